Background: an optimization exercise with open tools, aiming at small area, a short achievable clock period and few clock cycles. Do not read the settings as production practice.
RTL that was checked went through simulation tests only; none was proved equivalent to the original.
The runs stand in the order in which they began. Some may have run side by side, so a run need not build on the results above it, and the first need not be the original design.
Not every run is shown, and edits may drop behaviour that the tests do not exercise.
Function not checked in runs 1 and 2: the RTL went through the layout flow alone.

`run.sh`:
```
#!/bin/bash
# synth_recipe.tcl (not shown) runs the flow's synth.tcl, then flattens the netlist and writes it again
# the make line also repeats each setting of config.mk as NAME=value (left out here)
make -C /OpenROAD-flow-scripts/flow DESIGN_CONFIG=/design/flow/config.mk WORK_HOME=/design/flow/orfs CLKGATE_MAP_FILE= SYNTH_SCRIPT=/design/flow/synth_recipe.tcl finish
```
`config.mk`:
```
export PLATFORM = sky130hd
export DESIGN_NAME = wasm_module_stream_parser
export DESIGN_NICKNAME = wasm_module_stream_parser
export VERILOG_FILES = /design/flow/design.v
export SDC_FILE = /design/flow/constraint.sdc
export NUM_CORES = 4
export LEC_CHECK = 0
export CAP_MARGIN = 20
export CORE_MARGIN = 2
export CORE_UTILIZATION = 40
export SLEW_MARGIN = 20
```
`constraint.sdc`:
```
create_clock -name core_clock -period 13.5 [get_ports {clk}]
set_input_delay 2.7000 -clock core_clock [delete_from_list [all_inputs] [get_ports {clk}]]
set_output_delay 2.7000 -clock core_clock [all_outputs]
set_load 0.01 [all_outputs]
```
`design.v`:
```
package wmsp_pkg;
  localparam int LENGTH_BITS_DEF = 32;
  localparam logic [31:0] HDR_MAGIC = 32'h6D73_6100;
  localparam logic [7:0]  FUNC_FORM  = 8'h60;
  localparam int OUT_DEPTH = 4;
  typedef enum logic [3:0] {
    EV_HDR_OK    = 4'd0,
    EV_BAD_HDR   = 4'd1,
    EV_SEC_START = 4'd2,
    EV_TRUNC     = 4'd3,
    EV_PARAM     = 4'd4,
    EV_RESULT    = 4'd5,
    EV_FUNCTYPE  = 4'd6,
    EV_NAMEBYTE  = 4'd7,
    EV_EXPORT    = 4'd8,
    EV_BODY      = 4'd9,
    EV_LOCALS    = 4'd10,
    EV_CODEBYTE  = 4'd11,
    EV_END       = 4'd12
  } event_t;
  localparam logic [7:0] SID_TYPES   = 8'd1;
  localparam logic [7:0] SID_FUNCS   = 8'd3;
  localparam logic [7:0] SID_EXPORTS = 8'd7;
  localparam logic [7:0] SID_BODIES  = 8'd10;
  typedef struct packed {
    logic [3:0]  event_res;
    logic [7:0]  section_id;
    logic [31:0] entry_index;
    logic [7:0]  kind;
    logic [63:0] value;
    logic        last;
  } result_t;
endpackage
module wasm_module_stream_parser #(
  parameter int LENGTH_BITS = wmsp_pkg::LENGTH_BITS_DEF
) (
  input  logic        clk,
  input  logic        rst_n,
  input  logic        in_valid,
  output logic        in_ready,
  input  logic [7:0]  in_data,
  output logic        out_valid,
  input  logic        out_ready,
  output logic [3:0]  out_event,
  output logic [7:0]  out_section_id,
  output logic [31:0] out_entry_index,
  output logic [7:0]  out_kind,
  output logic [63:0] out_value,
  output logic        out_last,
  input  logic        cfg_valid,
  output logic        cfg_ready,
  input  logic [31:0] cfg_module_length
);
  typedef enum logic [4:0] {
    S_DONE   = 5'd0,  S_HDR    = 5'd1,  S_SECID  = 5'd2,  S_SECSIZE = 5'd3,
    S_SKIP   = 5'd4,  S_COUNT  = 5'd5,  S_TFORM  = 5'd6,  S_TNPAR   = 5'd7,
    S_TPAR   = 5'd8,  S_TNRES  = 5'd9,  S_TRES   = 5'd10, S_FIDX    = 5'd11,
    S_ELEN   = 5'd12, S_ENAME  = 5'd13, S_EKIND  = 5'd14, S_EIDX    = 5'd15,
    S_CSIZE  = 5'd16, S_LCOUNT = 5'd17, S_LN     = 5'd18, S_LTYPE   = 5'd19,
    S_CBYTE  = 5'd20
  } st_t;
  localparam logic [2:0] X_NONE = 3'd0, X_T = 3'd1, X_F = 3'd2, X_X = 3'd3, X_B = 3'd4;
  localparam logic [2:0] V_HOLD = 3'd0, V_LEB = 3'd1, V_HDR = 3'd2, V_ZERO = 3'd3,
                         V_MLEN = 3'd4;
  logic        ib_v;
  logic [7:0]  ib_d;
  logic        cfg_pend_r, pend_end_r;
  logic        ov_r, olast_r, osec_r;
  logic [3:0]  oev_r;
  logic [2:0]  osel_r;
  logic [7:0]  okind_r;
  logic [63:0] oval_r;
  st_t         st_r;
  logic [3:0]  k_r;                  
  logic        acc_nz_r, acc_hi_r;   
  logic [31:0] mlen_r;
  logic [31:0] rem_r, mrest_r, srest_r;
  logic [31:0] ent_r, items_r;
  logic [7:0]  sec_r;
  logic [31:0] tl_r, fl_r, bl_r, x_r;
  logic        x_inc_r;
  logic out_free, proc, work;
  assign out_free  = !ov_r || out_ready;
  assign in_ready  = !ib_v || (out_free && !cfg_pend_r);
  assign cfg_ready = in_ready;
  assign proc      = ib_v && out_free && !cfg_pend_r;
  assign work      = proc && (st_r != S_DONE);
  logic [7:0]  b;
  logic        at_lim, leb_done, leb_ph;
  logic [63:0] v;
  logic        vz, v_hi;
  logic [32:0] sum;
  logic        fits;
  logic        sk_t, sk_f, sk_e, sk_c;
  logic        ent_last, items_last, srest_z, mrest_z;
  assign b        = ib_d;
  assign at_lim   = (rem_r == 32'd1);
  assign leb_done = !b[7] || (k_r == 4'd9) || at_lim;
  assign leb_ph   = (st_r == S_SECSIZE) || (st_r == S_COUNT) || (st_r == S_TNPAR) ||
                    (st_r == S_TNRES) || (st_r == S_FIDX) || (st_r == S_ELEN) ||
                    (st_r == S_EIDX) || (st_r == S_CSIZE) || (st_r == S_LCOUNT) ||
                    (st_r == S_LN);
  always_comb begin
    v = (k_r == 4'd0) ? 64'd0 : oval_r;
    for (int g = 0; g < 9; g++) begin
      if (k_r == 4'(g)) v[7*g +: 7] = b[6:0];
    end
    if (k_r == 4'd9) v[63] = b[0];
  end
  logic b_nz, b_hi;
  always_comb begin
    b_nz = (k_r == 4'd9) ? b[0] : (b[6:0] != 7'd0);
    b_hi = (k_r == 4'd4) ? (b[6:4] != 3'd0) : (k_r > 4'd4) && b_nz;
  end
  assign vz   = !((acc_nz_r && k_r != 4'd0) || b_nz);
  assign v_hi = (acc_hi_r && k_r != 4'd0) || b_hi;
  assign sum  = {1'b0, rem_r} + {1'b0, ~v[31:0]};
  assign fits = sum[32] && !v_hi;
  assign sk_t = (sec_r == wmsp_pkg::SID_TYPES);
  assign sk_f = (sec_r == wmsp_pkg::SID_FUNCS);
  assign sk_e = (sec_r == wmsp_pkg::SID_EXPORTS);
  assign sk_c = (sec_r == wmsp_pkg::SID_BODIES);
  assign ent_last   = (ent_r == 32'd1);
  assign items_last = (items_r == 32'd1);
  assign srest_z    = (srest_r == 32'd0);
  assign mrest_z    = (mrest_r == 32'd0);
  function automatic logic [31:0] sat32(logic [63:0] x);
    sat32 = (x[63:32] != 32'd0) ? 32'hFFFF_FFFF : x[31:0];
  endfunction
  st_t         st_n;
  logic [3:0]  k_n;
  logic [31:0] rem_n, mrest_n, srest_n, ent_n, items_n;
  logic        e0_v, e1_v;
  logic [3:0]  e0_ev;
  logic [2:0]  e0_sel;
  logic        e0_sec;
  logic [2:0]  vmode;
  logic        vtrunc, vbyte;
  logic [7:0]  kind_n;
  logic        inc_t, inc_f, inc_b, set_x_inc;
  logic        level_s, level_b;
  logic        nx_ent;    
  st_t         nx_start;
  logic        push;
  always_comb begin
    st_n = st_r;  k_n = k_r;
    rem_n = rem_r - 32'd1;  mrest_n = mrest_r;  srest_n = srest_r;
    ent_n = ent_r;  items_n = items_r;
    e0_v = 1'b0;  e1_v = 1'b0;  e0_ev = wmsp_pkg::EV_CODEBYTE;  e0_sel = X_NONE;
    e0_sec = 1'b1;
    vmode = V_HOLD;  vtrunc = 1'b0;  vbyte = 1'b0;
    kind_n = 8'd0;
    inc_t = 1'b0;  inc_f = 1'b0;  inc_b = 1'b0;  set_x_inc = 1'b0;
    nx_ent = 1'b0;  nx_start = S_TFORM;  push = 1'b0;
    level_s = 1'b0;  level_b = 1'b0;
    if (leb_ph) begin
      vmode = V_LEB;
      k_n = leb_done ? 4'd0 : k_r + 4'd1;
    end
    unique case (st_r)
      S_HDR: begin
        vmode = V_HDR;
        k_n = k_r + 4'd1;
        if (k_r == 4'd0 && rem_r[31:3] == 29'd0) begin
          e0_v = 1'b1; e0_ev = wmsp_pkg::EV_BAD_HDR; e0_sec = 1'b0; vmode = V_ZERO;
          st_n = S_DONE;
        end else if (k_r == 4'd3 && {b, oval_r[31:8]} != wmsp_pkg::HDR_MAGIC) begin
          e0_v = 1'b1; e0_ev = wmsp_pkg::EV_BAD_HDR; e0_sec = 1'b0;
          st_n = S_DONE;
        end else if (k_r == 4'd7) begin
          e0_v = 1'b1; e0_ev = wmsp_pkg::EV_HDR_OK; e0_sec = 1'b0;
          k_n = 4'd0;
          st_n = S_SECID;
          if (at_lim) begin
            e1_v = 1'b1; st_n = S_DONE;
          end
        end
      end
      S_SECID: begin
        st_n = S_SECSIZE;
        k_n = 4'd0;
        if (at_lim) begin
          e0_v = 1'b1; e0_ev = wmsp_pkg::EV_SEC_START; vmode = V_ZERO;
          e1_v = 1'b1; st_n = S_DONE;
        end
      end
      S_SECSIZE: if (leb_done) begin
        e0_v = 1'b1;
        if (!fits) begin
          e0_ev = wmsp_pkg::EV_TRUNC;
          st_n = S_DONE;
        end else begin
          e0_ev = wmsp_pkg::EV_SEC_START;
          if (vz) begin
            st_n = S_SECID;
            if (at_lim) begin
              e1_v = 1'b1; st_n = S_DONE;
            end
          end else begin
            rem_n = v[31:0];
            mrest_n = sum[31:0];
            st_n = (sk_t || sk_f || sk_e || sk_c) ? S_COUNT : S_SKIP;
          end
        end
      end
      S_SKIP: level_s = 1'b1;
      S_COUNT: begin
        level_s = 1'b1;
        if (leb_done) begin
          if (vz) begin
            st_n = S_SKIP;
          end else begin
            ent_n = sat32(v);
            st_n = sk_t ? S_TFORM : sk_f ? S_FIDX : sk_e ? S_ELEN : S_CSIZE;
          end
        end
      end
      S_TFORM: begin
        level_s = 1'b1;
        if (b == wmsp_pkg::FUNC_FORM) begin
          e0_v = 1'b1; e0_ev = wmsp_pkg::EV_FUNCTYPE; e0_sel = X_T; vmode = V_LEB; vbyte = 1'b1;
          inc_t = 1'b1;
          st_n = S_TNPAR;
        end else begin
          nx_ent = 1'b1; nx_start = S_TFORM;
        end
      end
      S_TNPAR: begin
        level_s = 1'b1;
        if (leb_done) begin
          items_n = sat32(v);
          st_n = vz ? S_TNRES : S_TPAR;
        end
      end
      S_TPAR: begin
        level_s = 1'b1;
        e0_v = 1'b1; e0_ev = wmsp_pkg::EV_PARAM; e0_sel = X_T; vmode = V_LEB; vbyte = 1'b1;
        items_n = items_r - 32'd1;
        if (items_last) st_n = S_TNRES;
      end
      S_TNRES: begin
        level_s = 1'b1;
        if (leb_done) begin
          items_n = sat32(v);
          if (vz) begin
            nx_ent = 1'b1; nx_start = S_TFORM;
          end else begin
            st_n = S_TRES;
          end
        end
      end
      S_TRES: begin
        level_s = 1'b1;
        e0_v = 1'b1; e0_ev = wmsp_pkg::EV_RESULT; e0_sel = X_T; vmode = V_LEB; vbyte = 1'b1;
        items_n = items_r - 32'd1;
        if (items_last) begin
          nx_ent = 1'b1; nx_start = S_TFORM;
        end
      end
      S_FIDX: begin
        level_s = 1'b1;
        if (leb_done) begin
          e0_v = 1'b1; e0_ev = wmsp_pkg::EV_FUNCTYPE; e0_sel = X_F; vtrunc = 1'b1;
          inc_f = 1'b1;
          nx_ent = 1'b1; nx_start = S_FIDX;
        end
      end
      S_ELEN: begin
        level_s = 1'b1;
        if (leb_done) begin
          items_n = v[31:0];
          st_n = (fits && !vz) ? S_ENAME : S_EKIND;
        end
      end
      S_ENAME: begin
        level_s = 1'b1;
        e0_v = 1'b1; e0_ev = wmsp_pkg::EV_NAMEBYTE; e0_sel = X_X; vmode = V_LEB; vbyte = 1'b1;
        items_n = items_r - 32'd1;
        if (items_last) st_n = S_EKIND;
      end
      S_EKIND: begin
        level_s = 1'b1;
        kind_n = b;
        k_n = 4'd0;
        if (at_lim) begin
          e0_v = 1'b1; e0_ev = wmsp_pkg::EV_EXPORT; e0_sel = X_X; vmode = V_ZERO;
          set_x_inc = 1'b1;
          nx_ent = 1'b1; nx_start = S_ELEN;
        end else begin
          st_n = S_EIDX;
        end
      end
      S_EIDX: begin
        level_s = 1'b1;
        kind_n = okind_r;
        if (leb_done) begin
          e0_v = 1'b1; e0_ev = wmsp_pkg::EV_EXPORT; e0_sel = X_X; vtrunc = 1'b1;
          set_x_inc = 1'b1;
          nx_ent = 1'b1; nx_start = S_ELEN;
        end
      end
      S_CSIZE: begin
        level_s = 1'b1;
        if (leb_done) begin
          e0_v = 1'b1;
          if (!fits) begin
            e0_ev = wmsp_pkg::EV_TRUNC;
            st_n = S_SKIP;
          end else begin
            e0_ev = wmsp_pkg::EV_BODY; e0_sel = X_B;
            inc_b = 1'b1;
            if (vz) begin
              nx_ent = 1'b1; nx_start = S_CSIZE;
            end else begin
              push = 1'b1;
              rem_n = v[31:0];
              srest_n = sum[31:0];
              st_n = S_LCOUNT;
            end
          end
        end
      end
      S_LCOUNT: begin
        level_b = 1'b1;
        if (leb_done) begin
          items_n = sat32(v);
          st_n = vz ? S_CBYTE : S_LN;
        end
      end
      S_LN: begin
        level_b = 1'b1;
        if (leb_done) st_n = S_LTYPE;
      end
      S_LTYPE: begin
        level_b = 1'b1;
        e0_v = 1'b1; e0_ev = wmsp_pkg::EV_LOCALS; e0_sel = X_B; vmode = V_HOLD;
        kind_n = b;
        items_n = items_r - 32'd1;
        st_n = items_last ? S_CBYTE : S_LN;
      end
      S_CBYTE: begin
        level_b = 1'b1;
        e0_v = 1'b1; e0_ev = wmsp_pkg::EV_CODEBYTE; e0_sel = X_B; vmode = V_LEB; vbyte = 1'b1;
      end
      default: st_n = S_DONE;
    endcase
    if (level_b && at_lim) begin
      nx_ent = 1'b1; nx_start = S_CSIZE;
      rem_n = srest_r;
    end
    if (nx_ent) begin
      if (ent_last) begin
        st_n = S_SKIP;
      end else begin
        ent_n = ent_r - 32'd1;
        st_n = nx_start;
      end
    end
    if ((level_s && at_lim && !push) || (level_b && at_lim && srest_z)) begin
      rem_n = mrest_r;
      st_n = S_SECID;
      k_n = 4'd0;
      if (mrest_z) begin
        e1_v = 1'b1;
        st_n = S_DONE;
      end
    end
  end
  logic do_end;      
  logic do_e0;       
  logic restart;     
  assign restart = cfg_pend_r && out_free;
  assign do_e0   = work && e0_v;
  assign do_end  = out_free && (pend_end_r || (work && e1_v && !e0_v));
  always_ff @(posedge clk) begin
    if (!rst_n) begin
      ib_v <= 1'b0;
    end else if (in_valid && in_ready) begin
      ib_v <= 1'b1;
    end else if (proc) begin
      ib_v <= 1'b0;
    end
  end
  always_ff @(posedge clk) begin
    if (in_valid && in_ready) ib_d <= in_data;
  end
  always_ff @(posedge clk) begin
    if (!rst_n) begin
      cfg_pend_r <= 1'b0;
    end else if (cfg_valid && cfg_ready) begin
      cfg_pend_r <= 1'b1;
    end else if (out_free) begin
      cfg_pend_r <= 1'b0;
    end
  end
  always_ff @(posedge clk) begin
    if (!rst_n) begin
      ov_r <= 1'b0;
      pend_end_r <= 1'b0;
    end else if (out_free) begin
      ov_r <= pend_end_r || (work && (e0_v || e1_v));
      pend_end_r <= !pend_end_r && work && e0_v && e1_v;
    end
  end
  always_ff @(posedge clk) begin
    if (do_end) begin
      oev_r   <= wmsp_pkg::EV_END;
      osel_r  <= X_NONE;
      osec_r  <= 1'b0;
      olast_r <= 1'b1;
    end else if (do_e0) begin
      oev_r   <= e0_ev;
      osel_r  <= e0_sel;
      osec_r  <= e0_sec;
      olast_r <= !e1_v;
    end
  end
  always_ff @(posedge clk) begin
    if (do_end) begin
      okind_r <= 8'd0;
    end else if (work) begin
      okind_r <= kind_n;
    end
  end
  always_ff @(posedge clk) begin
    if (do_end) begin
      oval_r <= {32'd0, mlen_r};
    end else if (work) begin
      unique case (vmode)
        V_LEB: begin
          oval_r <= v;
          if (vbyte) oval_r[7] <= b[7];
          if (vtrunc) oval_r[63:32] <= 32'd0;
        end
        V_HDR:  oval_r <= {32'd0, b, oval_r[31:8]};
        V_ZERO: oval_r <= 64'd0;
        default: ;
      endcase
    end
  end
  always_ff @(posedge clk) begin
    if (work && leb_ph) begin
      acc_nz_r <= (acc_nz_r && k_r != 4'd0) || b_nz;
      acc_hi_r <= v_hi;
    end
  end
  always_ff @(posedge clk) begin
    if (!rst_n) begin
      st_r <= S_DONE;
    end else if (restart) begin
      st_r <= (rem_r == 32'd0) ? S_DONE : S_HDR;
    end else if (work) begin
      st_r <= st_n;
    end
  end
  always_ff @(posedge clk) begin
    if (cfg_valid && cfg_ready) begin
      rem_r <= cfg_module_length;
    end else if (work) begin
      rem_r <= rem_n;
    end
  end
  always_ff @(posedge clk) begin
    if (restart) begin
      mlen_r <= rem_r;
      k_r <= 4'd0;
    end else if (work) begin
      k_r <= k_n;
    end
  end
  always_ff @(posedge clk) begin
    if (work) begin
      mrest_r <= mrest_n;
      srest_r <= srest_n;
      ent_r   <= ent_n;
      items_r <= items_n;
      if (st_r == S_SECID) sec_r <= b;
    end
  end
  logic [31:0] inc_in, inc_out;
  assign inc_in  = x_inc_r ? x_r : inc_t ? tl_r : inc_f ? fl_r : bl_r;
  assign inc_out = inc_in + 32'd1;
  always_ff @(posedge clk) begin
    if (restart) begin
      tl_r <= '1; fl_r <= '1; bl_r <= '1; x_r <= '0;
      x_inc_r <= 1'b0;
    end else begin
      if (work && inc_t) tl_r <= inc_out;
      if (work && inc_f) fl_r <= inc_out;
      if (work && inc_b) bl_r <= inc_out;
      if (x_inc_r && out_free) begin
        x_r <= inc_out;
        x_inc_r <= 1'b0;
      end else if (work && set_x_inc) begin
        x_inc_r <= 1'b1;
      end
    end
  end
  assign out_valid       = ov_r;
  assign out_event       = oev_r;
  assign out_section_id  = osec_r ? sec_r : 8'd0;
  assign out_kind        = okind_r;
  assign out_value       = oval_r;
  assign out_last        = olast_r;
  always_comb begin
    unique case (osel_r)
      X_T:     out_entry_index = tl_r;
      X_F:     out_entry_index = fl_r;
      X_X:     out_entry_index = x_r;
      X_B:     out_entry_index = bl_r;
      default: out_entry_index = 32'd0;
    endcase
  end
endmodule
```
==> results by group, run 1 <==
Status
  – Outcome: complete, no violations

Synth
  – Yosys cell types: 94
  – Synthesized-area fraction occupied by adder cells: 2.353%
  – Warnings from Yosys: 1
  – Yosys top cell by area: edfxtp_1
  – Main synth FF type: edfxtp_1
  – Post-synthesis simple-gate area fraction: 21.49%
  – Mux cell area share after synthesis: 1.098%
  – Largest family of logic cells by synthesized area: compound AO/OA/AOI/OAI gates
  – Largest cells by area after synthesis: edfxtp_1, dfxtp_1, nand2_1, nor2_1, o21ai_0
  – Async SR Flop Fraction: 0%
  – Post-Syn Area: 25310 um2
  – Compound-Gate Fraction of Synth Area: 23.61%
  – Syn nets: 2989
  – Xor/xnor share of the synthesized area: 3.733%
  – FF+latch count, synth: 433
  – Top-area cell type share of the netlist area: 28.71%
  – Post-synth EDFFs: 242
  – Sequential area share after synthesis: 43.82%
  – Mapped Cells: 2897
  – Avg Synthesized Cell Area: 8.736 um2

STA
  – Fmax: 132.9 MHz
  – Slew HR: 18.56%
  – RSZ-0062 raised after global routing: no
  – Hold Vio Cnt, Final: 0
  – Final critical-path required period: 7.525 ns
  – Final Skew: 0.03904 ns
  – Fin. max-slew vios: 0
  – # setup viols final: 0
  – Crit share post-route: 55.74%
  – Setup TNS: 0 ns
  – Hold WS: 0.4801 ns
  – Slew at the pin closest to its max-slew limit: 1.222 ns

Worst setup path
  – Reg2reg setup slack: 6.47 ns
  – R2R Path End: oval_r[10]$_DFFE_PP_
  – WP buf/inv: 2
  – CP arrival: 4.82 ns
  – Worst reg2reg path startpoint: k_r[2]$_SDFFE_PP0P_
  – CP Class: in -> out
  – Critical path peak fanout: 11
  – Cells along the critical path: clkdlybuf4s50_1 > nor2b_1 > o21ai_0 > clkdlybuf4s50_1
  – CP peak stage delay: 0.60 ns
  – Levels on crit path: 4
  – Startpoint types: input pin
  – Critical path's slowest cell: clkdlybuf4s50_1
  – CP Data Required Time: 10.80 ns
  – Critical Path End Type: output port
  – R2r worst-path depth: 19
  – Top delay family on crit path: buffers and inverters
  – Most frequent CP cell: clkdlybuf4s50_1

Clock tree
  – CTS Sinks: 433
  – Root Driver: clkbuf_16
  – Clock buffer depth: 3
  – Cts repair resizes: 0
  – Num CTS Buffers: 50
  – Worst-Skew Late Latency: 0.62 ns
  – Clock transition at path regs: 0.06 ns
  – Post-CTS setup buffer count: 0
  – TritonCTS clock tree: done
  – H-tree depth: 2
  – CTS Hold Bufs: 0

Min path
  – Worst Hold Depth: 2
  – Hold endpoint: oev_r[1]$_SDFFE_PP0P_
  – Hold WC Path Type: reg -> reg
  – HP Start: oev_r[1]$_SDFFE_PP0P_

Global route
  – Total global routing overflow: 0
  – Largest net degree at the start of global routing: 70
  – Global-route wire length before repair: 141200 um
  – Number of global-route vias before repair: 23010
  – GR Util All Layers: 27.38%
  – Initial antenna violation count: 3

Layout
  – Layout area overhead: 17.04%
  – Layout Utilization: 47.13%
  – Register area: 11090 um2
  – Nets: 3088
  – Proportion of layout cells with a drive suffix above 1: 7.209%
  – Final antenna diode count: 0
  – Max reg flops: 64
  – Fill count: 6143
  – Design Area, Final: 29620 um2
  – Area taken by multi-input logic gates: 13350 um2
  – Top reg by flops: oval_r

Floorplanning
  – Die width: 255.5 um
  – Initial Util: 40.27%
  – Die area: 65300 um2
  – IO Pins: 165
  – Row count: 92
  – Total core area: 62850 um2
  – Die span in y: 255.5 um

Detailed routing
  – WL/cell: 23.83 um
  – Post-Route WL: 92570 um
  – DR vias: 24220
  – Via-per-instance ratio: 6.236
  – First-pass DRT Iterations: 8
  – Initial DRC Count: 2707
  – DR DRC count: 0
  – Detail Route Antenna Nets: 0

Place
  – DP HPWL: 63830 um
  – Placement Cell Area: 27880 um2
  – PortBufs: 164
  – Final GP Congestion: 0.9411

Flow run
  – Max cap viols: 0
-- synth_stat cells, types with 24 or more instances --
library cell and count:
a211oi_1 65, a21o_1 24, a21oi_1 180, a22oi_1 132, a31oi_1 24, and2_1 31, clkbuf_1 159, dfxtp_1 191
edfxtp_1 242, ha_1 46, inv_1 62, nand2_1 363, nand2b_1 33, nand3_1 68, nand4_1 27, nor2_1 287
nor3_1 113, nor4_1 52, o211ai_1 124, o21ai_0 205, or3_1 27, xnor2_1 48, xor2_1 58
-- kinds of logic after synthesis --
group	count (synthesis)
and+or+nand+nor	1125
AOI/OAI and AO/OA	908
DFF	433
buffers and inverters	250
xor gates and xnor gates	107
adders and majority gates	47
muxes	27
-- layout make-up --
type | instances | area share [%]
clock buffer | 69 | 4.951
clock inverter | 25 | 0.7899
inverter | 63 | 0.7983
multi-input combinational | 2214 | 45.06
sequential | 433 | 37.44
tap | 846 | 3.574
timing repair buffer | 234 | 7.384
-- tightest hold or removal path, delay by kind of cell, from the launching register on --
kind               cells  cell delay [ns]
AOI/OAI and AO/OA      2             0.12
DFF                    1             0.31
-- how the worst max path moves through the flow --
stage / start / to
detailed placement: out_ready / in_ready
floorplan: k_r[0]$_SDFFE_PP0P_ / mrest_r[0]$_DFFE_PP_
global placement: out_ready / in_ready
global route: out_ready / in_ready
CTS: out_ready / in_ready
finish: out_ready / in_ready
-- stage by stage --
step                setup WS [ns]  instances
floorplan                   5.899       2897
global placement            5.983       3789
detailed placement          5.986       3789
CTS                         5.973       3883
global route                5.800       3884
finish                      5.975       3884
-- layout by cell type, fill, tap and decap left out, types with 31 or more instances in the layout --
cell             instances
nand2_1                361
nor2_1                 285
edfxtp_1               242
o21ai_0                204
dfxtp_1                191
a21oi_1                177
clkdlybuf4s50_1        164
a22oi_1                132
o211ai_1               124
nor3_1                 113
buf_4                   69
nand3_1                 67
a211oi_1                65
inv_1                   60
xor2_1                  58
clkbuf_16               53
nor4_1                  51
xnor2_1                 48
ha_1                    46
nand2b_1                33
and2_1                  31
-- per-layer routing --
metal / vias up / part of all wire (%) / GRT usage, %
met5: - / 0 / 0
met1: 11790 / 44 / 39.26
li1: 11050 / - / -
met3: 165 / 8.6 / 4.189
met4: 0 / 2.7 / 8.415
met2: 1221 / 45 / 42.46
Power of run 1 is not shown: the default activity estimate is doubtful for this run.
==> inputs of run 2 (changes only) <==
--- a/config.mk
+++ b/config.mk
@@ -5,7 +5,8 @@
 export SDC_FILE = /design/flow/constraint.sdc
 export NUM_CORES = 4
 export LEC_CHECK = 0
+export ABC_CLOCK_PERIOD_IN_PS = 5000
 export CAP_MARGIN = 20
 export CORE_MARGIN = 2
-export CORE_UTILIZATION = 40
+export CORE_UTILIZATION = 60
 export SLEW_MARGIN = 20
==> run 2 against run 1 <==
  * Synthesized cell count unchanged
  * Maximum frequency up 2.1%
  * Clock-buffer cell count down 10
  * Final cell count down 7.9%
  * Utilization up 23 points
  * Global-route usage up 14 points
  * Cell area down 1.2%
  * Sequential share of layout area up 0.45 points
  * Flip-flop and latch count unchanged
  * Setup slack better by 0.15 ns
  * Non-clock buffer count up 6
==> results by group, run 2 <==
STA
  – # setup viols final: 0 (unchanged)
  – Hold Vio Cnt, Final: 0 (unchanged)
  – Fin. max-slew vios: 0 (unchanged)
  – Hold WS: 0.4785 ns (-0.001606 ns)
  – RSZ-0062 raised after global routing: no
  – Fmax: 135.7 MHz (+2.1%)
  – Final critical-path required period: 7.370 ns (-0.1549 ns)
  – Final Skew: 0.04193 ns (+0.002891 ns)
  – Setup TNS: 0 ns (unchanged)
  – Slew at the pin closest to its max-slew limit: 1.207 ns (-0.01423 ns)
  – Crit share post-route: 54.59% (-1.1 points)
  – Slew HR: 19.50% (+0.95 points)

Clock tree
  – CTS Sinks: 433 (unchanged)
  – Root Driver: clkbuf_16
  – H-tree depth: 2 (unchanged)
  – Post-CTS setup buffer count: 0 (unchanged)
  – Worst-Skew Late Latency: 0.62 ns (about the same)
  – Cts repair resizes: 0 (unchanged)
  – Clock transition at path regs: 0.06 ns (about the same)
  – TritonCTS clock tree: done
  – Num CTS Buffers: 48 (-4.0%)
  – Clock buffer depth: 3 (unchanged)
  – CTS Hold Bufs: 0 (unchanged)

Detailed routing
  – Post-Route WL: 92030 um (-0.58%)
  – Via-per-instance ratio: 7.041 (+13%)
  – DR DRC count: 0 (unchanged)
  – First-pass DRT Iterations: 7 (-1)
  – DR vias: 25200 (+4.0%)
  – Initial DRC Count: 3754 (+39%)
  – Detail Route Antenna Nets: 0 (unchanged)
  – WL/cell: 25.71 um (+7.9%)

Synth
  – Yosys cell types: 94 (unchanged)
  – Mapped Cells: 2897 (unchanged)
  – Avg Synthesized Cell Area: 8.736 um2 (unchanged)
  – Top-area cell type share of the netlist area: 28.71% (unchanged)
  – Post-Syn Area: 25310 um2 (unchanged)
  – Dominant cell by count in the synthesized netlist: nand2_1
  – Largest cells by area after synthesis: edfxtp_1, dfxtp_1, nand2_1, nor2_1, o21ai_0
  – Post-synth EDFFs: 242 (unchanged)
  – Largest family of logic cells by synthesized area: compound AO/OA/AOI/OAI gates
  – Warnings from Yosys: 1 (unchanged)
  – Mux cell area share after synthesis: 1.098% (unchanged)
  – Yosys top cell by area: edfxtp_1
  – Top cells by count, synth: nand2_1, nor2_1, edfxtp_1
  – FF+latch count, synth: 433 (unchanged)
  – Post-synthesis simple-gate area fraction: 21.49% (unchanged)
  – Compound-Gate Fraction of Synth Area: 23.61% (unchanged)
  – Async SR Flop Fraction: 0% (unchanged)
  – Syn nets: 2989 (unchanged)
  – Sequential area share after synthesis: 43.82% (unchanged)
  – Synthesized-area fraction occupied by adder cells: 2.353% (unchanged)
  – Main synth FF type: edfxtp_1
  – Xor/xnor share of the synthesized area: 3.733% (unchanged)

Global route
  – Largest net degree at the start of global routing: 69 (-1.4%)
  – Total global routing overflow: 0 (unchanged)
  – GR Util All Layers: 41.04% (+14 points)
  – Initial antenna violation count: 0 (-3)
  – Number of global-route vias before repair: 23490 (+2.1%)
  – Global-route wire length before repair: 139300 um (-1.4%)

Layout
  – Proportion of layout cells with a drive suffix above 1: 7.338% (+0.13 points)
  – Layout area overhead: 15.65%
  – Nets: 3092 (+0.13%)
  – Top reg by flops: oval_r
  – Most common cell after layout, fill and taps aside: nand2_1
  – Max reg flops: 64 (unchanged)
  – Commonest non-fill, non-tap cells in the layout: nand2_1, nor2_1, edfxtp_1

Flow run
  – Max cap viols: 0 (unchanged)

Status
  – Outcome: complete, no violations

Min path
  – Hold WC Path Type: reg -> reg

Worst setup path
  – R2R Path End: oval_r[25]$_DFFE_PP_
  – CP Class: in -> out
  – Worst reg2reg path startpoint: k_r[0]$_SDFFE_PP0P_
  – Reg2reg setup slack: 6.27 ns (-0.20 ns)
  – CP arrival: 4.67 ns (-0.15 ns)
  – Critical path peak fanout: 11 (unchanged)
  – Critical Path End Type: output port
  – CP Data Required Time: 10.80 ns (about the same)
  – R2r worst-path depth: 19 (unchanged)
  – CP endpoint: cfg_ready
  – Worst Setup SP: out_ready
  – Startpoint types: input pin

Floorplanning
  – Die area: 43840 um2 (-33%)
  – IO Pins: 165 (unchanged)
  – Die span in y: 209.4 um (-18%)
  – Initial Util: 60.61% (+20 points)
  – Row count: 75 (-18%)
  – Die width: 209.4 um (-18%)
  – Total core area: 41760 um2 (-34%)

Place
  – DP HPWL: 62740 um (-1.7%)
  – PortBufs: 164 (unchanged)
  – Final GP Congestion: 1.007 (+7.0%)
## run 2: cell counts after synthesis
Identical to the previous run, type by type.
## run 2: layer usage
layer | share of wire, % | vias to the layer above | GRT usage, % | wire length (um)
met5 | 0 | - | 0 | 0
met4 | 6.0 | 0 | 21.01 | 5542
met3 | 11 | 383 | 8.290 | 10500
met2 | 44 | 1812 | 63.24 | 40830
met1 | 38 | 11940 | 55.18 | 35160
li1 | - | 11070 | - | -
## run 2: how the worst min path moves through the flow
stage	startpoint	to	slack, ns	cells after the start
2_1_floorplan	x_r[28]$_SDFFE_PP0P_	x_r[28]$_SDFFE_PP0P_	0.43	1
3_3_place_gp	x_r[4]$_SDFFE_PP0P_	x_r[4]$_SDFFE_PP0P_	0.45	2
3_5_place_dp	x_r[28]$_SDFFE_PP0P_	x_r[28]$_SDFFE_PP0P_	0.46	1
4_1_cts	x_r[28]$_SDFFE_PP0P_	x_r[28]$_SDFFE_PP0P_	0.47	1
5_1_grt	x_r[28]$_SDFFE_PP0P_	x_r[28]$_SDFFE_PP0P_	0.50	1
6_report	x_r[28]$_SDFFE_PP0P_	x_r[28]$_SDFFE_PP0P_	0.48	1
## run 2: kinds of logic after synthesis
| family | Yosys count |
|---|---|
| xor+xnor | 107 |
| simple gates | 1125 |
| flops | 433 |
| compound gates | 908 |
| buf+inv | 250 |
| fa+ha+maj | 47 |
| mux | 27 |
## run 2: metrics by stage
| stage | worst slack [ns] | instance area (um2) | utilization [%] | instances |
|---|---|---|---|---|
| global route | 6.049 | 29270 | 70.09 | 3578 |
| detailed placement | 6.208 | 27550 | 65.96 | 3488 |
| global placement | 6.204 | 27520 | 65.91 | 3487 |
| CTS | 6.160 | 29230 | 70.00 | 3577 |
| floorplan | 5.899 | 25310 | - | 2897 |
| finish | 6.130 | 29270 | 70.09 | 3579 |
## run 2: cell type report
class                   instances  area [um2]
diodes                          1       2.502
clock buffers                  59        1368
clock inverters                30       320.3
fillers                      3283       12490
inverters                      63       236.5
multi-input cells            2214       13340
flip-flops and latches        433       11090
well taps                     539       674.4
repair buffers                240        2236
## run 2: critical path, cell delays in order
cell	delay, ns
clkdlybuf4s50_1	0.45
nor2b_1	0.58
o21ai_0	0.20
buf_4	0.24
clkdlybuf4s50_1	0.49
Power of run 2 is not shown: the default activity estimate is doubtful for this run.
==> inputs of run 3 (changes only) <==
--- a/design.v
+++ b/design.v
@@ -60,10 +60,9 @@
     S_CBYTE  = 5'd20
   } st_t;
   localparam logic [2:0] X_NONE = 3'd0, X_T = 3'd1, X_F = 3'd2, X_X = 3'd3, X_B = 3'd4;
-  localparam logic [2:0] V_HOLD = 3'd0, V_LEB = 3'd1, V_HDR = 3'd2, V_ZERO = 3'd3,
-                         V_MLEN = 3'd4;
-  logic        ib_v;
-  logic [7:0]  ib_d;
+  localparam logic [1:0] V_HOLD = 2'd0, V_LEB = 2'd1, V_HDR = 2'd2, V_ZERO = 2'd3;
+  logic        ib_v, ib1_v;
+  logic [7:0]  ib_d, ib1_d;
   logic        cfg_pend_r, pend_end_r;
   logic        ov_r, olast_r, osec_r;
   logic [3:0]  oev_r;
@@ -71,18 +70,18 @@
   logic [7:0]  okind_r;
   logic [63:0] oval_r;
   st_t         st_r;
-  logic [3:0]  k_r;                  
+  logic [9:0]  k_r;                  
   logic        acc_nz_r, acc_hi_r;   
   logic [31:0] mlen_r;
   logic [31:0] rem_r, mrest_r, srest_r;
   logic [31:0] ent_r, items_r;
   logic [7:0]  sec_r;
   logic [31:0] tl_r, fl_r, bl_r, x_r;
-  logic        x_inc_r;
+  logic        x_inc_r, bl_xtra_r;
   logic out_free, proc, work;
   assign out_free  = !ov_r || out_ready;
-  assign in_ready  = !ib_v || (out_free && !cfg_pend_r);
-  assign cfg_ready = in_ready;
+  assign in_ready  = !ib1_v;
+  assign cfg_ready = !ib_v && !ib1_v;
   assign proc      = ib_v && out_free && !cfg_pend_r;
   assign work      = proc && (st_r != S_DONE);
   logic [7:0]  b;
@@ -95,25 +94,25 @@
   logic        ent_last, items_last, srest_z, mrest_z;
   assign b        = ib_d;
   assign at_lim   = (rem_r == 32'd1);
-  assign leb_done = !b[7] || (k_r == 4'd9) || at_lim;
+  assign leb_done = !b[7] || k_r[9] || at_lim;
   assign leb_ph   = (st_r == S_SECSIZE) || (st_r == S_COUNT) || (st_r == S_TNPAR) ||
                     (st_r == S_TNRES) || (st_r == S_FIDX) || (st_r == S_ELEN) ||
                     (st_r == S_EIDX) || (st_r == S_CSIZE) || (st_r == S_LCOUNT) ||
                     (st_r == S_LN);
   always_comb begin
-    v = (k_r == 4'd0) ? 64'd0 : oval_r;
+    v = k_r[0] ? 64'd0 : oval_r;
     for (int g = 0; g < 9; g++) begin
-      if (k_r == 4'(g)) v[7*g +: 7] = b[6:0];
+      if (k_r[g]) v[7*g +: 7] = b[6:0];
     end
-    if (k_r == 4'd9) v[63] = b[0];
+    if (k_r[9]) v[63] = b[0];
   end
   logic b_nz, b_hi;
   always_comb begin
-    b_nz = (k_r == 4'd9) ? b[0] : (b[6:0] != 7'd0);
-    b_hi = (k_r == 4'd4) ? (b[6:4] != 3'd0) : (k_r > 4'd4) && b_nz;
+    b_nz = k_r[9] ? b[0] : (b[6:0] != 7'd0);
+    b_hi = k_r[4] ? (b[6:4] != 3'd0) : (k_r[9:5] != 5'd0) && b_nz;
   end
-  assign vz   = !((acc_nz_r && k_r != 4'd0) || b_nz);
-  assign v_hi = (acc_hi_r && k_r != 4'd0) || b_hi;
+  assign vz   = !((acc_nz_r && !k_r[0]) || b_nz);
+  assign v_hi = (acc_hi_r && !k_r[0]) || b_hi;
   assign sum  = {1'b0, rem_r} + {1'b0, ~v[31:0]};
   assign fits = sum[32] && !v_hi;
   assign sk_t = (sec_r == wmsp_pkg::SID_TYPES);
@@ -128,48 +127,48 @@
     sat32 = (x[63:32] != 32'd0) ? 32'hFFFF_FFFF : x[31:0];
   endfunction
   st_t         st_n;
-  logic [3:0]  k_n;
-  logic [31:0] rem_n, mrest_n, srest_n, ent_n, items_n;
+  logic [9:0]  k_n;
+  logic [31:0] rem_n, ent_n, items_n;
   logic        e0_v, e1_v;
   logic [3:0]  e0_ev;
   logic [2:0]  e0_sel;
   logic        e0_sec;
-  logic [2:0]  vmode;
+  logic [1:0]  vmode;
   logic        vtrunc, vbyte;
   logic [7:0]  kind_n;
   logic        inc_t, inc_f, inc_b, set_x_inc;
   logic        level_s, level_b;
   logic        nx_ent;    
   st_t         nx_start;
-  logic        push;
+  logic        push_b;
   always_comb begin
     st_n = st_r;  k_n = k_r;
-    rem_n = rem_r - 32'd1;  mrest_n = mrest_r;  srest_n = srest_r;
+    rem_n = rem_r - 32'd1;
     ent_n = ent_r;  items_n = items_r;
     e0_v = 1'b0;  e1_v = 1'b0;  e0_ev = wmsp_pkg::EV_CODEBYTE;  e0_sel = X_NONE;
     e0_sec = 1'b1;
     vmode = V_HOLD;  vtrunc = 1'b0;  vbyte = 1'b0;
     kind_n = 8'd0;
     inc_t = 1'b0;  inc_f = 1'b0;  inc_b = 1'b0;  set_x_inc = 1'b0;
-    nx_ent = 1'b0;  nx_start = S_TFORM;  push = 1'b0;
+    nx_ent = 1'b0;  nx_start = S_TFORM;  push_b = 1'b0;
     level_s = 1'b0;  level_b = 1'b0;
     if (leb_ph) begin
       vmode = V_LEB;
-      k_n = leb_done ? 4'd0 : k_r + 4'd1;
+      k_n = leb_done ? 10'd1 : {k_r[8:0], 1'b0};
     end
     unique case (st_r)
       S_HDR: begin
         vmode = V_HDR;
-        k_n = k_r + 4'd1;
-        if (k_r == 4'd0 && rem_r[31:3] == 29'd0) begin
+        k_n = {k_r[8:0], 1'b0};
+        if (k_r[0] && rem_r[31:3] == 29'd0) begin
           e0_v = 1'b1; e0_ev = wmsp_pkg::EV_BAD_HDR; e0_sec = 1'b0; vmode = V_ZERO;
           st_n = S_DONE;
-        end else if (k_r == 4'd3 && {b, oval_r[31:8]} != wmsp_pkg::HDR_MAGIC) begin
+        end else if (k_r[3] && {b, oval_r[31:8]} != wmsp_pkg::HDR_MAGIC) begin
           e0_v = 1'b1; e0_ev = wmsp_pkg::EV_BAD_HDR; e0_sec = 1'b0;
           st_n = S_DONE;
-        end else if (k_r == 4'd7) begin
+        end else if (k_r[7]) begin
           e0_v = 1'b1; e0_ev = wmsp_pkg::EV_HDR_OK; e0_sec = 1'b0;
-          k_n = 4'd0;
+          k_n = 10'd1;
           st_n = S_SECID;
           if (at_lim) begin
             e1_v = 1'b1; st_n = S_DONE;
@@ -178,7 +177,7 @@
       end
       S_SECID: begin
         st_n = S_SECSIZE;
-        k_n = 4'd0;
+        k_n = 10'd1;
         if (at_lim) begin
           e0_v = 1'b1; e0_ev = wmsp_pkg::EV_SEC_START; vmode = V_ZERO;
           e1_v = 1'b1; st_n = S_DONE;
@@ -186,21 +185,18 @@
       end
       S_SECSIZE: if (leb_done) begin
         e0_v = 1'b1;
-        if (!fits) begin
+        e0_ev = wmsp_pkg::EV_SEC_START;
+        if (vz) begin
+          st_n = S_SECID;
+          if (at_lim) begin
+            e1_v = 1'b1; st_n = S_DONE;
+          end
+        end else if (fits) begin
+          rem_n = v[31:0];
+          st_n = (sk_t || sk_f || sk_e || sk_c) ? S_COUNT : S_SKIP;
+        end else begin
           e0_ev = wmsp_pkg::EV_TRUNC;
           st_n = S_DONE;
-        end else begin
-          e0_ev = wmsp_pkg::EV_SEC_START;
-          if (vz) begin
-            st_n = S_SECID;
-            if (at_lim) begin
-              e1_v = 1'b1; st_n = S_DONE;
-            end
-          end else begin
-            rem_n = v[31:0];
-            mrest_n = sum[31:0];
-            st_n = (sk_t || sk_f || sk_e || sk_c) ? S_COUNT : S_SKIP;
-          end
         end
       end
       S_SKIP: level_s = 1'b1;
@@ -281,7 +277,7 @@
       S_EKIND: begin
         level_s = 1'b1;
         kind_n = b;
-        k_n = 4'd0;
+        k_n = 10'd1;
         if (at_lim) begin
           e0_v = 1'b1; e0_ev = wmsp_pkg::EV_EXPORT; e0_sel = X_X; vmode = V_ZERO;
           set_x_inc = 1'b1;
@@ -303,20 +299,17 @@
         level_s = 1'b1;
         if (leb_done) begin
           e0_v = 1'b1;
-          if (!fits) begin
-            e0_ev = wmsp_pkg::EV_TRUNC;
-            st_n = S_SKIP;
+          e0_ev = wmsp_pkg::EV_BODY; e0_sel = X_B;
+          inc_b = 1'b1;
+          if (vz) begin
+            nx_ent = 1'b1; nx_start = S_CSIZE;
+          end else if (fits) begin
+            push_b = 1'b1;
+            rem_n = v[31:0];
+            st_n = S_LCOUNT;
           end else begin
-            e0_ev = wmsp_pkg::EV_BODY; e0_sel = X_B;
-            inc_b = 1'b1;
-            if (vz) begin
-              nx_ent = 1'b1; nx_start = S_CSIZE;
-            end else begin
-              push = 1'b1;
-              rem_n = v[31:0];
-              srest_n = sum[31:0];
-              st_n = S_LCOUNT;
-            end
+            e0_ev = wmsp_pkg::EV_TRUNC; e0_sel = X_NONE;
+            st_n = S_SKIP;
           end
         end
       end
@@ -356,41 +349,44 @@
         st_n = nx_start;
       end
     end
-    if ((level_s && at_lim && !push) || (level_b && at_lim && srest_z)) begin
+    if ((level_s && at_lim && !push_b) || (level_b && at_lim && srest_z)) begin
       rem_n = mrest_r;
       st_n = S_SECID;
-      k_n = 4'd0;
+      k_n = 10'd1;
       if (mrest_z) begin
         e1_v = 1'b1;
         st_n = S_DONE;
       end
     end
   end
-  logic do_end;      
-  logic do_e0;       
+  logic wk;          
   logic restart;     
+  logic push;
+  assign wk      = ib_v && !cfg_pend_r && (st_r != S_DONE);
   assign restart = cfg_pend_r && out_free;
-  assign do_e0   = work && e0_v;
-  assign do_end  = out_free && (pend_end_r || (work && e1_v && !e0_v));
+  assign push    = in_valid && in_ready;
   always_ff @(posedge clk) begin
     if (!rst_n) begin
-      ib_v <= 1'b0;
-    end else if (in_valid && in_ready) begin
-      ib_v <= 1'b1;
+      ib_v  <= 1'b0;
+      ib1_v <= 1'b0;
     end else if (proc) begin
-      ib_v <= 1'b0;
+      ib_v  <= ib1_v || push;
+      ib1_v <= 1'b0;
+    end else if (!ib_v) begin
+      ib_v  <= push;
+    end else begin
+      ib1_v <= ib1_v || push;
     end
   end
   always_ff @(posedge clk) begin
-    if (in_valid && in_ready) ib_d <= in_data;
+    if (proc || !ib_v) ib_d <= (proc && ib1_v) ? ib1_d : in_data;
+    if (ib_v && !proc && !ib1_v) ib1_d <= in_data;
   end
   always_ff @(posedge clk) begin
     if (!rst_n) begin
       cfg_pend_r <= 1'b0;
-    end else if (cfg_valid && cfg_ready) begin
-      cfg_pend_r <= 1'b1;
-    end else if (out_free) begin
-      cfg_pend_r <= 1'b0;
+    end else if (cfg_valid && cfg_ready || out_free) begin
+      cfg_pend_r <= cfg_valid && cfg_ready;
     end
   end
   always_ff @(posedge clk) begin
@@ -398,103 +394,76 @@
       ov_r <= 1'b0;
       pend_end_r <= 1'b0;
     end else if (out_free) begin
-      ov_r <= pend_end_r || (work && (e0_v || e1_v));
-      pend_end_r <= !pend_end_r && work && e0_v && e1_v;
+      ov_r <= pend_end_r || (wk && e0_v);
+      pend_end_r <= wk && e1_v;
     end
   end
   always_ff @(posedge clk) begin
-    if (do_end) begin
-      oev_r   <= wmsp_pkg::EV_END;
-      osel_r  <= X_NONE;
-      osec_r  <= 1'b0;
-      olast_r <= 1'b1;
-    end else if (do_e0) begin
-      oev_r   <= e0_ev;
-      osel_r  <= e0_sel;
-      osec_r  <= e0_sec;
-      olast_r <= !e1_v;
+    if (out_free && (pend_end_r || (wk && e0_v))) begin
+      oev_r   <= pend_end_r ? wmsp_pkg::EV_END : e0_ev;
+      osel_r  <= pend_end_r ? X_NONE : e0_sel;
+      osec_r  <= !pend_end_r && e0_sec;
+      olast_r <= pend_end_r || !e1_v;
     end
   end
   always_ff @(posedge clk) begin
-    if (do_end) begin
-      okind_r <= 8'd0;
-    end else if (work) begin
-      okind_r <= kind_n;
-    end
+    if (out_free && (pend_end_r || wk)) okind_r <= kind_n & {8{!pend_end_r}};
+  end
+  logic [63:0] oval_d;
+  always_comb begin
+    unique case (vmode)
+      V_HDR:   oval_d = {32'd0, b, oval_r[31:8]};
+      default: begin
+        oval_d = v;
+        if (vbyte) oval_d[7] = b[7];
+        oval_d[63:32] = v[63:32] & {32{!vtrunc}};
+      end
+    endcase
+    oval_d = oval_d & {64{vmode != V_ZERO}};
+    if (pend_end_r) oval_d = {32'd0, mlen_r};
   end
   always_ff @(posedge clk) begin
-    if (do_end) begin
-      oval_r <= {32'd0, mlen_r};
-    end else if (work) begin
-      unique case (vmode)
-        V_LEB: begin
-          oval_r <= v;
-          if (vbyte) oval_r[7] <= b[7];
-          if (vtrunc) oval_r[63:32] <= 32'd0;
-        end
-        V_HDR:  oval_r <= {32'd0, b, oval_r[31:8]};
-        V_ZERO: oval_r <= 64'd0;
-        default: ;
-      endcase
-    end
+    if (out_free && (pend_end_r || (wk && vmode != V_HOLD))) oval_r <= oval_d;
   end
   always_ff @(posedge clk) begin
     if (work && leb_ph) begin
-      acc_nz_r <= (acc_nz_r && k_r != 4'd0) || b_nz;
+      acc_nz_r <= (acc_nz_r && !k_r[0]) || b_nz;
       acc_hi_r <= v_hi;
     end
   end
   always_ff @(posedge clk) begin
     if (!rst_n) begin
       st_r <= S_DONE;
-    end else if (restart) begin
-      st_r <= (rem_r == 32'd0) ? S_DONE : S_HDR;
-    end else if (work) begin
-      st_r <= st_n;
+    end else if (out_free && (cfg_pend_r || wk)) begin
+      st_r <= cfg_pend_r ? ((rem_r == 32'd0) ? S_DONE : S_HDR) : st_n;
     end
   end
   always_ff @(posedge clk) begin
-    if (cfg_valid && cfg_ready) begin
-      rem_r <= cfg_module_length;
-    end else if (work) begin
-      rem_r <= rem_n;
-    end
+    if (cfg_valid && cfg_ready || work) rem_r <= (cfg_valid && cfg_ready) ? cfg_module_length : rem_n;
   end
   always_ff @(posedge clk) begin
-    if (restart) begin
-      mlen_r <= rem_r;
-      k_r <= 4'd0;
-    end else if (work) begin
-      k_r <= k_n;
-    end
+    if (restart) mlen_r <= rem_r;
+    if (out_free && (cfg_pend_r || wk)) k_r <= cfg_pend_r ? 10'd1 : k_n;
   end
   always_ff @(posedge clk) begin
+    if (work && st_r == S_SECSIZE) mrest_r <= sum[31:0];
+    if (work && st_r == S_CSIZE) srest_r <= sum[31:0];
     if (work) begin
-      mrest_r <= mrest_n;
-      srest_r <= srest_n;
       ent_r   <= ent_n;
       items_r <= items_n;
-      if (st_r == S_SECID) sec_r <= b;
     end
+    if (work && st_r == S_SECID) sec_r <= b;
   end
   logic [31:0] inc_in, inc_out;
   assign inc_in  = x_inc_r ? x_r : inc_t ? tl_r : inc_f ? fl_r : bl_r;
   assign inc_out = inc_in + 32'd1;
   always_ff @(posedge clk) begin
-    if (restart) begin
-      tl_r <= '1; fl_r <= '1; bl_r <= '1; x_r <= '0;
-      x_inc_r <= 1'b0;
-    end else begin
-      if (work && inc_t) tl_r <= inc_out;
-      if (work && inc_f) fl_r <= inc_out;
-      if (work && inc_b) bl_r <= inc_out;
-      if (x_inc_r && out_free) begin
-        x_r <= inc_out;
-        x_inc_r <= 1'b0;
-      end else if (work && set_x_inc) begin
-        x_inc_r <= 1'b1;
-      end
-    end
+    if (out_free && (cfg_pend_r || wk && inc_t)) tl_r <= cfg_pend_r ? '1 : inc_out;
+    if (out_free && (cfg_pend_r || wk && inc_f)) fl_r <= cfg_pend_r ? '1 : inc_out;
+    if (out_free && (cfg_pend_r || wk && inc_b && !bl_xtra_r)) bl_r <= cfg_pend_r ? '1 : inc_out;
+    if (out_free && (cfg_pend_r || wk && inc_b)) bl_xtra_r <= !cfg_pend_r && !vz && !fits;
+    if (out_free && (cfg_pend_r || x_inc_r))     x_r  <= cfg_pend_r ? '0 : inc_out;
+    if (out_free) x_inc_r <= !cfg_pend_r && !x_inc_r && wk && set_x_inc;
   end
   assign out_valid       = ov_r;
   assign out_event       = oev_r;
--- a/config.mk
+++ b/config.mk
@@ -5,8 +5,7 @@
 export SDC_FILE = /design/flow/constraint.sdc
 export NUM_CORES = 4
 export LEC_CHECK = 0
-export ABC_CLOCK_PERIOD_IN_PS = 5000
 export CAP_MARGIN = 20
 export CORE_MARGIN = 2
-export CORE_UTILIZATION = 60
+export CORE_UTILIZATION = 40
 export SLEW_MARGIN = 20
==> run 3 against run 2 <==
  * Global-route usage shrank 14 points
  * Via count shrank 12%
  * Flip-flop and latch count grew 16
  * Synthesized area grew 0.28%
  * Critical path depth grew 9
  * Final cell count shrank 0.11%
  * Synthesized cell count shrank 12%
  * Clock skew shrank 0.017 ns
  * First-iteration DRC count shrank 30%
  * Sequential share of layout area grew 6.7 points
  * Setup slack gained 1.3 ns
==> results by group, run 3 <==
Status
  – Outcome: complete, no violations

STA
  – # setup viols final: 0 (unchanged)
  – Hold Vio Cnt, Final: 0 (unchanged)
  – Slew at the pin closest to its max-slew limit: 1.116 ns (-0.09127 ns)
  – Crit share post-route: 45.20% (-9.4 points)
  – RSZ-0062 raised after global routing: no
  – Final Skew: 0.02483 ns (-0.01710 ns)
  – Slew HR: 24.90% (+5.4 points)
  – Fmax: 163.9 MHz (+21%)
  – Fin. max-slew vios: 0 (unchanged)
  – Final critical-path required period: 6.102 ns (-1.268 ns)
  – Setup TNS: 0 ns (unchanged)

Worst setup path
  – CP Data Required Time: 13.82 ns (+3.02 ns)
  – Critical path peak fanout: 26 (+15)
  – CP arrival: 6.42 ns (+1.75 ns)
  – Critical Path End Type: register
  – Critical path's slowest cell: nor3b_1
  – CP Class: reg -> reg
  – Top delay family on crit path: simple AND/OR/NAND/NOR gates
  – Most frequent CP cell: nand4_1
  – WP buf/inv: 2 (-1)
  – CP peak stage delay: 0.72 ns (+0.14 ns)
  – Startpoint types: register
  – Cells along the critical path: inv_1 > ha_1 > nor3b_1 > nand4_1 > o31a_1 > buf_4 > nor2_8 > mux2i_1 > a221o_1 > nor4_2 > nand4_1 > nor4_1 > xor2_1 > nand2_1

Floorplanning
  – IO Pins: 165 (unchanged)
  – Die span in y: 255.9 um (+22%)
  – Initial Util: 40.38% (-20 points)
  – Die area: 65480 um2 (+49%)
  – Total core area: 62850 um2 (+51%)
  – Row count: 92 (+23%)
  – Die width: 255.9 um (+22%)

Clock tree
  – Cts repair resizes: 0 (unchanged)
  – Clock buffer depth: 3 (unchanged)
  – Clock transition at path regs: 0.07 ns (about the same)
  – H-tree depth: 2 (unchanged)
  – CTS Hold Bufs: 0 (unchanged)
  – Num CTS Buffers: 49 (+2.1%)
  – Root Driver: clkbuf_16
  – CTS Sinks: 449 (+3.7%)
  – Worst-Skew Late Latency: 0.61 ns (about the same)
  – Post-CTS setup buffer count: 0 (unchanged)
  – TritonCTS clock tree: done

Global route
  – Number of global-route vias before repair: 21230 (-9.6%)
  – Initial antenna violation count: 1 (+1)
  – GRT Max-Usage Layer: met2
  – Global-route wire length before repair: 134700 um (-3.3%)
  – Total global routing overflow: 0 (unchanged)
  – GRT met3 Usage: 3.872% (-4.4 points)
  – Largest net degree at the start of global routing: 85 (+23%)
  – Met1 Use GR: 36.32% (-19 points)
  – GR Util All Layers: 26.79% (-14 points)
  – Routing usage on met2: 43.79% (-19 points)

Synth
  – Main synth FF type: edfxtp_1
  – FF+latch count, synth: 449 (+3.7%)
  – Mapped Cells: 2556 (-12%)
  – Sequential area share after synthesis: 52.73% (+8.9 points)
  – Yosys top cell by area: edfxtp_1
  – Syn nets: 2638 (-12%)
  – Async SR Flop Fraction: 0% (unchanged)
  – Warnings from Yosys: 1 (unchanged)
  – Top cells by count, synth: edfxtp_1, nand2_1, nor2_1
  – Largest cells by area after synthesis: edfxtp_1, nand2_1, nor2_1, a22oi_1, o21ai_0
  – Post-synth EDFFs: 439 (+81%)
  – Top-area cell type share of the netlist area: 51.94% (+23 points)
  – Avg Synthesized Cell Area: 9.929 um2 (+14%)
  – Yosys cell types: 77 (-18%)
  – Dominant cell by count in the synthesized netlist: edfxtp_1
  – Post-Syn Area: 25380 um2 (+0.28%)

Detailed routing
  – DR DRC count: 0 (unchanged)
  – First-pass DRT Iterations: 6 (-1)
  – DR vias: 22190 (-12%)
  – Post-Route WL: 90990 um (-1.1%)
  – Via-per-instance ratio: 6.207 (-12%)
  – Detail Route Antenna Nets: 0 (unchanged)
  – WL/cell: 25.45 um (-1.0%)
  – Initial DRC Count: 2621 (-30%)

Layout
  – Final antenna diode count: 0 (-1)
  – Nets: 2772 (-10%)
  – Commonest non-fill, non-tap cells in the layout: edfxtp_1, nand2_1, nor2_1
  – Most common cell after layout, fill and taps aside: edfxtp_1
  – Top reg by flops: oval_r
  – Layout Utilization: 47.72% (-22 points)
  – Max reg flops: 64 (unchanged)
  – Layout area overhead: 18.19%
  – Proportion of layout cells with a drive suffix above 1: 7.878% (+0.54 points)

Place
  – PortBufs: 164 (unchanged)
  – Final GP Congestion: 1.024 (+1.7%)
  – DP HPWL: 62620 um (-0.19%)

Min path
  – Hold WC Path Type: reg -> reg

Flow run
  – Max cap viols: 0 (unchanged)
## run 3: layout make-up
class                   instances  area (um2)
multi-input cells            1887       11270
clock inverters                33       519.2
clock buffers                  57        1297
well taps                     846        1059
inverters                      65       244.0
repair buffers                238        2221
flip-flops and latches        449       13380
fillers                      5893       32860
## run 3: path summary, 6_finish.rpt
path	startpoint	end	slack, ns	cells past startpoint
worst max-delay path	rem_r[1]$_DFFE_PP_	fl_r[30]$_DFFE_PP_	7.40	14
worst min-delay path	mlen_r[8]$_DFFE_PP_	oval_r[8]$_DFFE_PP_	0.53	2
worst min register to register	mlen_r[8]$_DFFE_PP_	oval_r[8]$_DFFE_PP_	0.53	2
worst max register to register	rem_r[1]$_DFFE_PP_	fl_r[30]$_DFFE_PP_	7.40	14
## run 3: layer usage
| metal | vias up | share of wire (%) |
|---|---|---|
| li1 | 9935 | - |
| met1 | 10850 | 41 |
| met2 | 1215 | 47 |
| met3 | 188 | 8.6 |
| met4 | 2 | 3.4 |
| met5 | - | 0.014 |
## run 3: cells by family (layout without fill, tap and decap cells)
group                    after synthesis  in the layout  synth area share (%)
AND/OR/NAND/NOR                      969            969                 17.71
AO/OA/AOI/OAI                        720            720                 18.46
flip-flops                           449            449                 52.73
buffers and inverters                220            393                 3.362
XOR/XNOR                             118            118                 4.072
multiplexers                          41             41                 1.726
adder cells (fa/ha/maj)               39             39                 1.933
## run 3: stage by stage
step                      area (um2)  setup WS (ns)  std cells  hold WS [ns]
after floorplan                25380          5.261       2556        0.4244
after global placement         28140          7.769       3483        0.5192
after detailed placement       28150          7.616       3484        0.5147
after CTS                      29960          7.500       3574        0.5301
after global routing           30000          7.187       3575        0.5442
final                          30000          7.398       3575        0.5281
## run 3: tightest hold or removal path, cell delays in order (launching register included)
cell and delay [ns]:
edfxtp_1 0.32, nand2_1 0.05, o21ai_0 0.06
Testbench counts for the RTL of run 3, summed over its fixed seeds: cycles 31,454.
Power of run 3 is not shown: the default activity estimate is doubtful for this run.
==> inputs of run 4 (changes only) <==
--- a/design.v
+++ b/design.v
@@ -74,6 +74,7 @@
   logic        acc_nz_r, acc_hi_r;   
   logic [31:0] mlen_r;
   logic [31:0] rem_r, mrest_r, srest_r;
+  logic        at_lim;               
   logic [31:0] ent_r, items_r;
   logic [7:0]  sec_r;
   logic [31:0] tl_r, fl_r, bl_r, x_r;
@@ -85,7 +86,7 @@
   assign proc      = ib_v && out_free && !cfg_pend_r;
   assign work      = proc && (st_r != S_DONE);
   logic [7:0]  b;
-  logic        at_lim, leb_done, leb_ph;
+  logic        leb_done, leb_ph;
   logic [63:0] v;
   logic        vz, v_hi;
   logic [32:0] sum;
@@ -93,7 +94,6 @@
   logic        sk_t, sk_f, sk_e, sk_c;
   logic        ent_last, items_last, srest_z, mrest_z;
   assign b        = ib_d;
-  assign at_lim   = (rem_r == 32'd1);
   assign leb_done = !b[7] || k_r[9] || at_lim;
   assign leb_ph   = (st_r == S_SECSIZE) || (st_r == S_COUNT) || (st_r == S_TNPAR) ||
                     (st_r == S_TNRES) || (st_r == S_FIDX) || (st_r == S_ELEN) ||
@@ -129,6 +129,7 @@
   st_t         st_n;
   logic [9:0]  k_n;
   logic [31:0] rem_n, ent_n, items_n;
+  logic        alim_n;
   logic        e0_v, e1_v;
   logic [3:0]  e0_ev;
   logic [2:0]  e0_sel;
@@ -143,7 +144,7 @@
   logic        push_b;
   always_comb begin
     st_n = st_r;  k_n = k_r;
-    rem_n = rem_r - 32'd1;
+    rem_n = rem_r - 32'd1;  alim_n = (rem_r == 32'd2);
     ent_n = ent_r;  items_n = items_r;
     e0_v = 1'b0;  e1_v = 1'b0;  e0_ev = wmsp_pkg::EV_CODEBYTE;  e0_sel = X_NONE;
     e0_sec = 1'b1;
@@ -192,7 +193,7 @@
             e1_v = 1'b1; st_n = S_DONE;
           end
         end else if (fits) begin
-          rem_n = v[31:0];
+          rem_n = v[31:0];  alim_n = (v[31:0] == 32'd1);
           st_n = (sk_t || sk_f || sk_e || sk_c) ? S_COUNT : S_SKIP;
         end else begin
           e0_ev = wmsp_pkg::EV_TRUNC;
@@ -305,7 +306,7 @@
             nx_ent = 1'b1; nx_start = S_CSIZE;
           end else if (fits) begin
             push_b = 1'b1;
-            rem_n = v[31:0];
+            rem_n = v[31:0];  alim_n = (v[31:0] == 32'd1);
             st_n = S_LCOUNT;
           end else begin
             e0_ev = wmsp_pkg::EV_TRUNC; e0_sel = X_NONE;
@@ -339,7 +340,7 @@
     endcase
     if (level_b && at_lim) begin
       nx_ent = 1'b1; nx_start = S_CSIZE;
-      rem_n = srest_r;
+      rem_n = srest_r;  alim_n = (srest_r == 32'd1);
     end
     if (nx_ent) begin
       if (ent_last) begin
@@ -350,7 +351,7 @@
       end
     end
     if ((level_s && at_lim && !push_b) || (level_b && at_lim && srest_z)) begin
-      rem_n = mrest_r;
+      rem_n = mrest_r;  alim_n = (mrest_r == 32'd1);
       st_n = S_SECID;
       k_n = 10'd1;
       if (mrest_z) begin
@@ -439,7 +440,10 @@
     end
   end
   always_ff @(posedge clk) begin
-    if (cfg_valid && cfg_ready || work) rem_r <= (cfg_valid && cfg_ready) ? cfg_module_length : rem_n;
+    if (cfg_valid && cfg_ready || work) begin
+      rem_r  <= (cfg_valid && cfg_ready) ? cfg_module_length : rem_n;
+      at_lim <= (cfg_valid && cfg_ready) ? (cfg_module_length == 32'd1) : alim_n;
+    end
   end
   always_ff @(posedge clk) begin
     if (restart) mlen_r <= rem_r;
@@ -455,7 +459,7 @@
     if (work && st_r == S_SECID) sec_r <= b;
   end
   logic [31:0] inc_in, inc_out;
-  assign inc_in  = x_inc_r ? x_r : inc_t ? tl_r : inc_f ? fl_r : bl_r;
+  assign inc_in  = x_inc_r ? x_r : (st_r == S_TFORM) ? tl_r : (st_r == S_FIDX) ? fl_r : bl_r;
   assign inc_out = inc_in + 32'd1;
   always_ff @(posedge clk) begin
     if (out_free && (cfg_pend_r || wk && inc_t)) tl_r <= cfg_pend_r ? '1 : inc_out;
==> run 4 against run 3 <==
  * Cell area is 2.4% higher
  * Clock-buffer cell count is 6 higher
  * Die area is 3.7% higher
  * Synthesized cell count is 5.2% higher
  * Critical endpoint is now rem_r[28]$_DFFE_PP_
==> results by group, run 4 <==
STA
  – Slew at the pin closest to its max-slew limit: 1.163 ns (+0.04668 ns)
  – Final critical-path required period: 5.897 ns (-0.2054 ns)
  – Fmax: 169.6 MHz (+3.5%)
  – # setup viols final: 0 (unchanged)
  – Fin. max-slew vios: 0 (unchanged)
  – Setup TNS: 0 ns (unchanged)
  – Slew HR: 21.76% (-3.1 points)
  – Hold Vio Cnt, Final: 0 (unchanged)
  – Final Skew: 0.02634 ns (+0.001506 ns)
  – Crit share post-route: 43.68% (-1.5 points)
  – Hold WS: 0.5457 ns (+0.01758 ns)
  – RSZ-0062 raised after global routing: no

Synth
  – Mux cell area share after synthesis: 0.9790% (-0.75 points)
  – Compound-Gate Fraction of Synth Area: 20.06% (+1.6 points)
  – Post-Syn Area: 26330 um2 (+3.7%)
  – Main synth FF type: edfxtp_1
  – Top-area cell type share of the netlist area: 50.19% (-1.8 points)
  – Syn nets: 2770 (+5.0%)
  – Top cells by count, synth: edfxtp_1, nand2_1, nor2_1
  – Mapped Cells: 2689 (+5.2%)
  – Dominant cell by count in the synthesized netlist: edfxtp_1
  – FF+latch count, synth: 450 (+0.22%)
  – Post-synthesis simple-gate area fraction: 18.28% (+0.57 points)
  – Yosys cell types: 93 (+21%)
  – Yosys top cell by area: edfxtp_1
  – Synthesized-area fraction occupied by adder cells: 1.896% (-0.036 points)
  – Largest cells by area after synthesis: edfxtp_1, nand2_1, nor2_1, a22oi_1, a21oi_1
  – Post-synth EDFFs: 440 (+0.23%)
  – Avg Synthesized Cell Area: 9.791 um2 (-1.4%)
  – Largest family of logic cells by synthesized area: compound AO/OA/AOI/OAI gates
  – Xor/xnor share of the synthesized area: 3.759% (-0.31 points)
  – Sequential area share after synthesis: 50.95% (-1.8 points)
  – Async SR Flop Fraction: 0% (unchanged)
  – Warnings from Yosys: 1 (unchanged)

Place
  – DP HPWL: 65810 um (+5.1%)
  – Placement Cell Area: 29000 um2 (+3.0%)
  – Dpl cells: 3611 (+3.6%)
  – Final GP Congestion: 1.001 (-2.3%)
  – PortBufs: 164 (unchanged)

Min path
  – Hold endpoint: oval_r[7]$_DFFE_PP_
  – Hold WC Path Type: reg -> reg
  – HP Start: mlen_r[7]$_DFFE_PP_
  – Worst Hold Depth: 2 (unchanged)

Clock tree
  – Clock transition at path regs: 0.06 ns (about the same)
  – H-tree depth: 2 (unchanged)
  – CTS Sinks: 450 (+0.22%)
  – TritonCTS clock tree: done
  – Num CTS Buffers: 51 (+4.1%)
  – Post-CTS setup buffer count: 0 (unchanged)
  – Root Driver: clkbuf_16
  – Clock buffer depth: 3 (unchanged)
  – CTS Hold Bufs: 0 (unchanged)
  – Cts repair resizes: 0 (unchanged)
  – Worst-Skew Late Latency: 0.61 ns (about the same)

Detailed routing
  – Via-per-instance ratio: 6.279 (+1.2%)
  – DR vias: 23280 (+4.9%)
  – Post-Route WL: 94050 um (+3.4%)
  – Detail Route Antenna Nets: 0 (unchanged)
  – Initial DRC Count: 2609 (-0.46%)
  – First-pass DRT Iterations: 6 (unchanged)
  – WL/cell: 25.37 um (-0.32%)
  – DR DRC count: 0 (unchanged)

Worst setup path
  – Critical Path End Type: register
  – Worst reg2reg path startpoint: k_r[0]$_SDFFCE_PP1P_
  – R2r worst-path depth: 17 (+3)
  – CP Class: reg -> reg
  – CP Data Required Time: 13.81 ns (about the same)
  – CP arrival: 6.21 ns (-0.21 ns)
  – R2R Path End: rem_r[28]$_DFFE_PP_
  – Startpoint types: register
  – Critical path peak fanout: 35 (+35%)
  – Reg2reg setup slack: 7.60 ns (+0.21 ns)

Global route
  – Number of global-route vias before repair: 22280 (+4.9%)
  – Total global routing overflow: 0 (unchanged)
  – Largest net degree at the start of global routing: 75 (-12%)
  – GRT Max-Usage Layer: met2
  – Routing usage on met2: 44.17% (+0.38 points)
  – Initial antenna violation count: 2 (+1)
  – Met1 Use GR: 36.31% (about the same)
  – Global-route wire length before repair: 140200 um (+4.1%)
  – GR Util All Layers: 27.06% (+0.27 points)
  – GRT met3 Usage: 4.099% (+0.23 points)

Layout
  – Commonest non-fill, non-tap cells in the layout: edfxtp_1, nand2_1, nor2_1
  – Nets: 2882 (+4.0%)
  – Layout area overhead: 16.61%
  – Final antenna diode count: 0 (unchanged)
  – Proportion of layout cells with a drive suffix above 1: 7.492% (-0.39 points)
  – Design Area, Final: 30700 um2 (+2.4%)
  – Non-Filler Instances: 3707 (+3.7%)
  – Most common cell after layout, fill and taps aside: edfxtp_1
  – Fill count: 6112 (+3.7%)
  – Top reg by flops: oval_r
  – Max reg flops: 64 (unchanged)

Floorplanning
  – Row count: 94 (+2.2%)
  – Die area: 67890 um2 (+3.7%)
  – IO Pins: 165 (unchanged)
  – Initial Util: 40.19% (-0.19 points)
  – Die width: 260.6 um (+1.8%)
  – Total core area: 65510 um2 (+4.2%)
  – Die span in y: 260.6 um (+1.8%)

Status
  – Outcome: complete, no violations

Flow run
  – Max cap viols: 0 (unchanged)
-- run 4: cell types whose count changed in the layout (fill, tap and decap cells not counted), moves of 18 or more --
cell       delta
o22ai_1      -32
o211ai_1     +28
o2bb2ai_1    +28
nand3_1      +43
inv_1        +40
nor2_1       -28
a21oi_1      +24
and3_1       +18
-- run 4: worst max path at each step --
stage	startpoint	cells after the start	endpoint
after floorplan	out_ready	5	tl_r[0]$_DFFE_PP_
after global placement	out_ready	9	oval_r[37]$_SDFFCE_PP0P_
after detailed placement	k_r[0]$_SDFFCE_PP1P_	17	rem_r[26]$_DFFE_PP_
after CTS	k_r[0]$_SDFFCE_PP1P_	17	rem_r[26]$_DFFE_PP_
after global routing	k_r[0]$_SDFFCE_PP1P_	16	k_r[8]$_SDFFCE_PP0P_
final	k_r[0]$_SDFFCE_PP1P_	17	rem_r[28]$_DFFE_PP_
-- run 4: critical path, stage by stage, from the launching register on --
cell and delay [ns]:
edfxtp_1 0.85, buf_4 0.34, mux2_2 0.41, inv_1 0.09, ha_1 0.17, inv_1 0.06, fa_1 0.43, nor2b_1 0.18
o31a_1 0.23, o311ai_0 0.21, and4b_1 0.29, or4b_4 0.57, a21oi_1 0.24, or2_2 0.23, o21ai_4 0.13, buf_4 0.33
nor2_4 0.58, a31oi_1 0.20
-- run 4: final cells by class --
type	instances	area [um2]	area share, %
Multi-Input combinational cell	1962	11980	39.03
Timing Repair Buffer	231	2157	7.026
Inverter	105	394.1	1.284
Clock buffer	63	1341	4.369
Tap cell	864	1081	3.521
Clock inverter	32	327.8	1.068
Sequential cell	450	13420	43.70
-- run 4: per-layer routing --
metal	vias up	routed length [um]
li1	10440	-
met1	11430	38190
met2	1216	44130
met3	187	8153
met4	4	3552
met5	-	21
-- run 4: per-stage QoR --
stage | util (%) | setup slack [ns]
floorplan | - | 7.296
global placement | 44.27 | 7.470
detailed placement | 44.27 | 7.352
CTS | 46.82 | 7.331
global route | 46.86 | 7.274
finish | 46.86 | 7.603
-- run 4: cell families after synthesis --
family,Yosys count
simple gates,1008
compound gates,777
flops,450
buf+inv,277
xor+xnor,113
fa+ha+maj,40
mux,24
Testbench counts for the RTL of run 4, summed over its fixed seeds: cycles 31,454.
Power of run 4 is not shown: the default activity estimate is doubtful for this run.
==> inputs of run 5 (changes only) <==
--- a/design.v
+++ b/design.v
@@ -59,7 +59,7 @@
     S_CSIZE  = 5'd16, S_LCOUNT = 5'd17, S_LN     = 5'd18, S_LTYPE   = 5'd19,
     S_CBYTE  = 5'd20
   } st_t;
-  localparam logic [2:0] X_NONE = 3'd0, X_T = 3'd1, X_F = 3'd2, X_X = 3'd3, X_B = 3'd4;
+  localparam logic [2:0] X_T = 3'd0, X_F = 3'd1, X_X = 3'd2, X_B = 3'd3, X_NONE = 3'd4;
   localparam logic [1:0] V_HOLD = 2'd0, V_LEB = 2'd1, V_HDR = 2'd2, V_ZERO = 2'd3;
   logic        ib_v, ib1_v;
   logic [7:0]  ib_d, ib1_d;
@@ -458,9 +458,21 @@
     end
     if (work && st_r == S_SECID) sec_r <= b;
   end
-  logic [31:0] inc_in, inc_out;
-  assign inc_in  = x_inc_r ? x_r : (st_r == S_TFORM) ? tl_r : (st_r == S_FIDX) ? fl_r : bl_r;
-  assign inc_out = inc_in + 32'd1;
+  logic [1:0]  csel;
+  logic [31:0] cnt, inc_out;
+  always_comb begin
+    if (ov_r) csel = osel_r[1:0];
+    else if (st_r == S_TFORM) csel = X_T[1:0];
+    else if (st_r == S_FIDX) csel = X_F[1:0];
+    else csel = X_B[1:0];
+    unique case (csel)
+      2'd0:    cnt = tl_r;
+      2'd1:    cnt = fl_r;
+      2'd2:    cnt = x_r;
+      default: cnt = bl_r;
+    endcase
+  end
+  assign inc_out = cnt + 32'd1;
   always_ff @(posedge clk) begin
     if (out_free && (cfg_pend_r || wk && inc_t)) tl_r <= cfg_pend_r ? '1 : inc_out;
     if (out_free && (cfg_pend_r || wk && inc_f)) fl_r <= cfg_pend_r ? '1 : inc_out;
@@ -475,13 +487,5 @@
   assign out_kind        = okind_r;
   assign out_value       = oval_r;
   assign out_last        = olast_r;
-  always_comb begin
-    unique case (osel_r)
-      X_T:     out_entry_index = tl_r;
-      X_F:     out_entry_index = fl_r;
-      X_X:     out_entry_index = x_r;
-      X_B:     out_entry_index = bl_r;
-      default: out_entry_index = 32'd0;
-    endcase
-  end
+  assign out_entry_index = cnt & {32{!osel_r[2]}};
 endmodule
==> run 5 against run 4 <==
  * Synthesized cell count decreased by 8.7%
  * Register-to-register slack improved by 0.80 ns
  * Setup slack got worse by 0.67 ns
  * Worst hold slack got worse by 0.0051 ns
  * Maximum frequency decreased by 10%
  * Synthesized area decreased by 1.7%
  * Largest cell class unchanged
  * Final cell count decreased by 5.8%
  * Die area decreased by 1.7%
  * First-iteration DRC count increased by 4.7%
==> results by group, run 5 <==
Status
  – Outcome: complete, no violations

Worst setup path
  – Critical path's slowest cell: buf_4
  – CP Class: reg -> out
  – CP Data Required Time: 10.80 ns (-3.01 ns)
  – CP arrival: 3.86 ns (-2.35 ns)
  – CP peak stage delay: 0.60 ns (-0.25 ns)
  – Most frequent CP cell: buf_4
  – Levels on crit path: 8 (-9)
  – WP buf/inv: 3 (-1)
  – Critical path peak fanout: 49 (+40%)
  – Top delay family on crit path: buffers and inverters
  – Cells along the critical path: buf_4 > nand3b_1 > o31ai_4 > buf_4 > mux2_2 > o21ai_0 > nor2_1 > clkdlybuf4s50_1
  – R2r worst-path depth: 17 (unchanged)
  – Startpoint types: register
  – Critical Path End Type: output port

STA
  – Slew HR: 27.87% (+6.1 points)
  – Final Skew: 0.02952 ns (+0.003183 ns)
  – Fin. max-slew vios: 0 (unchanged)
  – RSZ-0062 raised after global routing: no
  – Fmax: 152.4 MHz (-10%)
  – Slew at the pin closest to its max-slew limit: 1.072 ns (-0.09082 ns)
  – Final critical-path required period: 6.564 ns (+0.6668 ns)
  – Hold Vio Cnt, Final: 0 (unchanged)
  – # setup viols final: 0 (unchanged)
  – Setup TNS: 0 ns (unchanged)
  – Crit share post-route: 48.62% (+4.9 points)

Detailed routing
  – Post-Route WL: 88090 um (-6.3%)
  – DR vias: 21570 (-7.4%)
  – Initial DRC Count: 2732 (+4.7%)
  – WL/cell: 25.22 um (-0.59%)
  – Via-per-instance ratio: 6.174 (-1.7%)
  – Detail Route Antenna Nets: 0 (unchanged)
  – DR DRC count: 0 (unchanged)
  – First-pass DRT Iterations: 8 (+2)

Floorplanning
  – Total core area: 64230 um2 (-2.0%)
  – Die width: 258.3 um (-0.85%)
  – Die area: 66730 um2 (-1.7%)
  – Row count: 93 (-1.1%)
  – Die span in y: 258.3 um (-0.85%)
  – IO Pins: 165 (unchanged)
  – Initial Util: 40.28% (+0.091 points)

Layout
  – Proportion of layout cells with a drive suffix above 1: 10.99% (+3.5 points)
  – Top reg by flops: oval_r
  – Commonest non-fill, non-tap cells in the layout: edfxtp_1, nand2_1, nor2_1
  – Most common cell after layout, fill and taps aside: edfxtp_1
  – Max reg flops: 64 (unchanged)
  – Layout area overhead: 17.66%
  – Final antenna diode count: 0 (unchanged)
  – Nets: 2676 (-7.1%)

Synth
  – Main synth FF type: edfxtp_1
  – Avg Synthesized Cell Area: 10.54 um2 (+7.7%)
  – Yosys top cell by area: edfxtp_1
  – Warnings from Yosys: 1 (unchanged)
  – FF+latch count, synth: 450 (unchanged)
  – Dominant cell by count in the synthesized netlist: edfxtp_1
  – Largest cells by area after synthesis: edfxtp_1, nand2_1, nor2_1, mux4_2, o21ai_0
  – Sequential area share after synthesis: 51.84% (+0.90 points)
  – Top-area cell type share of the netlist area: 51.07% (+0.88 points)
  – Top cells by count, synth: edfxtp_1, nand2_1, nor2_1
  – Mapped Cells: 2454 (-8.7%)
  – Syn nets: 2536 (-8.4%)
  – Async SR Flop Fraction: 0% (unchanged)
  – Post-synth EDFFs: 440 (unchanged)
  – Yosys cell types: 99 (+6.5%)
  – Post-Syn Area: 25870 um2 (-1.7%)

Clock tree
  – Root Driver: clkbuf_16
  – Clock buffer depth: 3 (unchanged)
  – H-tree depth: 2 (unchanged)
  – Num CTS Buffers: 53 (+3.9%)
  – CTS Sinks: 450 (unchanged)
  – Post-CTS setup buffer count: 0 (unchanged)
  – Clock transition at path regs: 0.06 ns (about the same)
  – Cts repair resizes: 0 (unchanged)
  – CTS Hold Bufs: 0 (unchanged)
  – TritonCTS clock tree: done
  – Worst-Skew Late Latency: 0.60 ns (about the same)

Min path
  – Hold WC Path Type: reg -> reg
  – Worst Hold Depth: 2 (unchanged)

Global route
  – Initial antenna violation count: 2 (unchanged)
  – GR Util All Layers: 25.66% (-1.4 points)
  – Largest net degree at the start of global routing: 67 (-11%)
  – Total global routing overflow: 0 (unchanged)
  – Global-route wire length before repair: 130800 um (-6.7%)
  – Number of global-route vias before repair: 20380 (-8.5%)

Place
  – DP HPWL: 60670 um (-7.8%)
  – PortBufs: 164 (unchanged)
  – Final GP Congestion: 0.9357 (-6.5%)

Flow run
  – Max cap viols: 0 (unchanged)
## run 5: cell type report
cell class / count / area, um2
fillers: 5869 / 33790
inverters: 39 / 146.4
well taps: 855 / 1070
repair buffers: 241 / 2247
clock buffers: 59 / 1370
multi-input cells: 1809 / 11760
flip-flops and latches: 450 / 13420
clock inverters: 40 / 435.4
## run 5: logic make-up after synthesis
kind of cell	after synthesis	share of synthesized area, %
mux	86	5.034
flops	450	51.84
fa+ha+maj	40	1.934
xor+xnor	112	3.791
buf+inv	195	3.124
simple gates	1000	19.60
compound gates	571	14.67
## run 5: metrics by stage
step	instances	hold WS (ns)	util (%)	area [um2]	setup slack [ns]
after floorplan	2454	0.4206	-	25870	4.992
after global placement	3392	0.5273	44.50	28580	7.505
after detailed placement	3394	0.5308	44.57	28630	7.501
after CTS	3493	0.5502	47.38	30430	6.847
after global routing	3493	0.5573	47.39	30440	6.656
final	3493	0.5406	47.39	30440	6.936
## run 5: routing by layer
layer	track usage [%]	share of wire (%)
met1	37.14	43
met2	38.19	43
met3	3.883	8.9
met4	11.32	4.4
met5	0	0.026
## run 5: path summary, 6_finish.rpt
kind / from / to / slack, ns
worst max-delay path: st_r[1]$_SDFFE_PN0P_ / out_entry_index[25] / 6.94
worst min-delay path: mlen_r[7]$_DFFE_PP_ / oval_r[7]$_DFFE_PP_ / 0.54
worst max register to register: k_r[0]$_SDFFCE_PP1P_ / rem_r[29]$_DFFE_PP_ / 8.40
worst min register to register: mlen_r[7]$_DFFE_PP_ / oval_r[7]$_DFFE_PP_ / 0.54
## run 5: worst reg2reg max path, stage by stage (launching register included)
cell and delay, ns:
edfxtp_1 0.33, buf_4 0.40, mux2_2 0.52, inv_1 0.15, ha_1 0.18, inv_1 0.06
fa_1 0.43, nor2b_1 0.18, nor3_1 0.07, o21ai_0 0.39, a31oi_1 0.26, a211oi_2 0.48
o21ai_2 0.08, buf_4 0.27, or2_1 0.28, buf_4 0.24, a31oi_1 0.37, a31oi_1 0.14
Testbench counts for the RTL of run 5, summed over its fixed seeds: cycles 31,454.
Power of run 5 is not shown: the default activity estimate is doubtful for this run.
==> inputs of run 6 (changes only) <==
--- a/design.v
+++ b/design.v
@@ -59,7 +59,7 @@
     S_CSIZE  = 5'd16, S_LCOUNT = 5'd17, S_LN     = 5'd18, S_LTYPE   = 5'd19,
     S_CBYTE  = 5'd20
   } st_t;
-  localparam logic [2:0] X_T = 3'd0, X_F = 3'd1, X_X = 3'd2, X_B = 3'd3, X_NONE = 3'd4;
+  localparam logic [2:0] X_NONE = 3'd0, X_T = 3'd1, X_F = 3'd2, X_X = 3'd3, X_B = 3'd4;
   localparam logic [1:0] V_HOLD = 2'd0, V_LEB = 2'd1, V_HDR = 2'd2, V_ZERO = 2'd3;
   logic        ib_v, ib1_v;
   logic [7:0]  ib_d, ib1_d;
@@ -458,21 +458,9 @@
     end
     if (work && st_r == S_SECID) sec_r <= b;
   end
-  logic [1:0]  csel;
-  logic [31:0] cnt, inc_out;
-  always_comb begin
-    if (ov_r) csel = osel_r[1:0];
-    else if (st_r == S_TFORM) csel = X_T[1:0];
-    else if (st_r == S_FIDX) csel = X_F[1:0];
-    else csel = X_B[1:0];
-    unique case (csel)
-      2'd0:    cnt = tl_r;
-      2'd1:    cnt = fl_r;
-      2'd2:    cnt = x_r;
-      default: cnt = bl_r;
-    endcase
-  end
-  assign inc_out = cnt + 32'd1;
+  logic [31:0] inc_in, inc_out;
+  assign inc_in  = x_inc_r ? x_r : (st_r == S_TFORM) ? tl_r : (st_r == S_FIDX) ? fl_r : bl_r;
+  assign inc_out = inc_in + 32'd1;
   always_ff @(posedge clk) begin
     if (out_free && (cfg_pend_r || wk && inc_t)) tl_r <= cfg_pend_r ? '1 : inc_out;
     if (out_free && (cfg_pend_r || wk && inc_f)) fl_r <= cfg_pend_r ? '1 : inc_out;
@@ -487,5 +475,13 @@
   assign out_kind        = okind_r;
   assign out_value       = oval_r;
   assign out_last        = olast_r;
-  assign out_entry_index = cnt & {32{!osel_r[2]}};
+  always_comb begin
+    unique case (osel_r)
+      X_T:     out_entry_index = tl_r;
+      X_F:     out_entry_index = fl_r;
+      X_X:     out_entry_index = x_r;
+      X_B:     out_entry_index = bl_r;
+      default: out_entry_index = 32'd0;
+    endcase
+  end
 endmodule
==> flow/run.sh (new file) <==
#!/bin/bash
# Layout flow: the standard flow (standard synthesis, floorplan, power
# grid, placement, CTS, routing), with two changes to how cells are chosen:
#  - every input and output port still gets its own buffer, but a plain
#    sky130_fd_sc_hd__buf_1 instead of the default delay buffer;
#  - clock tree synthesis uses clkbuf_8 buffers and inserts no dummy loads.
# The constraints (constraint.sdc, clock period) are the standard flow's, unchanged.
# All of the make output goes to flow.log in this folder; each ORFS step
# also writes its own log under orfs/logs/.
set -euo pipefail
cd "$(dirname "$0")/.."
export BUFFER_PORTS_ARGS="-buffer_cell sky130_fd_sc_hd__buf_1"
export CTS_ARGS="-sink_clustering_enable -repair_clock_nets -dont_use_dummy_load -buf_list sky130_fd_sc_hd__clkbuf_8"
if ! bash standard.sh finish > flow.log 2>&1; then
  tail -n 40 flow.log
  exit 1
fi
==> standard.sh (new file) <==
#!/bin/bash
# synth_recipe.tcl (not shown) runs the flow's synth.tcl, then flattens the netlist and writes it again
# the make line also repeats each setting of config.mk as NAME=value (left out here)
make -C /OpenROAD-flow-scripts/flow DESIGN_CONFIG=/design/flow/config.mk WORK_HOME=/design/flow/orfs CLKGATE_MAP_FILE= SYNTH_SCRIPT=/design/flow/synth_recipe.tcl "${@:-finish}"
removed: run.sh
==> run 6 against run 5 <==
  * Wire length rose by 3.1%
  * Utilization fell by 3.0 points
  * First-iteration DRC count fell by 6.0%
  * Maximum frequency rose by 13%
  * Final cell count rose by 5.8%
  * Cell area fell by 4.4%
  * Via count rose by 7.2%
  * Critical path depth rose by 8
  * Synthesized cell count rose by 9.6%
  * Synthesized area rose by 1.8%
  * Setup slack improved by 0.76 ns
  * Clock-buffer cell count rose by 22
  * Largest cell class unchanged
==> results by group, run 6 <==
STA
  – Final critical-path required period: 5.805 ns (-0.7591 ns)
  – Final Skew: 0.1032 ns (+0.07371 ns)
  – Fmax: 172.3 MHz (+13%)
  – RSZ-0062 raised after global routing: no
  – Crit share post-route: 43.00% (-5.6 points)
  – # setup viols final: 0 (unchanged)
  – Setup TNS: 0 ns (unchanged)
  – Hold Vio Cnt, Final: 0 (unchanged)
  – Slew at the pin closest to its max-slew limit: 1.140 ns (+0.06815 ns)
  – Slew HR: 23.29% (-4.6 points)
  – Fin. max-slew vios: 0 (unchanged)

Synth
  – Warnings from Yosys: 1 (unchanged)
  – Yosys top cell by area: edfxtp_1
  – Sequential area share after synthesis: 50.95% (-0.90 points)
  – Dominant cell by count in the synthesized netlist: edfxtp_1
  – Post-synth EDFFs: 440 (unchanged)
  – Post-Syn Area: 26330 um2 (+1.8%)
  – Syn nets: 2770 (+9.2%)
  – Top-area cell type share of the netlist area: 50.19% (-0.88 points)
  – Yosys cell types: 93 (-6.1%)
  – Largest cells by area after synthesis: edfxtp_1, nand2_1, nor2_1, a22oi_1, a21oi_1
  – Mapped Cells: 2689 (+9.6%)
  – Top cells by count, synth: edfxtp_1, nand2_1, nor2_1
  – Main synth FF type: edfxtp_1
  – Async SR Flop Fraction: 0% (unchanged)
  – FF+latch count, synth: 450 (unchanged)
  – Avg Synthesized Cell Area: 9.791 um2 (-7.1%)

Floorplanning
  – Die span in y: 260.6 um (+0.86%)
  – Row count: 94 (+1.1%)
  – Die area: 67890 um2 (+1.7%)
  – Initial Util: 40.19% (-0.091 points)
  – IO Pins: 165 (unchanged)
  – Total core area: 65510 um2 (+2.0%)
  – Die width: 260.6 um (+0.86%)

Detailed routing
  – Post-Route WL: 90830 um (+3.1%)
  – WL/cell: 24.58 um (-2.5%)
  – DR DRC count: 0 (unchanged)
  – First-pass DRT Iterations: 6 (-2)
  – Initial DRC Count: 2567 (-6.0%)
  – Via-per-instance ratio: 6.254 (+1.3%)
  – DR vias: 23110 (+7.2%)
  – Detail Route Antenna Nets: 0 (unchanged)

Clock tree
  – Post-CTS setup buffer count: 0 (unchanged)
  – Clock buffer depth: 3 (unchanged)
  – Cts repair resizes: 0 (unchanged)
  – CTS Sinks: 450 (unchanged)
  – Root Driver: clkbuf_8
  – H-tree depth: 3 (+1)
  – CTS Hold Bufs: 0 (unchanged)
  – TritonCTS clock tree: done
  – Num CTS Buffers: 81 (+53%)
  – Clock transition at path regs: 0.06 ns (about the same)
  – Worst-Skew Late Latency: 0.71 ns (+0.11 ns)

Global route
  – GRT met3 Usage: 4.643% (+0.76 points)
  – Global-route wire length before repair: 136500 um (+4.3%)
  – GRT Max-Usage Layer: met2
  – Total global routing overflow: 0 (unchanged)
  – Largest net degree at the start of global routing: 75 (+12%)
  – Number of global-route vias before repair: 22320 (+9.5%)
  – Met1 Use GR: 35.27% (-1.9 points)
  – Routing usage on met2: 41.97% (+3.8 points)
  – Initial antenna violation count: 2 (unchanged)
  – GR Util All Layers: 26.32% (+0.65 points)

Flow run
  – Max cap viols: 0 (unchanged)

Worst setup path
  – R2r worst-path depth: 16 (-1)
  – Reg2reg setup slack: 7.70 ns (-0.70 ns)
  – Worst reg2reg path startpoint: k_r[0]$_SDFFCE_PP1P_
  – Critical Path End Type: register
  – R2R Path End: rem_r[9]$_DFFE_PP_
  – CP Data Required Time: 13.87 ns (+3.07 ns)
  – CP peak stage delay: 0.61 ns (about the same)
  – Cells along the critical path: buf_4 > inv_1 > nand2_1 > o21ai_0 > inv_1 > ha_1 > nand2_1 > a221oi_2 > and2_1 > or4b_4 > a21oi_1 > or2_2 > o21ai_4 > buf_4 > nor2_4 > a31oi_1
  – CP Class: reg -> reg
  – Critical path peak fanout: 35 (-29%)
  – CP arrival: 6.18 ns (+2.32 ns)
  – Critical path's slowest cell: o21ai_0
  – Startpoint types: register

Min path
  – Worst Hold Depth: 0 (-2)
  – Hold WC Path Type: reg -> reg
  – Hold endpoint: sec_r[5]$_DFFE_PP_
  – HP Start: ib_d[5]$_DFFE_PP_

Layout
  – Most common cell after layout, fill and taps aside: edfxtp_1
  – Commonest non-fill, non-tap cells in the layout: edfxtp_1, nand2_1, nor2_1
  – Layout area overhead: 10.57%
  – Max reg flops: 64 (unchanged)
  – Nets: 2912 (+8.8%)
  – Proportion of layout cells with a drive suffix above 1: 7.741% (-3.3 points)
  – Top reg by flops: oval_r

Place
  – DP HPWL: 63740 um (+5.1%)
  – PortBufs: 164 (unchanged)
  – Final GP Congestion: 0.9591 (+2.5%)

Status
  – Outcome: complete, no violations
run 6: changes by cell type after synthesis, moves of 24 or more:
| cell | before | now |
|---|---|---|
| o22ai_1 | 38 | 9 |
| mux2_2 | 43 | 14 |
| mux4_2 | 31 | 0 |
| a221oi_1 | 19 | 43 |
| nor2b_1 | 62 | 18 |
| nor2_1 | 231 | 277 |
| nand2_1 | 270 | 305 |
| nand3_1 | 38 | 83 |
| a22oi_1 | 62 | 111 |
| or3_1 | 49 | 16 |
| a21oi_1 | 104 | 157 |
| inv_1 | 37 | 104 |
| o2bb2ai_1 | 1 | 29 |
| clkbuf_1 | 117 | 152 |
run 6: worst max-delay path, delay by kind of cell, from the launching register on:
family	cells	cell delay (ns)
compound gates	5	1.39
buf+inv	4	1.22
simple gates	6	1.74
fa+ha+maj	1	0.45
flops	1	0.60
run 6: final cells by class:
cell class,count,area (um2)
diodes,2,5.005
clock buffers,81,1115
fillers,6235,36400
inverters,105,394.1
multi-input cells,1962,11980
flip-flops and latches,450,13420
well taps,864,1081
repair buffers,231,1119
run 6: how the worst max path moves through the flow:
stage,from,to,slack (ns),depth (start not counted)
after floorplan,out_ready,tl_r[0]$_DFFE_PP_,7.30,5
after global placement,k_r[0]$_SDFFCE_PP1P_,rem_r[25]$_DFFE_PP_,7.76,17
after detailed placement,k_r[0]$_SDFFCE_PP1P_,rem_r[2]$_DFFE_PP_,7.58,16
after CTS,k_r[0]$_SDFFCE_PP1P_,rem_r[2]$_DFFE_PP_,7.52,16
after global routing,k_r[0]$_SDFFCE_PP1P_,rem_r[4]$_DFFE_PP_,7.44,16
final,k_r[0]$_SDFFCE_PP1P_,rem_r[9]$_DFFE_PP_,7.70,16
run 6: cells by family after synthesis:
family	after synthesis	share of synthesized area, %
fa+ha+maj	40	1.896
xor+xnor	113	3.759
simple gates	1008	18.28
flops	450	50.95
mux	24	0.9790
buf+inv	277	4.073
compound gates	777	20.06
run 6: per-layer routing:
metal / routed length [um] / share of wire [%]
met3: 8074 / 8.9
met1: 37120 / 41
met4: 3800 / 4.2
met5: 0 / 0
met2: 41840 / 46
run 6: metrics by stage:
| stage | instance area [um2] | hold slack [ns] | util [%] | setup WS, ns | instances |
|---|---|---|---|---|---|
| 2_1_floorplan | 26330 | 0.4244 | - | 7.296 | 2689 |
| 3_3_place_gp | 27970 | 0.4361 | 42.69 | 7.761 | 3610 |
| 3_5_place_dp | 27970 | 0.4523 | 42.70 | 7.580 | 3610 |
| 4_1_cts | 29090 | 0.4663 | 44.40 | 7.524 | 3691 |
| 5_1_grt | 29110 | 0.4980 | 44.44 | 7.436 | 3695 |
| 6_report | 29110 | 0.4616 | 44.44 | 7.695 | 3695 |
Testbench counts for the RTL of run 6, summed over its fixed seeds: cycles 31,454.
Power of run 6 is not shown: the default activity estimate is doubtful for this run.
==> inputs of run 7 (changes only) <==
--- a/design.v
+++ b/design.v
@@ -57,7 +57,7 @@
     S_TPAR   = 5'd8,  S_TNRES  = 5'd9,  S_TRES   = 5'd10, S_FIDX    = 5'd11,
     S_ELEN   = 5'd12, S_ENAME  = 5'd13, S_EKIND  = 5'd14, S_EIDX    = 5'd15,
     S_CSIZE  = 5'd16, S_LCOUNT = 5'd17, S_LN     = 5'd18, S_LTYPE   = 5'd19,
-    S_CBYTE  = 5'd20
+    S_CBYTE  = 5'd20, S_SKIPT  = 5'd21
   } st_t;
   localparam logic [2:0] X_NONE = 3'd0, X_T = 3'd1, X_F = 3'd2, X_X = 3'd3, X_B = 3'd4;
   localparam logic [1:0] V_HOLD = 2'd0, V_LEB = 2'd1, V_HDR = 2'd2, V_ZERO = 2'd3;
@@ -141,7 +141,6 @@
   logic        level_s, level_b;
   logic        nx_ent;    
   st_t         nx_start;
-  logic        push_b;
   always_comb begin
     st_n = st_r;  k_n = k_r;
     rem_n = rem_r - 32'd1;  alim_n = (rem_r == 32'd2);
@@ -151,7 +150,7 @@
     vmode = V_HOLD;  vtrunc = 1'b0;  vbyte = 1'b0;
     kind_n = 8'd0;
     inc_t = 1'b0;  inc_f = 1'b0;  inc_b = 1'b0;  set_x_inc = 1'b0;
-    nx_ent = 1'b0;  nx_start = S_TFORM;  push_b = 1'b0;
+    nx_ent = 1'b0;  nx_start = S_TFORM;
     level_s = 1'b0;  level_b = 1'b0;
     if (leb_ph) begin
       vmode = V_LEB;
@@ -192,15 +191,18 @@
           if (at_lim) begin
             e1_v = 1'b1; st_n = S_DONE;
           end
-        end else if (fits) begin
-          rem_n = v[31:0];  alim_n = (v[31:0] == 32'd1);
-          st_n = (sk_t || sk_f || sk_e || sk_c) ? S_COUNT : S_SKIP;
         end else begin
-          e0_ev = wmsp_pkg::EV_TRUNC;
-          st_n = S_DONE;
+          rem_n = v[31:0];  alim_n = (v[31:0] == 32'd1);
+          if (fits) begin
+            st_n = (sk_t || sk_f || sk_e || sk_c) ? S_COUNT : S_SKIP;
+          end else begin
+            e0_ev = wmsp_pkg::EV_TRUNC;
+            st_n = S_DONE;
+          end
         end
       end
       S_SKIP: level_s = 1'b1;
+      S_SKIPT: items_n = items_r - 32'd1;
       S_COUNT: begin
         level_s = 1'b1;
         if (leb_done) begin
@@ -304,13 +306,15 @@
           inc_b = 1'b1;
           if (vz) begin
             nx_ent = 1'b1; nx_start = S_CSIZE;
-          end else if (fits) begin
-            push_b = 1'b1;
-            rem_n = v[31:0];  alim_n = (v[31:0] == 32'd1);
-            st_n = S_LCOUNT;
           end else begin
-            e0_ev = wmsp_pkg::EV_TRUNC; e0_sel = X_NONE;
-            st_n = S_SKIP;
+            rem_n = v[31:0];  alim_n = (v[31:0] == 32'd1);
+            items_n = rem_r - 32'd1;
+            if (fits) begin
+              st_n = S_LCOUNT;
+            end else begin
+              e0_ev = wmsp_pkg::EV_TRUNC; e0_sel = X_NONE;
+              st_n = S_SKIPT;
+            end
           end
         end
       end
@@ -350,7 +354,7 @@
         st_n = nx_start;
       end
     end
-    if ((level_s && at_lim && !push_b) || (level_b && at_lim && srest_z)) begin
+    if ((level_s && at_lim) || (level_b && at_lim && srest_z) || (st_r == S_SKIPT && items_last)) begin
       rem_n = mrest_r;  alim_n = (mrest_r == 32'd1);
       st_n = S_SECID;
       k_n = 10'd1;
@@ -424,7 +428,7 @@
     if (pend_end_r) oval_d = {32'd0, mlen_r};
   end
   always_ff @(posedge clk) begin
-    if (out_free && (pend_end_r || (wk && vmode != V_HOLD))) oval_r <= oval_d;
+    if (out_free && (pend_end_r || (wk && st_r != S_LTYPE))) oval_r <= oval_d;
   end
   always_ff @(posedge clk) begin
     if (work && leb_ph) begin
==> run 7 against run 6 <==
  * Via count up 6.7%
  * Non-clock buffer count up 2
  * Worst hold slack better by 0.075 ns
  * Clock skew down 0.020 ns
  * Wire length up 11%
  * Critical endpoint is now osel_r[2]$_SDFFCE_PP0P_
  * Largest cell class unchanged
  * Highest routed layer is now met5
==> results by group, run 7 <==
Clock tree
  – CTS Hold Bufs: 0 (unchanged)
  – H-tree depth: 3 (unchanged)
  – CTS Sinks: 450 (unchanged)
  – Clock buffer depth: 3 (unchanged)
  – Worst-Skew Late Latency: 0.69 ns (-0.02 ns)
  – Post-CTS setup buffer count: 0 (unchanged)
  – Num CTS Buffers: 79 (-2.5%)
  – Root Driver: clkbuf_8
  – Clock transition at path regs: 0.05 ns (about the same)
  – TritonCTS clock tree: done
  – Cts repair resizes: 0 (unchanged)

Worst setup path
  – Critical path's slowest cell: edfxtp_1
  – R2R Path End: osel_r[2]$_SDFFCE_PP0P_
  – R2r worst-path depth: 11 (-5)
  – CP Class: reg -> reg
  – Critical path peak fanout: 19 (-46%)
  – Reg2reg setup slack: 8.08 ns (+0.38 ns)
  – CP peak stage delay: 0.89 ns (+0.28 ns)
  – Cells along the critical path: nor2_1 > a22oi_1 > ha_1 > a21o_1 > a2111oi_0 > a211oi_1 > a32o_1 > a311oi_1 > nor2_1 > o31ai_1 > a211oi_1
  – WP buf/inv: 0 (-4)
  – Worst Setup SP: k_r[0]$_SDFFCE_PP1P_
  – Worst reg2reg path startpoint: k_r[0]$_SDFFCE_PP1P_
  – CP arrival: 5.79 ns (-0.39 ns)
  – Startpoint types: register
  – CP Data Required Time: 13.87 ns (about the same)
  – Top delay family on crit path: compound AO/OA/AOI/OAI gates
  – Critical Path End Type: register

Place
  – Final GP Congestion: 1.022 (+6.6%)
  – PortBufs: 164 (unchanged)
  – DP HPWL: 70100 um (+10%)
  – Placement Cell Area: 28740 um2 (+2.7%)

Global route
  – GR Util All Layers: 28.12% (+1.8 points)
  – Largest net degree at the start of global routing: 75 (unchanged)
  – Initial antenna violation count: 4 (+2)
  – Total global routing overflow: 0 (unchanged)
  – Number of global-route vias before repair: 23680 (+6.1%)
  – Global-route wire length before repair: 150000 um (+9.9%)

Floorplanning
  – Total core area: 67160 um2 (+2.5%)
  – Die span in y: 264.2 um (+1.4%)
  – Row count: 95 (+1.1%)
  – Die width: 264.2 um (+1.4%)
  – Die area: 69810 um2 (+2.8%)
  – Initial Util: 40.33% (+0.14 points)
  – IO Pins: 165 (unchanged)

Synth
  – FF+latch count, synth: 450 (unchanged)
  – Largest cells by area after synthesis: edfxtp_1, a21oi_1, o21ai_0, nand2_1, nor2_1
  – Top cells by count, synth: edfxtp_1, nand2_1, nor2_1
  – Async SR Flop Fraction: 0% (unchanged)
  – Avg Synthesized Cell Area: 9.757 um2 (-0.35%)
  – Dominant cell by count in the synthesized netlist: edfxtp_1
  – Warnings from Yosys: 1 (unchanged)
  – Syn nets: 2857 (+3.1%)
  – Post-synth EDFFs: 440 (unchanged)
  – Top-area cell type share of the netlist area: 48.78% (-1.4 points)
  – Post-Syn Area: 27080 um2 (+2.9%)
  – Mapped Cells: 2776 (+3.2%)
  – Yosys cell types: 86 (-7.5%)
  – Yosys top cell by area: edfxtp_1
  – Sequential area share after synthesis: 49.52% (-1.4 points)
  – Main synth FF type: edfxtp_1

Layout
  – Max reg flops: 64 (unchanged)
  – Nets: 2987 (+2.6%)
  – Layout area overhead: 10.22%
  – Design Area, Final: 29850 um2 (+2.5%)
  – Proportion of layout cells with a drive suffix above 1: 8.230% (+0.49 points)
  – Most common cell after layout, fill and taps aside: edfxtp_1
  – Top reg by flops: oval_r
  – Commonest non-fill, non-tap cells in the layout: edfxtp_1, nand2_1, nor2_1

STA
  – Setup TNS: 0 ns (unchanged)
  – Final critical-path required period: 5.422 ns (-0.3825 ns)
  – RSZ-0062 raised after global routing: no
  – Crit share post-route: 40.16% (-2.8 points)
  – Hold Vio Cnt, Final: 0 (unchanged)
  – Final Skew: 0.08356 ns (-0.01967 ns)
  – Slew HR: 24.52% (+1.2 points)
  – Fmax: 184.4 MHz (+7.1%)
  – Fin. max-slew vios: 0 (unchanged)
  – Slew at the pin closest to its max-slew limit: 1.132 ns (-0.008013 ns)
  – # setup viols final: 0 (unchanged)

Min path
  – Hold WC Path Type: reg -> reg
  – HP Start: mlen_r[24]$_DFFE_PP_
  – Hold endpoint: oval_r[24]$_DFFE_PP_
  – Worst Hold Depth: 1 (+1)

Detailed routing
  – WL/cell: 26.71 um (+8.7%)
  – DR vias: 24660 (+6.7%)
  – First-pass DRT Iterations: 6 (unchanged)
  – Post-Route WL: 101000 um (+11%)
  – Via-per-instance ratio: 6.525 (+4.3%)
  – DR DRC count: 0 (unchanged)
  – Initial DRC Count: 3100 (+21%)
  – Detail Route Antenna Nets: 0 (unchanged)

Status
  – Outcome: complete, no violations

Flow run
  – Max cap viols: 0 (unchanged)
## run 7: changes by cell type after synthesis, moves of 15 or more
cell,before,now
a21oi_1,157,201
nor3_1,64,83
xor2_1,49,30
o2bb2ai_1,29,2
a311oi_1,2,17
o21ai_0,150,185
nor2_1,277,233
nand2_1,305,241
or3_1,16,33
o22ai_1,9,24
mux2_2,14,29
## run 7: per-stage QoR
| step | hold WS (ns) | utilization [%] | instances | setup slack [ns] |
|---|---|---|---|---|
| floorplan | 0.4244 | - | 2776 | 5.501 |
| global placement | 0.5258 | 42.79 | 3697 | 7.734 |
| detailed placement | 0.5325 | 42.79 | 3697 | 7.669 |
| CTS | 0.5440 | 44.41 | 3776 | 8.184 |
| global route | 0.5696 | 44.45 | 3778 | 7.814 |
| finish | 0.5362 | 44.45 | 3779 | 8.078 |
## run 7: how the worst max path moves through the flow
stage | depth (start not counted) | endpoint
2_1_floorplan | 3 | oval_r[0]$_DFFE_PP_
6_report | 11 | osel_r[2]$_SDFFCE_PP0P_
3_3_place_gp | 11 | oval_r[0]$_DFFE_PP_
3_5_place_dp | 11 | oval_r[1]$_DFFE_PP_
5_1_grt | 11 | osel_r[2]$_SDFFCE_PP0P_
4_1_cts | 4 | out_entry_index[15]
## run 7: cells by family after synthesis
group	after synthesis	synth area share, %
simple gates	998	18.74
compound gates	846	20.56
flops	450	49.52
buf+inv	291	4.084
xor+xnor	99	3.201
mux	53	2.093
fa+ha+maj	39	1.802
## run 7: metal layers
layer	GRT usage (%)	vias to the layer above	share of wire [%]
met3	5.313	269	9.7
met2	44.40	1504	46
met1	37.39	12000	40
met4	13.07	4	4.4
li1	-	10880	-
met5	0	-	0.024
## run 7: final cells by class
| class | instances | area (um2) |
|---|---|---|
| diodes | 2 | 5.005 |
| fillers | 6462 | 37310 |
| inverters | 107 | 401.6 |
| well taps | 873 | 1092 |
| clock buffers | 79 | 1087 |
| multi-input cells | 2035 | 12710 |
| repair buffers | 233 | 1146 |
| flip-flops and latches | 450 | 13410 |
Testbench counts for the RTL of run 7, summed over its fixed seeds: cycles 31,454.
Power of run 7 is not shown: the default activity estimate is doubtful for this run.
==> inputs of run 8 (changes only) <==
--- a/config.mk
+++ b/config.mk
@@ -7,5 +7,5 @@
 export LEC_CHECK = 0
 export CAP_MARGIN = 20
 export CORE_MARGIN = 2
-export CORE_UTILIZATION = 40
+export CORE_UTILIZATION = 55
 export SLEW_MARGIN = 20
==> run 8 against run 7 <==
  * Die area decreased by 27%
  * Non-clock buffer count decreased by 3
  * Synthesized area unchanged
  * Clock-buffer cell count unchanged
  * Maximum frequency decreased by 0.22%
  * Sequential share of layout area increased by 0.46 points
  * First-iteration DRC count increased by 24%
==> results by group, run 8 <==
Status
  – Outcome: complete, no violations

STA
  – Fin. max-slew vios: 0 (unchanged)
  – Slew HR: 21.47% (-3.1 points)
  – # setup viols final: 0 (unchanged)
  – Final critical-path required period: 5.434 ns (+0.01178 ns)
  – Hold Vio Cnt, Final: 0 (unchanged)
  – Crit share post-route: 40.25% (+0.087 points)
  – Slew at the pin closest to its max-slew limit: 1.175 ns (+0.04250 ns)
  – Setup TNS: 0 ns (unchanged)
  – RSZ-0062 raised after global routing: no
  – Fmax: 184.0 MHz (-0.22%)
  – Final Skew: 0.04776 ns (-0.03580 ns)

Clock tree
  – TritonCTS clock tree: done
  – Clock transition at path regs: 0.05 ns (about the same)
  – H-tree depth: 3 (unchanged)
  – CTS Hold Bufs: 0 (unchanged)
  – Root Driver: clkbuf_8
  – Cts repair resizes: 0 (unchanged)
  – Post-CTS setup buffer count: 0 (unchanged)
  – Worst-Skew Late Latency: 0.67 ns (-0.02 ns)
  – Clock buffer depth: 3 (unchanged)
  – Num CTS Buffers: 79 (unchanged)
  – CTS Sinks: 450 (unchanged)

Detailed routing
  – Initial DRC Count: 3837 (+24%)
  – Via-per-instance ratio: 6.893 (+5.6%)
  – Detail Route Antenna Nets: 0 (unchanged)
  – DR vias: 24580 (-0.32%)
  – Post-Route WL: 96980 um (-3.9%)
  – WL/cell: 27.20 um (+1.8%)
  – DR DRC count: 0 (unchanged)
  – First-pass DRT Iterations: 6 (unchanged)

Synth
  – Sequential area share after synthesis: 49.52% (unchanged)
  – Top cells by count, synth: edfxtp_1, nand2_1, nor2_1
  – Yosys cell types: 86 (unchanged)
  – Mapped Cells: 2776 (unchanged)
  – FF+latch count, synth: 450 (unchanged)
  – Avg Synthesized Cell Area: 9.757 um2 (unchanged)
  – Top-area cell type share of the netlist area: 48.78% (unchanged)
  – Largest cells by area after synthesis: edfxtp_1, a21oi_1, o21ai_0, nand2_1, nor2_1
  – Post-Syn Area: 27080 um2 (unchanged)
  – Post-synth EDFFs: 440 (unchanged)
  – Syn nets: 2857 (unchanged)
  – Dominant cell by count in the synthesized netlist: edfxtp_1
  – Async SR Flop Fraction: 0% (unchanged)
  – Main synth FF type: edfxtp_1
  – Yosys top cell by area: edfxtp_1
  – Warnings from Yosys: 1 (unchanged)

Worst setup path
  – Most frequent CP cell: inv_1
  – Top delay family on crit path: simple AND/OR/NAND/NOR gates
  – CP Data Required Time: 14.01 ns (+0.14 ns)
  – Critical path peak fanout: 33 (+14)
  – Critical path's slowest cell: nor2b_1
  – CP arrival: 5.95 ns (+0.16 ns)
  – CP Class: in -> reg
  – WP buf/inv: 4 (+4)
  – Cells along the critical path: buf_1 > nor2b_1 > inv_1 > nand2_1 > or2_2 > inv_1 > buf_4 > nor2_1 > nor4_1 > a31o_2 > mux2_2 > o311a_1
  – Critical Path End Type: register
  – Startpoint types: input pin
  – CP peak stage delay: 0.79 ns (-0.10 ns)

Layout
  – Non-Filler Instances: 3566 (-5.6%)
  – Max reg flops: 64 (unchanged)
  – Proportion of layout cells with a drive suffix above 1: 8.135% (-0.095 points)
  – Layout area overhead: 9.096%
  – Design Area, Final: 29550 um2 (-1.0%)
  – Nets: 2984 (-0.10%)
  – Fill count: 4239 (-34%)
  – Top reg by flops: oval_r
  – Most common cell after layout, fill and taps aside: edfxtp_1
  – Commonest non-fill, non-tap cells in the layout: edfxtp_1, nand2_1, nor2_1

Place
  – Final GP Congestion: 0.9969 (-2.5%)
  – DP HPWL: 68660 um (-2.1%)
  – Placement Cell Area: 28450 um2 (-0.98%)
  – PortBufs: 164 (unchanged)
  – Dpl cells: 3486 (-5.7%)

Global route
  – GR Util All Layers: 37.63% (+9.5 points)
  – Total global routing overflow: 0 (unchanged)
  – Number of global-route vias before repair: 22970 (-3.0%)
  – Initial antenna violation count: 2 (-2)
  – Largest net degree at the start of global routing: 74 (-1.3%)
  – Global-route wire length before repair: 143400 um (-4.4%)

Floorplanning
  – Die width: 225.9 um (-14%)
  – Die span in y: 225.9 um (-14%)
  – Total core area: 48750 um2 (-27%)
  – Initial Util: 55.56% (+15 points)
  – IO Pins: 165 (unchanged)
  – Die area: 51040 um2 (-27%)
  – Row count: 81 (-15%)

Min path
  – Hold WC Path Type: reg -> reg

Flow run
  – Max cap viols: 0 (unchanged)
[run 8: cell counts after synthesis]
No cell type changed its count.
[run 8: layout make-up]
class | instances | area (um2) | area share, %
antenna | 1 | 2.502 | 0.008469
clock buffer | 79 | 1087 | 3.680
inverter | 107 | 401.6 | 1.359
multi-input combinational | 2035 | 12700 | 42.98
sequential | 450 | 13410 | 45.40
tap | 664 | 830.8 | 2.812
timing repair buffer | 230 | 1111 | 3.760
[run 8: logic make-up (layout without fill, tap and decap cells)]
logic type               Yosys count  count (layout)  share of synthesized area (%)
AND/OR/NAND/NOR                  998             998                          18.74
flip-flops                       450             450                          49.52
buffers and inverters            291             416                          4.084
adder cells (fa/ha/maj)           39              39                          1.802
multiplexers                      53              53                          2.093
other                              0               1                              0
XOR/XNOR                          99              99                          3.201
AO/OA/AOI/OAI                    846             846                          20.56
[run 8: through the flow]
stage | util [%] | hold WS [ns] | setup slack [ns]
floorplan | - | 0.4244 | 5.501
global placement | 58.37 | 0.4334 | 7.602
detailed placement | 58.37 | 0.4470 | 7.466
CTS | 60.60 | 0.4560 | 8.154
global route | 60.61 | 0.4734 | 7.912
finish | 60.61 | 0.4526 | 8.066
[run 8: final timing paths]
kind | from | to | slack (ns) | cells past startpoint
setup / recovery | out_ready | st_r[1]$_SDFFE_PN0P_ | 8.07 | 12
setup reg to reg | k_r[0]$_SDFFCE_PP1P_ | osel_r[2]$_SDFFCE_PP0P_ | 8.13 | 13
hold / removal | ib_d[2]$_DFFE_PP_ | sec_r[2]$_DFFE_PP_ | 0.45 | 0
hold reg to reg | ib_d[2]$_DFFE_PP_ | sec_r[2]$_DFFE_PP_ | 0.45 | 0
[run 8: worst register-to-register path: cells and delay by family (launching register included)]
family                     cells  cell delay [ns]
AOI/OAI and AO/OA              6             2.62
adders and majority gates      1             0.26
and+or+nand+nor                3             0.54
buffers and inverters          3             0.81
DFF                            1             0.87
[run 8: per-layer routing]
metal	vias up	part of all wire, %	GRT usage [%]
met4	2	4.2	15.81
met2	1604	44	56.82
met5	-	0.0031	0
met1	11850	41	54.05
li1	10860	-	-
met3	263	11	5.907
Power of run 8 is not shown: the default activity estimate is doubtful for this run.
==> inputs of run 9 (changes only) <==
--- a/design.v
+++ b/design.v
@@ -70,7 +70,7 @@
   logic [7:0]  okind_r;
   logic [63:0] oval_r;
   st_t         st_r;
-  logic [9:0]  k_r;                  
+  logic [8:0]  tk_r;                 
   logic        acc_nz_r, acc_hi_r;   
   logic [31:0] mlen_r;
   logic [31:0] rem_r, mrest_r, srest_r;
@@ -94,25 +94,30 @@
   logic        sk_t, sk_f, sk_e, sk_c;
   logic        ent_last, items_last, srest_z, mrest_z;
   assign b        = ib_d;
-  assign leb_done = !b[7] || k_r[9] || at_lim;
+  logic [9:0]  k_r;                  
+  always_comb begin
+    k_r[0] = !tk_r[0];
+    for (int g = 1; g < 9; g++) k_r[g] = tk_r[g-1] && !tk_r[g];
+    k_r[9] = tk_r[8];
+  end
+  assign leb_done = !b[7] || tk_r[8] || at_lim;
   assign leb_ph   = (st_r == S_SECSIZE) || (st_r == S_COUNT) || (st_r == S_TNPAR) ||
                     (st_r == S_TNRES) || (st_r == S_FIDX) || (st_r == S_ELEN) ||
                     (st_r == S_EIDX) || (st_r == S_CSIZE) || (st_r == S_LCOUNT) ||
                     (st_r == S_LN);
   always_comb begin
-    v = k_r[0] ? 64'd0 : oval_r;
     for (int g = 0; g < 9; g++) begin
-      if (k_r[g]) v[7*g +: 7] = b[6:0];
+      v[7*g +: 7] = tk_r[g] ? oval_r[7*g +: 7] : (b[6:0] & {7{k_r[g]}});
     end
-    if (k_r[9]) v[63] = b[0];
+    v[63] = tk_r[8] && b[0];
   end
   logic b_nz, b_hi;
   always_comb begin
-    b_nz = k_r[9] ? b[0] : (b[6:0] != 7'd0);
-    b_hi = k_r[4] ? (b[6:4] != 3'd0) : (k_r[9:5] != 5'd0) && b_nz;
+    b_nz = tk_r[8] ? b[0] : (b[6:0] != 7'd0);
+    b_hi = k_r[4] ? (b[6:4] != 3'd0) : tk_r[4] && b_nz;
   end
-  assign vz   = !((acc_nz_r && !k_r[0]) || b_nz);
-  assign v_hi = (acc_hi_r && !k_r[0]) || b_hi;
+  assign vz   = !((acc_nz_r && tk_r[0]) || b_nz);
+  assign v_hi = (acc_hi_r && tk_r[0]) || b_hi;
   assign sum  = {1'b0, rem_r} + {1'b0, ~v[31:0]};
   assign fits = sum[32] && !v_hi;
   assign sk_t = (sec_r == wmsp_pkg::SID_TYPES);
@@ -127,7 +132,7 @@
     sat32 = (x[63:32] != 32'd0) ? 32'hFFFF_FFFF : x[31:0];
   endfunction
   st_t         st_n;
-  logic [9:0]  k_n;
+  logic [8:0]  k_n;
   logic [31:0] rem_n, ent_n, items_n;
   logic        alim_n;
   logic        e0_v, e1_v;
@@ -142,7 +147,7 @@
   logic        nx_ent;    
   st_t         nx_start;
   always_comb begin
-    st_n = st_r;  k_n = k_r;
+    st_n = st_r;  k_n = tk_r;
     rem_n = rem_r - 32'd1;  alim_n = (rem_r == 32'd2);
     ent_n = ent_r;  items_n = items_r;
     e0_v = 1'b0;  e1_v = 1'b0;  e0_ev = wmsp_pkg::EV_CODEBYTE;  e0_sel = X_NONE;
@@ -154,12 +159,12 @@
     level_s = 1'b0;  level_b = 1'b0;
     if (leb_ph) begin
       vmode = V_LEB;
-      k_n = leb_done ? 10'd1 : {k_r[8:0], 1'b0};
+      k_n = leb_done ? 9'd0 : {tk_r[7:0], 1'b1};
     end
     unique case (st_r)
       S_HDR: begin
         vmode = V_HDR;
-        k_n = {k_r[8:0], 1'b0};
+        k_n = {tk_r[7:0], 1'b1};
         if (k_r[0] && rem_r[31:3] == 29'd0) begin
           e0_v = 1'b1; e0_ev = wmsp_pkg::EV_BAD_HDR; e0_sec = 1'b0; vmode = V_ZERO;
           st_n = S_DONE;
@@ -168,7 +173,7 @@
           st_n = S_DONE;
         end else if (k_r[7]) begin
           e0_v = 1'b1; e0_ev = wmsp_pkg::EV_HDR_OK; e0_sec = 1'b0;
-          k_n = 10'd1;
+          k_n = 9'd0;
           st_n = S_SECID;
           if (at_lim) begin
             e1_v = 1'b1; st_n = S_DONE;
@@ -177,7 +182,7 @@
       end
       S_SECID: begin
         st_n = S_SECSIZE;
-        k_n = 10'd1;
+        k_n = 9'd0;
         if (at_lim) begin
           e0_v = 1'b1; e0_ev = wmsp_pkg::EV_SEC_START; vmode = V_ZERO;
           e1_v = 1'b1; st_n = S_DONE;
@@ -280,7 +285,7 @@
       S_EKIND: begin
         level_s = 1'b1;
         kind_n = b;
-        k_n = 10'd1;
+        k_n = 9'd0;
         if (at_lim) begin
           e0_v = 1'b1; e0_ev = wmsp_pkg::EV_EXPORT; e0_sel = X_X; vmode = V_ZERO;
           set_x_inc = 1'b1;
@@ -357,7 +362,7 @@
     if ((level_s && at_lim) || (level_b && at_lim && srest_z) || (st_r == S_SKIPT && items_last)) begin
       rem_n = mrest_r;  alim_n = (mrest_r == 32'd1);
       st_n = S_SECID;
-      k_n = 10'd1;
+      k_n = 9'd0;
       if (mrest_z) begin
         e1_v = 1'b1;
         st_n = S_DONE;
@@ -432,7 +437,7 @@
   end
   always_ff @(posedge clk) begin
     if (work && leb_ph) begin
-      acc_nz_r <= (acc_nz_r && !k_r[0]) || b_nz;
+      acc_nz_r <= (acc_nz_r && tk_r[0]) || b_nz;
       acc_hi_r <= v_hi;
     end
   end
@@ -451,7 +456,7 @@
   end
   always_ff @(posedge clk) begin
     if (restart) mlen_r <= rem_r;
-    if (out_free && (cfg_pend_r || wk)) k_r <= cfg_pend_r ? 10'd1 : k_n;
+    if (out_free && (cfg_pend_r || wk)) tk_r <= cfg_pend_r ? 9'd0 : k_n;
   end
   always_ff @(posedge clk) begin
     if (work && st_r == S_SECSIZE) mrest_r <= sum[31:0];
--- a/config.mk
+++ b/config.mk
@@ -7,5 +7,5 @@
 export LEC_CHECK = 0
 export CAP_MARGIN = 20
 export CORE_MARGIN = 2
-export CORE_UTILIZATION = 55
+export CORE_UTILIZATION = 40
 export SLEW_MARGIN = 20
==> run 9 against run 8 <==
  * Maximum frequency shrank 1.6%
  * Synthesized area grew 0.99%
  * Clock skew grew 0.044 ns
  * Sequential share of layout area shrank 0.96 points
  * Final cell count grew 7.2%
  * First-iteration DRC count shrank 17%
  * Synthesized cell count grew 1.9%
  * Utilization shrank 16 points
  * Setup slack lost 0.086 ns
  * Wire length shrank 0.58%
  * Flip-flop and latch count shrank 1
  * Non-clock buffer count grew 10
  * Critical endpoint is now out_entry_index[23]
  * Largest cell class unchanged
==> results by group, run 9 <==
Clock tree
  – Worst-Skew Late Latency: 0.69 ns (+0.02 ns)
  – Num CTS Buffers: 80 (+1.3%)
  – Root Driver: clkbuf_8
  – Clock buffer depth: 3 (unchanged)
  – Post-CTS setup buffer count: 0 (unchanged)
  – Clock transition at path regs: 0.06 ns (about the same)
  – H-tree depth: 3 (unchanged)
  – TritonCTS clock tree: done
  – CTS Hold Bufs: 0 (unchanged)
  – CTS Sinks: 449 (-0.22%)
  – Cts repair resizes: 0 (unchanged)

Synth
  – Top cells by count, synth: edfxtp_1, nand2_1, nor2_1
  – FF+latch count, synth: 449 (-0.22%)
  – Top-area cell type share of the netlist area: 48.19% (-0.59 points)
  – Largest cells by area after synthesis: edfxtp_1, nand2_1, o21ai_0, a21oi_1, nor2_1
  – Sequential area share after synthesis: 48.93% (-0.60 points)
  – Warnings from Yosys: 1 (unchanged)
  – Post-Syn Area: 27350 um2 (+0.99%)
  – Dominant cell by count in the synthesized netlist: edfxtp_1
  – Yosys top cell by area: edfxtp_1
  – Async SR Flop Fraction: 0% (unchanged)
  – Syn nets: 2911 (+1.9%)
  – Main synth FF type: edfxtp_1
  – Mapped Cells: 2830 (+1.9%)
  – Avg Synthesized Cell Area: 9.666 um2 (-0.93%)
  – Post-synth EDFFs: 439 (-0.23%)
  – Yosys cell types: 93 (+8.1%)

Detailed routing
  – DR vias: 24450 (-0.54%)
  – Detail Route Antenna Nets: 0 (unchanged)
  – DR DRC count: 0 (unchanged)
  – First-pass DRT Iterations: 6 (unchanged)
  – Via-per-instance ratio: 6.395 (-7.2%)
  – Post-Route WL: 96420 um (-0.58%)
  – Initial DRC Count: 3189 (-17%)
  – WL/cell: 25.22 um (-7.3%)

Place
  – PortBufs: 164 (unchanged)
  – Dpl cells: 3740 (+7.3%)
  – Final GP Congestion: 0.9534 (-4.4%)
  – DP HPWL: 66660 um (-2.9%)
  – Pre-CTS WS: 7.989 ns (+0.5230 ns)

Worst setup path
  – CP Data Required Time: 10.80 ns (-3.21 ns)
  – R2R Path End: tk_r[7]$_SDFFCE_PP0P_
  – Cells along the critical path: nor3b_2 > buf_4 > a22oi_1 > nand2_1 > buf_1
  – Top delay family on crit path: simple AND/OR/NAND/NOR gates
  – Worst Setup SP: osel_r[0]$_SDFFCE_PP0P_
  – Worst reg2reg path startpoint: st_r[4]$_SDFFE_PN0P_
  – Startpoint types: register
  – Critical Path End Type: output port
  – Reg2reg setup slack: 8.29 ns (+0.16 ns)
  – CP arrival: 2.82 ns (-3.13 ns)
  – CP peak stage delay: 0.81 ns (+0.02 ns)
  – Critical path's slowest cell: nor3b_2
  – CP Class: reg -> out
  – Critical path peak fanout: 23 (-30%)
  – WP buf/inv: 2 (-2)
  – R2r worst-path depth: 8 (-5)

STA
  – Crit share post-route: 40.88% (+0.63 points)
  – Slew HR: 19.48% (-2.0 points)
  – Hold Vio Cnt, Final: 0 (unchanged)
  – Final Skew: 0.09188 ns (+0.04411 ns)
  – Fin. max-slew vios: 0 (unchanged)
  – Slew at the pin closest to its max-slew limit: 1.205 ns (+0.03073 ns)
  – Final critical-path required period: 5.519 ns (+0.08561 ns)
  – Fmax: 181.2 MHz (-1.6%)
  – # setup viols final: 0 (unchanged)
  – RSZ-0062 raised after global routing: no
  – Setup TNS: 0 ns (unchanged)
  – Final worst slack: 7.981 ns (-0.08561 ns)

Floorplanning
  – Initial Util: 40.59% (-15 points)
  – IO Pins: 165 (unchanged)
  – Total core area: 67400 um2 (+38%)
  – Die width: 265.5 um (+18%)
  – Die span in y: 265.5 um (+18%)
  – Row count: 95 (+17%)
  – Die area: 70490 um2 (+38%)

Global route
  – Total global routing overflow: 0 (unchanged)
  – Global-route wire length before repair: 144100 um (+0.49%)
  – Largest net degree at the start of global routing: 77 (+4.1%)
  – GR Util All Layers: 26.60% (-11 points)
  – Initial antenna violation count: 6 (+4)
  – Number of global-route vias before repair: 23260 (+1.2%)

Layout
  – Area taken by multi-input logic gates: 12950 um2 (+2.0%)
  – Non-Filler Instances: 3823 (+7.2%)
  – Proportion of layout cells with a drive suffix above 1: 8.345% (+0.21 points)
  – Max reg flops: 64 (unchanged)
  – Layout Utilization: 44.69% (-16 points)
  – Top reg by flops: oval_r
  – Commonest non-fill, non-tap cells in the layout: edfxtp_1, nand2_1, nor2_1
  – Fill count: 6394 (+51%)
  – Register area: 13380 um2 (-0.22%)
  – Layout area overhead: 10.11%
  – Nets: 3031 (+1.6%)
  – Most common cell after layout, fill and taps aside: edfxtp_1

Flow run
  – Max cap viols: 0 (unchanged)

Min path
  – Hold WC Path Type: reg -> reg
  – HP Start: ib1_d[7]$_DFFE_PP_
  – Worst Hold Depth: 1 (+1)
  – Hold endpoint: ib_d[7]$_DFFE_PP_

Status
  – Outcome: complete, no violations
[run 9: through the flow]
stage	instance area, um2	hold WS (ns)
after detailed placement	28970	0.5337
after global placement	28940	0.5327
final	30120	0.5433
after global routing	30120	0.5591
after CTS	30080	0.5456
after floorplan	27350	0.4244
[run 9: area by class of cell]
type | count | area share (%)
timing repair buffer | 240 | 4.063
antenna | 2 | 0.01662
clock buffer | 80 | 3.656
sequential | 449 | 44.44
multi-input combinational | 2083 | 43.00
inverter | 96 | 1.196
tap | 873 | 3.627
[run 9: logic make-up (layout without fill, tap and decap cells)]
kind of cell	Yosys count	after routing	synth area share, %
simple gates	1028	1028	19.43
compound gates	865	865	20.39
flops	449	449	48.93
buf+inv	298	416	4.263
xor+xnor	98	98	3.138
mux	53	53	2.068
fa+ha+maj	39	39	1.784
other cells	0	2	0
[run 9: worst max-delay path by stage]
stage	to	slack [ns]	cells after the start
2_1_floorplan	oval_r[0]$_DFFE_PP_	5.16	4
3_3_place_gp	tk_r[2]$_SDFFCE_PP0P_	7.97	8
3_5_place_dp	tk_r[6]$_SDFFCE_PP0P_	7.99	8
4_1_cts	out_entry_index[30]	7.90	5
5_1_grt	out_entry_index[23]	7.79	5
6_report	out_entry_index[23]	7.98	5
[run 9: metal layers]
metal  vias to the layer above  routed length [um]  GRT usage, %
li1                      10950                   -             -
met1                     11970               40980         37.00
met2                      1297               43020         41.21
met3                       231                9217         5.332
met4                         6                3167         9.421
met5                         -                  43             0
Testbench counts for the RTL of run 9, summed over its fixed seeds: cycles 31,454.
Power of run 9 is not shown: the default activity estimate is doubtful for this run.
==> inputs of run 10 (changes only) <==
--- a/design.v
+++ b/design.v
@@ -400,12 +400,9 @@
     end
   end
   always_ff @(posedge clk) begin
-    if (!rst_n) begin
-      ov_r <= 1'b0;
-      pend_end_r <= 1'b0;
-    end else if (out_free) begin
-      ov_r <= pend_end_r || (wk && e0_v);
-      pend_end_r <= wk && e1_v;
+    if (!rst_n || out_free) begin
+      ov_r <= rst_n && (pend_end_r || (wk && e0_v));
+      pend_end_r <= rst_n && wk && e1_v;
     end
   end
   always_ff @(posedge clk) begin
@@ -442,11 +439,8 @@
     end
   end
   always_ff @(posedge clk) begin
-    if (!rst_n) begin
-      st_r <= S_DONE;
-    end else if (out_free && (cfg_pend_r || wk)) begin
-      st_r <= cfg_pend_r ? ((rem_r == 32'd0) ? S_DONE : S_HDR) : st_n;
-    end
+    if (!rst_n || (out_free && (cfg_pend_r || wk)))
+      st_r <= st_t'((cfg_pend_r ? ((rem_r == 32'd0) ? S_DONE : S_HDR) : st_n) & {5{rst_n}});
   end
   always_ff @(posedge clk) begin
     if (cfg_valid && cfg_ready || work) begin
==> run 10 against run 9 <==
  * Critical path depth rose by 5
  * Synthesized cell count rose by 0.28%
  * Final cell count rose by 0.31%
  * Via count rose by 0.72%
  * Critical path type is now reg -> reg
  * Wire length rose by 5.6%
  * Clock-buffer cell count rose by 2
  * Still clean
  * Utilization fell by 0.11 points
==> results by group, run 10 <==
STA
  – Crit share post-route: 39.27% (-1.6 points)
  – Fin. max-slew vios: 0 (unchanged)
  – Hold WS: 0.4959 ns (-0.04737 ns)
  – Fmax: 188.6 MHz (+4.1%)
  – # setup viols final: 0 (unchanged)
  – Slew at the pin closest to its max-slew limit: 1.040 ns (-0.1653 ns)
  – Setup TNS: 0 ns (unchanged)
  – Hold Vio Cnt, Final: 0 (unchanged)
  – RSZ-0062 raised after global routing: no
  – Slew HR: 30.40% (+11 points)
  – Final worst slack: 8.198 ns (+0.2175 ns)
  – Final critical-path required period: 5.302 ns (-0.2175 ns)
  – Final Skew: 0.09457 ns (+0.002696 ns)

Synth
  – Post-Syn Area: 27360 um2 (about the same)
  – FF+latch count, synth: 449 (unchanged)
  – Syn nets: 2919 (+0.27%)
  – Synthesized-area fraction occupied by adder cells: 1.820% (+0.036 points)
  – Compound-Gate Fraction of Synth Area: 20.27% (-0.12 points)
  – Main synth FF type: edfxtp_1
  – Post-synth EDFFs: 446 (+1.6%)
  – Mapped Cells: 2838 (+0.28%)
  – Top-area cell type share of the netlist area: 48.95% (+0.76 points)
  – Largest family of logic cells by synthesized area: compound AO/OA/AOI/OAI gates
  – Warnings from Yosys: 1 (unchanged)
  – Async SR Flop Fraction: 0% (unchanged)
  – Avg Synthesized Cell Area: 9.640 um2 (-0.27%)
  – Sequential area share after synthesis: 49.17% (+0.25 points)
  – Largest cells by area after synthesis: edfxtp_1, a21oi_1, nand2_1, nor2_1, o21ai_0
  – Mux cell area share after synthesis: 2.017% (-0.051 points)
  – Top cells by count, synth: edfxtp_1, nand2_1, nor2_1
  – Yosys top cell by area: edfxtp_1
  – Yosys cell types: 103 (+11%)
  – Dominant cell by count in the synthesized netlist: edfxtp_1
  – Xor/xnor share of the synthesized area: 3.522% (+0.38 points)
  – Post-synthesis simple-gate area fraction: 18.92% (-0.51 points)

Worst setup path
  – R2r worst-path depth: 10 (+2)
  – Reg2reg setup slack: 8.20 ns (-0.09 ns)
  – Top delay family on crit path: simple AND/OR/NAND/NOR gates
  – Worst Setup SP: st_r[2]$_DFFE_PP_
  – Critical path peak fanout: 60 (+160%)
  – CP endpoint: x_r[25]$_SDFFCE_PP0P_
  – CP peak stage delay: 0.71 ns (-0.10 ns)
  – Critical Path End Type: register
  – CP Data Required Time: 13.92 ns (+3.12 ns)
  – Startpoint types: register
  – Worst reg2reg path startpoint: st_r[2]$_DFFE_PP_
  – CP Class: reg -> reg
  – Levels on crit path: 10 (+5)
  – Critical path's slowest cell: nand4_1
  – WP buf/inv: 2 (unchanged)
  – R2R Path End: x_r[25]$_SDFFCE_PP0P_
  – Cells along the critical path: buf_4 > nand3b_1 > nor2_1 > buf_4 > a211oi_1 > or4_1 > o21ai_2 > nand4_1 > a2111oi_2 > mux2_1
  – Most frequent CP cell: buf_4
  – CP arrival: 5.72 ns (+2.90 ns)

Global route
  – Total global routing overflow: 0 (unchanged)
  – Number of global-route vias before repair: 23770 (+2.2%)
  – Initial antenna violation count: 5 (-1)
  – GR Util All Layers: 28.21% (+1.6 points)
  – Global-route wire length before repair: 151200 um (+4.9%)
  – Largest net degree at the start of global routing: 85 (+10%)

Layout
  – Fill count: 6493 (+1.5%)
  – Top reg by flops: oval_r
  – Most common cell after layout, fill and taps aside: edfxtp_1
  – Commonest non-fill, non-tap cells in the layout: edfxtp_1, nand2_1, nor2_1
  – Max reg flops: 64 (unchanged)
  – Proportion of layout cells with a drive suffix above 1: 8.615% (+0.27 points)
  – Layout area overhead: 9.815%
  – Nets: 3043 (+0.40%)

Floorplanning
  – Die area: 70500 um2 (about the same)
  – IO Pins: 165 (unchanged)
  – Die span in y: 265.5 um (about the same)
  – Row count: 95 (unchanged)
  – Initial Util: 40.59% (about the same)
  – Total core area: 67400 um2 (unchanged)
  – Die width: 265.5 um (about the same)

Detailed routing
  – WL/cell: 26.54 um (+5.2%)
  – Detail Route Antenna Nets: 0 (unchanged)
  – First-pass DRT Iterations: 6 (unchanged)
  – DR vias: 24620 (+0.72%)
  – Via-per-instance ratio: 6.421 (+0.40%)
  – Initial DRC Count: 3409 (+6.9%)
  – Post-Route WL: 101800 um (+5.6%)
  – DR DRC count: 0 (unchanged)

Clock tree
  – Root Driver: clkbuf_8
  – Worst-Skew Late Latency: 0.71 ns (+0.02 ns)
  – Post-CTS setup buffer count: 0 (unchanged)
  – Clock buffer depth: 3 (unchanged)
  – Num CTS Buffers: 82 (+2.5%)
  – TritonCTS clock tree: done
  – H-tree depth: 3 (unchanged)
  – CTS Hold Bufs: 0 (unchanged)
  – Cts repair resizes: 0 (unchanged)
  – Clock transition at path regs: 0.06 ns (about the same)
  – CTS Sinks: 449 (unchanged)

Min path
  – Hold WC Path Type: reg -> reg

Place
  – Final GP Congestion: 0.9848 (+3.3%)
  – DP HPWL: 70710 um (+6.1%)
  – Pre-CTS WS: 8.185 ns (+0.1960 ns)
  – PortBufs: 164 (unchanged)

Flow run
  – Max cap viols: 0 (unchanged)

Status
  – Outcome: complete, no violations
==> run 10: worst register-to-register path, stage by stage, from the launching register on <==
cell,delay (ns)
edfxtp_1,0.32
buf_4,0.52
nand3b_1,0.68
nor2_1,0.50
buf_4,0.32
a211oi_1,0.09
or4_1,0.57
o21ai_2,0.26
nand4_1,0.71
a2111oi_2,0.71
mux2_1,0.36
==> run 10: cells by family (layout without fill, tap and decap cells) <==
family          Yosys count  in the layout
compound gates          853            853
xor+xnor                110            110
fa+ha+maj                40             40
buf+inv                 292            414
flops                   449            449
mux                      52             52
other cells               0              2
simple gates           1042           1042
==> run 10: area by class of cell <==
type | count | area (um2) | area share (%)
well taps | 873 | 1092 | 3.636
diodes | 2 | 5.005 | 0.01666
multi-input cells | 2097 | 12850 | 42.79
inverters | 98 | 367.9 | 1.224
repair buffers | 234 | 1141 | 3.798
clock buffers | 82 | 1129 | 3.757
flip-flops and latches | 449 | 13450 | 44.78
==> run 10: worst min path at each step <==
stage	cells past startpoint	slack, ns	to	startpoint
5_1_grt	1	0.51	ib_d[1]$_DFFE_PP_	ib1_d[1]$_DFFE_PP_
4_1_cts	1	0.49	ib_d[1]$_DFFE_PP_	ib1_d[1]$_DFFE_PP_
2_1_floorplan	0	0.42	sec_r[2]$_DFFE_PP_	ib_d[2]$_DFFE_PP_
3_5_place_dp	2	0.53	oval_r[7]$_DFFE_PP_	mlen_r[7]$_DFFE_PP_
6_report	1	0.50	ib_d[1]$_DFFE_PP_	ib1_d[1]$_DFFE_PP_
3_3_place_gp	2	0.54	oval_r[7]$_DFFE_PP_	mlen_r[7]$_DFFE_PP_
==> run 10: per-layer routing <==
metal	global-route usage (%)	up-vias	routed length, um
li1	-	10910	-
met1	36.58	12020	40410
met2	45.61	1362	47380
met3	4.527	331	8218
met4	14.52	2	5753
met5	0	-	14
==> run 10: metrics by stage <==
step / cells / utilization, % / area, um2
2_1_floorplan: 2838 / - / 27360
3_3_place_gp: 3751 / 42.89 / 28900
3_5_place_dp: 3751 / 42.89 / 28910
4_1_cts: 3833 / 44.57 / 30040
5_1_grt: 3835 / 44.58 / 30040
6_report: 3835 / 44.58 / 30040
Testbench counts for the RTL of run 10, summed over its fixed seeds: cycles 31,454.
Power of run 10 is not shown: the default activity estimate is doubtful for this run.
==> inputs of run 11 (changes only) <==
--- a/design.v
+++ b/design.v
@@ -52,12 +52,12 @@
   input  logic [31:0] cfg_module_length
 );
   typedef enum logic [4:0] {
-    S_DONE   = 5'd0,  S_HDR    = 5'd1,  S_SECID  = 5'd2,  S_SECSIZE = 5'd3,
-    S_SKIP   = 5'd4,  S_COUNT  = 5'd5,  S_TFORM  = 5'd6,  S_TNPAR   = 5'd7,
-    S_TPAR   = 5'd8,  S_TNRES  = 5'd9,  S_TRES   = 5'd10, S_FIDX    = 5'd11,
-    S_ELEN   = 5'd12, S_ENAME  = 5'd13, S_EKIND  = 5'd14, S_EIDX    = 5'd15,
-    S_CSIZE  = 5'd16, S_LCOUNT = 5'd17, S_LN     = 5'd18, S_LTYPE   = 5'd19,
-    S_CBYTE  = 5'd20, S_SKIPT  = 5'd21
+    S_DONE   = 5'b00000, S_HDR    = 5'b00001, S_SECID  = 5'b00010, S_SKIP   = 5'b00011,
+    S_TFORM  = 5'b00100, S_TPAR   = 5'b00101, S_TRES   = 5'b00110, S_ENAME  = 5'b00111,
+    S_LTYPE  = 5'b01000, S_CBYTE  = 5'b01001, S_EKIND  = 5'b01010, S_SKIPT  = 5'b01011,
+    S_SECSIZE = 5'b10000, S_COUNT = 5'b10001, S_TNPAR  = 5'b10010, S_TNRES  = 5'b10011,
+    S_FIDX   = 5'b10100, S_ELEN   = 5'b10101, S_EIDX   = 5'b10110, S_CSIZE  = 5'b10111,
+    S_LCOUNT = 5'b11000, S_LN     = 5'b11001
   } st_t;
   localparam logic [2:0] X_NONE = 3'd0, X_T = 3'd1, X_F = 3'd2, X_X = 3'd3, X_B = 3'd4;
   localparam logic [1:0] V_HOLD = 2'd0, V_LEB = 2'd1, V_HDR = 2'd2, V_ZERO = 2'd3;
@@ -101,10 +101,7 @@
     k_r[9] = tk_r[8];
   end
   assign leb_done = !b[7] || tk_r[8] || at_lim;
-  assign leb_ph   = (st_r == S_SECSIZE) || (st_r == S_COUNT) || (st_r == S_TNPAR) ||
-                    (st_r == S_TNRES) || (st_r == S_FIDX) || (st_r == S_ELEN) ||
-                    (st_r == S_EIDX) || (st_r == S_CSIZE) || (st_r == S_LCOUNT) ||
-                    (st_r == S_LN);
+  assign leb_ph   = st_r[4];
   always_comb begin
     for (int g = 0; g < 9; g++) begin
       v[7*g +: 7] = tk_r[g] ? oval_r[7*g +: 7] : (b[6:0] & {7{k_r[g]}});
==> run 11 against run 10 <==
  * Die area shrank 3.9%
  * Flip-flop and latch count is the same
  * Cell area shrank 3.7%
  * Wire length shrank 8.0%
  * Global-route usage shrank 1.2 points
  * Clock-buffer cell count shrank 2
  * Sequential share of layout area grew 1.7 points
  * First-iteration DRC count shrank 17%
  * Critical endpoint is now oev_r[3]$_SDFFCE_PP1P_
  * Setup slack lost 0.29 ns
  * Non-clock buffer count shrank 14
  * Utilization grew 0.13 points
  * Clock skew shrank 0.0042 ns
==> results by group, run 11 <==
Global route
  – GR Util All Layers: 27.02% (-1.2 points)
  – Number of global-route vias before repair: 21930 (-7.8%)
  – Global-route wire length before repair: 138400 um (-8.4%)
  – Total global routing overflow: 0 (unchanged)
  – Initial antenna violation count: 2 (-3)
  – Largest net degree at the start of global routing: 68 (-20%)

Synth
  – Post-Syn Area: 26270 um2 (-4.0%)
  – Dominant cell by count in the synthesized netlist: edfxtp_1
  – Post-synth EDFFs: 446 (unchanged)
  – Async SR Flop Fraction: 0% (unchanged)
  – FF+latch count, synth: 449 (unchanged)
  – Largest cells by area after synthesis: edfxtp_1, nand2_1, o21ai_0, nor2_1, a21oi_1
  – Mapped Cells: 2709 (-4.5%)
  – Warnings from Yosys: 1 (unchanged)
  – Sequential area share after synthesis: 51.22% (+2.0 points)
  – Top cells by count, synth: edfxtp_1, nand2_1, nor2_1
  – Avg Synthesized Cell Area: 9.696 um2 (+0.58%)
  – Main synth FF type: edfxtp_1
  – Syn nets: 2790 (-4.4%)
  – Top-area cell type share of the netlist area: 50.99% (+2.0 points)
  – Yosys cell types: 97 (-5.8%)
  – Yosys top cell by area: edfxtp_1

Detailed routing
  – First-pass DRT Iterations: 6 (unchanged)
  – DR DRC count: 0 (unchanged)
  – Initial DRC Count: 2831 (-17%)
  – Detail Route Antenna Nets: 0 (unchanged)
  – Via-per-instance ratio: 6.249 (-2.7%)
  – Post-Route WL: 93610 um (-8.0%)
  – DR vias: 23070 (-6.3%)
  – WL/cell: 25.35 um (-4.5%)

STA
  – Crit share post-route: 41.44% (+2.2 points)
  – Setup TNS: 0 ns (unchanged)
  – Fmax: 178.8 MHz (-5.2%)
  – Slew HR: 21.54% (-8.9 points)
  – Hold Vio Cnt, Final: 0 (unchanged)
  – Final Skew: 0.09038 ns (-0.004191 ns)
  – RSZ-0062 raised after global routing: no
  – Hold WS: 0.4906 ns (-0.005318 ns)
  – Slew at the pin closest to its max-slew limit: 1.147 ns (+0.1071 ns)
  – # setup viols final: 0 (unchanged)
  – Fin. max-slew vios: 0 (unchanged)
  – Final critical-path required period: 5.594 ns (+0.2926 ns)

Worst setup path
  – R2R Path End: oev_r[3]$_SDFFCE_PP1P_
  – Worst reg2reg path startpoint: tk_r[0]$_SDFFCE_PP0P_
  – Reg2reg setup slack: 7.91 ns (-0.29 ns)
  – CP endpoint: oev_r[3]$_SDFFCE_PP1P_
  – CP Class: reg -> reg
  – Startpoint types: register
  – Critical path peak fanout: 20 (-67%)
  – Worst Setup SP: tk_r[0]$_SDFFCE_PP0P_
  – CP peak stage delay: 1.05 ns (+0.34 ns)
  – CP Data Required Time: 13.83 ns (-0.09 ns)
  – Cells along the critical path: mux2i_1 > ha_1 > fa_1 > a211oi_1 > o21ai_0 > a31o_2 > a31oi_1 > a2111oi_0 > buf_4 > o2111ai_1 > nand2_1 > o21ai_0 > o31a_1 > o2111ai_1
  – CP arrival: 5.93 ns (+0.21 ns)
  – Critical path's slowest cell: edfxtp_1
  – R2r worst-path depth: 14 (+4)
  – Critical Path End Type: register

Clock tree
  – Clock buffer depth: 3 (unchanged)
  – Worst-Skew Late Latency: 0.68 ns (-0.03 ns)
  – Post-CTS setup buffer count: 0 (unchanged)
  – Num CTS Buffers: 80 (-2.4%)
  – Cts repair resizes: 0 (unchanged)
  – Clock transition at path regs: 0.06 ns (about the same)
  – CTS Hold Bufs: 0 (unchanged)
  – H-tree depth: 3 (unchanged)
  – Root Driver: clkbuf_8
  – TritonCTS clock tree: done
  – CTS Sinks: 449 (unchanged)

Floorplanning
  – Die span in y: 260.2 um (-2.0%)
  – Total core area: 64700 um2 (-4.0%)
  – Die area: 67730 um2 (-3.9%)
  – IO Pins: 165 (unchanged)
  – Row count: 93 (-2.1%)
  – Initial Util: 40.60% (about the same)
  – Die width: 260.2 um (-2.0%)

Flow run
  – Max cap viols: 0 (unchanged)

Layout
  – Fill count: 6263 (-3.5%)
  – Layout area overhead: 10.12%
  – Top reg by flops: oval_r
  – Most common cell after layout, fill and taps aside: edfxtp_1
  – Non-Filler Instances: 3692 (-3.7%)
  – Max reg flops: 64 (unchanged)
  – Nets: 2918 (-4.1%)
  – Proportion of layout cells with a drive suffix above 1: 7.302% (-1.3 points)
  – Register area: 13450 um2 (unchanged)
  – Commonest non-fill, non-tap cells in the layout: edfxtp_1, nand2_1, nor2_1
  – Layout Utilization: 44.71% (+0.13 points)
  – Area taken by multi-input logic gates: 12050 um2 (-6.3%)

Status
  – Outcome: complete, no violations

Place
  – DP HPWL: 64210 um (-9.2%)
  – Dpl cells: 3610 (-3.8%)
  – Final GP Congestion: 0.9208 (-6.5%)
  – PortBufs: 164 (unchanged)

Min path
  – Worst Hold Depth: 0 (-1)
  – Hold WC Path Type: reg -> reg
run 11: metrics by stage:
step	area [um2]	setup WS, ns
after floorplan	26270	7.378
after global placement	27810	8.275
after detailed placement	27820	8.088
after CTS	28920	8.022
after global routing	28920	7.692
final	28920	7.906
run 11: logic make-up (layout without fill, tap and decap cells):
group / after synthesis / count (layout) / synth area share (%)
buffers and inverters: 231 / 357 / 3.497
AO/OA/AOI/OAI: 801 / 801 / 19.35
multiplexers: 33 / 33 / 1.320
AND/OR/NAND/NOR: 1036 / 1036 / 18.75
flip-flops: 449 / 449 / 51.22
XOR/XNOR: 119 / 119 / 3.968
adder cells (fa/ha/maj): 40 / 40 / 1.896
other: 0 / 2 / 0
run 11: worst min-delay path by stage:
stage | from | endpoint | slack, ns
2_1_floorplan | rem_r[10]$_DFFE_PP_ | mlen_r[10]$_DFFE_PP_ | 0.42
3_3_place_gp | ib_d[2]$_DFFE_PP_ | sec_r[2]$_DFFE_PP_ | 0.47
3_5_place_dp | ib_d[3]$_DFFE_PP_ | sec_r[3]$_DFFE_PP_ | 0.48
4_1_cts | mlen_r[30]$_DFFE_PP_ | oval_r[30]$_DFFE_PP_ | 0.48
5_1_grt | ib_d[3]$_DFFE_PP_ | sec_r[3]$_DFFE_PP_ | 0.51
6_report | ib_d[3]$_DFFE_PP_ | sec_r[3]$_DFFE_PP_ | 0.49
run 11: critical path: cells and delay by family, from the launching register on:
| family | cells | cell delay (ns) |
|---|---|---|
| compound gates | 9 | 2.55 |
| flops | 1 | 1.05 |
| fa+ha+maj | 2 | 0.83 |
| mux | 1 | 0.40 |
| simple gates | 1 | 0.26 |
| buf+inv | 1 | 0.19 |
run 11: layout make-up:
type	count	share of cell area [%]
inverter	57	0.7397
sequential	449	46.51
antenna	2	0.01730
clock buffer	80	3.807
tap	855	3.699
multi-input combinational	2029	41.64
timing repair buffer	220	3.582
run 11: per-layer routing:
| metal | vias up | wire length, um | GRT usage, % | part of all wire (%) |
|---|---|---|---|---|
| met3 | 228 | 8831 | 5.244 | 9.4 |
| met5 | - | 0 | 0 | 0 |
| met4 | 0 | 4045 | 12.37 | 4.3 |
| li1 | 10380 | - | - | - |
| met1 | 11220 | 39620 | 37.96 | 42 |
| met2 | 1242 | 41110 | 40.27 | 44 |
Testbench counts for the RTL of run 11, summed over its fixed seeds: cycles 31,454.
Power of run 11 is not shown: the default activity estimate is doubtful for this run.
==> inputs of run 12 (changes only) <==
==> flow/run.sh (replaced) <==
#!/bin/bash
# Layout flow: the standard flow (standard synthesis, floorplan, power
# grid, placement, CTS, routing), with these changes to how cells are chosen:
#  - every input and output port still gets its own buffer, but a plain
#    sky130_fd_sc_hd__buf_1 instead of the default delay buffer;
#  - clock tree synthesis uses clkbuf_8 buffers and inserts no dummy loads;
#  - timing repair aims for 9 ns of setup slack at the (unchanged) clock
#    period, so that it works on paths that already meet it.
# The constraints (constraint.sdc, clock period) are the standard flow's, unchanged.
# All of the make output goes to flow.log in this folder; each ORFS step
# also writes its own log under orfs/logs/.
set -euo pipefail
cd "$(dirname "$0")/.."
export BUFFER_PORTS_ARGS="-buffer_cell sky130_fd_sc_hd__buf_1"
export SETUP_SLACK_MARGIN=9
export CTS_ARGS="-sink_clustering_enable -repair_clock_nets -dont_use_dummy_load -buf_list sky130_fd_sc_hd__clkbuf_8"
if ! bash standard.sh finish > flow.log 2>&1; then
  tail -n 40 flow.log
  exit 1
fi
==> run 12 against run 11 <==
  * Via count is 2.0% higher
  * Sequential share of layout area is 1.6 points lower
  * Clock-buffer cell count is 2 higher
  * Critical path type is now reg -> out
==> results by group, run 12 <==
Layout
  – Fill count: 6177 (-1.4%)
  – Register area: 13450 um2 (unchanged)
  – Layout area overhead: 13.99%
  – Area taken by multi-input logic gates: 12410 um2 (+3.0%)
  – Layout Utilization: 46.28% (+1.6 points)
  – Proportion of layout cells with a drive suffix above 1: 12.00% (+4.7 points)
  – Commonest non-fill, non-tap cells in the layout: edfxtp_1, nand2_1, nor2_1
  – Nets: 2958 (+1.4%)
  – Max reg flops: 64 (unchanged)
  – Most common cell after layout, fill and taps aside: edfxtp_1
  – Top reg by flops: oval_r

Worst setup path
  – R2R Path End: ent_r[5]$_DFFE_PP_
  – WP buf/inv: 4 (+3)
  – Cells along the critical path: buf_6 > nor3b_4 > buf_6 > clkbuf_16 > a22oi_1 > nand2_1 > buf_2
  – Critical Path End Type: output port
  – Startpoint types: register
  – Reg2reg setup slack: 9.06 ns (+1.15 ns)
  – CP Class: reg -> out
  – Critical path's slowest cell: edfxtp_1
  – Top delay family on crit path: buffers and inverters
  – R2r worst-path depth: 9 (-5)
  – CP arrival: 2.16 ns (-3.77 ns)
  – Critical path peak fanout: 8 (-60%)
  – Most frequent CP cell: buf_6
  – CP peak stage delay: 0.44 ns (-0.61 ns)
  – Worst reg2reg path startpoint: st_r[3]$_DFFE_PP_
  – CP Data Required Time: 10.80 ns (-3.03 ns)

Synth
  – Largest cells by area after synthesis: edfxtp_1, nand2_1, o21ai_0, nor2_1, a21oi_1
  – Warnings from Yosys: 1 (unchanged)
  – Yosys cell types: 97 (unchanged)
  – Main synth FF type: edfxtp_1
  – Dominant cell by count in the synthesized netlist: edfxtp_1
  – Sequential area share after synthesis: 51.22% (unchanged)
  – Avg Synthesized Cell Area: 9.696 um2 (unchanged)
  – Post-Syn Area: 26270 um2 (unchanged)
  – Yosys top cell by area: edfxtp_1
  – Post-synth EDFFs: 446 (unchanged)
  – Syn nets: 2790 (unchanged)
  – FF+latch count, synth: 449 (unchanged)
  – Top cells by count, synth: edfxtp_1, nand2_1, nor2_1
  – Mapped Cells: 2709 (unchanged)
  – Top-area cell type share of the netlist area: 50.99% (unchanged)
  – Async SR Flop Fraction: 0% (unchanged)

STA
  – Final worst slack: 8.635 ns (+0.7294 ns)
  – Fin. max-slew vios: 0 (unchanged)
  – Final Skew: 0.08497 ns (-0.005415 ns)
  – Final critical-path required period: 4.865 ns (-0.7294 ns)
  – RSZ-0062 raised after global routing: yes
  – Hold Vio Cnt, Final: 0 (unchanged)
  – Slew HR: 31.71% (+10 points)
  – Fmax: 205.6 MHz (+15%)
  – Crit share post-route: 36.04% (-5.4 points)
  – Slew at the pin closest to its max-slew limit: 1.024 ns (-0.1228 ns)
  – Setup TNS: 0 ns (unchanged)
  – # setup viols final: 0 (unchanged)

Min path
  – Hold endpoint: oval_r[20]$_DFFE_PP_
  – Worst Hold Depth: 2 (+2)
  – Hold WC Path Type: reg -> reg
  – HP Start: mlen_r[20]$_DFFE_PP_

Place
  – Final GP Congestion: 1.022 (+11%)
  – Pre-CTS WS: 8.289 ns (+0.2012 ns)
  – DP HPWL: 66260 um (+3.2%)
  – PortBufs: 164 (unchanged)

Detailed routing
  – Via-per-instance ratio: 6.305 (+0.89%)
  – DR DRC count: 0 (unchanged)
  – WL/cell: 26.14 um (+3.1%)
  – DR vias: 23520 (+2.0%)
  – Post-Route WL: 97520 um (+4.2%)
  – Detail Route Antenna Nets: 0 (unchanged)
  – Initial DRC Count: 3112 (+9.9%)
  – First-pass DRT Iterations: 9 (+3)

Floorplanning
  – Die area: 67730 um2 (unchanged)
  – Total core area: 64700 um2 (unchanged)
  – Die span in y: 260.2 um (unchanged)
  – IO Pins: 165 (unchanged)
  – Row count: 93 (unchanged)
  – Die width: 260.2 um (unchanged)
  – Initial Util: 40.60% (unchanged)

Clock tree
  – Clock buffer depth: 3 (unchanged)
  – CTS Sinks: 449 (unchanged)
  – Num CTS Buffers: 82 (+2.5%)
  – Root Driver: clkbuf_8
  – H-tree depth: 3 (unchanged)
  – TritonCTS clock tree: done
  – Clock transition at path regs: 0.06 ns (about the same)
  – Worst-Skew Late Latency: 0.69 ns (about the same)

Global route
  – Global-route wire length before repair: 143300 um (+3.5%)
  – Largest net degree at the start of global routing: 72 (+5.9%)
  – Total global routing overflow: 0 (unchanged)
  – GR Util All Layers: 28.14% (+1.1 points)
  – Initial antenna violation count: 2 (unchanged)
  – Number of global-route vias before repair: 22550 (+2.8%)

Flow run
  – Max cap viols: 0 (unchanged)

Status
  – Outcome: complete, no violations
[run 12: cell counts after synthesis]
Identical to the previous run, type by type.
[run 12: through the flow]
| stage | instance area (um2) | hold WS, ns | cells |
|---|---|---|---|
| after global routing | 29940 | 0.5500 | 3731 |
| after global placement | 27910 | 0.5074 | 3622 |
| after detailed placement | 27910 | 0.5146 | 3622 |
| final | 29940 | 0.5286 | 3731 |
| after CTS | 29550 | 0.5287 | 3725 |
| after floorplan | 26330 | 0.4244 | 2709 |
[run 12: worst register-to-register path: stages (launching register included)]
cell and delay, ns:
edfxtp_1 0.56, inv_1 0.51, nand2_1 0.29, nor2_1 0.62
nand3_1 0.81, nand2_2 0.61, o21ai_0 0.15, nor2_1 0.11
a21oi_1 0.11, a21oi_1 0.42
[run 12: worst max-delay path by stage]
stage | start | to | slack [ns] | depth (start not counted)
global placement | tk_r[0]$_SDFFCE_PP0P_ | oev_r[1]$_SDFFCE_PP0P_ | 8.34 | 13
global route | osel_r[0]$_SDFFCE_PP0P_ | out_entry_index[16] | 8.59 | 6
finish | osel_r[2]$_SDFFCE_PP0P_ | out_entry_index[28] | 8.64 | 7
floorplan | out_ready | mrest_r[0]$_DFFE_PP_ | 8.79 | 3
detailed placement | tk_r[0]$_SDFFCE_PP0P_ | oev_r[1]$_SDFFCE_PP0P_ | 8.29 | 13
CTS | osel_r[2]$_SDFFCE_PP0P_ | out_entry_index[3] | 8.59 | 7
[run 12: repair_timing]
item                                    CTS  global route
pin swaps                                 9            39
cloned                                    4             4
endpoints found under the setup margin   94           135
hold buffers                              0             0
setup buffers                            17             1
endpoints found under the hold margin     0             0
resized for setup                        85            59
[run 12: logic make-up (layout without fill, tap and decap cells)]
logic type      count (synthesis)  count (layout)  share of synthesized area (%)
fa+ha+maj                      40              40                          1.896
other cells                     0               1                              0
xor+xnor                      119             119                          3.968
buf+inv                       231             396                          3.497
compound gates                801             801                          19.35
flops                         449             449                          51.22
mux                            33              33                          1.320
simple gates                 1036            1037                          18.75
[run 12: layout make-up]
cell class,count,area share (%)
Sequential cell,449,44.93
Multi-Input combinational cell,2030,41.44
Timing Repair Buffer,257,5.550
Clock buffer,82,3.769
Tap cell,855,3.573
Inverter,57,0.7272
Antenna cell,1,0.008358
[run 12: per-layer routing]
metal,up-vias,share of wire (%),global-route usage (%)
li1,10490,-,-
met1,11340,41,38.51
met2,1417,43,42.16
met3,280,10,6.462
met4,2,5.1,13.37
met5,-,0.019,0
Power of run 12 is not shown: the default activity estimate is doubtful for this run.
==> inputs of run 13 (changes only) <==
--- a/design.v
+++ b/design.v
@@ -59,14 +59,14 @@
     S_FIDX   = 5'b10100, S_ELEN   = 5'b10101, S_EIDX   = 5'b10110, S_CSIZE  = 5'b10111,
     S_LCOUNT = 5'b11000, S_LN     = 5'b11001
   } st_t;
-  localparam logic [2:0] X_NONE = 3'd0, X_T = 3'd1, X_F = 3'd2, X_X = 3'd3, X_B = 3'd4;
+  localparam logic [3:0] X_NONE = 4'b0000, X_T = 4'b0001, X_F = 4'b0010, X_X = 4'b0100, X_B = 4'b1000;
   localparam logic [1:0] V_HOLD = 2'd0, V_LEB = 2'd1, V_HDR = 2'd2, V_ZERO = 2'd3;
   logic        ib_v, ib1_v;
   logic [7:0]  ib_d, ib1_d;
   logic        cfg_pend_r, pend_end_r;
   logic        ov_r, olast_r, osec_r;
   logic [3:0]  oev_r;
-  logic [2:0]  osel_r;
+  logic [3:0]  osel_r;
   logic [7:0]  okind_r;
   logic [63:0] oval_r;
   st_t         st_r;
@@ -134,7 +134,7 @@
   logic        alim_n;
   logic        e0_v, e1_v;
   logic [3:0]  e0_ev;
-  logic [2:0]  e0_sel;
+  logic [3:0]  e0_sel;
   logic        e0_sec;
   logic [1:0]  vmode;
   logic        vtrunc, vbyte;
@@ -476,12 +476,7 @@
   assign out_value       = oval_r;
   assign out_last        = olast_r;
   always_comb begin
-    unique case (osel_r)
-      X_T:     out_entry_index = tl_r;
-      X_F:     out_entry_index = fl_r;
-      X_X:     out_entry_index = x_r;
-      X_B:     out_entry_index = bl_r;
-      default: out_entry_index = 32'd0;
-    endcase
+    out_entry_index = (tl_r & {32{osel_r[0]}}) | (fl_r & {32{osel_r[1]}}) |
+                      (x_r & {32{osel_r[2]}}) | (bl_r & {32{osel_r[3]}});
   end
 endmodule
==> run 13 against run 12 <==
  * Still clean
  * Synthesized area grew 1.7%
  * Flip-flop and latch count grew 1
  * Setup slack gained 0.39 ns
  * Worst hold slack lost 0.048 ns
  * Critical endpoint is now out_entry_index[0]
==> results by group, run 13 <==
Status
  – Outcome: complete, no violations

STA
  – Fmax: 223.7 MHz (+8.8%)
  – Crit share post-route: 33.12% (-2.9 points)
  – Slew HR: 24.87% (-6.8 points)
  – Final Skew: 0.08776 ns (+0.002794 ns)
  – Setup TNS: 0 ns (unchanged)
  – Hold Vio Cnt, Final: 0 (unchanged)
  – Slew at the pin closest to its max-slew limit: 1.123 ns (+0.09847 ns)
  – Final critical-path required period: 4.471 ns (-0.3943 ns)
  – Fin. max-slew vios: 0 (unchanged)
  – # setup viols final: 0 (unchanged)
  – RSZ-0062 raised after global routing: yes

Detailed routing
  – Via-per-instance ratio: 6.327 (+0.36%)
  – DR vias: 23630 (+0.47%)
  – Post-Route WL: 96770 um (-0.77%)
  – First-pass DRT Iterations: 6 (-3)
  – Detail Route Antenna Nets: 0 (unchanged)
  – Initial DRC Count: 2793 (-10%)
  – WL/cell: 25.91 um (-0.88%)
  – DR DRC count: 0 (unchanged)

Clock tree
  – TritonCTS clock tree: done
  – Clock buffer depth: 3 (unchanged)
  – H-tree depth: 3 (unchanged)
  – Root Driver: clkbuf_8
  – Num CTS Buffers: 82 (unchanged)
  – Worst-Skew Late Latency: 0.69 ns (about the same)
  – Clock transition at path regs: 0.06 ns (about the same)
  – CTS Hold Bufs: 0 (unchanged)
  – CTS Sinks: 450 (+0.22%)

Synth
  – FF+latch count, synth: 450 (+0.22%)
  – Yosys cell types: 102 (+5.2%)
  – Top cells by count, synth: edfxtp_1, nand2_1, nor2_1
  – Main synth FF type: edfxtp_1
  – Mapped Cells: 2731 (+0.81%)
  – Yosys top cell by area: edfxtp_1
  – Post-Syn Area: 26720 um2 (+1.7%)
  – Dominant cell by count in the synthesized netlist: edfxtp_1
  – Avg Synthesized Cell Area: 9.784 um2 (+0.91%)
  – Largest cells by area after synthesis: edfxtp_1, nand2_1, nor2_1, o21ai_0, a21oi_1
  – Post-synth EDFFs: 447 (+0.22%)
  – Async SR Flop Fraction: 0% (unchanged)
  – Syn nets: 2812 (+0.79%)
  – Sequential area share after synthesis: 50.46% (-0.76 points)
  – Top-area cell type share of the netlist area: 50.23% (-0.76 points)
  – Warnings from Yosys: 1 (unchanged)

Floorplanning
  – Initial Util: 40.50% (-0.10 points)
  – Row count: 94 (+1.1%)
  – Die width: 262.5 um (+0.85%)
  – Total core area: 65980 um2 (+2.0%)
  – Die area: 68890 um2 (+1.7%)
  – IO Pins: 165 (unchanged)
  – Die span in y: 262.5 um (+0.85%)

Worst setup path
  – CP endpoint: out_entry_index[0]
  – R2R Path End: olast_r$_DFFE_PP_
  – Cells along the critical path: buf_6 > a22oi_1 > nand2_1 > buf_1
  – CP arrival: 1.77 ns (-0.39 ns)
  – Critical path peak fanout: 32 (+24)
  – Reg2reg setup slack: 9.16 ns (+0.10 ns)
  – CP Class: reg -> out
  – R2r worst-path depth: 10 (+1)
  – Critical path's slowest cell: edfxtp_1
  – CP Data Required Time: 10.80 ns (about the same)
  – Startpoint types: register
  – CP peak stage delay: 0.34 ns (-0.10 ns)
  – Worst Setup SP: osel_r[1]$_SDFFCE_PP0P_
  – Worst reg2reg path startpoint: st_r[1]$_DFFE_PP_
  – Critical Path End Type: output port

Layout
  – Most common cell after layout, fill and taps aside: edfxtp_1
  – Design Area, Final: 29620 um2 (-1.1%)
  – Nets: 2952 (-0.20%)
  – Max reg flops: 64 (unchanged)
  – Proportion of layout cells with a drive suffix above 1: 9.202% (-2.8 points)
  – Top reg by flops: oval_r
  – Commonest non-fill, non-tap cells in the layout: edfxtp_1, nand2_1, nor2_1
  – Layout area overhead: 10.84%

Global route
  – Initial antenna violation count: 5 (+3)
  – Largest net degree at the start of global routing: 85 (+18%)
  – Number of global-route vias before repair: 22630 (+0.35%)
  – Total global routing overflow: 0 (unchanged)
  – Global-route wire length before repair: 144300 um (+0.73%)
  – GR Util All Layers: 27.28% (-0.86 points)

Place
  – Placement Cell Area: 28300 um2 (+1.4%)
  – PortBufs: 164 (unchanged)
  – DP HPWL: 67080 um (+1.2%)
  – Final GP Congestion: 0.9772 (-4.4%)

Flow run
  – Max cap viols: 0 (unchanged)

Min path
  – Hold WC Path Type: reg -> reg
## run 13: changes by cell type after synthesis, moves of 20 or more
| cell | delta |
|---|---|
| o21ai_0 | -62 |
| nand2_1 | -54 |
| a211oi_1 | +35 |
| o22ai_1 | -27 |
| a21oi_1 | +24 |
| nand3b_1 | +22 |
| a31oi_1 | +21 |
| o211ai_1 | -20 |
## run 13: worst min-delay path by stage
stage	from	endpoint	slack (ns)	cells past startpoint
after detailed placement	ib_d[6]$_DFFE_PP_	sec_r[6]$_DFFE_PP_	0.47	0
after global routing	ib_d[6]$_DFFE_PP_	sec_r[6]$_DFFE_PP_	0.51	0
after CTS	ib_d[6]$_DFFE_PP_	sec_r[6]$_DFFE_PP_	0.49	0
final	ib_d[6]$_DFFE_PP_	sec_r[6]$_DFFE_PP_	0.48	0
after global placement	ib_d[6]$_DFFE_PP_	sec_r[6]$_DFFE_PP_	0.47	0
after floorplan	rem_r[10]$_DFFE_PP_	mlen_r[10]$_DFFE_PP_	0.42	0
## run 13: cell families after synthesis
| logic type | count (synthesis) | share of synthesized area [%] |
|---|---|---|
| fa+ha+maj | 40 | 1.864 |
| buf+inv | 241 | 3.798 |
| simple gates | 1061 | 19.45 |
| compound gates | 772 | 18.63 |
| xor+xnor | 118 | 3.868 |
| mux | 49 | 1.934 |
| flops | 450 | 50.46 |
## run 13: repair_timing
item,4_1_cts,5_1_grt
pin swaps,1,3
gates resized for setup,13,24
setup buffers,3,1
endpoints found under the setup margin,51,80
gates cloned,0,1
## run 13: worst max-delay path: cells and delay by family, from the launching register on
kind	cells	cell delay (ns)
buffers and inverters	2	0.49
flip-flops	1	0.34
AO/OA/AOI/OAI	1	0.12
AND/OR/NAND/NOR	1	0.16
## run 13: per-stage QoR
step | util (%) | hold slack (ns) | setup WS (ns) | instances
6_report | 44.89 | 0.4809 | 9.029 | 3735
5_1_grt | 44.88 | 0.5097 | 8.936 | 3734
4_1_cts | 44.72 | 0.4862 | 8.968 | 3731
3_5_place_dp | 42.89 | 0.4651 | 8.170 | 3646
3_3_place_gp | 42.89 | 0.4703 | 8.326 | 3646
2_1_floorplan | - | 0.4206 | 8.841 | 2731
## run 13: final cells by class
| cell class | instances | area, um2 |
|---|---|---|
| timing repair buffer | 243 | 1254 |
| antenna | 2 | 5.005 |
| tap | 864 | 1081 |
| timing repair inverter | 1 | 5.005 |
| sequential | 450 | 13480 |
| inverter | 53 | 206.4 |
| multi-input combinational | 2040 | 12450 |
| fill | 6285 | 36360 |
| clock buffer | 82 | 1129 |
## run 13: per-layer routing
| metal | up-vias | wire (um) | GRT usage (%) | part of all wire, % |
|---|---|---|---|---|
| met1 | 11600 | 40110 | 37.66 | 41 |
| met3 | 207 | 9465 | 5.079 | 9.8 |
| met4 | 4 | 3473 | 10.80 | 3.6 |
| met5 | - | 23 | 0 | 0.024 |
| met2 | 1268 | 43690 | 42.45 | 45 |
| li1 | 10550 | - | - | - |
Testbench counts for the RTL of run 13, summed over its fixed seeds: cycles 31,454.
Power of run 13 is not shown: the default activity estimate is doubtful for this run.
==> inputs of run 14 (changes only) <==
--- a/design.v
+++ b/design.v
@@ -59,14 +59,14 @@
     S_FIDX   = 5'b10100, S_ELEN   = 5'b10101, S_EIDX   = 5'b10110, S_CSIZE  = 5'b10111,
     S_LCOUNT = 5'b11000, S_LN     = 5'b11001
   } st_t;
-  localparam logic [3:0] X_NONE = 4'b0000, X_T = 4'b0001, X_F = 4'b0010, X_X = 4'b0100, X_B = 4'b1000;
+  localparam logic [2:0] X_NONE = 3'd0, X_T = 3'd1, X_F = 3'd2, X_X = 3'd3, X_B = 3'd4;
   localparam logic [1:0] V_HOLD = 2'd0, V_LEB = 2'd1, V_HDR = 2'd2, V_ZERO = 2'd3;
   logic        ib_v, ib1_v;
   logic [7:0]  ib_d, ib1_d;
   logic        cfg_pend_r, pend_end_r;
   logic        ov_r, olast_r, osec_r;
   logic [3:0]  oev_r;
-  logic [3:0]  osel_r;
+  logic [2:0]  osel_r;
   logic [7:0]  okind_r;
   logic [63:0] oval_r;
   st_t         st_r;
@@ -134,7 +134,7 @@
   logic        alim_n;
   logic        e0_v, e1_v;
   logic [3:0]  e0_ev;
-  logic [3:0]  e0_sel;
+  logic [2:0]  e0_sel;
   logic        e0_sec;
   logic [1:0]  vmode;
   logic        vtrunc, vbyte;
@@ -476,7 +476,12 @@
   assign out_value       = oval_r;
   assign out_last        = olast_r;
   always_comb begin
-    out_entry_index = (tl_r & {32{osel_r[0]}}) | (fl_r & {32{osel_r[1]}}) |
-                      (x_r & {32{osel_r[2]}}) | (bl_r & {32{osel_r[3]}});
+    unique case (osel_r)
+      X_T:     out_entry_index = tl_r;
+      X_F:     out_entry_index = fl_r;
+      X_X:     out_entry_index = x_r;
+      X_B:     out_entry_index = bl_r;
+      default: out_entry_index = 32'd0;
+    endcase
   end
 endmodule
--- a/flow/run.sh
+++ b/flow/run.sh
@@ -4,7 +4,7 @@
 #  - every input and output port still gets its own buffer, but a plain
 #    sky130_fd_sc_hd__buf_1 instead of the default delay buffer;
 #  - clock tree synthesis uses clkbuf_8 buffers and inserts no dummy loads;
-#  - timing repair aims for 9 ns of setup slack at the (unchanged) clock
+#  - timing repair aims for 10 ns of setup slack at the (unchanged) clock
 #    period, so that it works on paths that already meet it.
 # The constraints (constraint.sdc, clock period) are the standard flow's, unchanged.
 # All of the make output goes to flow.log in this folder; each ORFS step
@@ -12,7 +12,7 @@
 set -euo pipefail
 cd "$(dirname "$0")/.."
 export BUFFER_PORTS_ARGS="-buffer_cell sky130_fd_sc_hd__buf_1"
-export SETUP_SLACK_MARGIN=9
+export SETUP_SLACK_MARGIN=10
 export CTS_ARGS="-sink_clustering_enable -repair_clock_nets -dont_use_dummy_load -buf_list sky130_fd_sc_hd__clkbuf_8"
 if ! bash standard.sh finish > flow.log 2>&1; then
   tail -n 40 flow.log
==> run 14 against run 13 <==
  * Maximum frequency decreased by 10%
  * Critical endpoint is now out_entry_index[6]
  * Non-clock buffer count increased by 327
  * Final cell count increased by 8.4%
  * Global-route usage increased by 4.2 points
  * Critical path type unchanged
  * Critical path depth increased by 4
  * Register-to-register slack improved by 0.51 ns
  * Cell area increased by 18%
  * Sequential share of layout area decreased by 7.1 points
==> results by group, run 14 <==
Status
  – Outcome: complete, no violations

Layout
  – Area taken by multi-input logic gates: 14300 um2 (+15%)
  – Nets: 3276 (+11%)
  – Commonest non-fill, non-tap cells in the layout: edfxtp_1, nand2_1, buf_4
  – Most common cell after layout, fill and taps aside: edfxtp_1
  – Layout area overhead: 33.41%
  – Register area: 13460 um2 (-0.17%)
  – Max reg flops: 64 (unchanged)
  – Top reg by flops: oval_r
  – Fill count: 5678 (-9.7%)
  – Proportion of layout cells with a drive suffix above 1: 31.10% (+22 points)

Clock tree
  – Num CTS Buffers: 84 (+2.4%)
  – Clock transition at path regs: 0.06 ns (about the same)
  – CTS Sinks: 449 (-0.22%)
  – Clock buffer depth: 3 (unchanged)
  – Root Driver: clkbuf_8
  – Worst-Skew Late Latency: 0.70 ns (about the same)
  – TritonCTS clock tree: done
  – H-tree depth: 3 (unchanged)
  – CTS Hold Bufs: 0 (unchanged)

Worst setup path
  – CP peak stage delay: 0.46 ns (+0.12 ns)
  – Critical Path End Type: output port
  – Critical path's slowest cell: edfxtp_1
  – WP buf/inv: 5 (+3)
  – CP Class: reg -> out
  – Startpoint types: register
  – Cells along the critical path: buf_6 > nor3b_4 > buf_6 > buf_12 > buf_16 > a22oi_1 > nand2_1 > buf_2
  – Levels on crit path: 8 (+4)
  – R2r worst-path depth: 17 (+7)
  – Critical path peak fanout: 8 (-75%)
  – CP Data Required Time: 10.80 ns (about the same)
  – Most frequent CP cell: buf_6
  – Top delay family on crit path: buffers and inverters
  – CP arrival: 2.27 ns (+0.50 ns)

Floorplanning
  – Total core area: 64700 um2 (-1.9%)
  – Initial Util: 40.60% (+0.10 points)
  – Die area: 67730 um2 (-1.7%)
  – IO Pins: 165 (unchanged)
  – Die width: 260.2 um (-0.84%)
  – Row count: 93 (-1.1%)
  – Die span in y: 260.2 um (-0.84%)

Synth
  – Async SR Flop Fraction: 0% (unchanged)
  – Top cells by count, synth: edfxtp_1, nand2_1, nor2_1
  – Avg Synthesized Cell Area: 9.696 um2 (-0.91%)
  – Syn nets: 2790 (-0.78%)
  – Synthesized-area fraction occupied by adder cells: 1.896% (+0.032 points)
  – FF+latch count, synth: 449 (-0.22%)
  – Largest family of logic cells by synthesized area: compound AO/OA/AOI/OAI gates
  – Dominant cell by count in the synthesized netlist: edfxtp_1
  – Warnings from Yosys: 1 (unchanged)
  – Mux cell area share after synthesis: 1.320% (-0.61 points)
  – Compound-Gate Fraction of Synth Area: 19.35% (+0.72 points)
  – Main synth FF type: edfxtp_1
  – Yosys cell types: 97 (-4.9%)
  – Xor/xnor share of the synthesized area: 3.968% (+0.10 points)
  – Yosys top cell by area: edfxtp_1
  – Top-area cell type share of the netlist area: 50.99% (+0.76 points)
  – Largest cells by area after synthesis: edfxtp_1, nand2_1, o21ai_0, nor2_1, a21oi_1
  – Post-synth EDFFs: 446 (-0.22%)
  – Mapped Cells: 2709 (-0.81%)
  – Post-synthesis simple-gate area fraction: 18.75% (-0.70 points)
  – Sequential area share after synthesis: 51.22% (+0.76 points)
  – Post-Syn Area: 26270 um2 (-1.7%)

Global route
  – GR Util All Layers: 31.49% (+4.2 points)
  – Routing usage on met2: 50.18% (+7.7 points)
  – GRT Max-Usage Layer: met2
  – Total global routing overflow: 0 (unchanged)
  – GRT met3 Usage: 6.696% (+1.6 points)
  – Number of global-route vias before repair: 24270 (+7.3%)
  – Global-route wire length before repair: 159100 um (+10%)
  – Initial antenna violation count: 4 (-1)
  – Met1 Use GR: 40.98% (+3.3 points)
  – Largest net degree at the start of global routing: 72 (-15%)

STA
  – Final Skew: 0.09344 ns (+0.005682 ns)
  – Final critical-path required period: 4.967 ns (+0.4959 ns)
  – RSZ-0062 raised after global routing: yes
  – Slew at the pin closest to its max-slew limit: 1.024 ns (-0.09860 ns)
  – Setup TNS: 0 ns (unchanged)
  – Fin. max-slew vios: 0 (unchanged)
  – Hold Vio Cnt, Final: 0 (unchanged)
  – # setup viols final: 0 (unchanged)
  – Fmax: 201.3 MHz (-10%)
  – Slew HR: 31.00% (+6.1 points)
  – Crit share post-route: 36.79% (+3.7 points)

Place
  – PortBufs: 164 (unchanged)
  – Final GP Congestion: 1.000 (+2.4%)
  – DP HPWL: 69330 um (+3.4%)

Detailed routing
  – Via-per-instance ratio: 6.350 (+0.36%)
  – Post-Route WL: 112100 um (+16%)
  – Detail Route Antenna Nets: 0 (unchanged)
  – Initial DRC Count: 3097 (+11%)
  – DR vias: 25710 (+8.8%)
  – DR DRC count: 0 (unchanged)
  – First-pass DRT Iterations: 8 (+2)
  – WL/cell: 27.68 um (+6.8%)

Min path
  – Worst Hold Depth: 2 (+2)
  – Hold WC Path Type: reg -> reg

Flow run
  – Max cap viols: 0 (unchanged)
## run 14: metal layers
metal,wire [um],share of wire (%)
met5,9,0.0080
met4,6533,5.8
met3,11440,10
met2,51010,46
met1,43070,38
## run 14: through the flow
step	area (um2)	instances	hold slack, ns	util [%]	worst slack [ns]
global route	35040	4049	0.5105	54.16	8.454
floorplan	26830	2709	0.4244	-	9.225
CTS	32700	3927	0.4862	50.55	8.559
detailed placement	28240	3623	0.5134	43.66	8.092
finish	35040	4049	0.4855	54.16	8.533
global placement	28240	3623	0.5161	43.66	8.178
## run 14: worst min-delay path: stages (launching register included)
cell and delay (ns):
edfxtp_1 0.32, nand2_1 0.05, o21ai_0 0.07
## run 14: cell families after synthesis
logic type	after synthesis
adder cells (fa/ha/maj)	40
XOR/XNOR	119
buffers and inverters	231
AO/OA/AOI/OAI	801
multiplexers	33
AND/OR/NAND/NOR	1036
flip-flops	449
## run 14: layout make-up
| type | count | area share (%) |
|---|---|---|
| clock buffer | 84 | 3.299 |
| multi-input combinational | 2031 | 40.81 |
| timing repair inverter | 2 | 0.04285 |
| tap | 855 | 3.053 |
| antenna | 1 | 0.007142 |
| sequential | 449 | 38.42 |
| timing repair buffer | 570 | 13.62 |
| inverter | 57 | 0.7499 |
## run 14: timing repair
item | in CTS | in global routing
setup buffers | 208 | 112
resized for setup | 314 | 359
gates cloned | 12 | 9
hold endpoints to repair | 0 | 0
setup endpoints to repair | 755 | 373
pin swaps | 85 | 100
## run 14: path summary, 6_finish.rpt
check                          startpoint                    to  slack [ns]
hold / removal       mlen_r[23]$_DFFE_PP_  oval_r[23]$_DFFE_PP_        0.49
setup reg to reg    tk_r[0]$_SDFFCE_PP0P_     st_r[4]$_DFFE_PP_        9.67
setup / recovery  osel_r[0]$_SDFFCE_PP0P_    out_entry_index[6]        8.53
hold reg to reg      mlen_r[23]$_DFFE_PP_  oval_r[23]$_DFFE_PP_        0.49
Testbench counts for the RTL of run 14, summed over its fixed seeds: cycles 31,454.
Power of run 14 is not shown: the default activity estimate is doubtful for this run.
==> inputs of run 15 (changes only) <==
--- a/design.v
+++ b/design.v
@@ -59,14 +59,14 @@
     S_FIDX   = 5'b10100, S_ELEN   = 5'b10101, S_EIDX   = 5'b10110, S_CSIZE  = 5'b10111,
     S_LCOUNT = 5'b11000, S_LN     = 5'b11001
   } st_t;
-  localparam logic [2:0] X_NONE = 3'd0, X_T = 3'd1, X_F = 3'd2, X_X = 3'd3, X_B = 3'd4;
+  localparam logic [3:0] X_NONE = 4'b0000, X_T = 4'b0001, X_F = 4'b0010, X_X = 4'b0100, X_B = 4'b1000;
   localparam logic [1:0] V_HOLD = 2'd0, V_LEB = 2'd1, V_HDR = 2'd2, V_ZERO = 2'd3;
   logic        ib_v, ib1_v;
   logic [7:0]  ib_d, ib1_d;
   logic        cfg_pend_r, pend_end_r;
   logic        ov_r, olast_r, osec_r;
   logic [3:0]  oev_r;
-  logic [2:0]  osel_r;
+  logic [3:0]  osel_r;
   logic [7:0]  okind_r;
   logic [63:0] oval_r;
   st_t         st_r;
@@ -134,7 +134,7 @@
   logic        alim_n;
   logic        e0_v, e1_v;
   logic [3:0]  e0_ev;
-  logic [2:0]  e0_sel;
+  logic [3:0]  e0_sel;
   logic        e0_sec;
   logic [1:0]  vmode;
   logic        vtrunc, vbyte;
@@ -476,12 +476,7 @@
   assign out_value       = oval_r;
   assign out_last        = olast_r;
   always_comb begin
-    unique case (osel_r)
-      X_T:     out_entry_index = tl_r;
-      X_F:     out_entry_index = fl_r;
-      X_X:     out_entry_index = x_r;
-      X_B:     out_entry_index = bl_r;
-      default: out_entry_index = 32'd0;
-    endcase
+    out_entry_index = (tl_r & {32{osel_r[0]}}) | (fl_r & {32{osel_r[1]}}) |
+                      (x_r & {32{osel_r[2]}}) | (bl_r & {32{osel_r[3]}});
   end
 endmodule
--- a/flow/run.sh
+++ b/flow/run.sh
@@ -4,7 +4,7 @@
 #  - every input and output port still gets its own buffer, but a plain
 #    sky130_fd_sc_hd__buf_1 instead of the default delay buffer;
 #  - clock tree synthesis uses clkbuf_8 buffers and inserts no dummy loads;
-#  - timing repair aims for 10 ns of setup slack at the (unchanged) clock
+#  - timing repair aims for 9.5 ns of setup slack at the (unchanged) clock
 #    period, so that it works on paths that already meet it.
 # The constraints (constraint.sdc, clock period) are the standard flow's, unchanged.
 # All of the make output goes to flow.log in this folder; each ORFS step
@@ -12,7 +12,7 @@
 set -euo pipefail
 cd "$(dirname "$0")/.."
 export BUFFER_PORTS_ARGS="-buffer_cell sky130_fd_sc_hd__buf_1"
-export SETUP_SLACK_MARGIN=10
+export SETUP_SLACK_MARGIN=9.5
 export CTS_ARGS="-sink_clustering_enable -repair_clock_nets -dont_use_dummy_load -buf_list sky130_fd_sc_hd__clkbuf_8"
 if ! bash standard.sh finish > flow.log 2>&1; then
   tail -n 40 flow.log
==> run 15 against run 14 <==
  * Cell area decreased by 11%
  * Critical path type unchanged
  * Sequential share of layout area increased by 5.1 points
  * Still clean on timing, DRC and antenna
  * Register-to-register slack worse by 0.15 ns
  * Largest cell class is now flip-flops and latches
  * Synthesized cell count up 0.81%
  * Die area increased by 1.7%
==> results by group, run 15 <==
Place
  – Final GP Congestion: 0.9703 (-3.0%)
  – PortBufs: 164 (unchanged)
  – DP HPWL: 67890 um (-2.1%)
  – Pre-CTS WS: 8.057 ns (-0.03448 ns)

Layout
  – Layout area overhead: 16.07%
  – Most common cell after layout, fill and taps aside: edfxtp_1
  – Nets: 3057 (-6.7%)
  – Layout Utilization: 47.01% (-7.2 points)
  – Proportion of layout cells with a drive suffix above 1: 16.68% (-14 points)
  – Top reg by flops: oval_r
  – Max reg flops: 64 (unchanged)
  – Commonest non-fill, non-tap cells in the layout: edfxtp_1, nand2_1, nor2_1

STA
  – RSZ-0062 raised after global routing: yes
  – Hold Vio Cnt, Final: 0 (unchanged)
  – Final Skew: 0.09514 ns (+0.001702 ns)
  – Final worst slack: 9.027 ns (+0.4936 ns)
  – Slew HR: 32.32% (+1.3 points)
  – # setup viols final: 0 (unchanged)
  – Fmax: 223.6 MHz (+11%)
  – Hold WS: 0.4918 ns (+0.006312 ns)
  – Final critical-path required period: 4.473 ns (-0.4936 ns)
  – Fin. max-slew vios: 0 (unchanged)
  – Slew at the pin closest to its max-slew limit: 1.012 ns (-0.01226 ns)
  – Crit share post-route: 33.13% (-3.7 points)
  – Setup TNS: 0 ns (unchanged)

Worst setup path
  – Critical path's slowest cell: edfxtp_1
  – R2r worst-path depth: 11 (-6)
  – CP Class: reg -> out
  – WP buf/inv: 3 (-2)
  – Critical Path End Type: output port
  – Top delay family on crit path: buffers and inverters
  – R2R Path End: olast_r$_DFFE_PP_
  – Worst reg2reg path startpoint: st_r[3]$_DFFE_PP_
  – Reg2reg setup slack: 9.52 ns (-0.15 ns)
  – CP peak stage delay: 0.37 ns (-0.09 ns)
  – Critical path peak fanout: 6 (-2)
  – Levels on crit path: 5 (-3)
  – CP Data Required Time: 10.80 ns (about the same)
  – CP arrival: 1.77 ns (-0.50 ns)
  – Cells along the critical path: buf_6 > buf_12 > a22oi_2 > nand2_1 > buf_2
  – Startpoint types: register

Detailed routing
  – DR vias: 24270 (-5.6%)
  – First-pass DRT Iterations: 6 (-2)
  – DR DRC count: 0 (unchanged)
  – Via-per-instance ratio: 6.323 (-0.42%)
  – Detail Route Antenna Nets: 0 (unchanged)
  – WL/cell: 26.42 um (-4.6%)
  – Initial DRC Count: 3154 (+1.8%)
  – Post-Route WL: 101400 um (-9.5%)

Synth
  – Top-area cell type share of the netlist area: 50.23% (-0.76 points)
  – Largest cells by area after synthesis: edfxtp_1, nand2_1, nor2_1, o21ai_0, a21oi_1
  – Mapped Cells: 2731 (+0.81%)
  – Yosys top cell by area: edfxtp_1
  – Async SR Flop Fraction: 0% (unchanged)
  – Sequential area share after synthesis: 50.46% (-0.76 points)
  – Avg Synthesized Cell Area: 9.784 um2 (+0.91%)
  – Post-synth EDFFs: 447 (+0.22%)
  – Post-Syn Area: 26720 um2 (+1.7%)
  – Top cells by count, synth: edfxtp_1, nand2_1, nor2_1
  – Warnings from Yosys: 1 (unchanged)
  – Main synth FF type: edfxtp_1
  – Yosys cell types: 102 (+5.2%)
  – FF+latch count, synth: 450 (+0.22%)
  – Dominant cell by count in the synthesized netlist: edfxtp_1
  – Syn nets: 2812 (+0.79%)

Global route
  – Largest net degree at the start of global routing: 82 (+14%)
  – Total global routing overflow: 0 (unchanged)
  – GR Util All Layers: 28.36% (-3.1 points)
  – Initial antenna violation count: 1 (-3)
  – Number of global-route vias before repair: 23120 (-4.8%)
  – Global-route wire length before repair: 149300 um (-6.1%)

Clock tree
  – Root Driver: clkbuf_8
  – Clock transition at path regs: 0.06 ns (about the same)
  – Clock buffer depth: 3 (unchanged)
  – Num CTS Buffers: 80 (-4.8%)
  – TritonCTS clock tree: done
  – CTS Sinks: 450 (+0.22%)
  – H-tree depth: 3 (unchanged)
  – CTS Hold Bufs: 0 (unchanged)
  – Worst-Skew Late Latency: 0.69 ns (about the same)

Min path
  – Worst Hold Depth: 2 (unchanged)
  – HP Start: mlen_r[4]$_DFFE_PP_
  – Hold endpoint: oval_r[4]$_DFFE_PP_
  – Hold WC Path Type: reg -> reg

Floorplanning
  – Total core area: 65980 um2 (+2.0%)
  – Initial Util: 40.50% (-0.10 points)
  – Die width: 262.5 um (+0.85%)
  – Die span in y: 262.5 um (+0.85%)
  – Die area: 68890 um2 (+1.7%)
  – Row count: 94 (+1.1%)
  – IO Pins: 165 (unchanged)

Status
  – Outcome: complete, no violations

Flow run
  – Max cap viols: 0 (unchanged)
## run 15: worst max path at each step
stage,from,end,slack (ns)
5_1_grt,osel_r[0]$_SDFFCE_PP0P_,out_entry_index[9],8.94
2_1_floorplan,out_ready,fl_r[0]$_DFFE_PP_,9.11
4_1_cts,osel_r[2]$_SDFFCE_PP0P_,out_entry_index[12],8.99
3_3_place_gp,ib_d[0]$_DFFE_PP_,st_r[3]$_DFFE_PP_,8.15
3_5_place_dp,ib_d[0]$_DFFE_PP_,oev_r[1]$_SDFFCE_PP0P_,8.06
6_report,osel_r[2]$_SDFFCE_PP0P_,out_entry_index[12],9.03
## run 15: area by class of cell
cell class,count,area (um2)
Antenna cell,1,2.502
Timing Repair inverter,2,15.01
Multi-Input combinational cell,2040,12790
Inverter,53,214.0
Timing Repair Buffer,349,2315
Clock buffer,80,1101
Fill cell,6245,34970
Tap cell,864,1081
Sequential cell,450,13490
## run 15: logic make-up (layout without fill, tap and decap cells)
group	Yosys count	count (layout)	share of synthesized area, %
adder cells (fa/ha/maj)	40	40	1.864
AO/OA/AOI/OAI	772	772	18.63
multiplexers	49	49	1.934
other	0	1	0
buffers and inverters	241	484	3.798
XOR/XNOR	118	118	3.868
AND/OR/NAND/NOR	1061	1061	19.45
flip-flops	450	450	50.46
## run 15: through the flow
step           instance area [um2]  std cells
2_1_floorplan                26860       2731
3_3_place_gp                 28310       3644
3_5_place_dp                 28320       3644
4_1_cts                      30330       3789
5_1_grt                      31010       3839
6_report                     31010       3839
## run 15: tightest hold or removal path: stages, from the launching register on
cell	delay, ns
edfxtp_1	0.32
nand2_1	0.05
o21ai_0	0.06
## run 15: routing by layer
layer | part of all wire (%) | global-route usage, % | up-vias | routed length, um
met2 | 46 | 44.77 | 1368 | 46520
met5 | 0 | 0 | - | 0
met3 | 9.2 | 5.632 | 258 | 9344
met1 | 41 | 38.18 | 11890 | 41110
met4 | 4.4 | 11.74 | 0 | 4428
li1 | - | - | 10760 | -
## run 15: what timing repair did
item,in CTS,in global routing
pin swaps,20,30
gates resized for setup,105,113
setup buffers,61,49
cloned,4,0
endpoints found under the setup margin,285,220
Testbench counts for the RTL of run 15, summed over its fixed seeds: cycles 31,454.
Power of run 15 is not shown: the default activity estimate is doubtful for this run.
==> inputs of run 16 (changes only) <==
--- a/design.v
+++ b/design.v
@@ -113,8 +113,8 @@
     b_nz = tk_r[8] ? b[0] : (b[6:0] != 7'd0);
     b_hi = k_r[4] ? (b[6:4] != 3'd0) : tk_r[4] && b_nz;
   end
-  assign vz   = !((acc_nz_r && tk_r[0]) || b_nz);
-  assign v_hi = (acc_hi_r && tk_r[0]) || b_hi;
+  assign vz   = !(acc_nz_r || b_nz);
+  assign v_hi = acc_hi_r || b_hi;
   assign sum  = {1'b0, rem_r} + {1'b0, ~v[31:0]};
   assign fits = sum[32] && !v_hi;
   assign sk_t = (sec_r == wmsp_pkg::SID_TYPES);
@@ -430,9 +430,9 @@
     if (out_free && (pend_end_r || (wk && st_r != S_LTYPE))) oval_r <= oval_d;
   end
   always_ff @(posedge clk) begin
-    if (work && leb_ph) begin
-      acc_nz_r <= (acc_nz_r && tk_r[0]) || b_nz;
-      acc_hi_r <= v_hi;
+    if (out_free && (cfg_pend_r || wk)) begin
+      acc_nz_r <= !cfg_pend_r && k_n[0] && (acc_nz_r || b_nz);
+      acc_hi_r <= !cfg_pend_r && k_n[0] && v_hi;
     end
   end
   always_ff @(posedge clk) begin
--- a/flow/run.sh
+++ b/flow/run.sh
@@ -4,7 +4,7 @@
 #  - every input and output port still gets its own buffer, but a plain
 #    sky130_fd_sc_hd__buf_1 instead of the default delay buffer;
 #  - clock tree synthesis uses clkbuf_8 buffers and inserts no dummy loads;
-#  - timing repair aims for 9.5 ns of setup slack at the (unchanged) clock
+#  - timing repair aims for 9 ns of setup slack at the (unchanged) clock
 #    period, so that it works on paths that already meet it.
 # The constraints (constraint.sdc, clock period) are the standard flow's, unchanged.
 # All of the make output goes to flow.log in this folder; each ORFS step
@@ -12,7 +12,7 @@
 set -euo pipefail
 cd "$(dirname "$0")/.."
 export BUFFER_PORTS_ARGS="-buffer_cell sky130_fd_sc_hd__buf_1"
-export SETUP_SLACK_MARGIN=9.5
+export SETUP_SLACK_MARGIN=9
 export CTS_ARGS="-sink_clustering_enable -repair_clock_nets -dont_use_dummy_load -buf_list sky130_fd_sc_hd__clkbuf_8"
 if ! bash standard.sh finish > flow.log 2>&1; then
   tail -n 40 flow.log
==> run 16 against run 15 <==
  * Still clean
  * Maximum frequency decreased by 2.8%
  * Cell area shrank 3.2%
  * Critical path type is now reg -> reg
  * Worst hold slack worse by 0.0093 ns
  * Synthesized cell count is 0.77% higher
==> results by group, run 16 <==
Detailed routing
  – DR vias: 24000 (-1.1%)
  – First-pass DRT Iterations: 6 (unchanged)
  – WL/cell: 26.14 um (-1.1%)
  – Initial DRC Count: 2881 (-8.7%)
  – DR DRC count: 0 (unchanged)
  – Post-Route WL: 98540 um (-2.8%)
  – Detail Route Antenna Nets: 0 (unchanged)
  – Via-per-instance ratio: 6.367 (+0.70%)

STA
  – # setup viols final: 0 (unchanged)
  – Slew HR: 22.03% (-10 points)
  – Fmax: 217.3 MHz (-2.8%)
  – RSZ-0062 raised after global routing: yes
  – Fin. max-slew vios: 0 (unchanged)
  – Crit share post-route: 34.10% (+0.96 points)
  – Slew at the pin closest to its max-slew limit: 1.165 ns (+0.1532 ns)
  – Setup TNS: 0 ns (unchanged)
  – Final Skew: 0.1231 ns (+0.02796 ns)
  – Final critical-path required period: 4.603 ns (+0.1300 ns)
  – Hold Vio Cnt, Final: 0 (unchanged)

Clock tree
  – TritonCTS clock tree: done
  – Clock buffer depth: 3 (unchanged)
  – Root Driver: clkbuf_8
  – Worst-Skew Late Latency: 0.72 ns (+0.03 ns)
  – H-tree depth: 3 (unchanged)
  – Clock transition at path regs: 0.06 ns (about the same)
  – CTS Sinks: 450 (unchanged)
  – CTS Hold Bufs: 0 (unchanged)
  – Num CTS Buffers: 81 (+1.3%)

Min path
  – Hold WC Path Type: reg -> reg
  – Worst Hold Depth: 0 (-2)
  – Hold endpoint: sec_r[4]$_DFFE_PP_
  – HP Start: ib_d[4]$_DFFE_PP_

Global route
  – Largest net degree at the start of global routing: 84 (+2.4%)
  – Initial antenna violation count: 4 (+3)
  – GR Util All Layers: 27.87% (-0.49 points)
  – Global-route wire length before repair: 143700 um (-3.8%)
  – Total global routing overflow: 0 (unchanged)
  – Number of global-route vias before repair: 22440 (-2.9%)

Floorplanning
  – Die width: 261.7 um (-0.29%)
  – Initial Util: 40.41% (-0.091 points)
  – Die span in y: 261.7 um (-0.29%)
  – IO Pins: 165 (unchanged)
  – Row count: 94 (unchanged)
  – Total core area: 65750 um2 (-0.36%)
  – Die area: 68490 um2 (-0.57%)

Worst setup path
  – Worst reg2reg path startpoint: at_lim$_DFFE_PP_
  – CP Class: reg -> reg
  – Critical path peak fanout: 70 (+64)
  – CP peak stage delay: 0.92 ns (+0.55 ns)
  – WP buf/inv: 1 (-2)
  – Critical path's slowest cell: nor4_1
  – R2R Path End: at_lim$_DFFE_PP_
  – Reg2reg setup slack: 8.90 ns (-0.62 ns)
  – Startpoint types: register
  – Critical Path End Type: register
  – Top delay family on crit path: simple AND/OR/NAND/NOR gates
  – CP arrival: 4.98 ns (+3.21 ns)
  – Cells along the critical path: nor4bb_4 > nand3_1 > nor4_1 > a21oi_1 > o31a_2 > buf_4 > or4b_1 > a31oi_1
  – R2r worst-path depth: 8 (-3)
  – CP Data Required Time: 13.88 ns (+3.08 ns)

Layout
  – Max reg flops: 64 (unchanged)
  – Fill count: 6274 (+0.46%)
  – Proportion of layout cells with a drive suffix above 1: 11.12% (-5.6 points)
  – Layout area overhead: 13.05%
  – Commonest non-fill, non-tap cells in the layout: edfxtp_1, nand2_1, nor2_1
  – Nets: 2988 (-2.3%)
  – Top reg by flops: oval_r
  – Most common cell after layout, fill and taps aside: edfxtp_1

Synth
  – FF+latch count, synth: 450 (unchanged)
  – Avg Synthesized Cell Area: 9.653 um2 (-1.3%)
  – Post-synth EDFFs: 447 (unchanged)
  – Sequential area share after synthesis: 50.75% (+0.29 points)
  – Mapped Cells: 2752 (+0.77%)
  – Syn nets: 2833 (+0.75%)
  – Dominant cell by count in the synthesized netlist: edfxtp_1
  – Warnings from Yosys: 1 (unchanged)
  – Largest cells by area after synthesis: edfxtp_1, nand2_1, o21ai_0, nor2_1, a21oi_1
  – Main synth FF type: edfxtp_1
  – Yosys top cell by area: edfxtp_1
  – Post-Syn Area: 26570 um2 (-0.58%)
  – Top-area cell type share of the netlist area: 50.53% (+0.29 points)
  – Yosys cell types: 86 (-16%)
  – Top cells by count, synth: edfxtp_1, nand2_1, nor2_1
  – Async SR Flop Fraction: 0% (unchanged)

Status
  – Outcome: complete, no violations

Place
  – Final GP Congestion: 0.9747 (+0.45%)
  – PortBufs: 164 (unchanged)
  – DP HPWL: 66580 um (-1.9%)

Flow run
  – Max cap viols: 0 (unchanged)
run 16: how the worst max path moves through the flow:
stage                                  startpoint                 end  cells past startpoint
final                            at_lim$_DFFE_PP_    at_lim$_DFFE_PP_                      8
after global routing      osel_r[2]$_SDFFCE_PP0P_  out_entry_index[2]                      5
after CTS                 osel_r[2]$_SDFFCE_PP0P_  out_entry_index[2]                      4
after detailed placement                out_ready  bl_r[14]$_DFFE_PP_                      9
after global placement                  out_ready  bl_r[13]$_DFFE_PP_                      9
after floorplan                         out_ready   bl_r[0]$_DFFE_PP_                      8
run 16: stage by stage:
| step | hold WS [ns] | setup slack [ns] | cell area (um2) | instances | util (%) |
|---|---|---|---|---|---|
| after floorplan | 0.4244 | 8.877 | 26660 | 2752 | - |
| after global placement | 0.4781 | 8.380 | 28260 | 3672 | 42.98 |
| after detailed placement | 0.4834 | 8.337 | 28260 | 3672 | 42.98 |
| after CTS | 0.4915 | 8.851 | 29510 | 3760 | 44.88 |
| after global routing | 0.5087 | 8.863 | 30030 | 3770 | 45.68 |
| final | 0.4825 | 8.897 | 30030 | 3770 | 45.68 |
run 16: repair_timing:
action / CTS / global route
setup endpoints to repair: 42 / 125
pin swaps: 4 / 41
setup buffers: 5 / 3
resized for setup: 14 / 124
endpoints found under the hold margin: 0 / 0
cloned: 2 / 5
run 16: metal layers:
layer	GRT usage [%]	wire [um]	share of wire, %	vias to the layer above
met5	0	0	0	-
met4	13.13	4883	5.0	0
met3	5.691	10040	10	256
met2	42.36	43290	44	1433
met1	38.17	40320	41	11690
li1	-	-	-	10620
run 16: worst reg2reg max path, cell delays in order (launching register included):
cell and delay [ns]:
edfxtp_1 0.71, nor4bb_4 0.72, nand3_1 0.22, nor4_1 0.92, a21oi_1 0.09, o31a_2 0.18
buf_4 0.33, or4b_1 0.64, a31oi_1 0.52
run 16: final cells by class:
type	count	area, um2	area share, %
Sequential cell	450	13480	44.90
Multi-Input combinational cell	2078	12620	42.02
Timing Repair Buffer	252	1555	5.179
Clock buffer	81	1115	3.712
Tap cell	864	1081	3.600
Inverter	43	170.2	0.5666
Timing Repair inverter	1	5.005	0.01667
Antenna cell	1	2.502	0.008333
run 16: cells by family after synthesis:
family,after synthesis,share of synthesized area [%]
mux,46,1.842
fa+ha+maj,40,1.875
flops,450,50.75
compound gates,775,18.35
simple gates,1100,20.04
buf+inv,224,3.287
xor+xnor,117,3.857
Testbench counts for the RTL of run 16, summed over its fixed seeds: cycles 31,454.
Power of run 16 is not shown: the default activity estimate is doubtful for this run.
==> inputs of run 17 (changes only) <==
--- a/design.v
+++ b/design.v
@@ -113,8 +113,8 @@
     b_nz = tk_r[8] ? b[0] : (b[6:0] != 7'd0);
     b_hi = k_r[4] ? (b[6:4] != 3'd0) : tk_r[4] && b_nz;
   end
-  assign vz   = !(acc_nz_r || b_nz);
-  assign v_hi = acc_hi_r || b_hi;
+  assign vz   = !((acc_nz_r && tk_r[0]) || b_nz);
+  assign v_hi = (acc_hi_r && tk_r[0]) || b_hi;
   assign sum  = {1'b0, rem_r} + {1'b0, ~v[31:0]};
   assign fits = sum[32] && !v_hi;
   assign sk_t = (sec_r == wmsp_pkg::SID_TYPES);
@@ -430,9 +430,9 @@
     if (out_free && (pend_end_r || (wk && st_r != S_LTYPE))) oval_r <= oval_d;
   end
   always_ff @(posedge clk) begin
-    if (out_free && (cfg_pend_r || wk)) begin
-      acc_nz_r <= !cfg_pend_r && k_n[0] && (acc_nz_r || b_nz);
-      acc_hi_r <= !cfg_pend_r && k_n[0] && v_hi;
+    if (work && leb_ph) begin
+      acc_nz_r <= (acc_nz_r && tk_r[0]) || b_nz;
+      acc_hi_r <= v_hi;
     end
   end
   always_ff @(posedge clk) begin
==> flow/run.sh (replaced) <==
#!/bin/bash
# Layout flow: the standard flow (standard synthesis, floorplan, power
# grid, placement, CTS, routing), with these changes to how cells are chosen:
#  - every input and output port still gets its own buffer, but a plain
#    sky130_fd_sc_hd__buf_1 instead of the default delay buffer;
#  - clock tree synthesis uses clkbuf_4 buffers and inserts no dummy loads;
#  - timing repair aims for 9 ns of setup slack at the (unchanged) clock
#    period, so that it works on paths that already meet it.
# The constraints (constraint.sdc, clock period) are the standard flow's, unchanged.
# All of the make output goes to flow.log in this folder; each ORFS step
# also writes its own log under orfs/logs/.
set -euo pipefail
cd "$(dirname "$0")/.."
export BUFFER_PORTS_ARGS="-buffer_cell sky130_fd_sc_hd__buf_1"
export SETUP_SLACK_MARGIN=9
export CTS_ARGS="-sink_clustering_enable -repair_clock_nets -dont_use_dummy_load -buf_list sky130_fd_sc_hd__clkbuf_4"
if ! bash standard.sh finish > flow.log 2>&1; then
  tail -n 40 flow.log
  exit 1
fi
==> run 17 against run 16 <==
  * Utilization decreased by 0.87 points
  * Final cell count rose by 0.64%
  * Non-clock buffer count shrank 2
  * Worst hold slack got worse by 0.0097 ns
  * Highest routed layer unchanged
==> results by group, run 17 <==
Worst setup path
  – Top delay family on crit path: flip-flops
  – R2r worst-path depth: 9 (+1)
  – CP Class: reg -> out
  – CP arrival: 2.04 ns (-2.94 ns)
  – Startpoint types: register
  – Critical path peak fanout: 32 (-54%)
  – Critical Path End Type: output port
  – CP Data Required Time: 10.80 ns (-3.08 ns)
  – CP peak stage delay: 0.41 ns (-0.51 ns)
  – Critical path's slowest cell: edfxtp_1
  – Cells along the critical path: buf_12 > a22oi_1 > nand2_1 > clkbuf_2
  – WP buf/inv: 2 (+1)
  – Levels on crit path: 4 (-4)

Synth
  – Syn nets: 2812 (-0.74%)
  – Top cells by count, synth: edfxtp_1, nand2_1, nor2_1
  – Post-Syn Area: 26720 um2 (+0.58%)
  – Yosys top cell by area: edfxtp_1
  – FF+latch count, synth: 450 (unchanged)
  – Mapped Cells: 2731 (-0.76%)
  – Async SR Flop Fraction: 0% (unchanged)
  – Dominant cell by count in the synthesized netlist: edfxtp_1
  – Post-synth EDFFs: 447 (unchanged)
  – Sequential area share after synthesis: 50.46% (-0.29 points)
  – Top-area cell type share of the netlist area: 50.23% (-0.29 points)
  – Largest cells by area after synthesis: edfxtp_1, nand2_1, nor2_1, o21ai_0, a21oi_1
  – Yosys cell types: 102 (+19%)
  – Main synth FF type: edfxtp_1
  – Warnings from Yosys: 1 (unchanged)
  – Avg Synthesized Cell Area: 9.784 um2 (+1.4%)

Detailed routing
  – Post-Route WL: 97820 um (-0.73%)
  – WL/cell: 25.78 um (-1.4%)
  – Top layer in use: met4
  – WL met2: 44040 um (+1.7%)
  – Via-per-instance ratio: 6.302 (-1.0%)
  – DR vias: 23910 (-0.39%)
  – First-pass DRT Iterations: 8 (+2)
  – Metal-1 WL: 39830 um (-1.2%)
  – DR DRC count: 0 (unchanged)
  – Detail Route Antenna Nets: 0 (unchanged)
  – Initial DRC Count: 2806 (-2.6%)
  – WL met3: 10250 um (+2.1%)

Floorplanning
  – Die width: 262.5 um (+0.29%)
  – Die area: 68890 um2 (+0.57%)
  – Row count: 94 (unchanged)
  – Initial Util: 40.50% (+0.091 points)
  – IO Pins: 165 (unchanged)
  – Total core area: 65980 um2 (+0.36%)
  – Die span in y: 262.5 um (+0.29%)

Clock tree
  – H-tree depth: 4 (+1)
  – Num CTS Buffers: 131 (+62%)
  – TritonCTS clock tree: done
  – CTS Sinks: 450 (unchanged)
  – Worst-Skew Late Latency: 0.93 ns (+0.21 ns)
  – Clock buffer depth: 3 (unchanged)
  – Root Driver: clkbuf_4
  – Clock transition at path regs: 0.06 ns (about the same)

Global route
  – Largest net degree at the start of global routing: 85 (+1.2%)
  – Initial antenna violation count: 5 (+1)
  – Number of global-route vias before repair: 23080 (+2.9%)
  – Global-route wire length before repair: 145800 um (+1.5%)
  – GR Util All Layers: 27.72% (-0.15 points)
  – Total global routing overflow: 0 (unchanged)

Status
  – Outcome: complete, no violations

Layout
  – Layout Utilization: 44.80% (-0.87 points)
  – Max reg flops: 64 (unchanged)
  – Nets: 3008 (+0.67%)
  – Top reg by flops: oval_r
  – Proportion of layout cells with a drive suffix above 1: 11.04% (-0.076 points)
  – Layout area overhead: 10.63%
  – Commonest non-fill, non-tap cells in the layout: edfxtp_1, nand2_1, nor2_1
  – Most common cell after layout, fill and taps aside: edfxtp_1

STA
  – Hold Vio Cnt, Final: 0 (unchanged)
  – RSZ-0062 raised after global routing: yes
  – Slew at the pin closest to its max-slew limit: 1.121 ns (-0.04403 ns)
  – Final worst slack: 8.756 ns (-0.1411 ns)
  – Slew HR: 24.68% (+2.6 points)
  – Final Skew: 0.09011 ns (-0.03299 ns)
  – Hold WS: 0.4728 ns (-0.009653 ns)
  – Fmax: 210.8 MHz (-3.0%)
  – Final critical-path required period: 4.744 ns (+0.1411 ns)
  – Crit share post-route: 35.14% (+1.0 points)
  – Setup TNS: 0 ns (unchanged)
  – Fin. max-slew vios: 0 (unchanged)
  – # setup viols final: 0 (unchanged)

Min path
  – Hold WC Path Type: reg -> reg
  – Worst Hold Depth: 0 (unchanged)

Place
  – Pre-CTS WS: 8.170 ns (-0.1667 ns)
  – Final GP Congestion: 0.9772 (+0.26%)
  – DP HPWL: 67080 um (+0.75%)
  – PortBufs: 164 (unchanged)

Flow run
  – Max cap viols: 0 (unchanged)
-- run 17: cell count changes in the layout (fill, tap and decap cells not counted), sizes merged, moves of 9 or more --
| cell | before | now |
|---|---|---|
| a21oi | 174 | 186 |
| or3 | 27 | 18 |
| nor2b | 43 | 31 |
| buf | 239 | 249 |
| xor2 | 46 | 31 |
| o211ai | 39 | 27 |
| a211oi | 36 | 69 |
| nor3 | 57 | 75 |
| nand2 | 380 | 331 |
| clkbuf | 94 | 132 |
| xnor2 | 71 | 87 |
| o21ai | 235 | 189 |
-- run 17: worst reg2reg max path: stages (launching register included) --
cell and delay [ns]:
edfxtp_1 0.45, or4_1 0.62, nor4_1 0.44, nand4_1 0.44
nor2_1 0.33, a21o_1 0.41, buf_4 0.44, nand3b_1 0.47
o21ai_0 0.36, nand2b_1 0.10
-- run 17: cell type report --
class                   instances  area, um2
fillers                      6373      36420
flip-flops and latches        450      13490
multi-input cells            2040      12460
repair buffers                250       1330
well taps                     864       1081
clock buffers                 131      983.4
inverters                      53      206.4
diodes                          5      12.51
repair inverters                1      5.005
-- run 17: logic make-up (layout without fill, tap and decap cells) --
logic type | Yosys count | count (layout) | share of synthesized area, %
xor gates and xnor gates | 118 | 118 | 3.868
and+or+nand+nor | 1061 | 1061 | 19.45
AOI/OAI and AO/OA | 772 | 772 | 18.63
buffers and inverters | 241 | 435 | 3.798
other | 0 | 5 | 0
DFF | 450 | 450 | 50.46
adders and majority gates | 40 | 40 | 1.864
muxes | 49 | 49 | 1.934
-- run 17: routing by layer --
| metal | up-vias | global-route usage, % |
|---|---|---|
| li1 | 10700 | - |
| met3 | 241 | 7.084 |
| met1 | 11580 | 37.27 |
| met5 | - | 0 |
| met2 | 1391 | 42.40 |
| met4 | 0 | 11.90 |
-- run 17: final timing paths --
kind,from,to,slack [ns]
hold reg to reg,ib_d[6]$_DFFE_PP_,sec_r[6]$_DFFE_PP_,0.47
setup / recovery,osel_r[0]$_SDFFCE_PP0P_,out_entry_index[0],8.76
setup reg to reg,items_r[18]$_DFFE_PP_,olast_r$_DFFE_PP_,9.16
hold / removal,ib_d[6]$_DFFE_PP_,sec_r[6]$_DFFE_PP_,0.47
-- run 17: through the flow --
step,instances,instance area (um2)
6_report,3794,29560
2_1_floorplan,2731,26810
3_3_place_gp,3646,28300
4_1_cts,3786,29430
3_5_place_dp,3646,28300
5_1_grt,3792,29560
-- run 17: what timing repair did --
item,in CTS,in global routing
setup buffers,9,2
resized for setup,19,23
hold endpoints to repair,0,0
endpoints found under the setup margin,54,97
pin swaps,2,4
gates cloned,0,1
hold buffers,0,0
Testbench counts for the RTL of run 17, summed over its fixed seeds: cycles 31,454.
Power of run 17 is not shown: the default activity estimate is doubtful for this run.
==> inputs of run 18 (changes only) <==
--- a/design.v
+++ b/design.v
@@ -74,7 +74,6 @@
   logic        acc_nz_r, acc_hi_r;   
   logic [31:0] mlen_r;
   logic [31:0] rem_r, mrest_r, srest_r;
-  logic        at_lim;               
   logic [31:0] ent_r, items_r;
   logic [7:0]  sec_r;
   logic [31:0] tl_r, fl_r, bl_r, x_r;
@@ -100,6 +99,8 @@
     for (int g = 1; g < 9; g++) k_r[g] = tk_r[g-1] && !tk_r[g];
     k_r[9] = tk_r[8];
   end
+  logic at_lim;
+  assign at_lim   = (rem_r == 32'd1);   
   assign leb_done = !b[7] || tk_r[8] || at_lim;
   assign leb_ph   = st_r[4];
   always_comb begin
@@ -131,7 +132,6 @@
   st_t         st_n;
   logic [8:0]  k_n;
   logic [31:0] rem_n, ent_n, items_n;
-  logic        alim_n;
   logic        e0_v, e1_v;
   logic [3:0]  e0_ev;
   logic [3:0]  e0_sel;
@@ -145,7 +145,7 @@
   st_t         nx_start;
   always_comb begin
     st_n = st_r;  k_n = tk_r;
-    rem_n = rem_r - 32'd1;  alim_n = (rem_r == 32'd2);
+    rem_n = rem_r - 32'd1;
     ent_n = ent_r;  items_n = items_r;
     e0_v = 1'b0;  e1_v = 1'b0;  e0_ev = wmsp_pkg::EV_CODEBYTE;  e0_sel = X_NONE;
     e0_sec = 1'b1;
@@ -194,7 +194,7 @@
             e1_v = 1'b1; st_n = S_DONE;
           end
         end else begin
-          rem_n = v[31:0];  alim_n = (v[31:0] == 32'd1);
+          rem_n = v[31:0];
           if (fits) begin
             st_n = (sk_t || sk_f || sk_e || sk_c) ? S_COUNT : S_SKIP;
           end else begin
@@ -309,7 +309,7 @@
           if (vz) begin
             nx_ent = 1'b1; nx_start = S_CSIZE;
           end else begin
-            rem_n = v[31:0];  alim_n = (v[31:0] == 32'd1);
+            rem_n = v[31:0];
             items_n = rem_r - 32'd1;
             if (fits) begin
               st_n = S_LCOUNT;
@@ -346,7 +346,7 @@
     endcase
     if (level_b && at_lim) begin
       nx_ent = 1'b1; nx_start = S_CSIZE;
-      rem_n = srest_r;  alim_n = (srest_r == 32'd1);
+      rem_n = srest_r;
     end
     if (nx_ent) begin
       if (ent_last) begin
@@ -357,7 +357,7 @@
       end
     end
     if ((level_s && at_lim) || (level_b && at_lim && srest_z) || (st_r == S_SKIPT && items_last)) begin
-      rem_n = mrest_r;  alim_n = (mrest_r == 32'd1);
+      rem_n = mrest_r;
       st_n = S_SECID;
       k_n = 9'd0;
       if (mrest_z) begin
@@ -442,7 +442,6 @@
   always_ff @(posedge clk) begin
     if (cfg_valid && cfg_ready || work) begin
       rem_r  <= (cfg_valid && cfg_ready) ? cfg_module_length : rem_n;
-      at_lim <= (cfg_valid && cfg_ready) ? (cfg_module_length == 32'd1) : alim_n;
     end
   end
   always_ff @(posedge clk) begin
==> flow/run.sh (replaced) <==
#!/bin/bash
# Layout flow: the standard flow (standard synthesis, floorplan, power
# grid, placement, CTS, routing), with these changes to how cells are chosen:
#  - every input and output port still gets its own buffer, but a plain
#    sky130_fd_sc_hd__buf_1 instead of the default delay buffer;
#  - clock tree synthesis uses clkbuf_8 buffers and inserts no dummy loads;
#  - timing repair aims for 9 ns of setup slack at the (unchanged) clock
#    period, so that it works on paths that already meet it.
# The constraints (constraint.sdc, clock period) are the standard flow's, unchanged.
# All of the make output goes to flow.log in this folder; each ORFS step
# also writes its own log under orfs/logs/.
set -euo pipefail
cd "$(dirname "$0")/.."
export BUFFER_PORTS_ARGS="-buffer_cell sky130_fd_sc_hd__buf_1"
export SETUP_SLACK_MARGIN=9
export CTS_ARGS="-sink_clustering_enable -repair_clock_nets -dont_use_dummy_load -buf_list sky130_fd_sc_hd__clkbuf_8"
if ! bash standard.sh finish > flow.log 2>&1; then
  tail -n 40 flow.log
  exit 1
fi
==> run 18 against run 17 <==
  * Critical path depth rose by 2
  * Setup slack better by 0.19 ns
  * Utilization increased by 0.66 points
  * Flip-flop and latch count shrank 1
  * Global-route usage is 1.6 points lower
  * Wire length shrank 7.2%
  * Register-to-register slack worse by 0.02 ns
==> results by group, run 18 <==
Status
  – Outcome: complete, no violations

Global route
  – Number of global-route vias before repair: 21550 (-6.6%)
  – Global-route wire length before repair: 135200 um (-7.3%)
  – GR Util All Layers: 26.13% (-1.6 points)
  – Largest net degree at the start of global routing: 83 (-2.4%)
  – Total global routing overflow: 0 (unchanged)
  – Initial antenna violation count: 2 (-3)

Place
  – Placement Cell Area: 27980 um2 (-1.2%)
  – DP HPWL: 63720 um (-5.0%)
  – PortBufs: 164 (unchanged)
  – Final GP Congestion: 0.9448 (-3.3%)
  – Pre-CTS WS: 8.515 ns (+0.3449 ns)

Layout
  – Nets: 2926 (-2.7%)
  – Layout area overhead: 13.00%
  – Commonest non-fill, non-tap cells in the layout: edfxtp_1, nand2_1, nor2_1
  – Proportion of layout cells with a drive suffix above 1: 10.97% (-0.068 points)
  – Max reg flops: 64 (unchanged)
  – Top reg by flops: oval_r
  – Design Area, Final: 29730 um2 (+0.57%)
  – Most common cell after layout, fill and taps aside: edfxtp_1

STA
  – Slew at the pin closest to its max-slew limit: 1.218 ns (+0.09727 ns)
  – RSZ-0062 raised after global routing: yes
  – Fin. max-slew vios: 0 (unchanged)
  – Slew HR: 18.59% (-6.1 points)
  – # setup viols final: 0 (unchanged)
  – Final worst slack: 8.947 ns (+0.1907 ns)
  – Setup TNS: 0 ns (unchanged)
  – Final Skew: 0.09305 ns (+0.002936 ns)
  – Hold Vio Cnt, Final: 0 (unchanged)
  – Crit share post-route: 33.73% (-1.4 points)
  – Fmax: 219.6 MHz (+4.2%)
  – Final critical-path required period: 4.553 ns (-0.1907 ns)

Synth
  – Main synth FF type: edfxtp_1
  – Top-area cell type share of the netlist area: 50.90% (+0.67 points)
  – Warnings from Yosys: 1 (unchanged)
  – Post-Syn Area: 26310 um2 (-1.5%)
  – Async SR Flop Fraction: 0% (unchanged)
  – Yosys cell types: 90 (-12%)
  – Mapped Cells: 2686 (-1.6%)
  – FF+latch count, synth: 449 (-0.22%)
  – Largest cells by area after synthesis: edfxtp_1, nand2_1, o21ai_0, nor2_1, a22oi_1
  – Dominant cell by count in the synthesized netlist: edfxtp_1
  – Post-synth EDFFs: 446 (-0.22%)
  – Top cells by count, synth: edfxtp_1, nand2_1, nor2_1
  – Avg Synthesized Cell Area: 9.795 um2 (+0.11%)
  – Sequential area share after synthesis: 51.13% (+0.67 points)
  – Yosys top cell by area: edfxtp_1
  – Syn nets: 2767 (-1.6%)

Detailed routing
  – Via-per-instance ratio: 6.155 (-2.3%)
  – Initial DRC Count: 2762 (-1.6%)
  – First-pass DRT Iterations: 6 (-2)
  – Post-Route WL: 90810 um (-7.2%)
  – DR DRC count: 0 (unchanged)
  – DR vias: 22830 (-4.5%)
  – Detail Route Antenna Nets: 0 (unchanged)
  – WL/cell: 24.48 um (-5.1%)

Floorplanning
  – Die area: 67840 um2 (-1.5%)
  – IO Pins: 165 (unchanged)
  – Row count: 94 (unchanged)
  – Die span in y: 260.5 um (-0.76%)
  – Die width: 260.5 um (-0.76%)
  – Initial Util: 40.23% (-0.26 points)
  – Total core area: 65390 um2 (-0.89%)

Clock tree
  – CTS Sinks: 449 (-0.22%)
  – H-tree depth: 3 (-1)
  – CTS Hold Bufs: 0 (unchanged)
  – Clock transition at path regs: 0.06 ns (about the same)
  – Worst-Skew Late Latency: 0.70 ns (-0.23 ns)
  – Num CTS Buffers: 79 (-40%)
  – Clock buffer depth: 3 (unchanged)
  – TritonCTS clock tree: done
  – Root Driver: clkbuf_8

Worst setup path
  – Critical path peak fanout: 6 (-81%)
  – Most frequent CP cell: buf_12
  – CP peak stage delay: 0.42 ns (about the same)
  – CP Class: reg -> out
  – Cells along the critical path: buf_12 > buf_12 > buf_16 > a22oi_2 > nand2_1 > buf_2
  – Critical Path End Type: output port
  – Critical path's slowest cell: edfxtp_1
  – CP arrival: 1.85 ns (-0.19 ns)
  – Startpoint types: register
  – CP Data Required Time: 10.80 ns (about the same)

Flow run
  – Max cap viols: 0 (unchanged)

Min path
  – Hold WC Path Type: reg -> reg
-- run 18: cell types whose count changed after synthesis, sizes merged, moves of 17 or more --
cell	before	now
nor3	75	58
nand2	331	359
a21oi	186	150
a31oi	44	14
buf	50	32
xnor2	87	66
o21ai	189	242
nand3	69	43
a211oi	69	41
a22oi	86	116
-- run 18: metal layers --
layer / global-route usage [%] / wire length (um) / vias up
met5: 0 / 0 / -
met1: 36.32 / 38720 / 11110
met4: 9.190 / 3131 / 0
li1: - / - / 10370
met3: 5.624 / 8374 / 195
met2: 40.30 / 40580 / 1167
-- run 18: final cells by class --
type / instances / area, um2
Inverter: 60 / 232.7
Timing Repair Buffer: 251 / 1533
Antenna cell: 3 / 7.507
Multi-Input combinational cell: 2004 / 12340
Fill cell: 6258 / 35660
Tap cell: 864 / 1081
Clock buffer: 79 / 1087
Sequential cell: 449 / 13450
-- run 18: per-stage QoR --
stage,util [%],instances,hold WS [ns]
after floorplan,-,2686,0.4244
after global placement,42.78,3607,0.5091
after detailed placement,42.78,3607,0.5210
after CTS,44.87,3695,0.5004
after global routing,45.47,3710,0.5516
final,45.47,3710,0.5067
-- run 18: repair_timing --
item | in CTS | in global routing
resized for setup | 40 | 82
gates cloned | 3 | 0
setup buffers | 6 | 10
setup endpoints to repair | 57 | 158
pin swaps | 4 | 24
-- run 18: logic make-up after synthesis --
group,synth area share (%)
buffers and inverters,3.481
XOR/XNOR,3.728
AND/OR/NAND/NOR,18.35
flip-flops,51.13
multiplexers,2.620
adder cells (fa/ha/maj),1.817
AO/OA/AOI/OAI,18.87
-- run 18: critical path, delay by kind of cell (launching register included) --
kind	cells	cell delay [ns]
buf+inv	4	0.58
compound gates	1	0.15
flops	1	0.42
simple gates	1	0.09
-- run 18: final timing paths --
path / from / depth (start not counted) / endpoint / slack (ns)
worst min-delay path: mlen_r[23]$_DFFE_PP_ / 2 / oval_r[23]$_DFFE_PP_ / 0.51
worst max-delay path: osel_r[0]$_SDFFCE_PP0P_ / 6 / out_entry_index[13] / 8.95
worst min register to register: mlen_r[23]$_DFFE_PP_ / 2 / oval_r[23]$_DFFE_PP_ / 0.51
worst max register to register: rem_r[1]$_DFFE_PP_ / 11 / ent_r[14]$_DFFE_PP_ / 9.14
Testbench counts for the RTL of run 18, summed over its fixed seeds: cycles 31,454.
Power of run 18 is not shown: the default activity estimate is doubtful for this run.

## static timing again, ports no longer ideal
The flow's constraints put no driver on any port. The routed layouts listed below were extracted and timed again, unchanged, in two steps.
Step 1 sets driving cells, clkbuf_16 on the clock port and buf_2 on the other inputs (assumed; they add their load-dependent delay and slew).
Step 2 moves the port delays by t, midway between the first and last clock arrival at a register: inputs arrive t later, outputs are due t later. That takes back most of the time a late clock gives input paths.
a / b / c = ideal / step 1 / step 2; a / b = the first two.
run	t (ns)	setup WS [ns]	worst hold slack (ns)	clock arrival spread, ns
run 1	0.668	5.975 / 5.937 / 5.937	0.480 / 0.480 / 0.480	0.040 / 0.040
run 2	0.657	6.130 / 6.109 / 6.109	0.478 / 0.478 / 0.478	0.042 / 0.042
run 3	0.667	7.398 / 7.398 / 7.398	0.528 / 0.528 / 0.528	0.025 / 0.026
run 4	0.662	7.603 / 7.603 / 7.364	0.546 / 0.546 / 0.546	0.031 / 0.030
run 5	0.650	6.936 / 6.877 / 7.527	0.541 / 0.541 / 0.541	0.031 / 0.030
run 6	0.718	7.695 / 7.695 / 7.695	0.462 / 0.462 / 0.462	0.103 / 0.103
run 7	0.710	8.078 / 8.078 / 7.610	0.536 / 0.536 / 0.536	0.086 / 0.086
run 8	0.706	8.066 / 8.104 / 7.398	0.453 / 0.453 / 0.453	0.048 / 0.048
run 9	0.702	7.981 / 7.925 / 8.021	0.543 / 0.543 / 0.543	0.092 / 0.092
run 10	0.720	8.198 / 8.146 / 8.198	0.496 / 0.496 / 0.496	0.096 / 0.096
run 11	0.699	7.906 / 7.906 / 7.906	0.491 / 0.491 / 0.491	0.091 / 0.090
run 12	0.706	8.635 / 8.576 / 8.591	0.529 / 0.529 / 0.529	0.089 / 0.089
run 13	0.703	9.029 / 8.975 / 8.488	0.481 / 0.481 / 0.481	0.089 / 0.090
run 14	0.714	8.533 / 8.476 / 9.170	0.486 / 0.486 / 0.486	0.099 / 0.100
run 15	0.700	9.027 / 8.969 / 8.916	0.492 / 0.492 / 0.492	0.095 / 0.095
run 16	0.721	8.897 / 8.874 / 8.624	0.482 / 0.482 / 0.482	0.123 / 0.123
run 17	0.943	8.756 / 8.701 / 8.508	0.473 / 0.473 / 0.473	0.090 / 0.091
run 18	0.706	8.947 / 8.891 / 8.470	0.507 / 0.507 / 0.507	0.094 / 0.094
After both steps every run listed still meets setup and hold. For run 8, which loses most, drivers alone change the setup slack by +0.038 ns; drivers and shift together by -0.668 ns.
